Source: an optimization exercise on an open RTL-to-GDS flow (aim: a short achievable clock period). Production flows keep margins and buffers that such runs may drop.
The RTL was checked by simulation tests, not by an equivalence proof against the original design.
Order is by start time. A run may have started before the one above it ended, and the first run may already hold edits.
Not every run is shown, and edits may drop behaviour that the tests do not exercise.
Power figures rest on the tool's default switching activity, not on a simulated workload.

==> design.v <==
package eth_frame_pkg;
    typedef logic [7:0]  byte_t;       
    typedef logic [47:0] mac_addr_t;
    typedef logic [31:0] ip_addr_t;
    typedef logic [15:0] word16_t;     
    typedef logic [15:0] len_t;        
    localparam word16_t ETH_TYPE_IPV4 = 16'h0800;
    localparam byte_t PREAMBLE_BYTE = 8'h55;
    localparam byte_t SFD_BYTE      = 8'hd5;
    localparam int PREAMBLE_LEN    = 8;    
    localparam int ETH_HDR_LEN     = 14;
    localparam int IP_ICMP_HDR_LEN = 28;   
    localparam int FCS_LEN         = 4;
    localparam int MIN_PAYLOAD_LEN = 18;
    localparam byte_t   IP_TTL        = 8'h80;
    localparam byte_t   IP_PROTO_ICMP = 8'd1;
    localparam word16_t IP_FLAGS_DF   = 16'h4000;   
    localparam byte_t ICMP_ECHO_REPLY = 8'd0;
endpackage
package icmp_tx_pkg;
    typedef struct packed {
        logic [47:0]   dest_mac;
        logic [31:0]    dest_ip;
        logic [15:0]     icmp_id;
        logic [15:0]     icmp_seq;
        logic [15:0]        payload_len;    
        logic [31:0] payload_sum;    
    } tx_request_t;
    typedef struct packed {
        logic [47:0]                      dest_mac;
        logic [47:0]                      src_mac;
        logic [28*8-1:0]        ip_icmp;
        logic [15:0]                           payload_len;
    } frame_hdr_t;
endpackage
module eth_crc32 (
    input  logic                 clk,
    input  logic                 rst_n,
    input  logic                 crc_init,
    input  logic                 crc_en,
    input  logic [7:0] crc_byte,
    output logic [31:0]          crc_value
);
    localparam logic [31:0] CRC_POLY = 32'hedb8_8320;   
    function automatic logic [31:0] crc_step(input logic [31:0] crc, input logic [7:0] data);
        logic [31:0] c;
        c = crc ^ {24'd0, data};
        for (int i = 0; i < 8; i++) begin
            if (c[0])
                c = (c >> 1) ^ CRC_POLY;
            else
                c = c >> 1;
        end
        crc_step = c;
    endfunction
    always_ff @(posedge clk or negedge rst_n) begin
        if (!rst_n) begin
            crc_value <= '1;
        end else if (crc_init) begin
            crc_value <= '1;   
        end else if (crc_en) begin
            crc_value <= crc_step(crc_value, crc_byte);
        end
    end
endmodule
module icmp_hdr_builder #(
    parameter logic [47:0] board_mac = 48'h00_11_22_33_44_55,
    parameter logic [31:0]  board_ip  = {8'd192, 8'd168, 8'd1, 8'd123}
) (
    input  logic                     clk,
    input  logic                     rst_n,
    input  logic                     start,
    input  icmp_tx_pkg::tx_request_t req,
    input  logic                     frame_done,
    output logic                     busy,
    output icmp_tx_pkg::frame_hdr_t  hdr,
    output logic                     hdr_valid
);
    localparam logic [7:0] IP_VER_IHL = 8'h45;   
    typedef enum logic [2:0] {
        st_idle,
        st_capture,
        st_fold_ip,
        st_fold_icmp,
        st_ready
    } state_t;
    state_t      state;
    icmp_tx_pkg::tx_request_t req_q;
    logic [15:0]     ip_id;       
    logic [31:0] ip_sum;
    logic [31:0] icmp_sum;
    logic [15:0]        total_len;
    logic        accept;
    function automatic logic [31:0] fold(input logic [31:0] s);
        fold = 32'(s[31:16]) + 32'(s[15:0]);
    endfunction
    assign busy      = (state != st_idle) & ~frame_done;
    assign accept    = start & ~busy;
    assign total_len = req_q.payload_len + 16'(eth_frame_pkg::IP_ICMP_HDR_LEN);
    always_ff @(posedge clk or negedge rst_n) begin
        if (!rst_n) begin
            state     <= st_idle;
            ip_id     <= '0;
            hdr_valid <= 1'b0;
        end else begin
            hdr_valid <= 1'b0;
            if (accept) begin
                state <= st_capture;
                ip_id <= ip_id + 16'd1;   
            end else begin
                case (state)
                    st_capture:   state <= st_fold_ip;
                    st_fold_ip:   state <= st_fold_icmp;
                    st_fold_icmp: begin
                        state     <= st_ready;
                        hdr_valid <= 1'b1;
                    end
                    st_ready: begin
                        if (frame_done)
                            state <= st_idle;
                    end
                    default:      state <= st_idle;
                endcase
            end
        end
    end
    always_ff @(posedge clk) begin
        if (accept)
            req_q <= req;
        case (state)
            st_capture: begin
                ip_sum   <= 32'({IP_VER_IHL, 8'h00}) + 32'(total_len) + 32'(ip_id)
                          + 32'(eth_frame_pkg::IP_FLAGS_DF) + 32'({eth_frame_pkg::IP_TTL, eth_frame_pkg::IP_PROTO_ICMP})
                          + 32'(board_ip[31:16]) + 32'(board_ip[15:0])
                          + 32'(req_q.dest_ip[31:16]) + 32'(req_q.dest_ip[15:0]);
                icmp_sum <= 32'({eth_frame_pkg::ICMP_ECHO_REPLY, 8'h00}) + 32'(req_q.icmp_id)
                          + 32'(req_q.icmp_seq) + req_q.payload_sum;
            end
            st_fold_ip:   ip_sum   <= fold(fold(ip_sum));
            st_fold_icmp: icmp_sum <= fold(fold(icmp_sum));
            default: ;
        endcase
    end
    always_comb begin
        hdr.dest_mac    = req_q.dest_mac;
        hdr.src_mac     = board_mac;
        hdr.payload_len = req_q.payload_len;
        hdr.ip_icmp     = {IP_VER_IHL, 8'h00, total_len,
                           ip_id, eth_frame_pkg::IP_FLAGS_DF,
                           eth_frame_pkg::IP_TTL, eth_frame_pkg::IP_PROTO_ICMP, ~ip_sum[15:0],
                           board_ip,
                           req_q.dest_ip,
                           eth_frame_pkg::ICMP_ECHO_REPLY, 8'h00, ~icmp_sum[15:0],   
                           req_q.icmp_id, req_q.icmp_seq};
    end
endmodule
module gmii_frame_sequencer (
    input  logic                    clk,
    input  logic                    rst_n,
    input  icmp_tx_pkg::frame_hdr_t hdr,
    input  logic                    hdr_valid,
    input  logic [7:0]    payload_data,
    input  logic [31:0]             crc_value,
    output logic                    payload_rd,
    output logic                    gmii_tx_en,
    output logic [7:0]    gmii_txd,
    output logic                    crc_init,
    output logic                    crc_en,
    output logic [7:0]    crc_byte,
    output logic                    frame_done,
    output logic                    tx_done
);
    typedef enum logic [2:0] {
        st_idle,
        st_preamble,
        st_eth_hdr,
        st_ip_hdr,
        st_payload,
        st_pad,
        st_fcs
    } state_t;
    state_t                   state;
    logic [15:0]                     cnt;        
    logic [15:0]                     len;
    logic [7:0]                    tx_byte;
    logic [eth_frame_pkg::ETH_HDR_LEN*8-1:0] eth_vec;
    logic                     done_q;
    assign len     = hdr.payload_len;
    assign eth_vec = {hdr.dest_mac, hdr.src_mac, eth_frame_pkg::ETH_TYPE_IPV4};
    always_ff @(posedge clk or negedge rst_n) begin
        if (!rst_n) begin
            state  <= st_idle;
            cnt    <= '0;
            done_q <= 1'b0;
        end else begin
            done_q <= 1'b0;
            cnt    <= cnt + 16'(1);
            case (state)
                st_idle: begin
                    cnt <= '0;
                    if (hdr_valid)
                        state <= st_preamble;
                end
                st_preamble: begin
                    if (cnt == 16'(eth_frame_pkg::PREAMBLE_LEN - 1)) begin
                        state <= st_eth_hdr;
                        cnt   <= '0;
                    end
                end
                st_eth_hdr: begin
                    if (cnt == 16'(eth_frame_pkg::ETH_HDR_LEN - 1)) begin
                        state <= st_ip_hdr;
                        cnt   <= '0;
                    end
                end
                st_ip_hdr: begin
                    if (cnt == 16'(eth_frame_pkg::IP_ICMP_HDR_LEN - 1)) begin
                        state <= (len == '0) ? st_pad : st_payload;   
                        cnt   <= '0;
                    end
                end
                st_payload: begin
                    if (cnt == len - 16'(1)) begin
                        if (len < 16'(eth_frame_pkg::MIN_PAYLOAD_LEN)) begin
                            state <= st_pad;
                        end else begin
                            state <= st_fcs;
                            cnt   <= '0;
                        end
                    end
                end
                st_pad: begin
                    if (cnt == 16'(eth_frame_pkg::MIN_PAYLOAD_LEN - 1)) begin
                        state <= st_fcs;
                        cnt   <= '0;
                    end
                end
                st_fcs: begin
                    if (cnt == 16'(eth_frame_pkg::FCS_LEN - 1)) begin
                        state  <= st_idle;
                        cnt    <= '0;
                        done_q <= 1'b1;
                    end
                end
                default: state <= st_idle;
            endcase
        end
    end
    always_comb begin
        case (state)
            st_preamble: tx_byte = (cnt == 16'(eth_frame_pkg::PREAMBLE_LEN - 1)) ? eth_frame_pkg::SFD_BYTE : eth_frame_pkg::PREAMBLE_BYTE;
            st_eth_hdr:  tx_byte = eth_vec[(eth_frame_pkg::ETH_HDR_LEN - 1 - int'(cnt)) * 8 +: 8];
            st_ip_hdr:   tx_byte = hdr.ip_icmp[(eth_frame_pkg::IP_ICMP_HDR_LEN - 1 - int'(cnt)) * 8 +: 8];
            st_payload:  tx_byte = payload_data;
            st_fcs:      tx_byte = ~crc_value[int'(cnt[1:0]) * 8 +: 8];
            default:     tx_byte = '0;   
        endcase
    end
    assign gmii_tx_en = (state != st_idle);
    assign gmii_txd   = tx_byte;
    assign crc_init = hdr_valid & (state == st_idle);
    assign crc_en   = (state == st_eth_hdr) || (state == st_ip_hdr) ||
                      (state == st_payload) || (state == st_pad);
    assign crc_byte = tx_byte;
    assign payload_rd = ((state == st_ip_hdr) && (cnt == 16'(eth_frame_pkg::IP_ICMP_HDR_LEN - 1))
                         && (len != '0))
                     || ((state == st_payload) && (cnt + 16'(1) < len));
    assign frame_done = done_q;
    assign tx_done    = done_q;
endmodule
module icmp_tx_top #(
    parameter logic [47:0] board_mac = 48'h00_11_22_33_44_55,
    parameter logic [31:0]  board_ip  = {8'd192, 8'd168, 8'd1, 8'd123}
) (
    input  logic        clk,
    input  logic        rst_n,
    input  logic        start,
    input  logic [47:0] req_dest_mac,
    input  logic [31:0] req_dest_ip,
    input  logic [15:0] req_icmp_id,
    input  logic [15:0] req_icmp_seq,
    input  logic [15:0] req_payload_len,
    input  logic [31:0] req_payload_sum,
    input  logic [7:0]  payload_data,
    output logic        busy,
    output logic        payload_rd,
    output logic        gmii_tx_en,
    output logic [7:0]  gmii_txd,
    output logic        tx_done
);
    icmp_tx_pkg::tx_request_t req;
    icmp_tx_pkg::frame_hdr_t  hdr;
    logic        hdr_valid;
    logic        frame_done;
    logic        crc_init;
    logic        crc_en;
    logic [7:0]       crc_byte;
    logic [31:0] crc_value;
    assign req.dest_mac    = req_dest_mac;
    assign req.dest_ip     = req_dest_ip;
    assign req.icmp_id     = req_icmp_id;
    assign req.icmp_seq    = req_icmp_seq;
    assign req.payload_len = req_payload_len;
    assign req.payload_sum = req_payload_sum;
    icmp_hdr_builder #(
        .board_mac (board_mac),
        .board_ip  (board_ip)
    ) hdr_builder0 (
        .clk        (clk),
        .rst_n      (rst_n),
        .start      (start),
        .req        (req),
        .frame_done (frame_done),
        .busy       (busy),
        .hdr        (hdr),
        .hdr_valid  (hdr_valid)
    );
    gmii_frame_sequencer frame_seq0 (
        .clk          (clk),
        .rst_n        (rst_n),
        .hdr          (hdr),
        .hdr_valid    (hdr_valid),
        .payload_data (payload_data),
        .crc_value    (crc_value),
        .payload_rd   (payload_rd),
        .gmii_tx_en   (gmii_tx_en),
        .gmii_txd     (gmii_txd),
        .crc_init     (crc_init),
        .crc_en       (crc_en),
        .crc_byte     (crc_byte),
        .frame_done   (frame_done),
        .tx_done      (tx_done)
    );
    eth_crc32 crc0 (
        .clk       (clk),
        .rst_n     (rst_n),
        .crc_init  (crc_init),
        .crc_en    (crc_en),
        .crc_byte  (crc_byte),
        .crc_value (crc_value)
    );
endmodule
==> run.sh <==
#!/bin/bash
# synth_recipe.tcl (not shown) runs the flow's synth.tcl, then flattens the netlist and writes it again
# the make line also repeats each setting of config.mk as NAME=value (left out here)
make -C /OpenROAD-flow-scripts/flow DESIGN_CONFIG=/design/flow/config.mk WORK_HOME=/design/flow/orfs CLKGATE_MAP_FILE= SYNTH_SCRIPT=/design/flow/synth_recipe.tcl finish
==> config.mk <==
export PLATFORM = sky130hd
export DESIGN_NAME = icmp_tx_top
export DESIGN_NICKNAME = icmp_tx_top
export VERILOG_FILES = /design/flow/design.v
export SDC_FILE = /design/flow/constraint.sdc
export NUM_CORES = 4
export LEC_CHECK = 0
export CAP_MARGIN = 20
export CORE_MARGIN = 2
export CORE_UTILIZATION = 40
export PLACE_DENSITY = 0.6
export SLEW_MARGIN = 20
==> constraint.sdc <==
create_clock -name core_clock -period 5.2 [get_ports {clk}]
set_input_delay 1.0400 -clock core_clock [delete_from_list [all_inputs] [get_ports {clk}]]
set_output_delay 1.0400 -clock core_clock [all_outputs]
set_load 0.01 [all_outputs]
==> impl_table.tex, run 1 <==
\begin{tabular}{lr}
\hline
Metric & Value \\
\hline
\multicolumn{2}{l}{\textbf{Outcome}} \\
Run status & no timing/DRC/antenna violations \\
\multicolumn{2}{l}{\textbf{Synth}} \\
Cell variety after synth & 97 \\
Cell with the most instances after synthesis & edfxtp\_1 \\
Synth Net Count & 2188 \\
List of most frequent post-synthesis cells & edfxtp\_1, xnor2\_1, nor2\_1 \\
Async SR Flop Fraction & 25.4\% \\
Cell type contributing the most total cell area after synthesis & edfxtp\_1 \\
Number of flops mapped to enable cells by yosys & 212 \\
Mean cell area of the mapped netlist & 10.6 um\^{}2 \\
Biggest area contributors in the synthesized netlist & edfxtp\_1, ha\_1, xnor2\_1, dfrtp\_1, dfstp\_2 \\
Sequential cell area fraction in the yosys report & 41.7\% \\
Syn. warnings & 3 \\
Cells after Synth & 1860 \\
Predominant post-synthesis flop cell & edfxtp\_1 \\
Cell area after synthesis & 0.0197 mm\^{}2 \\
Top-area cell type share of the netlist area & 32.4\% \\
Yosys reg bits & 284 \\
\multicolumn{2}{l}{\textbf{Min path}} \\
Worst hold path class & input pin to async pin \\
\multicolumn{2}{l}{\textbf{Timing}} \\
Total count of max-transition violations in the final report & 0 \\
Hold Violations, Final & 0 \\
Final TNS setup & 0 ns \\
Achievable frequency & 200 MHz \\
Final critical-path setup slack & 0.200 ns \\
Worst slew margin relative to its limit & 39.3\% \\
Final setup skew & 0.0271 ns \\
RSZ-0062 raised after global routing & false \\
Slew @ Worst Pin & 0.911 ns \\
Min cycle time layout & 5.00 ns \\
Setup violators final & 0 \\
Crit share post-route & 96.2\% \\
\multicolumn{2}{l}{\textbf{Power and ir drop}} \\
Cell Pwr Density & 675 mW/mm\^{}2 \\
Leakage & 0.00900 uW \\
IR Drop Worst-Case VDD & 0.368 mV \\
\multicolumn{2}{l}{\textbf{Run}} \\
Number of violations of the max-capacitance limit & 0 \\
\multicolumn{2}{l}{\textbf{Global route}} \\
Total gr overflow & 0 \\
Pin count of the biggest net entering global routing & 72 \\
Number of global-route vias before repair & 15077 \\
Met1 track utilization from global routing & 30.8\% \\
GR Util met2 & 34.8\% \\
Initial antenna violation count & 0 \\
Most congested layer reported by global routing & met2 \\
Wire length of the first global-routing pass & 86900 um \\
Combined global-route utilization of all metal layers & 22.5\% \\
Met3 capacity usage during global routing & 4.96\% \\
\multicolumn{2}{l}{\textbf{Layout}} \\
Fraction of final layout cells with drive strength greater than 1 & 10.8\% \\
Post-layout net count & 2387 \\
Synthesis-to-layout area growth & 20.2\% \\
Layout fillers & 4468 \\
Util after Layout & 48.5\% \\
Number of inserted diodes & 0 \\
\multicolumn{2}{l}{\textbf{Drt}} \\
Total routed wirelength & 56600 um \\
First-pass DRT Iterations & 5 \\
Detailed-route vias per instance & 5.49 \\
Number of design rule violations left after detail routing & 0 \\
Drt wl/cell & 20.6 um \\
Total via count in the routed design & 15108 \\
Remaining number of nets flagged by the antenna check after routing & 0 \\
Violation count after the first detailed-route iteration & 1026 \\
\multicolumn{2}{l}{\textbf{Clock tree}} \\
Inserted Clock Buffers & 37 \\
Root buffer cell & clkbuf\_16 \\
Clock input transition at the sequential cells of the worst setup and hold paths & 0.05 ns \\
H-tree lvl count & 2 \\
Clock latency of the later-clocked register in the worst-skew pair & 0.58 ns \\
Largest buffer count on any clock path & 3 \\
Number of clock sinks & 284 \\
TritonCTS clock tree & built \\
\multicolumn{2}{l}{\textbf{Worst setup path}} \\
Required time of the worst setup path & 4.16 ns \\
Startpoint types & flop \\
WP data arrival & 3.96 ns \\
Largest driver fanout on the critical path & 26 \\
WS Path Type & flop to output port \\
Worst Setup End Kind & output port \\
\multicolumn{2}{l}{\textbf{Placement}} \\
Global placement routability congestion & 0.944 \\
Number of port buffers & 182 \\
Estimated wirelength of the detail-placed design & 43800 um \\
Post-placement setup slack & 0.196 ns \\
\multicolumn{2}{l}{\textbf{Die}} \\
Boundary Pins & 183 \\
Floorplan core area & 0.0487 mm\^{}2 \\
Die Y & 226 um \\
Die Span X & 226 um \\
Total Die Area & 0.0509 mm\^{}2 \\
Row count & 81 \\
Starting density of the core & 40.3\% \\
\hline
\end{tabular}
## final cells by class
| cell class | instances | area [um^2] | share of cell area (%) |
|---|---|---|---|
| Multi-Input combinational cell | 1386 | 10700 | 45.1 |
| Sequential cell | 284 | 8210 | 34.7 |
| Timing Repair Buffer | 236 | 2230 | 9.42 |
| Clock buffer | 50 | 1030 | 4.34 |
| Tap cell | 664 | 831 | 3.51 |
| Inverter | 114 | 432 | 1.83 |
| Clock inverter | 17 | 243 | 1.03 |
## state kept, by name (all words and copies together), names as in the netlist
name	flops
hdr_builder0.req_q	160
frame_seq0.done_q	1
hdr_builder0.hdr_valid	1
hdr_builder0.ip_id	16
hdr_builder0.ip_sum	20
frame_seq0.state	3
crc0.crc_value	32
frame_seq0.cnt	16
hdr_builder0.state	3
hdr_builder0.icmp_sum	32
## metal layers
metal | wire [um] | up-vias
li1 | - | 7181
met2 | 25000 | 572
met1 | 25200 | 7234
met3 | 4170 | 121
met4 | 2280 | 0
met5 | 0 | -
## critical path, cell delays in order (launching register included)
cell             delay [ns]
dfrtp_2                0.42
buf_4                  0.32
ha_1                   0.45
a21oi_4                0.15
xnor2_1                0.48
a41oi_1                0.31
o22ai_1                0.31
or3_1                  0.35
clkdlybuf4s50_1        0.61
## metrics by stage
step                      hold WS (ns)  instance area, um^2  instances  power, uW
after floorplan                  0.486                19700       1860      10900
after global placement           0.503                22300       2682      13000
after detailed placement         0.511                22300       2682      13200
after CTS                        0.519                23500       2749      16000
after global routing             0.512                23600       2751      17200
final                            0.491                23600       2751      15900
## where the power goes
part           total [uW]  switching (uW)  internal (uW)
logic                8940            4960           3980
registers            4320             626           3690
clock network        2680            1040           1640
## cell families after synthesis
group / after synthesis / share of synthesized area [%]
DFF: 284 / 41.7
buffers and inverters: 190 / 4.40
xor gates and xnor gates: 237 / 11.5
muxes: 66 / 4.43
adders and majority gates: 158 / 11.4
AOI/OAI and AO/OA: 407 / 13.5
and+or+nand+nor: 518 / 13.0
## cells in the final DEF (no fill, tap or decap), types with 16 or more instances in the layout
| cell type | count |
|---|---|
| a21o_1 | 17 |
| a21oi_1 | 122 |
| and3_1 | 16 |
| buf_4 | 55 |
| clkbuf_16 | 38 |
| clkdlybuf4s50_1 | 180 |
| dfrtp_1 | 38 |
| dfstp_2 | 32 |
| edfxtp_1 | 212 |
| fa_1 | 36 |
| ha_1 | 120 |
| inv_1 | 112 |
| mux2i_1 | 45 |
| nand2_1 | 117 |
| nand3_1 | 46 |
| nand4_1 | 23 |
| nor2_1 | 141 |
| nor2b_1 | 18 |
| nor3_1 | 50 |
| nor4_1 | 21 |
| o21ai_0 | 74 |
| or3_1 | 23 |
| xnor2_1 | 165 |
| xor2_1 | 58 |
## path summary, 6_finish.rpt
check	start	endpoint	slack, ns	depth (start not counted)
min in group core_clock	crc0.crc_value[20]	crc0.crc_value[20]	0.52	2
worst min register to register	crc0.crc_value[20]	crc0.crc_value[20]	0.52	2
worst max register to register	hdr_builder0.req_q[34]	hdr_builder0.ip_sum[19]	0.26	19
max in group asynchronous	rst_n	crc0.crc_value[30]	3.79	2
worst min-delay path	rst_n	frame_seq0.cnt[12]	0.49	1
worst max-delay path	frame_seq0.cnt[1]	gmii_txd[1]	0.20	8
## repair_timing
item                       CTS  global route
setup buffers                0             2
setup endpoints to repair    0            28
resized for setup            0            19
hold buffers                 0             0
==> inputs of run 2 (changes only) <==
==> design.v (replaced) <==
package eth_frame_pkg;
    typedef logic [7:0]  byte_t;       
    typedef logic [47:0] mac_addr_t;
    typedef logic [31:0] ip_addr_t;
    typedef logic [15:0] word16_t;     
    typedef logic [15:0] len_t;        
    localparam word16_t ETH_TYPE_IPV4 = 16'h0800;
    localparam byte_t PREAMBLE_BYTE = 8'h55;
    localparam byte_t SFD_BYTE      = 8'hd5;
    localparam int PREAMBLE_LEN    = 8;    
    localparam int ETH_HDR_LEN     = 14;
    localparam int IP_ICMP_HDR_LEN = 28;   
    localparam int FCS_LEN         = 4;
    localparam int MIN_PAYLOAD_LEN = 18;
    localparam byte_t   IP_TTL        = 8'h80;
    localparam byte_t   IP_PROTO_ICMP = 8'd1;
    localparam word16_t IP_FLAGS_DF   = 16'h4000;   
    localparam byte_t ICMP_ECHO_REPLY = 8'd0;
endpackage
package icmp_tx_pkg;
    typedef struct packed {
        logic [47:0]   dest_mac;
        logic [31:0]    dest_ip;
        logic [15:0]     icmp_id;
        logic [15:0]     icmp_seq;
        logic [15:0]        payload_len;    
        logic [31:0] payload_sum;    
    } tx_request_t;
    typedef struct packed {
        logic [47:0]                      dest_mac;
        logic [47:0]                      src_mac;
        logic [28*8-1:0]        ip_icmp;
        logic [15:0]                           payload_len;
    } frame_hdr_t;
endpackage
module eth_crc32 (
    input  logic        clk,
    input  logic        rst_n,
    input  logic        crc_init,    
    input  logic        crc_hdr,     
    input  logic        crc_pay,     
    input  logic        crc_shift,   
    input  logic [7:0]  hdr_byte,
    input  logic [7:0]  pay_byte,
    output logic [31:0] crc_value
);
    localparam logic [31:0] CRC_POLY = 32'hedb8_8320;   
    function automatic logic [31:0] crc_tab(input logic [7:0] data);
        logic [31:0] c;
        c = {24'd0, data};
        for (int i = 0; i < 8; i++) begin
            if (c[0])
                c = (c >> 1) ^ CRC_POLY;
            else
                c = c >> 1;
        end
        crc_tab = c;
    endfunction
    logic [31:0] base;    
    assign base = {8'd0, crc_value[31:8]} ^ crc_tab(crc_value[7:0] ^ hdr_byte);
    always_ff @(posedge clk or negedge rst_n) begin
        if (!rst_n) begin
            crc_value <= '1;
        end else if (crc_pay) begin
            crc_value <= base ^ crc_tab(pay_byte);
        end else if (crc_init) begin
            crc_value <= '1;
        end else if (crc_hdr) begin
            crc_value <= base;
        end else if (crc_shift) begin
            crc_value <= {8'd0, crc_value[31:8]};
        end
    end
endmodule
module icmp_hdr_builder #(
    parameter logic [47:0] board_mac = 48'h00_11_22_33_44_55,
    parameter logic [31:0]  board_ip  = {8'd192, 8'd168, 8'd1, 8'd123}
) (
    input  logic                     clk,
    input  logic                     rst_n,
    input  logic                     start,
    input  icmp_tx_pkg::tx_request_t req,
    input  logic                     frame_end,    
    output logic                     busy,
    output logic [50*8-1:0]          hdr_img,      
    output logic                     hdr_valid,
    output logic                     len_nz,
    output logic [15:0]              len_m1
);
    localparam logic [7:0] IP_VER_IHL = 8'h45;   
    localparam logic [19:0] IP_CONST = 20'({IP_VER_IHL, 8'h00}) + 20'(eth_frame_pkg::IP_FLAGS_DF)
                                     + 20'({eth_frame_pkg::IP_TTL, eth_frame_pkg::IP_PROTO_ICMP})
                                     + 20'(board_ip[31:16]) + 20'(board_ip[15:0]);
    icmp_tx_pkg::tx_request_t req_q;
    logic        busy_q;
    logic        v1, v2, v3;
    logic        accept;
    logic [15:0] ip_id;       
    logic [15:0] total_len;
    logic [16:0] dip_sum;
    logic [16:0] icmp_a, icmp_b;
    logic [19:0] ip_sum;
    logic [17:0] icmp_sum;
    logic [15:0] ip_csum, icmp_csum;
    function automatic logic [15:0] fold2n(input logic [19:0] s);
        logic [16:0] f1;
        logic [16:0] f2;
        f1 = 17'(s[19:16]) + 17'(s[15:0]);
        f2 = 17'(f1[16]) + 17'(f1[15:0]);
        fold2n = ~f2[15:0];
    endfunction
    assign busy   = busy_q;
    assign accept = start & ~busy_q;
    always_ff @(posedge clk or negedge rst_n) begin
        if (!rst_n) begin
            busy_q    <= 1'b0;
            v1        <= 1'b0;
            v2        <= 1'b0;
            v3        <= 1'b0;
            hdr_valid <= 1'b0;
            ip_id     <= '0;
        end else begin
            busy_q    <= accept | (busy_q & ~frame_end);
            v1        <= accept;
            v2        <= v1;
            v3        <= v2;
            hdr_valid <= v3;
            if (accept)
                ip_id <= ip_id + 16'd1;   
        end
    end
    always_ff @(posedge clk) begin
        if (!busy_q)
            req_q <= req;
    end
    always_ff @(posedge clk) begin
        total_len <= req_q.payload_len + 16'(eth_frame_pkg::IP_ICMP_HDR_LEN);
        dip_sum   <= 17'(req_q.dest_ip[31:16]) + 17'(req_q.dest_ip[15:0]);
        icmp_a    <= 17'(req_q.icmp_id) + 17'(req_q.icmp_seq);
        icmp_b    <= 17'(req_q.payload_sum[30:16]) + 17'(req_q.payload_sum[15:0]);
        len_nz    <= (req_q.payload_len != '0);
        len_m1    <= req_q.payload_len - 16'd1;
        ip_sum    <= IP_CONST + 20'(total_len) + 20'(ip_id) + 20'(dip_sum);
        icmp_sum  <= 18'(icmp_a) + 18'(icmp_b);
        ip_csum   <= fold2n(ip_sum);
        icmp_csum <= fold2n(20'(icmp_sum));
    end
    assign hdr_img = {{7{eth_frame_pkg::PREAMBLE_BYTE}}, eth_frame_pkg::SFD_BYTE,
                      req_q.dest_mac, board_mac, eth_frame_pkg::ETH_TYPE_IPV4,
                      IP_VER_IHL, 8'h00, total_len,
                      ip_id, eth_frame_pkg::IP_FLAGS_DF,
                      eth_frame_pkg::IP_TTL, eth_frame_pkg::IP_PROTO_ICMP, ip_csum,
                      board_ip,
                      req_q.dest_ip,
                      eth_frame_pkg::ICMP_ECHO_REPLY, 8'h00, icmp_csum,
                      req_q.icmp_id, req_q.icmp_seq};
endmodule
module gmii_frame_sequencer (
    input  logic             clk,
    input  logic             rst_n,
    input  logic [50*8-1:0]  hdr_img,
    input  logic             hdr_valid,
    input  logic             len_nz,
    input  logic [15:0]      len_m1,
    input  logic [7:0]       payload_data,
    input  logic [31:0]      crc_value,
    output logic             payload_rd,
    output logic             gmii_tx_en,
    output logic [7:0]       gmii_txd,
    output logic             crc_init,
    output logic             crc_hdr,
    output logic             crc_pay,
    output logic             crc_shift,
    output logic [7:0]       hdr_byte,
    output logic             frame_end,
    output logic             tx_done
);
    logic [50*8-1:0] sr;
    logic [6:0]      pos;        
    logic            en_q;       
    logic            hc_q;       
    logic            data_q;     
    logic            ge67_q;     
    logic            rd_q;       
    logic [15:0]     rd_left;    
    logic            pay_q;      
    logic            fcs_q;      
    logic [3:0]      fcs_cnt;    
    logic            done_q;
    logic            last_data;
    assign last_data = data_q & ge67_q & ~rd_q;
    always_ff @(posedge clk or negedge rst_n) begin
        if (!rst_n) begin
            sr      <= '0;
            pos     <= '0;
            en_q    <= 1'b0;
            hc_q    <= 1'b0;
            data_q  <= 1'b0;
            ge67_q  <= 1'b0;
            rd_q    <= 1'b0;
            rd_left <= '0;
            pay_q   <= 1'b0;
            fcs_q   <= 1'b0;
            fcs_cnt <= '0;
            done_q  <= 1'b0;
        end else begin
            pay_q   <= rd_q;
            fcs_cnt <= {fcs_cnt[2:0], last_data};
            done_q  <= fcs_cnt[3];
            if (hdr_valid) begin
                sr     <= hdr_img;
                pos    <= '0;
                en_q   <= 1'b1;
                hc_q   <= 1'b0;
                data_q <= 1'b0;
                ge67_q <= 1'b0;
                fcs_q  <= 1'b0;
            end else begin
                sr <= {sr[49*8-1:0], 8'h00};
                if (en_q && pos != 7'd127)
                    pos <= pos + 7'd1;
                if (fcs_cnt[3])
                    en_q <= 1'b0;
                if (en_q && pos == 7'd7)
                    hc_q <= 1'b1;
                else if (pos == 7'd49)
                    hc_q <= 1'b0;
                if (hc_q && pos == 7'd49)
                    data_q <= 1'b1;
                else if (last_data)
                    data_q <= 1'b0;
                if (en_q && pos == 7'd66)
                    ge67_q <= 1'b1;
                if (last_data)
                    fcs_q <= 1'b1;
                else if (fcs_cnt[3])
                    fcs_q <= 1'b0;
            end
            if (en_q && pos == 7'd48 && len_nz) begin
                rd_q    <= 1'b1;
                rd_left <= len_m1;
            end else if (rd_q) begin
                if (rd_left == '0)
                    rd_q <= 1'b0;
                else
                    rd_left <= rd_left - 16'd1;
            end
        end
    end
    assign hdr_byte   = sr[50*8-1 -: 8];
    assign gmii_tx_en = en_q;
    assign payload_rd = rd_q;
    assign gmii_txd   = pay_q ? payload_data : (hdr_byte | ({8{fcs_q}} & ~crc_value[7:0]));
    assign crc_init   = hdr_valid;
    assign crc_hdr    = hc_q | data_q;
    assign crc_pay    = pay_q;
    assign crc_shift  = fcs_q;
    assign frame_end  = fcs_cnt[3];
    assign tx_done    = done_q;
endmodule
module icmp_tx_top #(
    parameter logic [47:0] board_mac = 48'h00_11_22_33_44_55,
    parameter logic [31:0]  board_ip  = {8'd192, 8'd168, 8'd1, 8'd123}
) (
    input  logic        clk,
    input  logic        rst_n,
    input  logic        start,
    input  logic [47:0] req_dest_mac,
    input  logic [31:0] req_dest_ip,
    input  logic [15:0] req_icmp_id,
    input  logic [15:0] req_icmp_seq,
    input  logic [15:0] req_payload_len,
    input  logic [31:0] req_payload_sum,
    input  logic [7:0]  payload_data,
    output logic        busy,
    output logic        payload_rd,
    output logic        gmii_tx_en,
    output logic [7:0]  gmii_txd,
    output logic        tx_done
);
    icmp_tx_pkg::tx_request_t req;
    logic [50*8-1:0] hdr_img;
    logic        hdr_valid;
    logic        len_nz;
    logic [15:0] len_m1;
    logic        frame_end;
    logic        crc_init;
    logic        crc_hdr;
    logic        crc_pay;
    logic        crc_shift;
    logic [7:0]  hdr_byte;
    logic [31:0] crc_value;
    assign req.dest_mac    = req_dest_mac;
    assign req.dest_ip     = req_dest_ip;
    assign req.icmp_id     = req_icmp_id;
    assign req.icmp_seq    = req_icmp_seq;
    assign req.payload_len = req_payload_len;
    assign req.payload_sum = req_payload_sum;
    icmp_hdr_builder #(
        .board_mac (board_mac),
        .board_ip  (board_ip)
    ) hdr_builder0 (
        .clk        (clk),
        .rst_n      (rst_n),
        .start      (start),
        .req        (req),
        .frame_end  (frame_end),
        .busy       (busy),
        .hdr_img    (hdr_img),
        .hdr_valid  (hdr_valid),
        .len_nz     (len_nz),
        .len_m1     (len_m1)
    );
    gmii_frame_sequencer frame_seq0 (
        .clk          (clk),
        .rst_n        (rst_n),
        .hdr_img      (hdr_img),
        .hdr_valid    (hdr_valid),
        .len_nz       (len_nz),
        .len_m1       (len_m1),
        .payload_data (payload_data),
        .crc_value    (crc_value),
        .payload_rd   (payload_rd),
        .gmii_tx_en   (gmii_tx_en),
        .gmii_txd     (gmii_txd),
        .crc_init     (crc_init),
        .crc_hdr      (crc_hdr),
        .crc_pay      (crc_pay),
        .crc_shift    (crc_shift),
        .hdr_byte     (hdr_byte),
        .frame_end    (frame_end),
        .tx_done      (tx_done)
    );
    eth_crc32 crc0 (
        .clk       (clk),
        .rst_n     (rst_n),
        .crc_init  (crc_init),
        .crc_hdr   (crc_hdr),
        .crc_pay   (crc_pay),
        .crc_shift (crc_shift),
        .hdr_byte  (hdr_byte),
        .pay_byte  (payload_data),
        .crc_value (crc_value)
    );
endmodule
==> impl_table.tex, run 2 <==
\begin{tabular}{lr}
\hline
Metric & Value \\
\hline
\multicolumn{2}{l}{\textbf{Outcome}} \\
Run status & no timing/DRC/antenna violations \\
\multicolumn{2}{l}{\textbf{Timing}} \\
Final TNS setup & 0 ns \\
Hold slack & 0.331 ns \\
Setup violators final & 0 \\
Worst slew margin relative to its limit & 28.5\% \\
RSZ-0062 raised after global routing & false \\
Achievable frequency & 275 MHz \\
Total count of max-transition violations in the final report & 0 \\
Hold Violations, Final & 0 \\
Slew @ Worst Pin & 1.07 ns \\
Final setup skew & 0.0261 ns \\
Crit share post-route & 69.9\% \\
Min cycle time layout & 3.63 ns \\
\multicolumn{2}{l}{\textbf{Synth}} \\
Mean cell area of the mapped netlist & 12.6 um\^{}2 \\
Syn. warnings & 3 \\
Cell with the most instances after synthesis & dfrtp\_1 \\
Sequential cell area fraction in the yosys report & 59.6\% \\
Cell variety after synth & 76 \\
Biggest area contributors in the synthesized netlist & dfrtp\_1, edfxtp\_1, dfxtp\_1, xnor2\_1, mux2\_2 \\
Synth Net Count & 2973 \\
Top-area cell type share of the netlist area & 33.9\% \\
Cells after Synth & 2679 \\
Cell type contributing the most total cell area after synthesis & dfrtp\_1 \\
List of most frequent post-synthesis cells & dfrtp\_1, xnor2\_1, nor2b\_1 \\
Number of flops mapped to enable cells by yosys & 159 \\
Cell area after synthesis & 0.0337 mm\^{}2 \\
Yosys reg bits & 800 \\
Async SR Flop Fraction & 61.0\% \\
Predominant post-synthesis flop cell & dfrtp\_1 \\
\multicolumn{2}{l}{\textbf{Layout}} \\
Number of flip-flops in the largest register & 400 \\
Layout fillers & 7415 \\
Multi-input combinational cell area & 0.0127 mm\^{}2 \\
Final instance count without filler cells & 4026 \\
Commonest cells after routing, fill and taps aside & dfrtp\_1, xnor2\_1, clkdlybuf4s50\_1, nor2b\_1, mux2\_2 \\
Sequential cell area & 0.0201 mm\^{}2 \\
Commonest non-fill, non-tap cell in the layout & dfrtp\_1 \\
Post-layout net count & 3164 \\
Fraction of final layout cells with drive strength greater than 1 & 15.5\% \\
Synthesis-to-layout area growth & 17.8\% \\
Util after Layout & 47.5\% \\
Largest registers in the final layout & frame\_seq0.sr: 400 flops, hdr\_builder0.req\_q: 159 flops, crc0.crc\_value: 32 flops \\
Register ranked first by flip-flop count & frame\_seq0.sr \\
\multicolumn{2}{l}{\textbf{Power and ir drop}} \\
Combinational Power Share & 34.5\% \\
Proportion of power drawn by the clock network & 26.9\% \\
Leakage & 0.0171 uW \\
IR Drop Worst-Case VDD & 0.418 mV \\
Cell Pwr Density & 586 mW/mm\^{}2 \\
Internal power of the cells & 15700 uW \\
Sequential share of power & 38.5\% \\
Switching power summed over all nets & 7580 uW \\
Fraction of power spent switching nets & 32.6\% \\
\multicolumn{2}{l}{\textbf{Global route}} \\
Wire length of the first global-routing pass & 114000 um \\
Number of global-route vias before repair & 20686 \\
Total gr overflow & 0 \\
Combined global-route utilization of all metal layers & 16.8\% \\
Pin count of the biggest net entering global routing & 179 \\
Initial antenna violation count & 1 \\
\multicolumn{2}{l}{\textbf{Clock tree}} \\
Root buffer cell & clkbuf\_16 \\
H-tree lvl count & 3 \\
Hold bufs inserted after CTS & 0 \\
Number of clock sinks & 800 \\
Inserted Clock Buffers & 87 \\
Post-CTS resize count & 0 \\
Post-CTS Setup Bufs & 0 \\
Clock latency of the later-clocked register in the worst-skew pair & 0.65 ns \\
Largest buffer count on any clock path & 3 \\
Clock input transition at the sequential cells of the worst setup and hold paths & 0.06 ns \\
TritonCTS clock tree & built \\
\multicolumn{2}{l}{\textbf{Drt}} \\
First-pass DRT Iterations & 7 \\
Remaining number of nets flagged by the antenna check after routing & 0 \\
Detailed-route vias per instance & 4.93 \\
Violation count after the first detailed-route iteration & 1289 \\
Total routed wirelength & 71500 um \\
Drt wl/cell & 17.8 um \\
Total via count in the routed design & 19849 \\
Number of design rule violations left after detail routing & 0 \\
\multicolumn{2}{l}{\textbf{Worst setup path}} \\
Required time of the worst setup path & 4.16 ns \\
Largest driver fanout on the critical path & 6 \\
WP data arrival & 2.59 ns \\
WS Path Type & input pin to output port \\
Worst Setup End Kind & output port \\
Launching element of the worst setup path & payload\_data[0] \\
Startpoint types & input pin \\
Start of the worst register-to-register path & hdr\_builder0.icmp\_sum[2] \\
\multicolumn{2}{l}{\textbf{Die}} \\
Starting density of the core & 40.3\% \\
Total Die Area & 0.0866 mm\^{}2 \\
Die Span X & 294 um \\
Die Y & 294 um \\
Floorplan core area & 0.0836 mm\^{}2 \\
Row count & 106 \\
Boundary Pins & 183 \\
\multicolumn{2}{l}{\textbf{Run}} \\
Number of violations of the max-capacitance limit & 0 \\
\multicolumn{2}{l}{\textbf{Min path}} \\
Worst hold path class & flop to flop \\
Hold path startpoint & frame\_seq0.fcs\_cnt[0] \\
\multicolumn{2}{l}{\textbf{Placement}} \\
Number of port buffers & 181 \\
Global placement routability congestion & 0.860 \\
Estimated wirelength of the detail-placed design & 49200 um \\
Placed cell count & 3861 \\
\hline
\end{tabular}
==> run 2: cell types whose count changed in the layout (fill, tap and decap cells not counted), sizes merged, moves of 25 or more <==
| cell | delta |
|---|---|
| mux2i | -43 |
| a21oi | -39 |
| edfxtp | -53 |
| clkinv | +26 |
| buf | -36 |
| nor2b | +158 |
| clkbuf | +65 |
| mux2 | +163 |
| xnor2 | +71 |
| or2 | +63 |
| dfxtp | +153 |
| dfrtp | +416 |
| inv | +27 |
| nor2 | -25 |
==> run 2: final timing paths <==
| check | cells after the start | end | slack [ns] |
|---|---|---|---|
| min in group asynchronous | 1 | hdr_builder0.ip_id[6] | 0.47 |
| worst max register to register | 10 | hdr_builder0.icmp_csum[15] | 1.66 |
| worst min-delay path | 0 | frame_seq0.fcs_cnt[1] | 0.33 |
| worst max-delay path | 4 | gmii_txd[0] | 1.57 |
| worst min register to register | 0 | frame_seq0.fcs_cnt[1] | 0.33 |
| max in group asynchronous | 2 | frame_seq0.pos[1] | 3.61 |
==> run 2: per-stage QoR <==
| stage | total power, uW | cell area, um^2 | setup WS (ns) |
|---|---|---|---|
| 2_1_floorplan | 15200 | 33700 | 1.18 |
| 3_3_place_gp | 17000 | 36700 | 1.57 |
| 3_5_place_dp | 17100 | 36700 | 1.56 |
| 4_1_cts | 23500 | 39700 | 1.55 |
| 5_1_grt | 24700 | 39700 | 1.33 |
| 6_report | 23300 | 39700 | 1.57 |
==> run 2: layout make-up <==
type                       instances  share of cell area [%]
antenna                            1                 0.00631
clock buffer                     115                    6.20
clock inverter                    49                    1.30
inverter                         137                    1.31
multi-input combinational       1645                    32.1
sequential                       800                    50.6
tap                             1080                    3.40
timing repair buffer             199                    5.08
==> run 2: power groups by stage <==
stage | clock network (uW) | logic (uW) | registers [uW]
global route | 6730 | 8870 | 9150
floorplan | 0 | 6510 | 8700
detailed placement | 0 | 8020 | 9080
finish | 6270 | 8040 | 8970
global placement | 0 | 7890 | 9060
CTS | 6450 | 8090 | 8990
==> run 2: logic make-up after synthesis <==
family | count (synthesis) | synth area share, %
flip-flops | 800 | 59.6
AND/OR/NAND/NOR | 668 | 10.5
AO/OA/AOI/OAI | 355 | 6.97
XOR/XNOR | 328 | 9.46
buffers and inverters | 234 | 2.62
multiplexers | 171 | 5.71
adder cells (fa/ha/maj) | 123 | 5.08
==> run 2: layer usage <==
metal	track usage, %	part of all wire, %	vias to the layer above
li1	-	-	9482
met1	22.4	45	9827
met3	2.78	4.0	135
met4	5.97	3.3	0
met5	0	0	-
met2	27.6	48	405
==> run 2: critical path, cell delays in order <==
cell and delay, ns:
clkdlybuf4s50_1 0.77, nand2_1 0.10, o21ai_0 0.12, clkdlybuf4s50_1 0.57
==> inputs of run 3 (changes only) <==
--- a/config.mk
+++ b/config.mk
@@ -5,8 +5,10 @@
 export SDC_FILE = /design/flow/constraint.sdc
 export NUM_CORES = 4
 export LEC_CHECK = 0
+export ABC_CLOCK_PERIOD_IN_PS = 2500
 export CAP_MARGIN = 20
 export CORE_MARGIN = 2
 export CORE_UTILIZATION = 40
 export PLACE_DENSITY = 0.6
+export SETUP_SLACK_MARGIN = 2.6
 export SLEW_MARGIN = 20
==> impl_table.tex, run 3 <==
\begin{tabular}{lr}
\hline
Metric & Value \\
\hline
\multicolumn{2}{l}{\textbf{Worst setup path}} \\
Largest driver fanout on the critical path & 3 \\
Start of the worst register-to-register path & hdr\_builder0.total\_len[3] \\
Required time of the worst setup path & 5.73 ns \\
Number of buffers and inverters on the critical path & 1 \\
Startpoint types & flop \\
WS Path Type & flop to flop \\
Cell family contributing the most delay on the critical path & simple AND/OR/NAND/NOR gates \\
Reg-to-reg slack, setup & 2.09 ns \\
Reg-to-reg endpoint & hdr\_builder0.ip\_sum[16] \\
Worst Setup End Kind & flop \\
Crit path cell chain & and3\_4 -> nor2\_4 -> nor2\_2 -> or4\_4 -> xnor2\_2 -> fa\_1 -> inv\_2 -> ha\_4 -> a21oi\_2 -> nor2b\_2 -> o21bai\_4 -> a221o\_1 -> xor2\_1 \\
Highest cell delay on the worst timing path & 0.51 ns \\
Reg2reg path depth & 13 \\
Slowest stage cell, crit path & fa\_1 \\
WP data arrival & 3.64 ns \\
\multicolumn{2}{l}{\textbf{Global route}} \\
Number of global-route vias before repair & 21192 \\
Initial antenna violation count & 2 \\
Total gr overflow & 0 \\
Combined global-route utilization of all metal layers & 17.3\% \\
Pin count of the biggest net entering global routing & 143 \\
Wire length of the first global-routing pass & 118000 um \\
\multicolumn{2}{l}{\textbf{Synth}} \\
Number of flops mapped to enable cells by yosys & 159 \\
Biggest area contributors in the synthesized netlist & dfrtp\_1, edfxtp\_1, dfxtp\_1, xnor2\_1, mux2\_2 \\
List of most frequent post-synthesis cells & dfrtp\_1, xnor2\_1, nor2b\_1 \\
Predominant post-synthesis flop cell & dfrtp\_1 \\
Cells after Synth & 2679 \\
Cell area after synthesis & 0.0337 mm\^{}2 \\
Synth Net Count & 2973 \\
Cell variety after synth & 76 \\
Sequential cell area fraction in the yosys report & 59.6\% \\
Cell type contributing the most total cell area after synthesis & dfrtp\_1 \\
Async SR Flop Fraction & 61.0\% \\
Cell with the most instances after synthesis & dfrtp\_1 \\
Syn. warnings & 3 \\
Mean cell area of the mapped netlist & 12.6 um\^{}2 \\
Yosys reg bits & 800 \\
Top-area cell type share of the netlist area & 33.9\% \\
\multicolumn{2}{l}{\textbf{Die}} \\
Row count & 106 \\
Die Span X & 294 um \\
Die Y & 294 um \\
Floorplan core area & 0.0836 mm\^{}2 \\
Starting density of the core & 40.3\% \\
Total Die Area & 0.0866 mm\^{}2 \\
Boundary Pins & 183 \\
\multicolumn{2}{l}{\textbf{Drt}} \\
Drt wl/cell & 18.1 um \\
First-pass DRT Iterations & 7 \\
Remaining number of nets flagged by the antenna check after routing & 0 \\
Detailed-route vias per instance & 5.00 \\
Total routed wirelength & 74000 um \\
Violation count after the first detailed-route iteration & 1035 \\
Number of design rule violations left after detail routing & 0 \\
Total via count in the routed design & 20386 \\
\multicolumn{2}{l}{\textbf{Layout}} \\
Util after Layout & 49.1\% \\
Fraction of final layout cells with drive strength greater than 1 & 21.6\% \\
Register ranked first by flip-flop count & frame\_seq0.sr \\
Layout fillers & 7305 \\
Number of flip-flops in the largest register & 400 \\
Commonest cells after routing, fill and taps aside & dfrtp\_1, xnor2\_1, nor2b\_1, mux2\_2, clkdlybuf4s50\_1 \\
Post-layout net count & 3220 \\
Synthesis-to-layout area growth & 21.7\% \\
Largest registers in the final layout & frame\_seq0.sr: 400 flops, hdr\_builder0.req\_q: 159 flops, crc0.crc\_value: 32 flops \\
Commonest non-fill, non-tap cell in the layout & dfrtp\_1 \\
\multicolumn{2}{l}{\textbf{Placement}} \\
Global placement routability congestion & 0.881 \\
Number of port buffers & 181 \\
Estimated wirelength of the detail-placed design & 48900 um \\
Post-placement setup slack & 1.53 ns \\
\multicolumn{2}{l}{\textbf{Timing}} \\
Total count of max-transition violations in the final report & 0 \\
RSZ-0062 raised after global routing & true \\
Final setup skew & 0.0349 ns \\
Final critical-path setup slack & 2.09 ns \\
Setup violators final & 0 \\
Slew @ Worst Pin & 0.882 ns \\
Min cycle time layout & 3.11 ns \\
Achievable frequency & 321 MHz \\
Hold Violations, Final & 0 \\
Hold slack & 0.313 ns \\
Worst slew margin relative to its limit & 41.2\% \\
Crit share post-route & 59.9\% \\
Final TNS setup & 0 ns \\
\multicolumn{2}{l}{\textbf{Clock tree}} \\
Clock input transition at the sequential cells of the worst setup and hold paths & 0.06 ns \\
Hold bufs inserted after CTS & 0 \\
Clock latency of the later-clocked register in the worst-skew pair & 0.65 ns \\
Inserted Clock Buffers & 86 \\
TritonCTS clock tree & built \\
Largest buffer count on any clock path & 3 \\
Root buffer cell & clkbuf\_16 \\
Number of clock sinks & 800 \\
H-tree lvl count & 3 \\
\multicolumn{2}{l}{\textbf{Min path}} \\
Worst hold path class & flop to flop \\
Sink of the worst hold path & frame\_seq0.fcs\_cnt[1] \\
Hold path startpoint & frame\_seq0.fcs\_cnt[0] \\
Number of cells on the worst hold path & 0 \\
\multicolumn{2}{l}{\textbf{Power and ir drop}} \\
Leakage & 0.0175 uW \\
IR Drop Worst-Case VDD & 0.404 mV \\
Cell Pwr Density & 584 mW/mm\^{}2 \\
Overall power of the completed layout & 24000 uW \\
\multicolumn{2}{l}{\textbf{Outcome}} \\
Run status & no timing/DRC/antenna violations \\
\multicolumn{2}{l}{\textbf{Run}} \\
Number of violations of the max-capacitance limit & 0 \\
\hline
\end{tabular}
run 3: cell counts after synthesis:
No cell type changed its count.
run 3: power by group:
| group | switching (uW) | total, uW | internal [uW] |
|---|---|---|---|
| Combinational | 4530 | 8920 | 4390 |
| Clock | 2540 | 6020 | 3480 |
| Sequential | 903 | 9010 | 8110 |
run 3: what timing repair did:
| item | CTS | global route |
|---|---|---|
| pin swaps | 28 | 42 |
| hold endpoints to repair | 0 | 0 |
| endpoints found under the setup margin | 94 | 61 |
| resized for setup | 132 | 86 |
| setup buffers | 34 | 25 |
| cloned | 2 | 0 |
run 3: area by class of cell:
cell class,count,area [um^2],share of cell area [%]
antenna,1,2.50,0.00611
clock buffer,121,2410,5.88
timing repair buffer,255,2550,6.23
multi-input combinational,1646,13600,33.1
sequential,800,20100,49.1
tap,1080,1350,3.30
inverter,137,518,1.26
clock inverter,39,435,1.06
run 3: logic make-up (layout without fill, tap and decap cells):
kind of cell             count (synthesis)  in the layout  synth area share [%]
AO/OA/AOI/OAI                          355            355                  6.97
XOR/XNOR                               328            328                  9.46
adder cells (fa/ha/maj)                123            123                  5.08
buffers and inverters                  234            552                  2.62
flip-flops                             800            800                  59.6
multiplexers                           171            171                  5.71
other                                    0              1                     0
AND/OR/NAND/NOR                        668            669                  10.5
run 3: worst max path at each step:
stage / depth (start not counted) / startpoint / slack (ns) / end
final: 13 / hdr_builder0.total_len[3] / 2.09 / hdr_builder0.ip_sum[16]
after global routing: 13 / hdr_builder0.total_len[3] / 1.99 / hdr_builder0.ip_sum[16]
after CTS: 13 / hdr_builder0.total_len[2] / 2.11 / hdr_builder0.ip_sum[16]
after detailed placement: 4 / payload_data[6] / 1.53 / gmii_txd[6]
after global placement: 4 / payload_data[6] / 1.54 / gmii_txd[6]
after floorplan: 1 / hdr_builder0.busy_q / 2.04 / hdr_builder0.req_q[0]
run 3: through the flow:
stage | instance area, um^2 | std cells
floorplan | 33900 | 2679
global placement | 36900 | 3856
detailed placement | 36900 | 3857
CTS | 40300 | 4053
global route | 41000 | 4078
finish | 41000 | 4079
run 3: layer usage:
| layer | part of all wire, % | track usage, % | vias up |
|---|---|---|---|
| met5 | 0 | 0 | - |
| met4 | 2.8 | 5.82 | 0 |
| met3 | 3.9 | 2.79 | 123 |
| met2 | 49 | 28.9 | 420 |
| met1 | 44 | 22.9 | 10231 |
| li1 | - | - | 9612 |
==> inputs of run 4 (changes only) <==
--- a/config.mk
+++ b/config.mk
@@ -5,10 +5,10 @@
 export SDC_FILE = /design/flow/constraint.sdc
 export NUM_CORES = 4
 export LEC_CHECK = 0
-export ABC_CLOCK_PERIOD_IN_PS = 2500
+export ABC_CLOCK_PERIOD_IN_PS = 2200
 export CAP_MARGIN = 20
 export CORE_MARGIN = 2
 export CORE_UTILIZATION = 40
 export PLACE_DENSITY = 0.6
-export SETUP_SLACK_MARGIN = 2.6
+export SETUP_SLACK_MARGIN = 3.0
 export SLEW_MARGIN = 20
==> impl_table.tex, run 4 <==
\begin{tabular}{lr}
\hline
Metric & Value \\
\hline
\multicolumn{2}{l}{\textbf{Placement}} \\
Post-detailed-placement cell area & 0.0373 mm\^{}2 \\
Global placement routability congestion & 0.873 \\
Placed cell count & 3861 \\
Number of port buffers & 181 \\
Estimated wirelength of the detail-placed design & 49400 um \\
\multicolumn{2}{l}{\textbf{Die}} \\
Die Span X & 294 um \\
Total Die Area & 0.0866 mm\^{}2 \\
Boundary Pins & 183 \\
Starting density of the core & 40.3\% \\
Die Y & 294 um \\
Row count & 106 \\
Floorplan core area & 0.0836 mm\^{}2 \\
\multicolumn{2}{l}{\textbf{Worst setup path}} \\
Largest driver fanout on the critical path & 5 \\
WP data arrival & 3.69 ns \\
Required time of the worst setup path & 5.73 ns \\
Startpoint types & flop \\
Reg2reg path depth & 13 \\
WS Path Type & flop to flop \\
Worst Setup End Kind & flop \\
\multicolumn{2}{l}{\textbf{Layout}} \\
Largest registers in the final layout & frame\_seq0.sr: 400 flops, hdr\_builder0.req\_q: 159 flops, crc0.crc\_value: 32 flops \\
Fraction of final layout cells with drive strength greater than 1 & 30.6\% \\
Util after Layout & 52.2\% \\
Number of flip-flops in the largest register & 400 \\
Number of inserted diodes & 0 \\
Final instance count without filler cells & 4208 \\
Layout fillers & 6983 \\
Post-route cell area & 0.0436 mm\^{}2 \\
Commonest cells after routing, fill and taps aside & dfrtp\_1, xnor2\_1, nor2b\_1, mux2\_2, clkdlybuf4s50\_1 \\
Register ranked first by flip-flop count & frame\_seq0.sr \\
Post-layout net count & 3347 \\
Synthesis-to-layout area growth & 29.6\% \\
Commonest non-fill, non-tap cell in the layout & dfrtp\_1 \\
\multicolumn{2}{l}{\textbf{Min path}} \\
Worst hold path class & flop to flop \\
Number of cells on the worst hold path & 0 \\
\multicolumn{2}{l}{\textbf{Power and ir drop}} \\
IR Drop Worst-Case VDD & 0.540 mV \\
Cell Pwr Density & 621 mW/mm\^{}2 \\
Leakage & 0.0186 uW \\
\multicolumn{2}{l}{\textbf{Timing}} \\
Setup violators final & 0 \\
Worst slew margin relative to its limit & 43.1\% \\
Min cycle time layout & 3.16 ns \\
Achievable frequency & 317 MHz \\
Total count of max-transition violations in the final report & 0 \\
Slew @ Worst Pin & 0.854 ns \\
Hold Violations, Final & 0 \\
Final setup skew & 0.0359 ns \\
RSZ-0062 raised after global routing & true \\
Final TNS setup & 0 ns \\
Crit share post-route & 60.7\% \\
\multicolumn{2}{l}{\textbf{Synth}} \\
Number of flops mapped to enable cells by yosys & 159 \\
Fraction of the mapped netlist area in compound gates & 6.97\% \\
Mean cell area of the mapped netlist & 12.6 um\^{}2 \\
Yosys reg bits & 800 \\
Main combinational cell family by area after synthesis & simple AND/OR/NAND/NOR gates \\
Cell area after synthesis & 0.0337 mm\^{}2 \\
List of most frequent post-synthesis cells & dfrtp\_1, xnor2\_1, nor2b\_1 \\
Biggest area contributors in the synthesized netlist & dfrtp\_1, edfxtp\_1, dfxtp\_1, xnor2\_1, mux2\_2 \\
Cell variety after synth & 76 \\
Share of the synthesized netlist area taken by xor and xnor gates & 9.46\% \\
Cells after Synth & 2679 \\
Adder-cell area share of the yosys netlist & 5.08\% \\
Predominant post-synthesis flop cell & dfrtp\_1 \\
Synth Net Count & 2973 \\
Cell with the most instances after synthesis & dfrtp\_1 \\
Top-area cell type share of the netlist area & 33.9\% \\
Post-synthesis mux area share & 5.71\% \\
Cell type contributing the most total cell area after synthesis & dfrtp\_1 \\
Sequential cell area fraction in the yosys report & 59.6\% \\
Syn. warnings & 3 \\
Simple-gate share of the synthesized area & 10.5\% \\
Async SR Flop Fraction & 61.0\% \\
\multicolumn{2}{l}{\textbf{Drt}} \\
First-pass DRT Iterations & 6 \\
Drt wl/cell & 18.6 um \\
Remaining number of nets flagged by the antenna check after routing & 0 \\
Detailed-route vias per instance & 5.00 \\
Number of design rule violations left after detail routing & 0 \\
Violation count after the first detailed-route iteration & 1161 \\
Total routed wirelength & 78300 um \\
Total via count in the routed design & 21022 \\
\multicolumn{2}{l}{\textbf{Outcome}} \\
Run status & no timing/DRC/antenna violations \\
\multicolumn{2}{l}{\textbf{Run}} \\
Number of violations of the max-capacitance limit & 0 \\
\multicolumn{2}{l}{\textbf{Global route}} \\
Wire length of the first global-routing pass & 121000 um \\
Initial antenna violation count & 1 \\
Combined global-route utilization of all metal layers & 17.8\% \\
Total gr overflow & 0 \\
Number of global-route vias before repair & 21876 \\
Pin count of the biggest net entering global routing & 150 \\
\multicolumn{2}{l}{\textbf{Clock tree}} \\
Number of clock sinks & 800 \\
Root buffer cell & clkbuf\_16 \\
Clock latency of the later-clocked register in the worst-skew pair & 0.65 ns \\
TritonCTS clock tree & built \\
H-tree lvl count & 3 \\
Inserted Clock Buffers & 88 \\
Hold bufs inserted after CTS & 0 \\
Clock input transition at the sequential cells of the worst setup and hold paths & 0.06 ns \\
Largest buffer count on any clock path & 3 \\
\hline
\end{tabular}
[run 4: worst paths after layout]
check | from | to | slack, ns
setup / recovery | hdr_builder0.total_len[2] | hdr_builder0.ip_sum[16] | 2.04
hold / removal | frame_seq0.fcs_cnt[2] | frame_seq0.fcs_cnt[3] | 0.35
setup reg to reg | hdr_builder0.total_len[2] | hdr_builder0.ip_sum[16] | 2.04
hold reg to reg | frame_seq0.fcs_cnt[2] | frame_seq0.fcs_cnt[3] | 0.35
max in group asynchronous | rst_n | hdr_builder0.hdr_valid | 3.59
min in group asynchronous | rst_n | frame_seq0.sr[73] | 0.44
[run 4: critical path, stage by stage, from the launching register on]
cell and delay, ns:
dfxtp_4 0.36, and3_4 0.18, nor2_1 0.08, nor2_1 0.06
or4_4 0.48, xnor2_2 0.17, fa_1 0.51, inv_2 0.05
ha_4 0.26, a21oi_2 0.13, nor2b_2 0.06, o21bai_4 0.18
a221o_1 0.37, xor2_1 0.16
[run 4: cells by family (layout without fill, tap and decap cells)]
family                   after synthesis  after routing
multiplexers                         171            171
buffers and inverters                234            682
flip-flops                           800            800
AND/OR/NAND/NOR                      668            669
AO/OA/AOI/OAI                        355            355
XOR/XNOR                             328            328
adder cells (fa/ha/maj)              123            123
[run 4: cell type report]
class                           count  area [um^2]  share of cell area [%]
Timing Repair Buffer              379         3680                    8.43
Tap cell                         1080         1350                    3.10
Clock inverter                     38          569                    1.30
Sequential cell                   800        20100                    46.2
Inverter                          137          520                    1.19
Clock buffer                      127         2580                    5.91
Multi-Input combinational cell   1646        14800                    33.9
Timing Repair inverter              1         5.00                  0.0115
[run 4: where the power goes]
part | switching [uW] | leakage, uW | internal (uW)
registers | 891 | 0.00895 | 8120
clock network | 2590 | 0.00154 | 4030
logic | 5470 | 0.00814 | 6010
[run 4: metrics by stage]
| step | total power, uW | hold slack, ns | setup slack, ns |
|---|---|---|---|
| after floorplan | 15600 | 0.331 | 2.04 |
| after global placement | 17300 | 0.337 | 1.40 |
| after detailed placement | 17500 | 0.338 | 1.40 |
| after CTS | 25500 | 0.356 | 2.07 |
| after global routing | 28500 | 0.358 | 1.92 |
| final | 27100 | 0.354 | 2.04 |
[run 4: repair_timing]
item / in CTS / in global routing
endpoints found under the setup margin: 290 / 208
setup buffers: 105 / 72
cloned: 3 / 2
gates resized for setup: 263 / 166
pin swaps: 101 / 96
[run 4: layer usage]
layer | up-vias | global-route usage (%) | wire (um)
li1 | 9854 | - | -
met1 | 10518 | 23.2 | 33900
met4 | 2 | 6.37 | 2730
met2 | 478 | 30.0 | 38600
met3 | 170 | 2.83 | 3080
met5 | - | 0 | 16
==> inputs of run 5 (changes only) <==
--- a/design.v
+++ b/design.v
@@ -84,13 +84,15 @@
     output logic                     busy,
     output logic [50*8-1:0]          hdr_img,      
     output logic                     hdr_valid,
+    output logic [15:0]              ip_csum_o,
+    output logic [15:0]              icmp_csum_o,
     output logic                     len_nz,
     output logic [15:0]              len_m1
 );
     localparam logic [7:0] IP_VER_IHL = 8'h45;   
-    localparam logic [19:0] IP_CONST = 20'({IP_VER_IHL, 8'h00}) + 20'(eth_frame_pkg::IP_FLAGS_DF)
-                                     + 20'({eth_frame_pkg::IP_TTL, eth_frame_pkg::IP_PROTO_ICMP})
-                                     + 20'(board_ip[31:16]) + 20'(board_ip[15:0]);
+    localparam logic [17:0] IP_CONST = 18'({IP_VER_IHL, 8'h00}) + 18'(eth_frame_pkg::IP_FLAGS_DF)
+                                     + 18'({eth_frame_pkg::IP_TTL, eth_frame_pkg::IP_PROTO_ICMP})
+                                     + 18'(board_ip[31:16]) + 18'(board_ip[15:0]);
     icmp_tx_pkg::tx_request_t req_q;
     logic        busy_q;
     logic        v1, v2, v3;
@@ -99,16 +101,12 @@
     logic [15:0] total_len;
     logic [16:0] dip_sum;
     logic [16:0] icmp_a, icmp_b;
-    logic [19:0] ip_sum;
-    logic [17:0] icmp_sum;
+    logic [16:0] ip_p;
+    logic [17:0] ip_q;
+    logic [17:0] icmp_t;
+    logic [18:0] ip_sum;
+    logic [16:0] ip_f1, icmp_f1;
     logic [15:0] ip_csum, icmp_csum;
-    function automatic logic [15:0] fold2n(input logic [19:0] s);
-        logic [16:0] f1;
-        logic [16:0] f2;
-        f1 = 17'(s[19:16]) + 17'(s[15:0]);
-        f2 = 17'(f1[16]) + 17'(f1[15:0]);
-        fold2n = ~f2[15:0];
-    endfunction
     assign busy   = busy_q;
     assign accept = start & ~busy_q;
     always_ff @(posedge clk or negedge rst_n) begin
@@ -140,19 +138,25 @@
         icmp_b    <= 17'(req_q.payload_sum[30:16]) + 17'(req_q.payload_sum[15:0]);
         len_nz    <= (req_q.payload_len != '0);
         len_m1    <= req_q.payload_len - 16'd1;
-        ip_sum    <= IP_CONST + 20'(total_len) + 20'(ip_id) + 20'(dip_sum);
-        icmp_sum  <= 18'(icmp_a) + 18'(icmp_b);
-        ip_csum   <= fold2n(ip_sum);
-        icmp_csum <= fold2n(20'(icmp_sum));
+        ip_p      <= 17'(total_len) + 17'(ip_id);
+        ip_q      <= 18'(dip_sum) + 18'(IP_CONST);
+        icmp_t    <= 18'(icmp_a) + 18'(icmp_b);
+        ip_sum    <= 19'(ip_p) + 19'(ip_q);
+        icmp_f1   <= 17'(icmp_t[17:16]) + 17'(icmp_t[15:0]);
+        ip_f1     <= 17'(ip_sum[18:16]) + 17'(ip_sum[15:0]);
+        icmp_csum <= ~(icmp_f1[15:0] + 16'(icmp_f1[16]));
+        ip_csum   <= ~(ip_f1[15:0] + 16'(ip_f1[16]));
     end
+    assign ip_csum_o   = ip_csum;
+    assign icmp_csum_o = icmp_csum;
     assign hdr_img = {{7{eth_frame_pkg::PREAMBLE_BYTE}}, eth_frame_pkg::SFD_BYTE,
                       req_q.dest_mac, board_mac, eth_frame_pkg::ETH_TYPE_IPV4,
                       IP_VER_IHL, 8'h00, total_len,
                       ip_id, eth_frame_pkg::IP_FLAGS_DF,
-                      eth_frame_pkg::IP_TTL, eth_frame_pkg::IP_PROTO_ICMP, ip_csum,
+                      eth_frame_pkg::IP_TTL, eth_frame_pkg::IP_PROTO_ICMP, 16'h0000,   
                       board_ip,
                       req_q.dest_ip,
-                      eth_frame_pkg::ICMP_ECHO_REPLY, 8'h00, icmp_csum,
+                      eth_frame_pkg::ICMP_ECHO_REPLY, 8'h00, 16'h0000,   
                       req_q.icmp_id, req_q.icmp_seq};
 endmodule
 module gmii_frame_sequencer (
@@ -160,6 +164,8 @@
     input  logic             rst_n,
     input  logic [50*8-1:0]  hdr_img,
     input  logic             hdr_valid,
+    input  logic [15:0]      ip_csum,
+    input  logic [15:0]      icmp_csum,
     input  logic             len_nz,
     input  logic [15:0]      len_m1,
     input  logic [7:0]       payload_data,
@@ -217,6 +223,10 @@
                 fcs_q  <= 1'b0;
             end else begin
                 sr <= {sr[49*8-1:0], 8'h00};
+                if (en_q && pos == 7'd7) begin
+                    sr[(49-25)*8 +: 16] <= ip_csum;
+                    sr[(49-37)*8 +: 16] <= icmp_csum;
+                end
                 if (en_q && pos != 7'd127)
                     pos <= pos + 7'd1;
                 if (fcs_cnt[3])
@@ -281,6 +291,8 @@
     icmp_tx_pkg::tx_request_t req;
     logic [50*8-1:0] hdr_img;
     logic        hdr_valid;
+    logic [15:0] ip_csum;
+    logic [15:0] icmp_csum;
     logic        len_nz;
     logic [15:0] len_m1;
     logic        frame_end;
@@ -308,6 +320,8 @@
         .busy       (busy),
         .hdr_img    (hdr_img),
         .hdr_valid  (hdr_valid),
+        .ip_csum_o  (ip_csum),
+        .icmp_csum_o(icmp_csum),
         .len_nz     (len_nz),
         .len_m1     (len_m1)
     );
@@ -316,6 +330,8 @@
         .rst_n        (rst_n),
         .hdr_img      (hdr_img),
         .hdr_valid    (hdr_valid),
+        .ip_csum      (ip_csum),
+        .icmp_csum    (icmp_csum),
         .len_nz       (len_nz),
         .len_m1       (len_m1),
         .payload_data (payload_data),
--- a/config.mk
+++ b/config.mk
@@ -5,10 +5,10 @@
 export SDC_FILE = /design/flow/constraint.sdc
 export NUM_CORES = 4
 export LEC_CHECK = 0
-export ABC_CLOCK_PERIOD_IN_PS = 2200
+export ABC_CLOCK_PERIOD_IN_PS = 2300
 export CAP_MARGIN = 20
 export CORE_MARGIN = 2
 export CORE_UTILIZATION = 40
 export PLACE_DENSITY = 0.6
-export SETUP_SLACK_MARGIN = 3.0
+export SETUP_SLACK_MARGIN = 2.9
 export SLEW_MARGIN = 20
==> impl_table.tex, run 5 <==
\begin{tabular}{lr}
\hline
Metric & Value \\
\hline
\multicolumn{2}{l}{\textbf{Drt}} \\
Remaining number of nets flagged by the antenna check after routing & 0 \\
Total routed wirelength & 71600 um \\
Total via count in the routed design & 20643 \\
Violation count after the first detailed-route iteration & 996 \\
First-pass DRT Iterations & 5 \\
Drt wl/cell & 16.7 um \\
Number of design rule violations left after detail routing & 0 \\
Detailed-route vias per instance & 4.82 \\
\multicolumn{2}{l}{\textbf{Clock tree}} \\
H-tree lvl count & 3 \\
Root buffer cell & clkbuf\_16 \\
TritonCTS clock tree & built \\
Clock input transition at the sequential cells of the worst setup and hold paths & 0.06 ns \\
Number of clock sinks & 869 \\
Clock latency of the later-clocked register in the worst-skew pair & 0.65 ns \\
Largest buffer count on any clock path & 3 \\
Inserted Clock Buffers & 94 \\
Hold bufs inserted after CTS & 0 \\
\multicolumn{2}{l}{\textbf{Layout}} \\
Commonest cells after routing, fill and taps aside & dfrtp\_1, dfxtp\_1, xnor2\_1, nor2b\_1, clkdlybuf4s50\_1 \\
Layout fillers & 7420 \\
Post-layout net count & 3340 \\
Commonest non-fill, non-tap cell in the layout & dfrtp\_1 \\
Synthesis-to-layout area growth & 23.7\% \\
Register ranked first by flip-flop count & frame\_seq0.sr \\
Number of flip-flops in the largest register & 400 \\
Fraction of final layout cells with drive strength greater than 1 & 21.4\% \\
Number of inserted diodes & 0 \\
Largest registers in the final layout & frame\_seq0.sr: 400 flops, hdr\_builder0.req\_q: 159 flops, crc0.crc\_value: 32 flops \\
\multicolumn{2}{l}{\textbf{Power and ir drop}} \\
Proportion of power drawn by the clock network & 27.0\% \\
Switching power summed over all nets & 8010 uW \\
Sequential share of power & 38.5\% \\
IR Drop Worst-Case VDD & 0.392 mV \\
Combinational Power Share & 34.5\% \\
Cell Pwr Density & 595 mW/mm\^{}2 \\
Internal power of the cells & 17500 uW \\
Overall power of the completed layout & 25600 uW \\
Leakage & 0.0186 uW \\
Fraction of power spent switching nets & 31.4\% \\
\multicolumn{2}{l}{\textbf{Min path}} \\
Worst hold path class & flop to flop \\
Number of cells on the worst hold path & 0 \\
\multicolumn{2}{l}{\textbf{Placement}} \\
Estimated wirelength of the detail-placed design & 46600 um \\
Number of port buffers & 181 \\
Global placement routability congestion & 0.862 \\
Post-placement setup slack & 1.52 ns \\
\multicolumn{2}{l}{\textbf{Timing}} \\
Hold Violations, Final & 0 \\
Hold slack & 0.326 ns \\
Final TNS setup & 0 ns \\
Achievable frequency & 364 MHz \\
RSZ-0062 raised after global routing & true \\
Final critical-path setup slack & 2.45 ns \\
Min cycle time layout & 2.75 ns \\
Setup violators final & 0 \\
Total count of max-transition violations in the final report & 0 \\
Crit share post-route & 52.9\% \\
Final setup skew & 0.0279 ns \\
Worst slew margin relative to its limit & 45.1\% \\
Slew @ Worst Pin & 0.824 ns \\
\multicolumn{2}{l}{\textbf{Worst setup path}} \\
Reg-to-reg slack, setup & 2.54 ns \\
Reg-to-reg endpoint & hdr\_builder0.icmp\_b[14] \\
Start of the worst register-to-register path & hdr\_builder0.req\_q[16] \\
WS Path Type & flop to output port \\
Worst Setup End Kind & output port \\
Startpoint types & flop \\
Reg2reg path depth & 9 \\
Worst setup path endpoint & gmii\_txd[6] \\
Launching element of the worst setup path & frame\_seq0.fcs\_q \\
Highest cell delay on the worst timing path & 0.45 ns \\
Required time of the worst setup path & 4.16 ns \\
Largest driver fanout on the critical path & 5 \\
Slowest stage cell, crit path & dfrtp\_2 \\
WP data arrival & 1.71 ns \\
Crit path cell chain & buf\_12 -> buf\_8 -> a21oi\_4 -> o21ai\_1 -> buf\_2 \\
\multicolumn{2}{l}{\textbf{Synth}} \\
Sequential cell area fraction in the yosys report & 61.8\% \\
Number of flops mapped to enable cells by yosys & 159 \\
Synth Net Count & 3025 \\
Async SR Flop Fraction & 56.2\% \\
Predominant post-synthesis flop cell & dfrtp\_1 \\
Top-area cell type share of the netlist area & 32.9\% \\
Cell variety after synth & 70 \\
Mean cell area of the mapped netlist & 12.7 um\^{}2 \\
Cell with the most instances after synthesis & dfrtp\_1 \\
Cell area after synthesis & 0.0347 mm\^{}2 \\
Syn. warnings & 3 \\
Biggest area contributors in the synthesized netlist & dfrtp\_1, edfxtp\_1, dfxtp\_1, xnor2\_1, ha\_1 \\
Yosys reg bits & 869 \\
Cells after Synth & 2728 \\
List of most frequent post-synthesis cells & dfrtp\_1, xnor2\_1, dfxtp\_1 \\
Cell type contributing the most total cell area after synthesis & dfrtp\_1 \\
\multicolumn{2}{l}{\textbf{Global route}} \\
Wire length of the first global-routing pass & 114000 um \\
Initial antenna violation count & 1 \\
Combined global-route utilization of all metal layers & 15.9\% \\
Pin count of the biggest net entering global routing & 128 \\
Total gr overflow & 0 \\
Number of global-route vias before repair & 21399 \\
\multicolumn{2}{l}{\textbf{Die}} \\
Total Die Area & 0.0892 mm\^{}2 \\
Floorplan core area & 0.0863 mm\^{}2 \\
Row count & 108 \\
Starting density of the core & 40.2\% \\
Boundary Pins & 183 \\
Die Span X & 299 um \\
Die Y & 299 um \\
\multicolumn{2}{l}{\textbf{Outcome}} \\
Run status & no timing/DRC/antenna violations \\
\multicolumn{2}{l}{\textbf{Run}} \\
Number of violations of the max-capacitance limit & 0 \\
\hline
\end{tabular}
-- run 5: what timing repair did --
| action | CTS | global route |
|---|---|---|
| pin swaps | 42 | 56 |
| cloned | 1 | 1 |
| resized for setup | 167 | 83 |
| setup buffers | 54 | 50 |
| endpoints found under the setup margin | 88 | 94 |
-- run 5: cell families after synthesis --
kind of cell / count (synthesis) / share of synthesized area [%]
AO/OA/AOI/OAI: 367 / 6.62
XOR/XNOR: 359 / 9.77
adder cells (fa/ha/maj): 126 / 4.71
buffers and inverters: 149 / 1.62
flip-flops: 869 / 61.8
multiplexers: 142 / 4.53
AND/OR/NAND/NOR: 716 / 10.9
-- run 5: worst max-delay path, delay by kind of cell, from the launching register on --
kind | cells | cell delay [ns]
flops | 1 | 0.45
buf+inv | 3 | 0.43
compound gates | 2 | 0.19
-- run 5: final cells by class --
| class | instances | area [um^2] | share of cell area [%] |
|---|---|---|---|
| clock inverters | 44 | 583 | 1.36 |
| inverters | 61 | 233 | 0.542 |
| flip-flops and latches | 869 | 21500 | 50.0 |
| clock buffers | 133 | 2700 | 6.29 |
| multi-input cells | 1711 | 13600 | 31.7 |
| well taps | 1155 | 1450 | 3.36 |
| repair buffers | 306 | 2920 | 6.79 |
-- run 5: per-layer routing --
metal,up-vias,GRT usage [%],wire (um)
met2,341,27.8,36300
li1,9952,-,-
met4,2,4.63,1770
met3,130,2.67,2390
met5,-,0,13
met1,10218,20.3,31100
-- run 5: how the worst min path moves through the flow --
stage	startpoint	end	slack, ns
floorplan	hdr_builder0.dip_sum[0]	hdr_builder0.ip_q[0]	0.31
global placement	hdr_builder0.dip_sum[1]	hdr_builder0.ip_q[1]	0.32
detailed placement	hdr_builder0.dip_sum[0]	hdr_builder0.ip_q[0]	0.32
CTS	hdr_builder0.dip_sum[0]	hdr_builder0.ip_q[0]	0.33
global route	hdr_builder0.dip_sum[1]	hdr_builder0.ip_q[1]	0.34
finish	hdr_builder0.dip_sum[0]	hdr_builder0.ip_q[0]	0.33
-- run 5: power groups by stage --
stage	sequential, uW	clock (uW)	combinational [uW]
after global routing	10000	7400	9630
after global placement	9930	0	7510
after CTS	9850	7110	8090
after floorplan	9630	0	6160
after detailed placement	9960	0	7670
final	9830	6910	8810
-- run 5: stage by stage --
stage	util (%)	cells	instance area, um^2
floorplan	-	2728	35100
global placement	44.1	3996	38100
detailed placement	44.1	3996	38100
CTS	48.8	4228	42100
global route	49.8	4279	43000
finish	49.8	4279	43000
==> inputs of run 6 (changes only) <==
--- a/design.v
+++ b/design.v
@@ -42,7 +42,8 @@
     input  logic        crc_shift,   
     input  logic [7:0]  hdr_byte,
     input  logic [7:0]  pay_byte,
-    output logic [31:0] crc_value
+    output logic [31:0] crc_value,
+    output logic [31:0] crc_next     
 );
     localparam logic [31:0] CRC_POLY = 32'hedb8_8320;   
     function automatic logic [31:0] crc_tab(input logic [7:0] data);
@@ -58,18 +59,23 @@
     endfunction
     logic [31:0] base;    
     assign base = {8'd0, crc_value[31:8]} ^ crc_tab(crc_value[7:0] ^ hdr_byte);
+    always_comb begin
+        if (crc_pay)
+            crc_next = base ^ crc_tab(pay_byte);
+        else if (crc_init)
+            crc_next = '1;
+        else if (crc_hdr)
+            crc_next = base;
+        else if (crc_shift)
+            crc_next = {8'd0, crc_value[31:8]};
+        else
+            crc_next = crc_value;
+    end
     always_ff @(posedge clk or negedge rst_n) begin
-        if (!rst_n) begin
-            crc_value <= '1;
-        end else if (crc_pay) begin
-            crc_value <= base ^ crc_tab(pay_byte);
-        end else if (crc_init) begin
+        if (!rst_n)
             crc_value <= '1;
-        end else if (crc_hdr) begin
-            crc_value <= base;
-        end else if (crc_shift) begin
-            crc_value <= {8'd0, crc_value[31:8]};
-        end
+        else
+            crc_value <= crc_next;
     end
 endmodule
 module icmp_hdr_builder #(
@@ -170,6 +176,7 @@
     input  logic [15:0]      len_m1,
     input  logic [7:0]       payload_data,
     input  logic [31:0]      crc_value,
+    input  logic [31:0]      crc_next,
     output logic             payload_rd,
     output logic             gmii_tx_en,
     output logic [7:0]       gmii_txd,
@@ -181,7 +188,8 @@
     output logic             frame_end,
     output logic             tx_done
 );
-    logic [50*8-1:0] sr;
+    logic [49*8-1:0] sr;         
+    logic [7:0]      byte_q;     
     logic [6:0]      pos;        
     logic            en_q;       
     logic            hc_q;       
@@ -194,10 +202,23 @@
     logic [3:0]      fcs_cnt;    
     logic            done_q;
     logic            last_data;
+    logic            fcs_next;
     assign last_data = data_q & ge67_q & ~rd_q;
+    assign fcs_next  = last_data | fcs_cnt[0] | fcs_cnt[1] | fcs_cnt[2];
+    always_ff @(posedge clk) begin
+        if (hdr_valid) begin
+            sr <= hdr_img[49*8-1:0];
+        end else begin
+            sr <= {sr[48*8-1:0], 8'h00};
+            if (en_q && pos == 7'd7) begin
+                sr[(48-24)*8 +: 16] <= ip_csum;
+                sr[(48-36)*8 +: 16] <= icmp_csum;
+            end
+        end
+    end
     always_ff @(posedge clk or negedge rst_n) begin
         if (!rst_n) begin
-            sr      <= '0;
+            byte_q  <= '0;
             pos     <= '0;
             en_q    <= 1'b0;
             hc_q    <= 1'b0;
@@ -211,22 +232,19 @@
             done_q  <= 1'b0;
         end else begin
             pay_q   <= rd_q;
+            fcs_q   <= fcs_next;
             fcs_cnt <= {fcs_cnt[2:0], last_data};
             done_q  <= fcs_cnt[3];
+            byte_q  <= ({8{hdr_valid}} & hdr_img[50*8-1 -: 8])
+                     | ({8{en_q}} & sr[49*8-1 -: 8])
+                     | ({8{fcs_next}} & ~crc_next[7:0]);
             if (hdr_valid) begin
-                sr     <= hdr_img;
                 pos    <= '0;
                 en_q   <= 1'b1;
                 hc_q   <= 1'b0;
                 data_q <= 1'b0;
                 ge67_q <= 1'b0;
-                fcs_q  <= 1'b0;
             end else begin
-                sr <= {sr[49*8-1:0], 8'h00};
-                if (en_q && pos == 7'd7) begin
-                    sr[(49-25)*8 +: 16] <= ip_csum;
-                    sr[(49-37)*8 +: 16] <= icmp_csum;
-                end
                 if (en_q && pos != 7'd127)
                     pos <= pos + 7'd1;
                 if (fcs_cnt[3])
@@ -241,10 +259,6 @@
                     data_q <= 1'b0;
                 if (en_q && pos == 7'd66)
                     ge67_q <= 1'b1;
-                if (last_data)
-                    fcs_q <= 1'b1;
-                else if (fcs_cnt[3])
-                    fcs_q <= 1'b0;
             end
             if (en_q && pos == 7'd48 && len_nz) begin
                 rd_q    <= 1'b1;
@@ -257,10 +271,10 @@
             end
         end
     end
-    assign hdr_byte   = sr[50*8-1 -: 8];
+    assign hdr_byte   = byte_q;
     assign gmii_tx_en = en_q;
     assign payload_rd = rd_q;
-    assign gmii_txd   = pay_q ? payload_data : (hdr_byte | ({8{fcs_q}} & ~crc_value[7:0]));
+    assign gmii_txd   = ({8{pay_q}} & payload_data) | byte_q;
     assign crc_init   = hdr_valid;
     assign crc_hdr    = hc_q | data_q;
     assign crc_pay    = pay_q;
@@ -302,6 +316,7 @@
     logic        crc_shift;
     logic [7:0]  hdr_byte;
     logic [31:0] crc_value;
+    logic [31:0] crc_next;
     assign req.dest_mac    = req_dest_mac;
     assign req.dest_ip     = req_dest_ip;
     assign req.icmp_id     = req_icmp_id;
@@ -336,6 +351,7 @@
         .len_m1       (len_m1),
         .payload_data (payload_data),
         .crc_value    (crc_value),
+        .crc_next     (crc_next),
         .payload_rd   (payload_rd),
         .gmii_tx_en   (gmii_tx_en),
         .gmii_txd     (gmii_txd),
@@ -356,6 +372,7 @@
         .crc_shift (crc_shift),
         .hdr_byte  (hdr_byte),
         .pay_byte  (payload_data),
-        .crc_value (crc_value)
+        .crc_value (crc_value),
+        .crc_next  (crc_next)
     );
 endmodule
==> impl_table.tex, run 6 <==
\begin{tabular}{lr}
\hline
Metric & Value \\
\hline
\multicolumn{2}{l}{\textbf{Layout}} \\
Layout fillers & 7238 \\
Largest registers in the final layout & frame\_seq0.sr: 392 flops, hdr\_builder0.req\_q: 159 flops, crc0.crc\_value: 32 flops \\
Final instance count without filler cells & 4187 \\
Number of inserted diodes & 0 \\
Commonest non-fill, non-tap cell in the layout & dfxtp\_1 \\
Commonest cells after routing, fill and taps aside & dfxtp\_1, nor2b\_1, xnor2\_1, nand2\_1, clkdlybuf4s50\_1 \\
Util after Layout & 49.5\% \\
Number of flip-flops in the largest register & 392 \\
Synthesis-to-layout area growth & 22.9\% \\
Register ranked first by flip-flop count & frame\_seq0.sr \\
Multi-input combinational cell area & 0.0137 mm\^{}2 \\
Fraction of final layout cells with drive strength greater than 1 & 20.5\% \\
Post-layout net count & 3338 \\
Sequential cell area & 0.0195 mm\^{}2 \\
\multicolumn{2}{l}{\textbf{Outcome}} \\
Run status & no timing/DRC/antenna violations \\
\multicolumn{2}{l}{\textbf{Global route}} \\
Number of global-route vias before repair & 20459 \\
Total gr overflow & 0 \\
Combined global-route utilization of all metal layers & 16.1\% \\
Pin count of the biggest net entering global routing & 170 \\
Initial antenna violation count & 0 \\
Wire length of the first global-routing pass & 109000 um \\
\multicolumn{2}{l}{\textbf{Timing}} \\
Setup violators final & 0 \\
RSZ-0062 raised after global routing & true \\
Worst slew margin relative to its limit & 30.0\% \\
Hold Violations, Final & 0 \\
Achievable frequency & 365 MHz \\
Final setup skew & 0.0207 ns \\
Crit share post-route & 52.6\% \\
Slew @ Worst Pin & 1.05 ns \\
Final TNS setup & 0 ns \\
Min cycle time layout & 2.74 ns \\
Total count of max-transition violations in the final report & 0 \\
\multicolumn{2}{l}{\textbf{Clock tree}} \\
Number of clock sinks & 869 \\
Clock latency of the later-clocked register in the worst-skew pair & 0.64 ns \\
H-tree lvl count & 3 \\
TritonCTS clock tree & built \\
Clock input transition at the sequential cells of the worst setup and hold paths & 0.06 ns \\
Largest buffer count on any clock path & 3 \\
Inserted Clock Buffers & 92 \\
Hold bufs inserted after CTS & 0 \\
Root buffer cell & clkbuf\_16 \\
\multicolumn{2}{l}{\textbf{Worst setup path}} \\
Reg-to-reg endpoint & crc0.crc\_value[19] \\
Worst Setup End Kind & output port \\
Start of the worst register-to-register path & frame\_seq0.byte\_q[5] \\
Reg-to-reg slack, setup & 2.59 ns \\
Reg2reg path depth & 7 \\
WS Path Type & flop to output port \\
WP data arrival & 1.70 ns \\
Startpoint types & flop \\
Largest driver fanout on the critical path & 7 \\
Required time of the worst setup path & 4.16 ns \\
\multicolumn{2}{l}{\textbf{Synth}} \\
Top-area cell type share of the netlist area & 37.3\% \\
Cell type contributing the most total cell area after synthesis & dfxtp\_1 \\
Syn. warnings & 3 \\
Predominant post-synthesis flop cell & dfxtp\_1 \\
Mean cell area of the mapped netlist & 11.9 um\^{}2 \\
Number of flops mapped to enable cells by yosys & 159 \\
Cell with the most instances after synthesis & dfxtp\_1 \\
Sequential cell area fraction in the yosys report & 59.3\% \\
Cell variety after synth & 74 \\
Biggest area contributors in the synthesized netlist & dfxtp\_1, edfxtp\_1, xnor2\_1, dfrtp\_1, ha\_1 \\
Synth Net Count & 3053 \\
Cell area after synthesis & 0.0329 mm\^{}2 \\
List of most frequent post-synthesis cells & dfxtp\_1, nor2b\_1, xnor2\_1 \\
Yosys reg bits & 869 \\
Async SR Flop Fraction & 11.0\% \\
Cells after Synth & 2756 \\
\multicolumn{2}{l}{\textbf{Placement}} \\
Global placement routability congestion & 0.887 \\
Estimated wirelength of the detail-placed design & 45400 um \\
Placed cell count & 3929 \\
Number of port buffers & 181 \\
\multicolumn{2}{l}{\textbf{Power and ir drop}} \\
Cell Pwr Density & 611 mW/mm\^{}2 \\
IR Drop Worst-Case VDD & 0.473 mV \\
Leakage & 0.0164 uW \\
\multicolumn{2}{l}{\textbf{Run}} \\
Number of violations of the max-capacitance limit & 0 \\
\multicolumn{2}{l}{\textbf{Drt}} \\
First-pass DRT Iterations & 5 \\
Remaining number of nets flagged by the antenna check after routing & 0 \\
Total via count in the routed design & 20221 \\
Total routed wirelength & 69200 um \\
Violation count after the first detailed-route iteration & 995 \\
Detailed-route vias per instance & 4.83 \\
Drt wl/cell & 16.5 um \\
Number of design rule violations left after detail routing & 0 \\
\multicolumn{2}{l}{\textbf{Die}} \\
Die Y & 291 um \\
Boundary Pins & 183 \\
Floorplan core area & 0.0817 mm\^{}2 \\
Total Die Area & 0.0846 mm\^{}2 \\
Starting density of the core & 40.3\% \\
Row count & 105 \\
Die Span X & 291 um \\
\multicolumn{2}{l}{\textbf{Min path}} \\
Worst hold path class & flop to flop \\
Sink of the worst hold path & hdr\_builder0.ip\_q[0] \\
Hold path startpoint & hdr\_builder0.dip\_sum[0] \\
Number of cells on the worst hold path & 0 \\
\hline
\end{tabular}
[run 6: cell count changes in the layout (fill, tap and decap cells not counted), moves of 10 or more]
cell,change
dfrtp_1,-397
dfxtp_1,+390
nor3_1,+18
ha_1,-16
inv_1,-13
ha_4,+15
nor2_1,+20
a22oi_1,+10
xnor2_1,-21
o21ai_1,+13
buf_6,-14
nand2_1,+19
[run 6: cell type report]
class                      count  area share (%)
multi-input combinational   1747            34.0
timing repair buffer         283            6.50
tap                         1070            3.31
inverter                      48           0.455
clock inverter                42           0.937
clock buffer                 128            6.53
sequential                   869            48.3
[run 6: critical path: stages (launching register included)]
cell and delay, ns:
dfrtp_4 0.50, buf_6 0.15, buf_12 0.13, a21o_1 0.15
buf_2 0.13
[run 6: power by group]
part / leakage (uW) / total, uW / internal, uW / switching, uW
combinational: 0.00718 / 8400 / 4370 / 4040
sequential: 0.00776 / 9880 / 8910 / 972
clock: 0.00150 / 6440 / 3770 / 2670
[run 6: cells by family (layout without fill, tap and decap cells)]
| group | after synthesis | after routing | synth area share, % |
|---|---|---|---|
| AO/OA/AOI/OAI | 371 | 371 | 7.16 |
| XOR/XNOR | 332 | 332 | 9.93 |
| adder cells (fa/ha/maj) | 126 | 126 | 4.97 |
| buffers and inverters | 140 | 501 | 1.61 |
| flip-flops | 869 | 869 | 59.3 |
| multiplexers | 142 | 142 | 4.79 |
| AND/OR/NAND/NOR | 776 | 776 | 12.3 |
[run 6: what timing repair did]
| item | in CTS | in global routing |
|---|---|---|
| resized for setup | 175 | 78 |
| setup buffers | 39 | 48 |
| setup endpoints to repair | 84 | 66 |
| pin swaps | 60 | 67 |
| cloned | 1 | 0 |
[run 6: worst max path at each step]
stage | startpoint | to | slack [ns]
2_1_floorplan | hdr_builder0.busy_q | hdr_builder0.req_q[0] | 2.04
4_1_cts | frame_seq0.pay_q | gmii_txd[5] | 2.42
6_report | frame_seq0.pay_q | gmii_txd[5] | 2.46
3_5_place_dp | payload_data[3] | gmii_txd[3] | 1.57
3_3_place_gp | payload_data[3] | gmii_txd[3] | 1.57
5_1_grt | frame_seq0.pay_q | gmii_txd[5] | 2.40
[run 6: layer usage]
layer  up-vias  wire, um  track usage [%]
met1      9653     29300             19.4
li1      10028         -                -
met5         -         0                0
met4         0      2080             5.55
met2       398     35200             28.8
met3       142      2660             2.84
[run 6: metrics by stage]
step                      setup WS, ns  hold slack [ns]  total power (uW)  area [um^2]
after floorplan                   2.04            0.310             16000        33200
after global placement            1.57            0.322             17600        36000
after detailed placement          1.57            0.323             17700        36000
after CTS                         2.42            0.334             24600        39600
after global routing              2.40            0.350             26200        40400
final                             2.46            0.329             24700        40400
==> inputs of run 7 (changes only) <==
--- a/design.v
+++ b/design.v
@@ -58,10 +58,12 @@
         crc_tab = c;
     endfunction
     logic [31:0] base;    
+    logic [7:0]  pay_m;   
     assign base = {8'd0, crc_value[31:8]} ^ crc_tab(crc_value[7:0] ^ hdr_byte);
+    assign pay_m = {8{crc_pay}} & pay_byte;
     always_comb begin
         if (crc_pay)
-            crc_next = base ^ crc_tab(pay_byte);
+            crc_next = base ^ crc_tab(pay_m);
         else if (crc_init)
             crc_next = '1;
         else if (crc_hdr)
@@ -198,6 +200,7 @@
     logic            rd_q;       
     logic [15:0]     rd_left;    
     logic            pay_q;      
+    logic            pay_c;      
     logic            fcs_q;      
     logic [3:0]      fcs_cnt;    
     logic            done_q;
@@ -227,11 +230,13 @@
             rd_q    <= 1'b0;
             rd_left <= '0;
             pay_q   <= 1'b0;
+            pay_c   <= 1'b0;
             fcs_q   <= 1'b0;
             fcs_cnt <= '0;
             done_q  <= 1'b0;
         end else begin
             pay_q   <= rd_q;
+            pay_c   <= rd_q & en_q;   
             fcs_q   <= fcs_next;
             fcs_cnt <= {fcs_cnt[2:0], last_data};
             done_q  <= fcs_cnt[3];
@@ -277,7 +282,7 @@
     assign gmii_txd   = ({8{pay_q}} & payload_data) | byte_q;
     assign crc_init   = hdr_valid;
     assign crc_hdr    = hc_q | data_q;
-    assign crc_pay    = pay_q;
+    assign crc_pay    = pay_c;
     assign crc_shift  = fcs_q;
     assign frame_end  = fcs_cnt[3];
     assign tx_done    = done_q;
==> impl_table.tex, run 7 <==
\begin{tabular}{lr}
\hline
Metric & Value \\
\hline
\multicolumn{2}{l}{\textbf{Clock tree}} \\
H-tree lvl count & 3 \\
Largest buffer count on any clock path & 3 \\
TritonCTS clock tree & built \\
Clock latency of the later-clocked register in the worst-skew pair & 0.63 ns \\
Root buffer cell & clkbuf\_16 \\
Inserted Clock Buffers & 90 \\
Number of clock sinks & 870 \\
Clock input transition at the sequential cells of the worst setup and hold paths & 0.06 ns \\
\multicolumn{2}{l}{\textbf{Drt}} \\
First-pass DRT Iterations & 5 \\
Number of design rule violations left after detail routing & 0 \\
Total routed wirelength & 67600 um \\
Total via count in the routed design & 19995 \\
Violation count after the first detailed-route iteration & 940 \\
Drt wl/cell & 16.4 um \\
Detailed-route vias per instance & 4.86 \\
Remaining number of nets flagged by the antenna check after routing & 0 \\
\multicolumn{2}{l}{\textbf{Die}} \\
Die Span X & 290 um \\
Floorplan core area & 0.0807 mm\^{}2 \\
Total Die Area & 0.0838 mm\^{}2 \\
Row count & 104 \\
Boundary Pins & 183 \\
Starting density of the core & 40.4\% \\
Die Y & 290 um \\
\multicolumn{2}{l}{\textbf{Placement}} \\
Number of port buffers & 181 \\
Post-detailed-placement cell area & 0.0357 mm\^{}2 \\
Global placement routability congestion & 0.833 \\
Estimated wirelength of the detail-placed design & 44200 um \\
\multicolumn{2}{l}{\textbf{Timing}} \\
Min cycle time layout & 2.60 ns \\
Crit share post-route & 49.9\% \\
Final setup skew & 0.0275 ns \\
Final TNS setup & 0 ns \\
Setup violators final & 0 \\
RSZ-0062 raised after global routing & true \\
Total count of max-transition violations in the final report & 0 \\
Achievable frequency & 385 MHz \\
Hold Violations, Final & 0 \\
Slew @ Worst Pin & 0.883 ns \\
Worst slew margin relative to its limit & 41.2\% \\
\multicolumn{2}{l}{\textbf{Global route}} \\
Wire length of the first global-routing pass & 107000 um \\
Initial antenna violation count & 2 \\
Combined global-route utilization of all metal layers & 16.1\% \\
Number of global-route vias before repair & 20503 \\
Total gr overflow & 0 \\
Pin count of the biggest net entering global routing & 184 \\
\multicolumn{2}{l}{\textbf{Synth}} \\
Cell area after synthesis & 0.0326 mm\^{}2 \\
Cell with the most instances after synthesis & dfxtp\_1 \\
Cell variety after synth & 78 \\
Top-area cell type share of the netlist area & 37.7\% \\
Sequential cell area fraction in the yosys report & 59.9\% \\
Syn. warnings & 3 \\
Yosys reg bits & 870 \\
Number of flops mapped to enable cells by yosys & 159 \\
Cells after Synth & 2710 \\
Predominant post-synthesis flop cell & dfxtp\_1 \\
Cell type contributing the most total cell area after synthesis & dfxtp\_1 \\
Biggest area contributors in the synthesized netlist & dfxtp\_1, edfxtp\_1, xnor2\_1, dfrtp\_1, ha\_1 \\
List of most frequent post-synthesis cells & dfxtp\_1, xnor2\_1, nor2b\_1 \\
Async SR Flop Fraction & 11.1\% \\
Mean cell area of the mapped netlist & 12.0 um\^{}2 \\
Synth Net Count & 3007 \\
\multicolumn{2}{l}{\textbf{Layout}} \\
Post-layout net count & 3274 \\
Number of flip-flops in the largest register & 392 \\
Commonest non-fill, non-tap cell in the layout & dfxtp\_1 \\
Commonest cells after routing, fill and taps aside & dfxtp\_1, xnor2\_1, nor2b\_1, nand2\_1, clkdlybuf4s50\_1 \\
Fraction of final layout cells with drive strength greater than 1 & 20.3\% \\
Largest registers in the final layout & frame\_seq0.sr: 392 flops, hdr\_builder0.req\_q: 159 flops, crc0.crc\_value: 32 flops \\
Synthesis-to-layout area growth & 23.5\% \\
Post-route cell area & 0.0403 mm\^{}2 \\
Layout fillers & 7050 \\
Register ranked first by flip-flop count & frame\_seq0.sr \\
\multicolumn{2}{l}{\textbf{Worst setup path}} \\
WS Path Type & flop to flop \\
Required time of the worst setup path & 5.76 ns \\
Startpoint types & flop \\
Reg2reg path depth & 9 \\
Reg-to-reg endpoint & hdr\_builder0.icmp\_t[16] \\
WP data arrival & 3.15 ns \\
Start of the worst register-to-register path & hdr\_builder0.icmp\_b[0] \\
Largest driver fanout on the critical path & 2 \\
Reg-to-reg slack, setup & 2.60 ns \\
Worst Setup End Kind & flop \\
\multicolumn{2}{l}{\textbf{Power and ir drop}} \\
Leakage & 0.0164 uW \\
Overall power of the completed layout & 24600 uW \\
IR Drop Worst-Case VDD & 0.373 mV \\
Cell Pwr Density & 610 mW/mm\^{}2 \\
\multicolumn{2}{l}{\textbf{Min path}} \\
Hold path startpoint & hdr\_builder0.dip\_sum[1] \\
Number of cells on the worst hold path & 0 \\
Sink of the worst hold path & hdr\_builder0.ip\_q[1] \\
Worst hold path class & flop to flop \\
\multicolumn{2}{l}{\textbf{Outcome}} \\
Run status & no timing/DRC/antenna violations \\
\multicolumn{2}{l}{\textbf{Run}} \\
Number of violations of the max-capacitance limit & 0 \\
\hline
\end{tabular}
[run 7: how the worst max path moves through the flow]
stage / from / cells after the start / slack, ns / to
final: hdr_builder0.icmp_b[0] / 9 / 2.60 / hdr_builder0.icmp_t[16]
after global routing: hdr_builder0.icmp_b[0] / 9 / 2.51 / hdr_builder0.icmp_t[16]
after CTS: hdr_builder0.icmp_b[0] / 9 / 2.56 / hdr_builder0.icmp_t[16]
after detailed placement: payload_data[0] / 3 / 1.41 / gmii_txd[0]
after global placement: payload_data[0] / 3 / 1.44 / gmii_txd[0]
after floorplan: hdr_builder0.busy_q / 1 / 2.04 / hdr_builder0.req_q[0]
[run 7: cells by family (layout without fill, tap and decap cells)]
group	Yosys count	count (layout)	synth area share, %
adder cells (fa/ha/maj)	126	126	5.02
AO/OA/AOI/OAI	371	371	7.31
multiplexers	140	140	4.76
flip-flops	870	870	59.9
buffers and inverters	149	490	1.73
AND/OR/NAND/NOR	711	711	11.6
other	0	1	0
XOR/XNOR	343	343	9.69
[run 7: routing by layer]
layer	part of all wire (%)	vias up	global-route usage [%]
li1	-	9821	-
met1	42	9650	19.3
met2	51	378	28.3
met3	3.7	144	2.84
met4	3.6	2	6.73
met5	0.019	-	0
[run 7: worst max-delay path: stages (launching register included)]
cell	delay [ns]
dfxtp_2	0.32
ha_4	0.16
fa_2	0.35
a21o_1	0.17
a311o_1	0.29
a211o_1	0.32
a211oi_4	0.24
a211oi_2	0.11
or4b_1	0.47
nand3_1	0.09
[run 7: final cells by class]
class	instances	area, um^2	area share, %
Clock inverter	35	409	1.02
Sequential cell	870	19600	48.5
Antenna cell	1	2.50	0.00621
Inverter	55	210	0.522
Clock buffer	131	2680	6.66
Multi-Input combinational cell	1691	13400	33.3
Timing Repair Buffer	269	2670	6.62
Tap cell	1060	1330	3.29
[run 7: report_power, final]
part	internal (uW)	switching (uW)	leakage [uW]
Clock	3910	2640	0.00151
Sequential	8910	957	0.00778
Combinational	4220	3950	0.00708
Total	17000	7540	0.0164
[run 7: repair_timing]
| item | 4_1_cts | 5_1_grt |
|---|---|---|
| setup buffers | 45 | 32 |
| resized for setup | 203 | 92 |
| setup endpoints to repair | 218 | 96 |
| hold buffers | 0 | 0 |
| cloned | 1 | 0 |
| pin swaps | 49 | 49 |
[run 7: metrics by stage]
step / std cells / util (%) / setup slack [ns] / hold slack, ns
finish: 4112 / 49.9 / 2.60 / 0.325
global placement: 3866 / 44.2 / 1.44 / 0.319
CTS: 4078 / 49.0 / 2.56 / 0.328
global route: 4111 / 49.9 / 2.51 / 0.329
detailed placement: 3866 / 44.2 / 1.41 / 0.313
floorplan: 2710 / - / 2.04 / 0.310
==> inputs of run 8 (changes only) <==
--- a/design.v
+++ b/design.v
@@ -35,12 +35,10 @@
 endpackage
 module eth_crc32 (
     input  logic        clk,
-    input  logic        rst_n,
-    input  logic        crc_init,    
-    input  logic        crc_hdr,     
+    input  logic        crc_upd,     
     input  logic        crc_pay,     
     input  logic        crc_shift,   
-    input  logic [7:0]  hdr_byte,
+    input  logic [7:0]  hdr_next,    
     input  logic [7:0]  pay_byte,
     output logic [31:0] crc_value,
     output logic [31:0] crc_next     
@@ -57,27 +55,22 @@
         end
         crc_tab = c;
     endfunction
-    logic [31:0] base;    
-    logic [7:0]  pay_m;   
-    assign base = {8'd0, crc_value[31:8]} ^ crc_tab(crc_value[7:0] ^ hdr_byte);
-    assign pay_m = {8{crc_pay}} & pay_byte;
+    logic [31:0] hdr_tab;   
+    logic [7:0]  pay_m;     
+    logic [31:0] stepped;
+    assign pay_m   = {8{crc_pay}} & pay_byte;
+    assign stepped = {8'd0, crc_value[31:8]} ^ crc_tab(crc_value[7:0]) ^ hdr_tab ^ crc_tab(pay_m);
     always_comb begin
-        if (crc_pay)
-            crc_next = base ^ crc_tab(pay_m);
-        else if (crc_init)
-            crc_next = '1;
-        else if (crc_hdr)
-            crc_next = base;
+        if (crc_upd)
+            crc_next = stepped;
         else if (crc_shift)
             crc_next = {8'd0, crc_value[31:8]};
         else
-            crc_next = crc_value;
+            crc_next = '1;   
     end
-    always_ff @(posedge clk or negedge rst_n) begin
-        if (!rst_n)
-            crc_value <= '1;
-        else
-            crc_value <= crc_next;
+    always_ff @(posedge clk) begin
+        hdr_tab   <= crc_tab(hdr_next);
+        crc_value <= crc_next;
     end
 endmodule
 module icmp_hdr_builder #(
@@ -182,11 +175,10 @@
     output logic             payload_rd,
     output logic             gmii_tx_en,
     output logic [7:0]       gmii_txd,
-    output logic             crc_init,
-    output logic             crc_hdr,
+    output logic             crc_upd,
     output logic             crc_pay,
     output logic             crc_shift,
-    output logic [7:0]       hdr_byte,
+    output logic [7:0]       hdr_next,
     output logic             frame_end,
     output logic             tx_done
 );
@@ -240,9 +232,7 @@
             fcs_q   <= fcs_next;
             fcs_cnt <= {fcs_cnt[2:0], last_data};
             done_q  <= fcs_cnt[3];
-            byte_q  <= ({8{hdr_valid}} & hdr_img[50*8-1 -: 8])
-                     | ({8{en_q}} & sr[49*8-1 -: 8])
-                     | ({8{fcs_next}} & ~crc_next[7:0]);
+            byte_q  <= hdr_next | ({8{fcs_next}} & ~crc_next[7:0]);
             if (hdr_valid) begin
                 pos    <= '0;
                 en_q   <= 1'b1;
@@ -276,12 +266,11 @@
             end
         end
     end
-    assign hdr_byte   = byte_q;
+    assign hdr_next   = ({8{hdr_valid}} & hdr_img[50*8-1 -: 8]) | ({8{en_q}} & sr[49*8-1 -: 8]);
     assign gmii_tx_en = en_q;
     assign payload_rd = rd_q;
     assign gmii_txd   = ({8{pay_q}} & payload_data) | byte_q;
-    assign crc_init   = hdr_valid;
-    assign crc_hdr    = hc_q | data_q;
+    assign crc_upd    = hc_q | data_q;
     assign crc_pay    = pay_c;
     assign crc_shift  = fcs_q;
     assign frame_end  = fcs_cnt[3];
@@ -315,11 +304,10 @@
     logic        len_nz;
     logic [15:0] len_m1;
     logic        frame_end;
-    logic        crc_init;
-    logic        crc_hdr;
+    logic        crc_upd;
     logic        crc_pay;
     logic        crc_shift;
-    logic [7:0]  hdr_byte;
+    logic [7:0]  hdr_next;
     logic [31:0] crc_value;
     logic [31:0] crc_next;
     assign req.dest_mac    = req_dest_mac;
@@ -360,22 +348,19 @@
         .payload_rd   (payload_rd),
         .gmii_tx_en   (gmii_tx_en),
         .gmii_txd     (gmii_txd),
-        .crc_init     (crc_init),
-        .crc_hdr      (crc_hdr),
+        .crc_upd      (crc_upd),
         .crc_pay      (crc_pay),
         .crc_shift    (crc_shift),
-        .hdr_byte     (hdr_byte),
+        .hdr_next     (hdr_next),
         .frame_end    (frame_end),
         .tx_done      (tx_done)
     );
     eth_crc32 crc0 (
         .clk       (clk),
-        .rst_n     (rst_n),
-        .crc_init  (crc_init),
-        .crc_hdr   (crc_hdr),
+        .crc_upd   (crc_upd),
         .crc_pay   (crc_pay),
         .crc_shift (crc_shift),
-        .hdr_byte  (hdr_byte),
+        .hdr_next  (hdr_next),
         .pay_byte  (payload_data),
         .crc_value (crc_value),
         .crc_next  (crc_next)
==> impl_table.tex, run 8 <==
\begin{tabular}{lr}
\hline
Metric & Value \\
\hline
\multicolumn{2}{l}{\textbf{Synth}} \\
Cell type contributing the most total cell area after synthesis & dfxtp\_1 \\
Yosys reg bits & 900 \\
Syn. warnings & 3 \\
Mean cell area of the mapped netlist & 11.9 um\^{}2 \\
Cell area after synthesis & 0.0332 mm\^{}2 \\
Biggest area contributors in the synthesized netlist & dfxtp\_1, edfxtp\_1, xnor2\_1, dfrtp\_1, ha\_1 \\
Sequential cell area fraction in the yosys report & 60.1\% \\
Async SR Flop Fraction & 7.22\% \\
Top-area cell type share of the netlist area & 40.8\% \\
Cells after Synth & 2794 \\
Cell variety after synth & 74 \\
Synth Net Count & 3091 \\
Number of flops mapped to enable cells by yosys & 159 \\
List of most frequent post-synthesis cells & dfxtp\_1, xnor2\_1, nor2b\_1 \\
Predominant post-synthesis flop cell & dfxtp\_1 \\
Cell with the most instances after synthesis & dfxtp\_1 \\
\multicolumn{2}{l}{\textbf{Drt}} \\
First-pass DRT Iterations & 5 \\
DR WL met3 & 2320 um \\
Total via count in the routed design & 19847 \\
Total routed wirelength & 66700 um \\
Remaining number of nets flagged by the antenna check after routing & 0 \\
Violation count after the first detailed-route iteration & 773 \\
Drt wl/cell & 15.9 um \\
Number of design rule violations left after detail routing & 0 \\
Detailed-route vias per instance & 4.74 \\
Detailed-route wire length on metal 1 & 29200 um \\
WL met2 & 33400 um \\
Top Metal Used & met5 \\
\multicolumn{2}{l}{\textbf{Layout}} \\
Number of flip-flops in the largest register & 392 \\
Number of inserted diodes & 0 \\
Sequential cell area & 0.0200 mm\^{}2 \\
Post-layout net count & 3339 \\
Largest registers in the final layout & frame\_seq0.sr: 392 flops, hdr\_builder0.req\_q: 159 flops, crc0.crc\_value: 32 flops \\
Commonest non-fill, non-tap cell in the layout & dfxtp\_1 \\
Util after Layout & 49.0\% \\
Multi-input combinational cell area & 0.0132 mm\^{}2 \\
Layout fillers & 7169 \\
Fraction of final layout cells with drive strength greater than 1 & 17.1\% \\
Register ranked first by flip-flop count & frame\_seq0.sr \\
Commonest cells after routing, fill and taps aside & dfxtp\_1, xnor2\_1, nor2b\_1, nand2\_1, clkdlybuf4s50\_1 \\
Synthesis-to-layout area growth & 21.3\% \\
\multicolumn{2}{l}{\textbf{Placement}} \\
Global placement routability congestion & 0.846 \\
Estimated wirelength of the detail-placed design & 45400 um \\
Number of port buffers & 181 \\
\multicolumn{2}{l}{\textbf{Min path}} \\
Sink of the worst hold path & hdr\_builder0.ip\_q[1] \\
Number of cells on the worst hold path & 0 \\
Worst hold path class & flop to flop \\
Hold path startpoint & hdr\_builder0.dip\_sum[1] \\
\multicolumn{2}{l}{\textbf{Power and ir drop}} \\
Cell Pwr Density & 559 mW/mm\^{}2 \\
Leakage & 0.0165 uW \\
IR Drop Worst-Case VDD & 0.286 mV \\
Overall power of the completed layout & 22500 uW \\
\multicolumn{2}{l}{\textbf{Clock tree}} \\
Clock latency of the later-clocked register in the worst-skew pair & 0.64 ns \\
Number of clock sinks & 900 \\
Hold bufs inserted after CTS & 0 \\
H-tree lvl count & 3 \\
Largest buffer count on any clock path & 3 \\
TritonCTS clock tree & built \\
Clock input transition at the sequential cells of the worst setup and hold paths & 0.06 ns \\
Inserted Clock Buffers & 94 \\
Root buffer cell & clkbuf\_16 \\
\multicolumn{2}{l}{\textbf{Die}} \\
Boundary Pins & 183 \\
Floorplan core area & 0.0821 mm\^{}2 \\
Starting density of the core & 40.4\% \\
Die Span X & 292 um \\
Die Y & 292 um \\
Total Die Area & 0.0853 mm\^{}2 \\
Row count & 105 \\
\multicolumn{2}{l}{\textbf{Timing}} \\
Setup violators final & 0 \\
Crit share post-route & 48.1\% \\
Final setup skew & 0.0290 ns \\
Worst slew margin relative to its limit & 39.4\% \\
Hold Violations, Final & 0 \\
Final TNS setup & 0 ns \\
Achievable frequency & 400 MHz \\
Slew @ Worst Pin & 0.910 ns \\
Total count of max-transition violations in the final report & 0 \\
RSZ-0062 raised after global routing & true \\
Min cycle time layout & 2.50 ns \\
\multicolumn{2}{l}{\textbf{Worst setup path}} \\
WP data arrival & 1.46 ns \\
WS Path Type & input pin to output port \\
Reg-to-reg endpoint & hdr\_builder0.dip\_sum[13] \\
Reg2reg path depth & 8 \\
Reg-to-reg slack, setup & 2.88 ns \\
Startpoint types & input pin \\
Start of the worst register-to-register path & hdr\_builder0.req\_q[97] \\
Worst Setup End Kind & output port \\
Required time of the worst setup path & 4.16 ns \\
Largest driver fanout on the critical path & 4 \\
\multicolumn{2}{l}{\textbf{Global route}} \\
Combined global-route utilization of all metal layers & 15.4\% \\
Initial antenna violation count & 1 \\
Pin count of the biggest net entering global routing & 100 \\
Total gr overflow & 0 \\
Wire length of the first global-routing pass & 106000 um \\
Number of global-route vias before repair & 20260 \\
\multicolumn{2}{l}{\textbf{Outcome}} \\
Run status & no timing/DRC/antenna violations \\
\multicolumn{2}{l}{\textbf{Run}} \\
Number of violations of the max-capacitance limit & 0 \\
\hline
\end{tabular}
==> run 8: changes by cell type after synthesis, moves of 10 or more <==
cell / delta
o21bai_1: +11
dfstp_2: -32
dfxtp_1: +62
nor2_1: +29
o21ai_0: +19
nand3_1: +21
nand4_1: -14
clkbuf_1: -10
xor2_1: +10
==> run 8: cell type report <==
cell class	instances	share of cell area, %
repair buffers	243	5.87
flip-flops and latches	900	49.6
multi-input cells	1744	32.8
clock inverters	41	0.994
inverters	59	0.569
well taps	1070	3.32
clock buffers	134	6.88
==> run 8: per-layer routing <==
metal,GRT usage (%),vias up
met2,27.4,329
met1,18.8,9415
met3,2.83,124
met5,0,-
li1,-,9977
met4,4.80,2
==> run 8: worst max path at each step <==
stage / start / to / slack [ns] / cells past startpoint
2_1_floorplan: hdr_builder0.busy_q / hdr_builder0.req_q[0] / 2.04 / 1
3_3_place_gp: payload_data[1] / gmii_txd[1] / 1.60 / 3
3_5_place_dp: payload_data[1] / gmii_txd[1] / 1.59 / 3
4_1_cts: frame_seq0.pay_q / gmii_txd[4] / 2.69 / 2
5_1_grt: frame_seq0.pay_q / gmii_txd[7] / 2.66 / 2
6_report: payload_data[4] / gmii_txd[4] / 2.70 / 3
==> run 8: kinds of logic (layout without fill, tap and decap cells) <==
kind of cell	count (synthesis)	after routing	synth area share (%)
adders and majority gates	126	126	4.93
DFF	900	900	60.1
and+or+nand+nor	763	763	12.0
buffers and inverters	150	477	1.75
xor gates and xnor gates	348	348	9.73
AOI/OAI and AO/OA	362	362	6.69
muxes	145	145	4.83
==> run 8: stage by stage <==
stage,worst slack (ns),area [um^2],hold slack (ns),instances
finish,2.70,40300,0.325,4191
floorplan,2.04,33400,0.310,2794
global route,2.66,40300,0.324,4191
global placement,1.60,36200,0.321,3967
CTS,2.69,39900,0.328,4172
detailed placement,1.59,36200,0.314,3967
==> run 8: where the power goes <==
group / switching (uW) / internal, uW / total, uW
Sequential: 964 / 9140 / 10100
Combinational: 2710 / 3010 / 5720
Clock: 2750 / 3950 / 6700
==> run 8: timing repair <==
item | CTS | global route
hold endpoints to repair | 0 | 0
setup endpoints to repair | 223 | 113
pin swaps | 46 | 39
cloned | 1 | 0
gates resized for setup | 183 | 59
setup buffers | 29 | 19
==> run 8: critical path, cell delays in order <==
cell and delay (ns):
buf_6 0.12, a21o_1 0.17, buf_2 0.13
==> inputs of run 9 (changes only) <==
--- a/design.v
+++ b/design.v
@@ -100,14 +100,20 @@
     logic        accept;
     logic [15:0] ip_id;       
     logic [15:0] total_len;
-    logic [16:0] dip_sum;
-    logic [16:0] icmp_a, icmp_b;
-    logic [16:0] ip_p;
-    logic [17:0] ip_q;
-    logic [17:0] icmp_t;
-    logic [18:0] ip_sum;
-    logic [16:0] ip_f1, icmp_f1;
-    logic [15:0] ip_csum, icmp_csum;
+    logic [8:0]  tl_lo;
+    logic [8:0]  lm1_lo;
+    logic [8:0]  ip_a_h, ip_a_l;
+    logic [10:0] ip_b_h, ip_b_l, ip_c_h, ip_c_l;
+    logic [10:0] ip_s_hi;
+    logic [7:0]  ip_s_lo;
+    logic [8:0]  ip_f_lo, ip_f_hi, ip_g_lo;
+    logic [15:0] ip_csum;
+    logic [8:0]  ic_a_h, ic_a_l, ic_p_h, ic_p_l;
+    logic [9:0]  ic_c_h, ic_c_l;
+    logic [9:0]  ic_s_hi;
+    logic [7:0]  ic_s_lo;
+    logic [8:0]  ic_f_lo, ic_f_hi, ic_g_lo;
+    logic [15:0] icmp_csum;
     assign busy   = busy_q;
     assign accept = start & ~busy_q;
     always_ff @(posedge clk or negedge rst_n) begin
@@ -133,20 +139,35 @@
             req_q <= req;
     end
     always_ff @(posedge clk) begin
-        total_len <= req_q.payload_len + 16'(eth_frame_pkg::IP_ICMP_HDR_LEN);
-        dip_sum   <= 17'(req_q.dest_ip[31:16]) + 17'(req_q.dest_ip[15:0]);
-        icmp_a    <= 17'(req_q.icmp_id) + 17'(req_q.icmp_seq);
-        icmp_b    <= 17'(req_q.payload_sum[30:16]) + 17'(req_q.payload_sum[15:0]);
+        tl_lo     <= 9'(req_q.payload_len[7:0]) + 9'(eth_frame_pkg::IP_ICMP_HDR_LEN);
+        total_len <= {req_q.payload_len[15:8] + 8'(tl_lo[8]), tl_lo[7:0]};
+        lm1_lo    <= 9'(req_q.payload_len[7:0]) - 9'd1;
+        len_m1    <= {req_q.payload_len[15:8] - 8'(lm1_lo[8]), lm1_lo[7:0]};
         len_nz    <= (req_q.payload_len != '0);
-        len_m1    <= req_q.payload_len - 16'd1;
-        ip_p      <= 17'(total_len) + 17'(ip_id);
-        ip_q      <= 18'(dip_sum) + 18'(IP_CONST);
-        icmp_t    <= 18'(icmp_a) + 18'(icmp_b);
-        ip_sum    <= 19'(ip_p) + 19'(ip_q);
-        icmp_f1   <= 17'(icmp_t[17:16]) + 17'(icmp_t[15:0]);
-        ip_f1     <= 17'(ip_sum[18:16]) + 17'(ip_sum[15:0]);
-        icmp_csum <= ~(icmp_f1[15:0] + 16'(icmp_f1[16]));
-        ip_csum   <= ~(ip_f1[15:0] + 16'(ip_f1[16]));
+        ip_a_h    <= 9'(req_q.dest_ip[31:24]) + 9'(req_q.dest_ip[15:8]);
+        ip_a_l    <= 9'(req_q.dest_ip[23:16]) + 9'(req_q.dest_ip[7:0]);
+        ip_b_h    <= 11'(ip_a_h) + 11'(ip_id[15:8]) + 11'(IP_CONST[16:8]);
+        ip_b_l    <= 11'(ip_a_l) + 11'(ip_id[7:0]) + 11'(IP_CONST[7:0]);
+        ip_c_h    <= ip_b_h + 11'(total_len[15:8]);
+        ip_c_l    <= ip_b_l + 11'(total_len[7:0]);
+        ip_s_lo   <= ip_c_l[7:0];
+        ip_s_hi   <= ip_c_h + 11'(ip_c_l[10:8]);
+        ip_f_lo   <= 9'(ip_s_lo) + 9'(ip_s_hi[10:8]);
+        ip_f_hi   <= 9'(ip_s_hi[7:0]) + 9'(ip_f_lo[8]);
+        ip_g_lo   <= 9'(ip_f_lo[7:0]) + 9'(ip_f_hi[8]);
+        ip_csum   <= ~{ip_f_hi[7:0] + 8'(ip_g_lo[8]), ip_g_lo[7:0]};
+        ic_a_h    <= 9'(req_q.icmp_id[15:8]) + 9'(req_q.icmp_seq[15:8]);
+        ic_a_l    <= 9'(req_q.icmp_id[7:0]) + 9'(req_q.icmp_seq[7:0]);
+        ic_p_h    <= 9'(req_q.payload_sum[30:24]) + 9'(req_q.payload_sum[15:8]);
+        ic_p_l    <= 9'(req_q.payload_sum[23:16]) + 9'(req_q.payload_sum[7:0]);
+        ic_c_h    <= 10'(ic_a_h) + 10'(ic_p_h);
+        ic_c_l    <= 10'(ic_a_l) + 10'(ic_p_l);
+        ic_s_lo   <= ic_c_l[7:0];
+        ic_s_hi   <= ic_c_h + 10'(ic_c_l[9:8]);
+        ic_f_lo   <= 9'(ic_s_lo) + 9'(ic_s_hi[9:8]);
+        ic_f_hi   <= 9'(ic_s_hi[7:0]) + 9'(ic_f_lo[8]);
+        ic_g_lo   <= 9'(ic_f_lo[7:0]) + 9'(ic_f_hi[8]);
+        icmp_csum <= ~{ic_f_hi[7:0] + 8'(ic_g_lo[8]), ic_g_lo[7:0]};
     end
     assign ip_csum_o   = ip_csum;
     assign icmp_csum_o = icmp_csum;
@@ -190,7 +211,10 @@
     logic            data_q;     
     logic            ge67_q;     
     logic            rd_q;       
-    logic [15:0]     rd_left;    
+    logic [7:0]      rd_lo;      
+    logic [7:0]      rd_hi;
+    logic            rd_lz;      
+    logic            rd_hz;      
     logic            pay_q;      
     logic            pay_c;      
     logic            fcs_q;      
@@ -220,7 +244,10 @@
             data_q  <= 1'b0;
             ge67_q  <= 1'b0;
             rd_q    <= 1'b0;
-            rd_left <= '0;
+            rd_lo   <= '0;
+            rd_hi   <= '0;
+            rd_lz   <= 1'b0;
+            rd_hz   <= 1'b0;
             pay_q   <= 1'b0;
             pay_c   <= 1'b0;
             fcs_q   <= 1'b0;
@@ -257,12 +284,21 @@
             end
             if (en_q && pos == 7'd48 && len_nz) begin
                 rd_q    <= 1'b1;
-                rd_left <= len_m1;
+                rd_lo   <= len_m1[7:0];
+                rd_hi   <= len_m1[15:8];
+                rd_lz   <= (len_m1[7:0] == '0);
+                rd_hz   <= (len_m1[15:8] == '0);
             end else if (rd_q) begin
-                if (rd_left == '0)
+                if (rd_lz && rd_hz) begin
                     rd_q <= 1'b0;
-                else
-                    rd_left <= rd_left - 16'd1;
+                end else begin
+                    rd_lo <= rd_lo - 8'd1;
+                    rd_lz <= (rd_lo == 8'd1);
+                    if (rd_lz) begin
+                        rd_hi <= rd_hi - 8'd1;
+                        rd_hz <= (rd_hi == 8'd1);
+                    end
+                end
             end
         end
     end
--- a/config.mk
+++ b/config.mk
@@ -8,7 +8,7 @@
 export ABC_CLOCK_PERIOD_IN_PS = 2300
 export CAP_MARGIN = 20
 export CORE_MARGIN = 2
-export CORE_UTILIZATION = 40
-export PLACE_DENSITY = 0.6
-export SETUP_SLACK_MARGIN = 2.9
+export CORE_UTILIZATION = 65
+export PLACE_DENSITY = 0.75
+export SETUP_SLACK_MARGIN = 3.0
 export SLEW_MARGIN = 20
==> impl_table.tex, run 9 <==
\begin{tabular}{lr}
\hline
Metric & Value \\
\hline
\multicolumn{2}{l}{\textbf{Timing}} \\
RSZ-0062 raised after global routing & true \\
Final setup skew & 0.0121 ns \\
Slew @ Worst Pin & 0.982 ns \\
Achievable frequency & 398 MHz \\
Min cycle time layout & 2.51 ns \\
Hold Violations, Final & 0 \\
Final TNS setup & 0 ns \\
Total count of max-transition violations in the final report & 0 \\
Hold slack & 0.326 ns \\
Setup violators final & 0 \\
Worst slew margin relative to its limit & 34.6\% \\
Crit share post-route & 48.4\% \\
\multicolumn{2}{l}{\textbf{Drt}} \\
DR WL met3 & 2680 um \\
Top Metal Used & met4 \\
Violation count after the first detailed-route iteration & 924 \\
Drt wl/cell & 17.0 um \\
Remaining number of nets flagged by the antenna check after routing & 0 \\
Number of design rule violations left after detail routing & 0 \\
Total via count in the routed design & 19880 \\
First-pass DRT Iterations & 5 \\
Detailed-route vias per instance & 5.15 \\
WL met2 & 32500 um \\
Total routed wirelength & 65600 um \\
Detailed-route wire length on metal 1 & 28600 um \\
\multicolumn{2}{l}{\textbf{Synth}} \\
Synth Net Count & 3153 \\
Top-area cell type share of the netlist area & 43.3\% \\
Cells after Synth & 2830 \\
Fraction of the mapped netlist area in compound gates & 4.98\% \\
Biggest area contributors in the synthesized netlist & dfxtp\_1, edfxtp\_1, xnor2\_1, ha\_1, dfrtp\_1 \\
Mean cell area of the mapped netlist & 12.2 um\^{}2 \\
Cell variety after synth & 69 \\
Sequential cell area fraction in the yosys report & 62.0\% \\
Number of flops mapped to enable cells by yosys & 159 \\
Cell type contributing the most total cell area after synthesis & dfxtp\_1 \\
Adder-cell area share of the yosys netlist & 5.86\% \\
Syn. warnings & 3 \\
Main combinational cell family by area after synthesis & simple AND/OR/NAND/NOR gates \\
Simple-gate share of the synthesized area & 10.5\% \\
Post-synthesis mux area share & 4.47\% \\
Share of the synthesized netlist area taken by xor and xnor gates & 9.76\% \\
Predominant post-synthesis flop cell & dfxtp\_1 \\
Cell with the most instances after synthesis & dfxtp\_1 \\
Cell area after synthesis & 0.0345 mm\^{}2 \\
List of most frequent post-synthesis cells & dfxtp\_1, xnor2\_1, nor2b\_1 \\
Async SR Flop Fraction & 6.89\% \\
Yosys reg bits & 972 \\
\multicolumn{2}{l}{\textbf{Global route}} \\
Pin count of the biggest net entering global routing & 113 \\
Number of global-route vias before repair & 19881 \\
Total gr overflow & 0 \\
Wire length of the first global-routing pass & 101000 um \\
Initial antenna violation count & 1 \\
Combined global-route utilization of all metal layers & 23.6\% \\
\multicolumn{2}{l}{\textbf{Worst setup path}} \\
Required time of the worst setup path & 4.16 ns \\
Worst Setup End Kind & output port \\
Library cell appearing most often on the critical path & buf\_6 \\
WP data arrival & 1.47 ns \\
Largest driver fanout on the critical path & 5 \\
Slowest stage cell, crit path & a21o\_4 \\
Highest cell delay on the worst timing path & 0.21 ns \\
WS Path Type & input pin to output port \\
Startpoint types & input pin \\
Crit path cell chain & buf\_6 -> a21o\_4 -> buf\_6 \\
\multicolumn{2}{l}{\textbf{Die}} \\
Total Die Area & 0.0550 mm\^{}2 \\
Row count & 84 \\
Starting density of the core & 65.7\% \\
Die Span X & 234 um \\
Die Y & 234 um \\
Boundary Pins & 183 \\
Floorplan core area & 0.0526 mm\^{}2 \\
\multicolumn{2}{l}{\textbf{Layout}} \\
Fraction of final layout cells with drive strength greater than 1 & 17.6\% \\
Synthesis-to-layout area growth & 19.7\% \\
Sequential cell area & 0.0214 mm\^{}2 \\
Layout fillers & 3220 \\
Commonest non-fill, non-tap cell in the layout & dfxtp\_1 \\
Number of flip-flops in the largest register & 392 \\
Largest registers in the final layout & frame\_seq0.sr: 392 flops, hdr\_builder0.req\_q: 159 flops, crc0.crc\_value: 32 flops \\
Multi-input combinational cell area & 0.0129 mm\^{}2 \\
Register ranked first by flip-flop count & frame\_seq0.sr \\
Post-layout net count & 3415 \\
Commonest cells after routing, fill and taps aside & dfxtp\_1, xnor2\_1, nor2b\_1, nand2\_1, clkdlybuf4s50\_1 \\
\multicolumn{2}{l}{\textbf{Clock tree}} \\
Inserted Clock Buffers & 94 \\
Largest buffer count on any clock path & 3 \\
Number of clock sinks & 972 \\
TritonCTS clock tree & built \\
H-tree lvl count & 3 \\
Clock input transition at the sequential cells of the worst setup and hold paths & 0.06 ns \\
Root buffer cell & clkbuf\_16 \\
Clock latency of the later-clocked register in the worst-skew pair & 0.63 ns \\
\multicolumn{2}{l}{\textbf{Power and ir drop}} \\
Leakage & 0.0176 uW \\
Cell Pwr Density & 576 mW/mm\^{}2 \\
IR Drop Worst-Case VDD & 0.343 mV \\
\multicolumn{2}{l}{\textbf{Run}} \\
Number of violations of the max-capacitance limit & 0 \\
\multicolumn{2}{l}{\textbf{Placement}} \\
Estimated wirelength of the detail-placed design & 42400 um \\
Global placement routability congestion & 0.887 \\
Number of port buffers & 181 \\
\multicolumn{2}{l}{\textbf{Outcome}} \\
Run status & no timing/DRC/antenna violations \\
\multicolumn{2}{l}{\textbf{Min path}} \\
Worst hold path class & flop to flop \\
\hline
\end{tabular}
[run 9: cell count changes after synthesis, moves of 17 or more]
cell / before / now
inv_1: 59 / 137
dfxtp_1: 676 / 746
o21ai_0: 104 / 56
o21ai_1: 1 / 28
nor2_1: 125 / 99
ha_1: 118 / 136
clkbuf_1: 78 / 61
[run 9: final timing paths]
| check | to | slack (ns) | from | cells after the start |
|---|---|---|---|---|
| max | gmii_txd[7] | 2.69 | payload_data[7] | 3 |
| min | hdr_builder0.total_len[3] | 0.33 | hdr_builder0.tl_lo[3] | 0 |
| max reg2reg | hdr_builder0.ip_b_h[8] | 2.75 | hdr_builder0.ip_id[8] | 11 |
| min reg2reg | hdr_builder0.total_len[3] | 0.33 | hdr_builder0.tl_lo[3] | 0 |
| max in group asynchronous | hdr_builder0.hdr_valid | 3.57 | rst_n | 2 |
| min in group asynchronous | hdr_builder0.ip_id[15] | 0.58 | rst_n | 1 |
[run 9: per-stage QoR]
stage | power [uW] | std cells | utilization (%) | setup slack [ns] | area, um^2
final | 23800 | 3862 | 78.6 | 2.69 | 41300
after global routing | 25100 | 3861 | 78.6 | 2.66 | 41300
after CTS | 23600 | 3825 | 77.3 | 2.67 | 40600
after detailed placement | 16600 | 3624 | 70.5 | 1.65 | 37100
after global placement | 16400 | 3624 | 70.5 | 1.69 | 37100
after floorplan | 15100 | 2830 | - | 2.04 | 34700
[run 9: what timing repair did]
| action | 4_1_cts | 5_1_grt |
|---|---|---|
| setup buffers | 23 | 35 |
| pin swaps | 21 | 52 |
| gates cloned | 2 | 0 |
| resized for setup | 166 | 85 |
| setup endpoints to repair | 161 | 69 |
| hold buffers | 0 | 0 |
[run 9: worst max-delay path: cells and delay by family]
kind            cells  cell delay (ns)
compound gates      1             0.21
buf+inv             2             0.22
[run 9: cells by family after synthesis]
logic type               count (synthesis)
AO/OA/AOI/OAI                          294
XOR/XNOR                               359
multiplexers                           139
adder cells (fa/ha/maj)                152
flip-flops                             972
other                                    1
AND/OR/NAND/NOR                        691
buffers and inverters                  222
[run 9: power breakdown]
group	leakage (uW)	internal [uW]	switching (uW)	total, uW
sequential	0.00857	9930	1110	11000
combinational	0.00750	3170	2820	6000
clock	0.00154	3960	2780	6740
total	0.0176	17100	6720	23800
[run 9: area by class of cell]
cell class / instances / share of cell area, %
antenna: 2 / 0.0121
clock inverter: 44 / 1.02
multi-input combinational: 1636 / 31.2
clock buffer: 132 / 6.50
timing repair buffer: 251 / 6.06
inverter: 137 / 1.26
tap: 688 / 2.08
sequential: 972 / 51.8
[run 9: layer usage]
layer	global-route usage, %	up-vias
met5	0	-
met2	41.1	404
li1	-	9874
met3	3.94	121
met4	6.98	0
met1	30.5	9481
==> inputs of run 10 (changes only) <==
--- a/config.mk
+++ b/config.mk
@@ -8,7 +8,7 @@
 export ABC_CLOCK_PERIOD_IN_PS = 2300
 export CAP_MARGIN = 20
 export CORE_MARGIN = 2
-export CORE_UTILIZATION = 65
-export PLACE_DENSITY = 0.75
-export SETUP_SLACK_MARGIN = 3.0
+export CORE_UTILIZATION = 40
+export PLACE_DENSITY = 0.6
+export SETUP_SLACK_MARGIN = 2.9
 export SLEW_MARGIN = 20
==> impl_table.tex, run 10 <==
\begin{tabular}{lr}
\hline
Metric & Value \\
\hline
\multicolumn{2}{l}{\textbf{Outcome}} \\
Run status & no timing/DRC/antenna violations \\
\multicolumn{2}{l}{\textbf{Timing}} \\
Hold Violations, Final & 0 \\
Setup violators final & 0 \\
Worst slew margin relative to its limit & 41.0\% \\
RSZ-0062 raised after global routing & true \\
Total count of max-transition violations in the final report & 0 \\
Achievable frequency & 388 MHz \\
Min cycle time layout & 2.58 ns \\
Slew @ Worst Pin & 0.885 ns \\
Final setup skew & 0.0268 ns \\
Final TNS setup & 0 ns \\
Crit share post-route & 49.6\% \\
\multicolumn{2}{l}{\textbf{Power and ir drop}} \\
Sequential share of power & 45.6\% \\
Proportion of power drawn by the clock network & 30.8\% \\
Fraction of power spent switching nets & 27.4\% \\
Internal power of the cells & 17500 uW \\
Combinational Power Share & 23.6\% \\
Leakage & 0.0176 uW \\
IR Drop Worst-Case VDD & 0.302 mV \\
Cell Pwr Density & 577 mW/mm\^{}2 \\
Switching power summed over all nets & 6600 uW \\
\multicolumn{2}{l}{\textbf{Synth}} \\
Cell type contributing the most total cell area after synthesis & dfxtp\_1 \\
Async SR Flop Fraction & 6.89\% \\
Biggest area contributors in the synthesized netlist & dfxtp\_1, edfxtp\_1, xnor2\_1, ha\_1, dfrtp\_1 \\
List of most frequent post-synthesis cells & dfxtp\_1, xnor2\_1, nor2b\_1 \\
Cell area after synthesis & 0.0345 mm\^{}2 \\
Sequential cell area fraction in the yosys report & 62.0\% \\
Synth Net Count & 3153 \\
Cell variety after synth & 69 \\
Yosys reg bits & 972 \\
Predominant post-synthesis flop cell & dfxtp\_1 \\
Number of flops mapped to enable cells by yosys & 159 \\
Mean cell area of the mapped netlist & 12.2 um\^{}2 \\
Top-area cell type share of the netlist area & 43.3\% \\
Cell with the most instances after synthesis & dfxtp\_1 \\
Cells after Synth & 2830 \\
Syn. warnings & 3 \\
\multicolumn{2}{l}{\textbf{Clock tree}} \\
Hold bufs inserted after CTS & 0 \\
Root buffer cell & clkbuf\_16 \\
Largest buffer count on any clock path & 3 \\
Clock latency of the later-clocked register in the worst-skew pair & 0.65 ns \\
Number of clock sinks & 972 \\
TritonCTS clock tree & built \\
Inserted Clock Buffers & 100 \\
H-tree lvl count & 3 \\
Clock input transition at the sequential cells of the worst setup and hold paths & 0.06 ns \\
\multicolumn{2}{l}{\textbf{Worst setup path}} \\
Largest driver fanout on the critical path & 4 \\
Reg-to-reg slack, setup & 2.83 ns \\
WS Path Type & flop to output port \\
Startpoint types & flop \\
WP data arrival & 1.54 ns \\
Required time of the worst setup path & 4.16 ns \\
Worst Setup End Kind & output port \\
\multicolumn{2}{l}{\textbf{Placement}} \\
Estimated wirelength of the detail-placed design & 44200 um \\
Post-detailed-placement cell area & 0.0376 mm\^{}2 \\
Number of port buffers & 181 \\
Global placement routability congestion & 0.827 \\
\multicolumn{2}{l}{\textbf{Layout}} \\
Post-layout net count & 3397 \\
Register ranked first by flip-flop count & frame\_seq0.sr \\
Commonest cells after routing, fill and taps aside & dfxtp\_1, xnor2\_1, nor2b\_1, nand2\_1, clkdlybuf4s50\_1 \\
Commonest non-fill, non-tap cell in the layout & dfxtp\_1 \\
Fraction of final layout cells with drive strength greater than 1 & 16.1\% \\
Synthesis-to-layout area growth & 20.9\% \\
Post-route cell area & 0.0417 mm\^{}2 \\
Number of flip-flops in the largest register & 392 \\
Largest registers in the final layout & frame\_seq0.sr: 392 flops, hdr\_builder0.req\_q: 159 flops, crc0.crc\_value: 32 flops \\
\multicolumn{2}{l}{\textbf{Drt}} \\
Detailed-route vias per instance & 4.49 \\
Violation count after the first detailed-route iteration & 687 \\
Total via count in the routed design & 19341 \\
First-pass DRT Iterations & 5 \\
Total routed wirelength & 64900 um \\
Number of design rule violations left after detail routing & 0 \\
Remaining number of nets flagged by the antenna check after routing & 0 \\
Drt wl/cell & 15.1 um \\
\multicolumn{2}{l}{\textbf{Die}} \\
Row count & 107 \\
Starting density of the core & 40.5\% \\
Boundary Pins & 183 \\
Total Die Area & 0.0887 mm\^{}2 \\
Die Y & 298 um \\
Floorplan core area & 0.0853 mm\^{}2 \\
Die Span X & 298 um \\
\multicolumn{2}{l}{\textbf{Global route}} \\
Total gr overflow & 0 \\
Combined global-route utilization of all metal layers & 14.6\% \\
Number of global-route vias before repair & 20133 \\
Pin count of the biggest net entering global routing & 198 \\
Wire length of the first global-routing pass & 104000 um \\
Initial antenna violation count & 1 \\
\multicolumn{2}{l}{\textbf{Run}} \\
Number of violations of the max-capacitance limit & 0 \\
\multicolumn{2}{l}{\textbf{Min path}} \\
Worst hold path class & flop to flop \\
\hline
\end{tabular}
run 10: timing repair:
item                                    in CTS  in global routing
pin swaps                                   18                 27
resized for setup                          152                 44
setup buffers                               17                 17
endpoints found under the setup margin     175                 86
gates cloned                                 0                  1
run 10: cell families after synthesis:
logic type | Yosys count | synth area share, %
fa+ha+maj | 152 | 5.86
xor+xnor | 359 | 9.76
simple gates | 691 | 10.5
flops | 972 | 62.0
other cells | 1 | 0.0109
mux | 139 | 4.47
buf+inv | 222 | 2.51
compound gates | 294 | 4.98
run 10: final timing paths:
| kind | endpoint | depth (start not counted) | startpoint |
|---|---|---|---|
| min in group asynchronous | hdr_builder0.ip_id[15] | 1 | rst_n |
| min | hdr_builder0.len_m1[6] | 0 | hdr_builder0.lm1_lo[6] |
| max | gmii_txd[7] | 3 | frame_seq0.pay_q |
| max reg2reg | hdr_builder0.ip_b_h[8] | 11 | hdr_builder0.ip_id[8] |
| min reg2reg | hdr_builder0.len_m1[6] | 0 | hdr_builder0.lm1_lo[6] |
| max in group asynchronous | frame_seq0.en_q | 2 | rst_n |
run 10: worst max-delay path, cell delays in order, from the launching register on:
cell and delay, ns:
dfrtp_2 0.45, buf_6 0.14, a21o_2 0.18, buf_6 0.11
run 10: final cells by class:
cell class	count	area, um^2
Sequential cell	972	21400
Clock inverter	40	520
Multi-Input combinational cell	1636	12700
Antenna cell	1	2.50
Timing Repair Buffer	227	2210
Inverter	137	522
Tap cell	1144	1430
Clock buffer	146	2970
Fill cell	7600	43500
run 10: power groups by stage:
stage | Clock, uW | Combinational (uW) | Sequential, uW
5_1_grt | 7950 | 6380 | 11200
3_3_place_gp | 0 | 5300 | 11100
2_1_floorplan | 0 | 4400 | 10700
3_5_place_dp | 0 | 5390 | 11100
6_report | 7410 | 5680 | 11000
4_1_cts | 7630 | 5610 | 11000
run 10: metrics by stage:
stage | hold slack, ns | total power (uW) | setup WS [ns] | std cells | utilization [%]
floorplan | 0.310 | 15100 | 2.04 | 2830 | -
global placement | 0.311 | 16400 | 1.67 | 4081 | 44.1
detailed placement | 0.312 | 16500 | 1.68 | 4081 | 44.1
CTS | 0.326 | 24200 | 2.57 | 4284 | 48.6
global route | 0.327 | 25500 | 2.56 | 4303 | 49.0
finish | 0.323 | 24100 | 2.62 | 4303 | 49.0
run 10: routing by layer:
layer	wire (um)	track usage (%)	vias to the layer above
met5	0	0	-
met4	1780	5.16	0
met3	2120	2.53	114
met2	31600	25.3	293
met1	29300	18.3	9098
li1	-	-	9836
==> inputs of run 11 (changes only) <==
--- a/design.v
+++ b/design.v
@@ -84,9 +84,8 @@
     input  logic                     frame_end,    
     output logic                     busy,
     output logic [50*8-1:0]          hdr_img,      
+    output logic                     hdr_soon,     
     output logic                     hdr_valid,
-    output logic [15:0]              ip_csum_o,
-    output logic [15:0]              icmp_csum_o,
     output logic                     len_nz,
     output logic [15:0]              len_m1
 );
@@ -169,25 +168,23 @@
         ic_g_lo   <= 9'(ic_f_lo[7:0]) + 9'(ic_f_hi[8]);
         icmp_csum <= ~{ic_f_hi[7:0] + 8'(ic_g_lo[8]), ic_g_lo[7:0]};
     end
-    assign ip_csum_o   = ip_csum;
-    assign icmp_csum_o = icmp_csum;
+    assign hdr_soon = v3;
     assign hdr_img = {{7{eth_frame_pkg::PREAMBLE_BYTE}}, eth_frame_pkg::SFD_BYTE,
                       req_q.dest_mac, board_mac, eth_frame_pkg::ETH_TYPE_IPV4,
                       IP_VER_IHL, 8'h00, total_len,
                       ip_id, eth_frame_pkg::IP_FLAGS_DF,
-                      eth_frame_pkg::IP_TTL, eth_frame_pkg::IP_PROTO_ICMP, 16'h0000,   
+                      eth_frame_pkg::IP_TTL, eth_frame_pkg::IP_PROTO_ICMP, ip_csum,
                       board_ip,
                       req_q.dest_ip,
-                      eth_frame_pkg::ICMP_ECHO_REPLY, 8'h00, 16'h0000,   
+                      eth_frame_pkg::ICMP_ECHO_REPLY, 8'h00, icmp_csum,
                       req_q.icmp_id, req_q.icmp_seq};
 endmodule
 module gmii_frame_sequencer (
     input  logic             clk,
     input  logic             rst_n,
     input  logic [50*8-1:0]  hdr_img,
+    input  logic             hdr_soon,
     input  logic             hdr_valid,
-    input  logic [15:0]      ip_csum,
-    input  logic [15:0]      icmp_csum,
     input  logic             len_nz,
     input  logic [15:0]      len_m1,
     input  logic [7:0]       payload_data,
@@ -203,7 +200,9 @@
     output logic             frame_end,
     output logic             tx_done
 );
-    logic [49*8-1:0] sr;         
+    logic [49:0]     tok;        
+    logic [7:0]      hdr_q;      
+    logic [7:0]      hdr_d;
     logic [7:0]      byte_q;     
     logic [6:0]      pos;        
     logic            en_q;       
@@ -224,20 +223,16 @@
     logic            fcs_next;
     assign last_data = data_q & ge67_q & ~rd_q;
     assign fcs_next  = last_data | fcs_cnt[0] | fcs_cnt[1] | fcs_cnt[2];
-    always_ff @(posedge clk) begin
-        if (hdr_valid) begin
-            sr <= hdr_img[49*8-1:0];
-        end else begin
-            sr <= {sr[48*8-1:0], 8'h00};
-            if (en_q && pos == 7'd7) begin
-                sr[(48-24)*8 +: 16] <= ip_csum;
-                sr[(48-36)*8 +: 16] <= icmp_csum;
-            end
-        end
+    always_comb begin
+        hdr_d = ({8{hdr_soon}} & hdr_img[49*8 +: 8]) | ({8{hdr_valid}} & hdr_img[48*8 +: 8]);
+        for (int k = 0; k < 48; k++)
+            hdr_d = hdr_d | ({8{tok[k]}} & hdr_img[(47-k)*8 +: 8]);
     end
     always_ff @(posedge clk or negedge rst_n) begin
         if (!rst_n) begin
             byte_q  <= '0;
+            tok     <= '0;
+            hdr_q   <= '0;
             pos     <= '0;
             en_q    <= 1'b0;
             hc_q    <= 1'b0;
@@ -259,7 +254,9 @@
             fcs_q   <= fcs_next;
             fcs_cnt <= {fcs_cnt[2:0], last_data};
             done_q  <= fcs_cnt[3];
-            byte_q  <= hdr_next | ({8{fcs_next}} & ~crc_next[7:0]);
+            byte_q  <= hdr_q | ({8{fcs_next}} & ~crc_next[7:0]);
+            hdr_q   <= hdr_d;
+            tok     <= {tok[48:0], hdr_valid};
             if (hdr_valid) begin
                 pos    <= '0;
                 en_q   <= 1'b1;
@@ -302,7 +299,7 @@
             end
         end
     end
-    assign hdr_next   = ({8{hdr_valid}} & hdr_img[50*8-1 -: 8]) | ({8{en_q}} & sr[49*8-1 -: 8]);
+    assign hdr_next   = hdr_q;
     assign gmii_tx_en = en_q;
     assign payload_rd = rd_q;
     assign gmii_txd   = ({8{pay_q}} & payload_data) | byte_q;
@@ -335,8 +332,7 @@
     icmp_tx_pkg::tx_request_t req;
     logic [50*8-1:0] hdr_img;
     logic        hdr_valid;
-    logic [15:0] ip_csum;
-    logic [15:0] icmp_csum;
+    logic        hdr_soon;
     logic        len_nz;
     logic [15:0] len_m1;
     logic        frame_end;
@@ -363,9 +359,8 @@
         .frame_end  (frame_end),
         .busy       (busy),
         .hdr_img    (hdr_img),
+        .hdr_soon   (hdr_soon),
         .hdr_valid  (hdr_valid),
-        .ip_csum_o  (ip_csum),
-        .icmp_csum_o(icmp_csum),
         .len_nz     (len_nz),
         .len_m1     (len_m1)
     );
@@ -373,9 +368,8 @@
         .clk          (clk),
         .rst_n        (rst_n),
         .hdr_img      (hdr_img),
+        .hdr_soon     (hdr_soon),
         .hdr_valid    (hdr_valid),
-        .ip_csum      (ip_csum),
-        .icmp_csum    (icmp_csum),
         .len_nz       (len_nz),
         .len_m1       (len_m1),
         .payload_data (payload_data),
==> impl_table.tex, run 11 <==
\begin{tabular}{lr}
\hline
Metric & Value \\
\hline
\multicolumn{2}{l}{\textbf{Clock tree}} \\
Hold bufs inserted after CTS & 0 \\
Root buffer cell & clkbuf\_16 \\
TritonCTS clock tree & built \\
Number of clock sinks & 636 \\
Largest buffer count on any clock path & 3 \\
H-tree lvl count & 3 \\
Clock input transition at the sequential cells of the worst setup and hold paths & 0.06 ns \\
Clock latency of the later-clocked register in the worst-skew pair & 0.62 ns \\
Inserted Clock Buffers & 69 \\
\multicolumn{2}{l}{\textbf{Worst setup path}} \\
WP data arrival & 1.43 ns \\
Startpoint types & input pin \\
Required time of the worst setup path & 4.16 ns \\
Highest cell delay on the worst timing path & 0.16 ns \\
Worst Setup End Kind & output port \\
Reg2reg path depth & 9 \\
Crit path cell chain & buf\_12 -> a21o\_1 -> buf\_2 \\
Largest driver fanout on the critical path & 2 \\
Slowest stage cell, crit path & a21o\_1 \\
WS Path Type & input pin to output port \\
\multicolumn{2}{l}{\textbf{Min path}} \\
Worst hold path class & flop to flop \\
Number of cells on the worst hold path & 0 \\
\multicolumn{2}{l}{\textbf{Timing}} \\
Total count of max-transition violations in the final report & 0 \\
Final setup skew & 0.0362 ns \\
Slew @ Worst Pin & 1.25 ns \\
Final TNS setup & 0 ns \\
Setup violators final & 0 \\
Min cycle time layout & 2.47 ns \\
Hold Violations, Final & 0 \\
RSZ-0062 raised after global routing & true \\
Worst slew margin relative to its limit & 16.9\% \\
Crit share post-route & 47.5\% \\
Achievable frequency & 405 MHz \\
\multicolumn{2}{l}{\textbf{Layout}} \\
Synthesis-to-layout area growth & 22.6\% \\
Layout fillers & 5578 \\
Fraction of final layout cells with drive strength greater than 1 & 10.6\% \\
Number of flip-flops in the largest register & 159 \\
Util after Layout & 49.5\% \\
Post-layout net count & 2678 \\
Multi-input combinational cell area & 0.0101 mm\^{}2 \\
Commonest cells after routing, fill and taps aside & dfxtp\_1, xnor2\_1, clkdlybuf4s50\_1, edfxtp\_1, inv\_1 \\
Number of inserted diodes & 0 \\
Register ranked first by flip-flop count & hdr\_builder0.req\_q \\
Commonest non-fill, non-tap cell in the layout & dfxtp\_1 \\
Sequential cell area & 0.0150 mm\^{}2 \\
Largest registers in the final layout & hdr\_builder0.req\_q: 159 flops, frame\_seq0.tok: 48 flops, crc0.crc\_value: 32 flops \\
\multicolumn{2}{l}{\textbf{Synth}} \\
Cell area after synthesis & 0.0253 mm\^{}2 \\
Async SR Flop Fraction & 19.3\% \\
Predominant post-synthesis flop cell & dfxtp\_1 \\
Cell type contributing the most total cell area after synthesis & dfxtp\_1 \\
Mean cell area of the mapped netlist & 11.9 um\^{}2 \\
Biggest area contributors in the synthesized netlist & dfxtp\_1, edfxtp\_1, dfrtp\_1, xnor2\_1, ha\_1 \\
Top-area cell type share of the netlist area & 28.0\% \\
List of most frequent post-synthesis cells & dfxtp\_1, xnor2\_1, edfxtp\_1 \\
Syn. warnings & 3 \\
Yosys reg bits & 636 \\
Cell variety after synth & 58 \\
Number of flops mapped to enable cells by yosys & 159 \\
Cell with the most instances after synthesis & dfxtp\_1 \\
Cells after Synth & 2126 \\
Synth Net Count & 2449 \\
Sequential cell area fraction in the yosys report & 58.9\% \\
\multicolumn{2}{l}{\textbf{Die}} \\
Starting density of the core & 40.3\% \\
Floorplan core area & 0.0629 mm\^{}2 \\
Die Y & 256 um \\
Row count & 92 \\
Total Die Area & 0.0654 mm\^{}2 \\
Boundary Pins & 183 \\
Die Span X & 256 um \\
\multicolumn{2}{l}{\textbf{Global route}} \\
Combined global-route utilization of all metal layers & 19.0\% \\
Total gr overflow & 0 \\
Number of global-route vias before repair & 16654 \\
Wire length of the first global-routing pass & 95200 um \\
Initial antenna violation count & 3 \\
Pin count of the biggest net entering global routing & 160 \\
\multicolumn{2}{l}{\textbf{Drt}} \\
Total routed wirelength & 61900 um \\
First-pass DRT Iterations & 5 \\
Drt wl/cell & 19.0 um \\
Remaining number of nets flagged by the antenna check after routing & 0 \\
Detailed-route vias per instance & 4.93 \\
Number of design rule violations left after detail routing & 0 \\
Violation count after the first detailed-route iteration & 1073 \\
Total via count in the routed design & 16074 \\
\multicolumn{2}{l}{\textbf{Run}} \\
Number of violations of the max-capacitance limit & 0 \\
\multicolumn{2}{l}{\textbf{Power and ir drop}} \\
Cell Pwr Density & 545 mW/mm\^{}2 \\
IR Drop Worst-Case VDD & 0.224 mV \\
Leakage & 0.0127 uW \\
\multicolumn{2}{l}{\textbf{Outcome}} \\
Run status & no timing/DRC/antenna violations \\
\multicolumn{2}{l}{\textbf{Placement}} \\
Global placement routability congestion & 0.903 \\
Estimated wirelength of the detail-placed design & 46100 um \\
Number of port buffers & 181 \\
\hline
\end{tabular}
-- run 11: changes by cell type after synthesis, sizes merged, moves of 15 or more --
cell   previous run  this run
mux2            122         0
a22oi             2        65
nand4            14        29
buf              24         8
xor2            126       110
dfxtp           746       354
or2              64         9
nor2b           194        20
xnor2           228       249
dfrtp            67       123
nand2           178       132
a21oi           121        85
-- run 11: worst max-delay path: cells and delay by family --
family / cells / cell delay [ns]
AO/OA/AOI/OAI: 1 / 0.16
buffers and inverters: 2 / 0.23
-- run 11: final cells by class --
cell class	count	share of cell area (%)
multi-input cells	1293	32.5
inverters	136	1.65
flip-flops and latches	636	48.1
clock inverters	39	1.39
clock buffers	89	6.13
repair buffers	219	6.84
well taps	846	3.40
-- run 11: final timing paths --
kind / start / to / slack [ns]
hold / removal: hdr_builder0.ic_c_l[5] / hdr_builder0.ic_s_lo[5] / 0.32
hold reg to reg: hdr_builder0.ic_c_l[5] / hdr_builder0.ic_s_lo[5] / 0.32
setup reg to reg: hdr_builder0.ip_id[8] / hdr_builder0.ip_b_h[9] / 2.92
max in group asynchronous: rst_n / frame_seq0.pay_c / 3.64
min in group asynchronous: rst_n / frame_seq0.rd_lo[3] / 0.56
setup / recovery: payload_data[0] / gmii_txd[0] / 2.73
-- run 11: metal layers --
metal,wire (um),up-vias,global-route usage [%],share of wire [%]
li1,-,7764,-,-
met1,26400,7704,24.9,43
met2,29000,485,31.0,47
met3,4680,117,4.48,7.6
met4,1850,4,6.29,3.0
met5,16,-,0,0.026
-- run 11: stage by stage --
stage | hold slack, ns | worst slack (ns) | instances | total power [uW] | cell area (um^2)
2_1_floorplan | 0.310 | 2.04 | 2126 | 10600 | 25600
3_3_place_gp | 0.314 | 1.56 | 3098 | 11800 | 28200
3_5_place_dp | 0.313 | 1.55 | 3098 | 11900 | 28200
4_1_cts | 0.320 | 2.71 | 3243 | 16900 | 30800
5_1_grt | 0.323 | 2.70 | 3258 | 18000 | 31100
6_report | 0.320 | 2.73 | 3258 | 17000 | 31100
-- run 11: power by group --
part / switching [uW] / internal, uW
Combinational: 2310 / 2360
Sequential: 940 / 6400
Clock: 2010 / 2930
Total: 5260 / 11700
-- run 11: cells by family after synthesis --
group                      count (synthesis)  synth area share, %
xor gates and xnor gates                 362                 12.8
other                                      1               0.0148
muxes                                      6                0.237
DFF                                      636                 58.9
and+or+nand+nor                          427                 8.27
adders and majority gates                152                 7.98
AOI/OAI and AO/OA                        345                 8.83
buffers and inverters                    197                 2.94
-- run 11: what timing repair did --
action                                  in CTS  in global routing
setup buffers                               17                 15
gates resized for setup                    141                 45
endpoints found under the setup margin      53                 38
pin swaps                                   15                 17
==> inputs of run 12 (changes only) <==
--- a/design.v
+++ b/design.v
@@ -203,7 +203,7 @@
     logic [49:0]     tok;        
     logic [7:0]      hdr_q;      
     logic [7:0]      hdr_d;
-    logic [7:0]      byte_q;     
+    logic [7:0]      byte_n;     
     logic [6:0]      pos;        
     logic            en_q;       
     logic            hc_q;       
@@ -230,7 +230,7 @@
     end
     always_ff @(posedge clk or negedge rst_n) begin
         if (!rst_n) begin
-            byte_q  <= '0;
+            byte_n  <= '1;
             tok     <= '0;
             hdr_q   <= '0;
             pos     <= '0;
@@ -254,7 +254,7 @@
             fcs_q   <= fcs_next;
             fcs_cnt <= {fcs_cnt[2:0], last_data};
             done_q  <= fcs_cnt[3];
-            byte_q  <= hdr_q | ({8{fcs_next}} & ~crc_next[7:0]);
+            byte_n  <= ~(hdr_q | ({8{fcs_next}} & ~crc_next[7:0]));
             hdr_q   <= hdr_d;
             tok     <= {tok[48:0], hdr_valid};
             if (hdr_valid) begin
@@ -302,7 +302,7 @@
     assign hdr_next   = hdr_q;
     assign gmii_tx_en = en_q;
     assign payload_rd = rd_q;
-    assign gmii_txd   = ({8{pay_q}} & payload_data) | byte_q;
+    assign gmii_txd   = ~(~({8{pay_q}} & payload_data) & byte_n);
     assign crc_upd    = hc_q | data_q;
     assign crc_pay    = pay_c;
     assign crc_shift  = fcs_q;
==> impl_table.tex, run 12 <==
\begin{tabular}{lr}
\hline
Metric & Value \\
\hline
\multicolumn{2}{l}{\textbf{Power and ir drop}} \\
Cell Pwr Density & 545 mW/mm\^{}2 \\
Leakage & 0.0128 uW \\
IR Drop Worst-Case VDD & 0.229 mV \\
\multicolumn{2}{l}{\textbf{Placement}} \\
Post-detailed-placement cell area & 0.0283 mm\^{}2 \\
Global placement routability congestion & 0.917 \\
Post-placement setup slack & 1.53 ns \\
Number of port buffers & 181 \\
Estimated wirelength of the detail-placed design & 45100 um \\
\multicolumn{2}{l}{\textbf{Layout}} \\
Post-layout net count & 2676 \\
Register ranked first by flip-flop count & hdr\_builder0.req\_q \\
Number of flip-flops in the largest register & 159 \\
Fraction of final layout cells with drive strength greater than 1 & 10.9\% \\
Commonest non-fill, non-tap cell in the layout & dfxtp\_1 \\
Synthesis-to-layout area growth & 22.8\% \\
Util after Layout & 49.6\% \\
Commonest cells after routing, fill and taps aside & dfxtp\_1, xnor2\_1, clkdlybuf4s50\_1, edfxtp\_1, inv\_1 \\
Post-route cell area & 0.0311 mm\^{}2 \\
Largest registers in the final layout & hdr\_builder0.req\_q: 159 flops, frame\_seq0.tok: 48 flops, crc0.crc\_value: 32 flops \\
Layout fillers & 5565 \\
\multicolumn{2}{l}{\textbf{Synth}} \\
Yosys reg bits & 636 \\
Number of flops mapped to enable cells by yosys & 159 \\
Cell with the most instances after synthesis & dfxtp\_1 \\
Cell variety after synth & 61 \\
List of most frequent post-synthesis cells & dfxtp\_1, xnor2\_1, edfxtp\_1 \\
Predominant post-synthesis flop cell & dfxtp\_1 \\
Cells after Synth & 2134 \\
Synth Net Count & 2457 \\
Async SR Flop Fraction & 19.3\% \\
Top-area cell type share of the netlist area & 27.9\% \\
Cell type contributing the most total cell area after synthesis & dfxtp\_1 \\
Syn. warnings & 3 \\
Mean cell area of the mapped netlist & 11.9 um\^{}2 \\
Cell area after synthesis & 0.0254 mm\^{}2 \\
Sequential cell area fraction in the yosys report & 58.9\% \\
Biggest area contributors in the synthesized netlist & dfxtp\_1, edfxtp\_1, dfrtp\_1, xnor2\_1, ha\_1 \\
\multicolumn{2}{l}{\textbf{Min path}} \\
Sink of the worst hold path & hdr\_builder0.ip\_s\_lo[4] \\
Hold path startpoint & hdr\_builder0.ip\_c\_l[4] \\
Number of cells on the worst hold path & 0 \\
Worst hold path class & flop to flop \\
\multicolumn{2}{l}{\textbf{Worst setup path}} \\
Slowest stage cell, crit path & buf\_6 \\
Reg-to-reg slack, setup & 2.88 ns \\
Reg2reg path depth & 8 \\
WP data arrival & 1.40 ns \\
Largest driver fanout on the critical path & 9 \\
Reg-to-reg endpoint & hdr\_builder0.ip\_b\_h[9] \\
Required time of the worst setup path & 4.16 ns \\
Start of the worst register-to-register path & hdr\_builder0.ip\_id[9] \\
Crit path cell chain & buf\_6 -> nand2\_4 -> nand2\_4 -> buf\_6 \\
Worst Setup End Kind & output port \\
WS Path Type & input pin to output port \\
Startpoint types & input pin \\
Highest cell delay on the worst timing path & 0.13 ns \\
\multicolumn{2}{l}{\textbf{Drt}} \\
First-pass DRT Iterations & 7 \\
Number of design rule violations left after detail routing & 0 \\
Detailed-route vias per instance & 4.94 \\
Drt wl/cell & 18.6 um \\
Total routed wirelength & 60600 um \\
Remaining number of nets flagged by the antenna check after routing & 0 \\
Violation count after the first detailed-route iteration & 997 \\
Total via count in the routed design & 16104 \\
\multicolumn{2}{l}{\textbf{Die}} \\
Die Span X & 256 um \\
Floorplan core area & 0.0629 mm\^{}2 \\
Die Y & 256 um \\
Row count & 92 \\
Total Die Area & 0.0655 mm\^{}2 \\
Boundary Pins & 183 \\
Starting density of the core & 40.4\% \\
\multicolumn{2}{l}{\textbf{Clock tree}} \\
Number of clock sinks & 636 \\
Inserted Clock Buffers & 69 \\
H-tree lvl count & 3 \\
Largest buffer count on any clock path & 3 \\
Clock latency of the later-clocked register in the worst-skew pair & 0.60 ns \\
Root buffer cell & clkbuf\_16 \\
TritonCTS clock tree & built \\
Clock input transition at the sequential cells of the worst setup and hold paths & 0.06 ns \\
\multicolumn{2}{l}{\textbf{Global route}} \\
Initial antenna violation count & 2 \\
Number of global-route vias before repair & 16497 \\
Combined global-route utilization of all metal layers & 18.5\% \\
Total gr overflow & 0 \\
Pin count of the biggest net entering global routing & 131 \\
Wire length of the first global-routing pass & 93300 um \\
\multicolumn{2}{l}{\textbf{Timing}} \\
Setup violators final & 0 \\
Crit share post-route & 46.9\% \\
Final critical-path setup slack & 2.76 ns \\
Hold Violations, Final & 0 \\
Hold slack & 0.322 ns \\
Worst slew margin relative to its limit & 31.5\% \\
Final setup skew & 0.0270 ns \\
Min cycle time layout & 2.44 ns \\
Slew @ Worst Pin & 1.02 ns \\
Total count of max-transition violations in the final report & 0 \\
Final TNS setup & 0 ns \\
Achievable frequency & 410 MHz \\
RSZ-0062 raised after global routing & true \\
\multicolumn{2}{l}{\textbf{Run}} \\
Number of violations of the max-capacitance limit & 0 \\
\multicolumn{2}{l}{\textbf{Outcome}} \\
Run status & no timing/DRC/antenna violations \\
\hline
\end{tabular}
-- run 12: changes by cell type after synthesis, moves of 3 or more --
cell      delta
dfstp_2      +8
o21ba_2      +3
dfrtp_1      -8
nand2_1     +16
o21bai_1     -7
o21ba_1      +3
a21o_1       -8
-- run 12: how the worst max path moves through the flow --
stage	start	end	slack, ns	cells after the start
after CTS	frame_seq0.pay_q	gmii_txd[6]	2.74	4
after detailed placement	payload_data[0]	gmii_txd[0]	1.53	4
after floorplan	hdr_builder0.busy_q	hdr_builder0.req_q[0]	2.04	1
final	payload_data[1]	gmii_txd[1]	2.76	4
after global routing	frame_seq0.pay_q	gmii_txd[6]	2.72	4
after global placement	payload_data[0]	gmii_txd[0]	1.55	4
-- run 12: stage by stage --
step           total power [uW]  instances
2_1_floorplan             10600       2134
6_report                  17000       3257
4_1_cts                   17000       3245
3_5_place_dp              11900       3104
5_1_grt                   18000       3256
3_3_place_gp              11800       3104
-- run 12: final cells by class --
class	instances	area [um^2]	area share [%]
flip-flops and latches	636	15000	48.0
clock buffers	101	2110	6.77
repair buffers	207	2080	6.68
repair inverters	1	5.00	0.0161
clock inverters	27	246	0.791
multi-input cells	1301	10200	32.6
well taps	846	1060	3.40
diodes	1	2.50	0.00804
inverters	137	518	1.66
-- run 12: routing by layer --
layer / wire (um) / GRT usage [%] / vias up / share of wire (%)
met5: 10 / 0 / - / 0.016
met4: 1620 / 5.86 / 2 / 2.7
met3: 3760 / 3.61 / 102 / 6.2
met2: 28100 / 30.0 / 507 / 46
met1: 27100 / 25.1 / 7718 / 45
li1: - / - / 7775 / -
-- run 12: worst max-delay path: cells and delay by family --
kind,cells,cell delay [ns]
buffers and inverters,2,0.24
AND/OR/NAND/NOR,2,0.12
-- run 12: cell families (layout without fill, tap and decap cells) --
kind of cell	after synthesis	count (layout)	synth area share (%)
AND/OR/NAND/NOR	443	443	8.50
flip-flops	636	636	58.9
XOR/XNOR	362	362	12.8
other	1	2	0.0148
buffers and inverters	197	473	2.94
adder cells (fa/ha/maj)	152	152	7.97
AO/OA/AOI/OAI	337	337	8.62
multiplexers	6	6	0.237
-- run 12: power breakdown --
part	switching, uW	internal, uW
clock	1980	2980
sequential	929	6410
combinational	2320	2360
total	5230	11800
-- run 12: timing repair --
action,in CTS,in global routing
setup buffers,13,10
pin swaps,17,13
gates resized for setup,142,38
endpoints found under the hold margin,0,0
hold buffers,0,0
endpoints found under the setup margin,62,86
cloned,0,1
==> inputs of run 13 (changes only) <==
--- a/config.mk
+++ b/config.mk
@@ -8,7 +8,7 @@
 export ABC_CLOCK_PERIOD_IN_PS = 2300
 export CAP_MARGIN = 20
 export CORE_MARGIN = 2
-export CORE_UTILIZATION = 40
-export PLACE_DENSITY = 0.6
+export CORE_UTILIZATION = 60
+export PLACE_DENSITY = 0.7
 export SETUP_SLACK_MARGIN = 2.9
 export SLEW_MARGIN = 20
==> impl_table.tex, run 13 <==
\begin{tabular}{lr}
\hline
Metric & Value \\
\hline
\multicolumn{2}{l}{\textbf{Power and ir drop}} \\
Combinational Power Share & 28.1\% \\
Switching power summed over all nets & 5130 uW \\
Cell Pwr Density & 546 mW/mm\^{}2 \\
Leakage & 0.0127 uW \\
Proportion of power drawn by the clock network & 27.8\% \\
Fraction of power spent switching nets & 30.8\% \\
Internal power of the cells & 11500 uW \\
IR Drop Worst-Case VDD & 0.355 mV \\
Overall power of the completed layout & 16700 uW \\
Sequential share of power & 44.1\% \\
\multicolumn{2}{l}{\textbf{Layout}} \\
Synthesis-to-layout area growth & 20.2\% \\
Number of flip-flops in the largest register & 159 \\
Post-route cell area & 0.0305 mm\^{}2 \\
Register ranked first by flip-flop count & hdr\_builder0.req\_q \\
Layout fillers & 2921 \\
Post-layout net count & 2662 \\
Commonest cells after routing, fill and taps aside & dfxtp\_1, xnor2\_1, clkdlybuf4s50\_1, edfxtp\_1, inv\_1 \\
Largest registers in the final layout & hdr\_builder0.req\_q: 159 flops, frame\_seq0.tok: 48 flops, crc0.crc\_value: 32 flops \\
Commonest non-fill, non-tap cell in the layout & dfxtp\_1 \\
Fraction of final layout cells with drive strength greater than 1 & 10.5\% \\
Util after Layout & 72.9\% \\
Final instance count without filler cells & 2932 \\
\multicolumn{2}{l}{\textbf{Timing}} \\
RSZ-0062 raised after global routing & true \\
Slew @ Worst Pin & 1.10 ns \\
Hold Violations, Final & 0 \\
Total count of max-transition violations in the final report & 0 \\
Min cycle time layout & 2.46 ns \\
Setup violators final & 0 \\
Final setup skew & 0.0137 ns \\
Final TNS setup & 0 ns \\
Worst slew margin relative to its limit & 26.6\% \\
Crit share post-route & 47.4\% \\
Achievable frequency & 406 MHz \\
\multicolumn{2}{l}{\textbf{Synth}} \\
Top-area cell type share of the netlist area & 27.9\% \\
Sequential cell area fraction in the yosys report & 58.9\% \\
Synth Net Count & 2457 \\
Cell with the most instances after synthesis & dfxtp\_1 \\
Syn. warnings & 3 \\
Cell type contributing the most total cell area after synthesis & dfxtp\_1 \\
Cell variety after synth & 61 \\
Cells after Synth & 2134 \\
Async SR Flop Fraction & 19.3\% \\
Yosys reg bits & 636 \\
Predominant post-synthesis flop cell & dfxtp\_1 \\
Cell area after synthesis & 0.0254 mm\^{}2 \\
List of most frequent post-synthesis cells & dfxtp\_1, xnor2\_1, edfxtp\_1 \\
Number of flops mapped to enable cells by yosys & 159 \\
Biggest area contributors in the synthesized netlist & dfxtp\_1, edfxtp\_1, dfrtp\_1, xnor2\_1, ha\_1 \\
Mean cell area of the mapped netlist & 11.9 um\^{}2 \\
\multicolumn{2}{l}{\textbf{Clock tree}} \\
Inserted Clock Buffers & 61 \\
Root buffer cell & clkbuf\_16 \\
TritonCTS clock tree & built \\
Clock latency of the later-clocked register in the worst-skew pair & 0.62 ns \\
Largest buffer count on any clock path & 3 \\
Number of clock sinks & 636 \\
Hold bufs inserted after CTS & 0 \\
Clock input transition at the sequential cells of the worst setup and hold paths & 0.06 ns \\
H-tree lvl count & 2 \\
\multicolumn{2}{l}{\textbf{Die}} \\
Floorplan core area & 0.0419 mm\^{}2 \\
Starting density of the core & 60.6\% \\
Boundary Pins & 183 \\
Total Die Area & 0.0439 mm\^{}2 \\
Die Y & 210 um \\
Die Span X & 210 um \\
Row count & 75 \\
\multicolumn{2}{l}{\textbf{Worst setup path}} \\
Worst Setup End Kind & output port \\
WS Path Type & input pin to output port \\
WP data arrival & 1.42 ns \\
Required time of the worst setup path & 4.16 ns \\
Startpoint types & input pin \\
Start of the worst register-to-register path & hdr\_builder0.ip\_id[8] \\
Largest driver fanout on the critical path & 4 \\
Launching element of the worst setup path & payload\_data[6] \\
\multicolumn{2}{l}{\textbf{Global route}} \\
Pin count of the biggest net entering global routing & 160 \\
Wire length of the first global-routing pass & 90300 um \\
Number of global-route vias before repair & 16382 \\
Combined global-route utilization of all metal layers & 27.1\% \\
Initial antenna violation count & 2 \\
Total gr overflow & 0 \\
\multicolumn{2}{l}{\textbf{Min path}} \\
Worst hold path class & flop to flop \\
Hold path startpoint & hdr\_builder0.ip\_c\_l[2] \\
\multicolumn{2}{l}{\textbf{Drt}} \\
Detailed-route vias per instance & 5.55 \\
Remaining number of nets flagged by the antenna check after routing & 0 \\
Total routed wirelength & 58600 um \\
Drt wl/cell & 20.0 um \\
Total via count in the routed design & 16268 \\
First-pass DRT Iterations & 8 \\
Violation count after the first detailed-route iteration & 1256 \\
Number of design rule violations left after detail routing & 0 \\
\multicolumn{2}{l}{\textbf{Placement}} \\
Estimated wirelength of the detail-placed design & 43400 um \\
Number of port buffers & 181 \\
Global placement routability congestion & 0.913 \\
Placed cell count & 2800 \\
Post-detailed-placement cell area & 0.0279 mm\^{}2 \\
\multicolumn{2}{l}{\textbf{Run}} \\
Number of violations of the max-capacitance limit & 0 \\
\multicolumn{2}{l}{\textbf{Outcome}} \\
Run status & no timing/DRC/antenna violations \\
\hline
\end{tabular}
-- run 13: changes by cell type in the layout (fill, tap and decap cells not counted), moves of 2 or more --
| cell | before | now |
|---|---|---|
| clkbuf_16 | 75 | 66 |
| inv_6 | 5 | 2 |
| clkinv_2 | 11 | 6 |
| and3_4 | 0 | 3 |
| a21oi_2 | 5 | 7 |
| clkbuf_2 | 0 | 2 |
| nor4_2 | 2 | 0 |
| o21ai_1 | 12 | 10 |
| inv_4 | 1 | 3 |
| and3_1 | 21 | 19 |
| buf_12 | 4 | 2 |
| bufinv_16 | 3 | 5 |
-- run 13: power groups by stage --
| stage | logic [uW] | clock network (uW) | registers [uW] |
|---|---|---|---|
| after floorplan | 3620 | 0 | 7020 |
| final | 4680 | 4640 | 7350 |
| after global placement | 4360 | 0 | 7400 |
| after detailed placement | 4490 | 0 | 7430 |
| after global routing | 5210 | 4920 | 7460 |
| after CTS | 4610 | 4720 | 7330 |
-- run 13: kinds of logic after synthesis --
| kind of cell | share of synthesized area (%) |
|---|---|
| flops | 58.9 |
| other cells | 0.0148 |
| simple gates | 8.50 |
| buf+inv | 2.94 |
| xor+xnor | 12.8 |
| fa+ha+maj | 7.97 |
| compound gates | 8.62 |
| mux | 0.237 |
-- run 13: repair_timing --
action                                  CTS  global route
setup buffers                             8             7
resized for setup                       135            42
cloned                                    0             0
pin swaps                                12            32
endpoints found under the setup margin   55            40
-- run 13: layout make-up --
| class | instances | area, um^2 | share of cell area [%] |
|---|---|---|---|
| sequential | 636 | 15000 | 49.1 |
| inverter | 137 | 518 | 1.70 |
| antenna | 1 | 2.50 | 0.00820 |
| clock inverter | 21 | 249 | 0.816 |
| tap | 539 | 674 | 2.21 |
| clock buffer | 95 | 1910 | 6.25 |
| timing repair buffer | 202 | 2000 | 6.55 |
| multi-input combinational | 1301 | 10200 | 33.4 |
-- run 13: layer usage --
layer | routed length (um) | vias up | part of all wire, % | track usage, %
met5 | 30 | - | 0.051 | 0
met4 | 1930 | 4 | 3.3 | 9.61
met3 | 3600 | 121 | 6.1 | 4.25
met2 | 27700 | 540 | 47 | 44.1
met1 | 25400 | 7876 | 43 | 37.2
li1 | - | 7727 | - | -
-- run 13: worst paths after layout --
path | endpoint | slack [ns] | depth (start not counted)
worst max-delay path | gmii_txd[6] | 2.74 | 4
worst min-delay path | hdr_builder0.ip_s_lo[2] | 0.33 | 0
worst min register to register | hdr_builder0.ip_s_lo[2] | 0.33 | 0
min in group asynchronous | frame_seq0.fcs_q | 0.51 | 1
max in group asynchronous | frame_seq0.rd_q | 3.57 | 2
worst max register to register | hdr_builder0.ip_b_h[9] | 2.86 | 9
-- run 13: critical path, stage by stage --
cell	delay [ns]
buf_4	0.15
nand2_2	0.06
nand2_1	0.04
buf_2	0.13
-- run 13: metrics by stage --
step / setup WS, ns / hold WS, ns
after floorplan: 2.04 / 0.310
after global placement: 1.49 / 0.310
after detailed placement: 1.50 / 0.312
after CTS: 2.72 / 0.326
after global routing: 2.71 / 0.329
final: 2.74 / 0.326
==> inputs of run 14 (changes only) <==
--- a/config.mk
+++ b/config.mk
@@ -8,7 +8,9 @@
 export ABC_CLOCK_PERIOD_IN_PS = 2300
 export CAP_MARGIN = 20
 export CORE_MARGIN = 2
-export CORE_UTILIZATION = 60
-export PLACE_DENSITY = 0.7
+export CORE_UTILIZATION = 40
+export CTS_CLUSTER_DIAMETER = 150
+export CTS_CLUSTER_SIZE = 30
+export PLACE_DENSITY = 0.6
 export SETUP_SLACK_MARGIN = 2.9
 export SLEW_MARGIN = 20
==> impl_table.tex, run 14 <==
\begin{tabular}{lr}
\hline
Metric & Value \\
\hline
\multicolumn{2}{l}{\textbf{Layout}} \\
Largest registers in the final layout & hdr\_builder0.req\_q: 159 flops, frame\_seq0.tok: 48 flops, crc0.crc\_value: 32 flops \\
Register ranked first by flip-flop count & hdr\_builder0.req\_q \\
Synthesis-to-layout area growth & 16.0\% \\
Number of flip-flops in the largest register & 159 \\
Fraction of final layout cells with drive strength greater than 1 & 7.43\% \\
Commonest non-fill, non-tap cell in the layout & dfxtp\_1 \\
Commonest cells after routing, fill and taps aside & dfxtp\_1, xnor2\_1, clkdlybuf4s50\_1, edfxtp\_1, inv\_1 \\
Post-route cell area & 0.0294 mm\^{}2 \\
Post-layout net count & 2631 \\
\multicolumn{2}{l}{\textbf{Timing}} \\
Slew @ Worst Pin & 0.827 ns \\
Achievable frequency & 408 MHz \\
Hold Violations, Final & 0 \\
Setup violators final & 0 \\
RSZ-0062 raised after global routing & true \\
Final setup skew & 0.0290 ns \\
Crit share post-route & 47.2\% \\
Min cycle time layout & 2.45 ns \\
Total count of max-transition violations in the final report & 0 \\
Worst slew margin relative to its limit & 44.9\% \\
Final TNS setup & 0 ns \\
\multicolumn{2}{l}{\textbf{Global route}} \\
Total gr overflow & 0 \\
Number of global-route vias before repair & 15941 \\
Initial antenna violation count & 2 \\
Wire length of the first global-routing pass & 90600 um \\
Combined global-route utilization of all metal layers & 17.8\% \\
Pin count of the biggest net entering global routing & 131 \\
\multicolumn{2}{l}{\textbf{Worst setup path}} \\
Reg-to-reg slack, setup & 2.89 ns \\
Start of the worst register-to-register path & frame\_seq0.tok[6] \\
Worst Setup End Kind & output port \\
Crit path cell chain & buf\_4 -> nand2\_2 -> nand2\_1 -> buf\_2 \\
WS Path Type & input pin to output port \\
Slowest stage cell, crit path & buf\_4 \\
Number of buffers and inverters on the critical path & 2 \\
Reg-to-reg endpoint & frame\_seq0.hdr\_q[4] \\
Startpoint types & input pin \\
Highest cell delay on the worst timing path & 0.14 ns \\
Largest driver fanout on the critical path & 4 \\
WP data arrival & 1.41 ns \\
Required time of the worst setup path & 4.16 ns \\
Reg2reg path depth & 4 \\
Cell family contributing the most delay on the critical path & buffers and inverters \\
Launching element of the worst setup path & payload\_data[6] \\
\multicolumn{2}{l}{\textbf{Power and ir drop}} \\
Leakage & 0.0120 uW \\
Cell Pwr Density & 489 mW/mm\^{}2 \\
Switching power summed over all nets & 4710 uW \\
Sequential share of power & 50.8\% \\
Proportion of power drawn by the clock network & 17.0\% \\
Fraction of power spent switching nets & 32.7\% \\
Internal power of the cells & 9680 uW \\
Combinational Power Share & 32.2\% \\
IR Drop Worst-Case VDD & 0.251 mV \\
\multicolumn{2}{l}{\textbf{Synth}} \\
Main combinational cell family by area after synthesis & XOR/XNOR gates \\
Cells after Synth & 2134 \\
Syn. warnings & 3 \\
Predominant post-synthesis flop cell & dfxtp\_1 \\
Synth Net Count & 2457 \\
Adder-cell area share of the yosys netlist & 7.97\% \\
Share of the synthesized netlist area taken by xor and xnor gates & 12.8\% \\
Cell type contributing the most total cell area after synthesis & dfxtp\_1 \\
Yosys reg bits & 636 \\
Number of flops mapped to enable cells by yosys & 159 \\
Cell with the most instances after synthesis & dfxtp\_1 \\
Sequential cell area fraction in the yosys report & 58.9\% \\
Mean cell area of the mapped netlist & 11.9 um\^{}2 \\
Async SR Flop Fraction & 19.3\% \\
Post-synthesis mux area share & 0.237\% \\
Cell area after synthesis & 0.0254 mm\^{}2 \\
Biggest area contributors in the synthesized netlist & dfxtp\_1, edfxtp\_1, dfrtp\_1, xnor2\_1, ha\_1 \\
Cell variety after synth & 61 \\
Fraction of the mapped netlist area in compound gates & 8.62\% \\
Simple-gate share of the synthesized area & 8.50\% \\
List of most frequent post-synthesis cells & dfxtp\_1, xnor2\_1, edfxtp\_1 \\
Top-area cell type share of the netlist area & 27.9\% \\
\multicolumn{2}{l}{\textbf{Drt}} \\
Detailed-route wire length on metal 1 & 26700 um \\
Total routed wirelength & 59100 um \\
First-pass DRT Iterations & 5 \\
DR WL met3 & 3700 um \\
Top Metal Used & met5 \\
Total via count in the routed design & 15679 \\
Remaining number of nets flagged by the antenna check after routing & 0 \\
Number of design rule violations left after detail routing & 0 \\
Detailed-route vias per instance & 4.94 \\
Drt wl/cell & 18.6 um \\
WL met2 & 27300 um \\
Violation count after the first detailed-route iteration & 1209 \\
\multicolumn{2}{l}{\textbf{Die}} \\
Row count & 92 \\
Floorplan core area & 0.0629 mm\^{}2 \\
Die Span X & 256 um \\
Total Die Area & 0.0655 mm\^{}2 \\
Boundary Pins & 183 \\
Die Y & 256 um \\
Starting density of the core & 40.4\% \\
\multicolumn{2}{l}{\textbf{Clock tree}} \\
Number of clock sinks & 636 \\
Largest buffer count on any clock path & 3 \\
Inserted Clock Buffers & 25 \\
Clock latency of the later-clocked register in the worst-skew pair & 0.60 ns \\
H-tree lvl count & 1 \\
Hold bufs inserted after CTS & 0 \\
TritonCTS clock tree & built \\
Clock input transition at the sequential cells of the worst setup and hold paths & 0.11 ns \\
Root buffer cell & clkbuf\_16 \\
\multicolumn{2}{l}{\textbf{Min path}} \\
Worst hold path class & flop to flop \\
Sink of the worst hold path & hdr\_builder0.ip\_s\_lo[6] \\
Number of cells on the worst hold path & 0 \\
Hold path startpoint & hdr\_builder0.ip\_c\_l[6] \\
\multicolumn{2}{l}{\textbf{Outcome}} \\
Run status & no timing/DRC/antenna violations \\
\multicolumn{2}{l}{\textbf{Run}} \\
Number of violations of the max-capacitance limit & 0 \\
\multicolumn{2}{l}{\textbf{Placement}} \\
Estimated wirelength of the detail-placed design & 45100 um \\
Number of port buffers & 181 \\
Post-detailed-placement cell area & 0.0283 mm\^{}2 \\
Global placement routability congestion & 0.917 \\
\hline
\end{tabular}
==> run 14: how the worst max path moves through the flow <==
stage                                  endpoint  slack (ns)  cells after the start
after floorplan           hdr_builder0.req_q[0]        2.04                      1
after global placement              gmii_txd[0]        1.55                      4
after detailed placement            gmii_txd[0]        1.53                      4
after CTS                           gmii_txd[6]        2.72                      4
after global routing                gmii_txd[6]        2.68                      4
final                               gmii_txd[6]        2.75                      4
==> run 14: routing by layer <==
| metal | global-route usage, % | up-vias |
|---|---|---|
| met5 | 0 | - |
| li1 | - | 7638 |
| met3 | 2.77 | 75 |
| met2 | 29.5 | 440 |
| met1 | 24.7 | 7524 |
| met4 | 4.08 | 2 |
==> run 14: final cells by class <==
| type | count | area, um^2 |
|---|---|---|
| flip-flops and latches | 636 | 15000 |
| fillers | 5746 | 33400 |
| clock buffers | 44 | 707 |
| inverters | 137 | 518 |
| multi-input cells | 1301 | 10100 |
| diodes | 3 | 7.51 |
| repair buffers | 206 | 2020 |
| repair inverters | 1 | 5.00 |
| well taps | 846 | 1060 |
| clock inverters | 2 | 38.8 |
==> run 14: logic make-up after synthesis <==
| kind of cell | after synthesis |
|---|---|
| flip-flops | 636 |
| AND/OR/NAND/NOR | 443 |
| XOR/XNOR | 362 |
| adder cells (fa/ha/maj) | 152 |
| multiplexers | 6 |
| other | 1 |
| AO/OA/AOI/OAI | 337 |
| buffers and inverters | 197 |
==> run 14: worst reg2reg max path, cell delays in order (launching register included) <==
cell and delay [ns]:
dfrtp_1 0.62, a22o_1 0.32, a221oi_1 0.50, nand3_1 0.14, or4_1 0.59
==> run 14: power by group through the flow <==
stage / registers [uW] / clock network (uW) / logic [uW]
after global placement: 7420 / 0 / 4380
after floorplan: 7020 / 0 / 3620
after CTS: 7320 / 2530 / 4600
after detailed placement: 7440 / 0 / 4480
final: 7310 / 2440 / 4640
after global routing: 7440 / 2700 / 5190
==> run 14: timing repair <==
action | 4_1_cts | 5_1_grt
setup buffers | 12 | 10
endpoints found under the setup margin | 62 | 113
pin swaps | 16 | 10
gates cloned | 0 | 1
gates resized for setup | 141 | 29
endpoints found under the hold margin | 0 | 0
==> run 14: stage by stage <==
| stage | power (uW) | hold slack (ns) | setup WS (ns) | std cells | utilization [%] |
|---|---|---|---|---|---|
| after global routing | 15300 | 0.341 | 2.68 | 3173 | 46.8 |
| after CTS | 14400 | 0.338 | 2.72 | 3162 | 46.5 |
| after floorplan | 10600 | 0.310 | 2.04 | 2134 | - |
| final | 14400 | 0.331 | 2.75 | 3176 | 46.8 |
| after detailed placement | 11900 | 0.312 | 1.53 | 3104 | 45.0 |
| after global placement | 11800 | 0.311 | 1.55 | 3104 | 45.0 |
==> inputs of run 15 (changes only) <==
--- a/design.v
+++ b/design.v
@@ -36,10 +36,9 @@
 module eth_crc32 (
     input  logic        clk,
     input  logic        crc_upd,     
-    input  logic        crc_pay,     
     input  logic        crc_shift,   
     input  logic [7:0]  hdr_next,    
-    input  logic [7:0]  pay_byte,
+    input  logic [7:0]  pay_byte,    
     output logic [31:0] crc_value,
     output logic [31:0] crc_next     
 );
@@ -56,10 +55,8 @@
         crc_tab = c;
     endfunction
     logic [31:0] hdr_tab;   
-    logic [7:0]  pay_m;     
     logic [31:0] stepped;
-    assign pay_m   = {8{crc_pay}} & pay_byte;
-    assign stepped = {8'd0, crc_value[31:8]} ^ crc_tab(crc_value[7:0]) ^ hdr_tab ^ crc_tab(pay_m);
+    assign stepped = {8'd0, crc_value[31:8]} ^ crc_tab(crc_value[7:0]) ^ hdr_tab ^ crc_tab(pay_byte);
     always_comb begin
         if (crc_upd)
             crc_next = stepped;
@@ -73,6 +70,22 @@
         crc_value <= crc_next;
     end
 endmodule
+module payload_gate (
+    input  logic       clk,
+    input  logic       rst_n,
+    input  logic       rd,           
+    input  logic [7:0] payload_data,
+    output logic [7:0] pay_byte
+);
+    logic pay_q;
+    always_ff @(posedge clk or negedge rst_n) begin
+        if (!rst_n)
+            pay_q <= 1'b0;
+        else
+            pay_q <= rd;
+    end
+    assign pay_byte = {8{pay_q}} & payload_data;
+endmodule
 module icmp_hdr_builder #(
     parameter logic [47:0] board_mac = 48'h00_11_22_33_44_55,
     parameter logic [31:0]  board_ip  = {8'd192, 8'd168, 8'd1, 8'd123}
@@ -83,7 +96,14 @@
     input  icmp_tx_pkg::tx_request_t req,
     input  logic                     frame_end,    
     output logic                     busy,
-    output logic [50*8-1:0]          hdr_img,      
+    output logic [47:0]              dest_mac,
+    output logic [31:0]              dest_ip,
+    output logic [15:0]              icmp_id,
+    output logic [15:0]              icmp_seq,
+    output logic [15:0]              total_len_o,
+    output logic [15:0]              ip_id_o,
+    output logic [15:0]              ip_csum_o,
+    output logic [15:0]              icmp_csum_o,
     output logic                     hdr_soon,     
     output logic                     hdr_valid,
     output logic                     len_nz,
@@ -169,41 +189,49 @@
         icmp_csum <= ~{ic_f_hi[7:0] + 8'(ic_g_lo[8]), ic_g_lo[7:0]};
     end
     assign hdr_soon = v3;
-    assign hdr_img = {{7{eth_frame_pkg::PREAMBLE_BYTE}}, eth_frame_pkg::SFD_BYTE,
-                      req_q.dest_mac, board_mac, eth_frame_pkg::ETH_TYPE_IPV4,
-                      IP_VER_IHL, 8'h00, total_len,
-                      ip_id, eth_frame_pkg::IP_FLAGS_DF,
-                      eth_frame_pkg::IP_TTL, eth_frame_pkg::IP_PROTO_ICMP, ip_csum,
-                      board_ip,
-                      req_q.dest_ip,
-                      eth_frame_pkg::ICMP_ECHO_REPLY, 8'h00, icmp_csum,
-                      req_q.icmp_id, req_q.icmp_seq};
+    assign dest_mac    = req_q.dest_mac;
+    assign dest_ip     = req_q.dest_ip;
+    assign icmp_id     = req_q.icmp_id;
+    assign icmp_seq    = req_q.icmp_seq;
+    assign total_len_o = total_len;
+    assign ip_id_o     = ip_id;
+    assign ip_csum_o   = ip_csum;
+    assign icmp_csum_o = icmp_csum;
 endmodule
-module gmii_frame_sequencer (
+module gmii_frame_sequencer #(
+    parameter logic [47:0] board_mac = 48'h00_11_22_33_44_55,
+    parameter logic [31:0]  board_ip  = {8'd192, 8'd168, 8'd1, 8'd123}
+) (
     input  logic             clk,
     input  logic             rst_n,
-    input  logic [50*8-1:0]  hdr_img,
+    input  logic [47:0]      dest_mac,
+    input  logic [31:0]      dest_ip,
+    input  logic [15:0]      icmp_id,
+    input  logic [15:0]      icmp_seq,
+    input  logic [15:0]      total_len,
+    input  logic [15:0]      ip_id,
+    input  logic [15:0]      ip_csum,
+    input  logic [15:0]      icmp_csum,
     input  logic             hdr_soon,
     input  logic             hdr_valid,
     input  logic             len_nz,
     input  logic [15:0]      len_m1,
-    input  logic [7:0]       payload_data,
     input  logic [31:0]      crc_value,
     input  logic [31:0]      crc_next,
     output logic             payload_rd,
     output logic             gmii_tx_en,
-    output logic [7:0]       gmii_txd,
+    output logic [7:0]       byte_n_d,    
     output logic             crc_upd,
-    output logic             crc_pay,
     output logic             crc_shift,
     output logic [7:0]       hdr_next,
     output logic             frame_end,
     output logic             tx_done
 );
+    localparam logic [7:0] IP_VER_IHL = 8'h45;   
+    logic [50*8-1:0] hdr_img;    
     logic [49:0]     tok;        
     logic [7:0]      hdr_q;      
     logic [7:0]      hdr_d;
-    logic [7:0]      byte_n;     
     logic [6:0]      pos;        
     logic            en_q;       
     logic            hc_q;       
@@ -214,8 +242,6 @@
     logic [7:0]      rd_hi;
     logic            rd_lz;      
     logic            rd_hz;      
-    logic            pay_q;      
-    logic            pay_c;      
     logic            fcs_q;      
     logic [3:0]      fcs_cnt;    
     logic            done_q;
@@ -223,6 +249,15 @@
     logic            fcs_next;
     assign last_data = data_q & ge67_q & ~rd_q;
     assign fcs_next  = last_data | fcs_cnt[0] | fcs_cnt[1] | fcs_cnt[2];
+    assign hdr_img = {{7{eth_frame_pkg::PREAMBLE_BYTE}}, eth_frame_pkg::SFD_BYTE,
+                      dest_mac, board_mac, eth_frame_pkg::ETH_TYPE_IPV4,
+                      IP_VER_IHL, 8'h00, total_len,
+                      ip_id, eth_frame_pkg::IP_FLAGS_DF,
+                      eth_frame_pkg::IP_TTL, eth_frame_pkg::IP_PROTO_ICMP, ip_csum,
+                      board_ip,
+                      dest_ip,
+                      eth_frame_pkg::ICMP_ECHO_REPLY, 8'h00, icmp_csum,
+                      icmp_id, icmp_seq};
     always_comb begin
         hdr_d = ({8{hdr_soon}} & hdr_img[49*8 +: 8]) | ({8{hdr_valid}} & hdr_img[48*8 +: 8]);
         for (int k = 0; k < 48; k++)
@@ -230,7 +265,6 @@
     end
     always_ff @(posedge clk or negedge rst_n) begin
         if (!rst_n) begin
-            byte_n  <= '1;
             tok     <= '0;
             hdr_q   <= '0;
             pos     <= '0;
@@ -243,18 +277,13 @@
             rd_hi   <= '0;
             rd_lz   <= 1'b0;
             rd_hz   <= 1'b0;
-            pay_q   <= 1'b0;
-            pay_c   <= 1'b0;
             fcs_q   <= 1'b0;
             fcs_cnt <= '0;
             done_q  <= 1'b0;
         end else begin
-            pay_q   <= rd_q;
-            pay_c   <= rd_q & en_q;   
             fcs_q   <= fcs_next;
             fcs_cnt <= {fcs_cnt[2:0], last_data};
             done_q  <= fcs_cnt[3];
-            byte_n  <= ~(hdr_q | ({8{fcs_next}} & ~crc_next[7:0]));
             hdr_q   <= hdr_d;
             tok     <= {tok[48:0], hdr_valid};
             if (hdr_valid) begin
@@ -302,13 +331,33 @@
     assign hdr_next   = hdr_q;
     assign gmii_tx_en = en_q;
     assign payload_rd = rd_q;
-    assign gmii_txd   = ~(~({8{pay_q}} & payload_data) & byte_n);
+    assign byte_n_d   = ~(hdr_q | ({8{fcs_next}} & ~crc_next[7:0]));
     assign crc_upd    = hc_q | data_q;
-    assign crc_pay    = pay_c;
     assign crc_shift  = fcs_q;
     assign frame_end  = fcs_cnt[3];
     assign tx_done    = done_q;
 endmodule
+module gmii_out_lane (
+    input  logic clk,
+    input  logic rst_n,
+    input  logic rd,         
+    input  logic byte_n_d,
+    input  logic pd,
+    output logic txd
+);
+    logic pay_q;
+    logic byte_n;
+    always_ff @(posedge clk or negedge rst_n) begin
+        if (!rst_n) begin
+            pay_q  <= 1'b0;
+            byte_n <= 1'b1;
+        end else begin
+            pay_q  <= rd;
+            byte_n <= byte_n_d;
+        end
+    end
+    assign txd = ~(~(pay_q & pd) & byte_n);
+endmodule
 module icmp_tx_top #(
     parameter logic [47:0] board_mac = 48'h00_11_22_33_44_55,
     parameter logic [31:0]  board_ip  = {8'd192, 8'd168, 8'd1, 8'd123}
@@ -330,14 +379,22 @@
     output logic        tx_done
 );
     icmp_tx_pkg::tx_request_t req;
-    logic [50*8-1:0] hdr_img;
+    logic [47:0] h_dest_mac;
+    logic [31:0] h_dest_ip;
+    logic [15:0] h_icmp_id;
+    logic [15:0] h_icmp_seq;
+    logic [15:0] h_total_len;
+    logic [15:0] h_ip_id;
+    logic [15:0] h_ip_csum;
+    logic [15:0] h_icmp_csum;
     logic        hdr_valid;
     logic        hdr_soon;
     logic        len_nz;
     logic [15:0] len_m1;
     logic        frame_end;
     logic        crc_upd;
-    logic        crc_pay;
+    logic [7:0]  pay_byte;
+    logic [7:0]  byte_n_d;
     logic        crc_shift;
     logic [7:0]  hdr_next;
     logic [31:0] crc_value;
@@ -358,40 +415,125 @@
         .req        (req),
         .frame_end  (frame_end),
         .busy       (busy),
-        .hdr_img    (hdr_img),
+        .dest_mac   (h_dest_mac),
+        .dest_ip    (h_dest_ip),
+        .icmp_id    (h_icmp_id),
+        .icmp_seq   (h_icmp_seq),
+        .total_len_o(h_total_len),
+        .ip_id_o    (h_ip_id),
+        .ip_csum_o  (h_ip_csum),
+        .icmp_csum_o(h_icmp_csum),
         .hdr_soon   (hdr_soon),
         .hdr_valid  (hdr_valid),
         .len_nz     (len_nz),
         .len_m1     (len_m1)
     );
-    gmii_frame_sequencer frame_seq0 (
+    gmii_frame_sequencer #(
+        .board_mac (board_mac),
+        .board_ip  (board_ip)
+    ) frame_seq0 (
         .clk          (clk),
         .rst_n        (rst_n),
-        .hdr_img      (hdr_img),
+        .dest_mac     (h_dest_mac),
+        .dest_ip      (h_dest_ip),
+        .icmp_id      (h_icmp_id),
+        .icmp_seq     (h_icmp_seq),
+        .total_len    (h_total_len),
+        .ip_id        (h_ip_id),
+        .ip_csum      (h_ip_csum),
+        .icmp_csum    (h_icmp_csum),
         .hdr_soon     (hdr_soon),
         .hdr_valid    (hdr_valid),
         .len_nz       (len_nz),
         .len_m1       (len_m1),
-        .payload_data (payload_data),
         .crc_value    (crc_value),
         .crc_next     (crc_next),
         .payload_rd   (payload_rd),
         .gmii_tx_en   (gmii_tx_en),
-        .gmii_txd     (gmii_txd),
+        .byte_n_d     (byte_n_d),
         .crc_upd      (crc_upd),
-        .crc_pay      (crc_pay),
         .crc_shift    (crc_shift),
         .hdr_next     (hdr_next),
         .frame_end    (frame_end),
         .tx_done      (tx_done)
     );
+    payload_gate pay_gate0 (
+        .clk          (clk),
+        .rst_n        (rst_n),
+        .rd           (payload_rd),
+        .payload_data (payload_data),
+        .pay_byte     (pay_byte)
+    );
+    gmii_out_lane lane0 (
+        .clk      (clk),
+        .rst_n    (rst_n),
+        .rd       (payload_rd),
+        .byte_n_d (byte_n_d[0]),
+        .pd       (payload_data[0]),
+        .txd      (gmii_txd[0])
+    );
+    gmii_out_lane lane1 (
+        .clk      (clk),
+        .rst_n    (rst_n),
+        .rd       (payload_rd),
+        .byte_n_d (byte_n_d[1]),
+        .pd       (payload_data[1]),
+        .txd      (gmii_txd[1])
+    );
+    gmii_out_lane lane2 (
+        .clk      (clk),
+        .rst_n    (rst_n),
+        .rd       (payload_rd),
+        .byte_n_d (byte_n_d[2]),
+        .pd       (payload_data[2]),
+        .txd      (gmii_txd[2])
+    );
+    gmii_out_lane lane3 (
+        .clk      (clk),
+        .rst_n    (rst_n),
+        .rd       (payload_rd),
+        .byte_n_d (byte_n_d[3]),
+        .pd       (payload_data[3]),
+        .txd      (gmii_txd[3])
+    );
+    gmii_out_lane lane4 (
+        .clk      (clk),
+        .rst_n    (rst_n),
+        .rd       (payload_rd),
+        .byte_n_d (byte_n_d[4]),
+        .pd       (payload_data[4]),
+        .txd      (gmii_txd[4])
+    );
+    gmii_out_lane lane5 (
+        .clk      (clk),
+        .rst_n    (rst_n),
+        .rd       (payload_rd),
+        .byte_n_d (byte_n_d[5]),
+        .pd       (payload_data[5]),
+        .txd      (gmii_txd[5])
+    );
+    gmii_out_lane lane6 (
+        .clk      (clk),
+        .rst_n    (rst_n),
+        .rd       (payload_rd),
+        .byte_n_d (byte_n_d[6]),
+        .pd       (payload_data[6]),
+        .txd      (gmii_txd[6])
+    );
+    gmii_out_lane lane7 (
+        .clk      (clk),
+        .rst_n    (rst_n),
+        .rd       (payload_rd),
+        .byte_n_d (byte_n_d[7]),
+        .pd       (payload_data[7]),
+        .txd      (gmii_txd[7])
+    );
     eth_crc32 crc0 (
         .clk       (clk),
         .crc_upd   (crc_upd),
-        .crc_pay   (crc_pay),
         .crc_shift (crc_shift),
         .hdr_next  (hdr_next),
-        .pay_byte  (payload_data),
+        .pay_byte  (pay_byte),
         .crc_value (crc_value),
         .crc_next  (crc_next)
     );
--- a/config.mk
+++ b/config.mk
@@ -9,8 +9,7 @@
 export CAP_MARGIN = 20
 export CORE_MARGIN = 2
 export CORE_UTILIZATION = 40
-export CTS_CLUSTER_DIAMETER = 150
-export CTS_CLUSTER_SIZE = 30
 export PLACE_DENSITY = 0.6
 export SETUP_SLACK_MARGIN = 2.9
 export SLEW_MARGIN = 20
+export SYNTH_HIERARCHICAL = 1
==> impl_table.tex, run 15 <==
\begin{tabular}{lr}
\hline
Metric & Value \\
\hline
\multicolumn{2}{l}{\textbf{Worst setup path}} \\
WS Path Type & flop to output port \\
Reg-to-reg endpoint & hdr\_builder0.ip\_b\_h[9] \\
Startpoint types & flop \\
Worst Setup End Kind & output port \\
Start of the worst register-to-register path & hdr\_builder0.ip\_id[9] \\
WP data arrival & 1.46 ns \\
Reg-to-reg slack, setup & 2.91 ns \\
Reg2reg path depth & 10 \\
Required time of the worst setup path & 4.16 ns \\
Largest driver fanout on the critical path & 1 \\
\multicolumn{2}{l}{\textbf{Drt}} \\
Total via count in the routed design & 15817 \\
Drt wl/cell & 18.7 um \\
Remaining number of nets flagged by the antenna check after routing & 0 \\
First-pass DRT Iterations & 6 \\
Detailed-route vias per instance & 4.95 \\
Number of design rule violations left after detail routing & 0 \\
Violation count after the first detailed-route iteration & 1092 \\
Total routed wirelength & 59900 um \\
\multicolumn{2}{l}{\textbf{Synth}} \\
Cell area after synthesis & 0.0262 mm\^{}2 \\
List of most frequent post-synthesis cells & dfxtp\_1, xnor2\_1, edfxtp\_1 \\
Cell variety after synth & 70 \\
Biggest area contributors in the synthesized netlist & dfxtp\_1, edfxtp\_1, dfrtp\_1, xnor2\_1, ha\_1 \\
Fraction of the mapped netlist area in compound gates & 7.86\% \\
Cell with the most instances after synthesis & dfxtp\_1 \\
Post-synthesis mux area share & 0.167\% \\
Share of the synthesized netlist area taken by xor and xnor gates & 11.9\% \\
Sequential cell area fraction in the yosys report & 57.6\% \\
Mean cell area of the mapped netlist & 12.2 um\^{}2 \\
Syn. warnings & 11 \\
Cells after Synth & 2159 \\
Predominant post-synthesis flop cell & dfxtp\_1 \\
Number of flops mapped to enable cells by yosys & 159 \\
Cell type contributing the most total cell area after synthesis & dfxtp\_1 \\
Main combinational cell family by area after synthesis & XOR/XNOR gates \\
Synth Net Count & 2499 \\
Top-area cell type share of the netlist area & 26.9\% \\
Async SR Flop Fraction & 20.2\% \\
Adder-cell area share of the yosys netlist & 8.52\% \\
Simple-gate share of the synthesized area & 8.44\% \\
Yosys reg bits & 642 \\
\multicolumn{2}{l}{\textbf{Timing}} \\
Worst slew margin relative to its limit & 29.6\% \\
Min cycle time layout & 2.50 ns \\
Slew @ Worst Pin & 1.06 ns \\
RSZ-0062 raised after global routing & true \\
Hold Violations, Final & 0 \\
Total count of max-transition violations in the final report & 0 \\
Crit share post-route & 48.0\% \\
Final setup skew & 0.0206 ns \\
Final TNS setup & 0 ns \\
Achievable frequency & 401 MHz \\
Setup violators final & 0 \\
\multicolumn{2}{l}{\textbf{Die}} \\
Die Span X & 260 um \\
Starting density of the core & 40.6\% \\
Die Y & 260 um \\
Total Die Area & 0.0677 mm\^{}2 \\
Floorplan core area & 0.0647 mm\^{}2 \\
Boundary Pins & 183 \\
Row count & 93 \\
\multicolumn{2}{l}{\textbf{Run}} \\
Number of violations of the max-capacitance limit & 0 \\
\multicolumn{2}{l}{\textbf{Layout}} \\
Number of flip-flops in the largest register & 159 \\
Commonest cells after routing, fill and taps aside & dfxtp\_1, xnor2\_1, clkdlybuf4s50\_1, edfxtp\_1, ha\_1 \\
Layout fillers & 5783 \\
Sequential cell area & 0.0151 mm\^{}2 \\
Number of inserted diodes & 0 \\
Largest registers in the final layout & hdr\_builder0.req\_q: 159 flops, frame\_seq0.tok: 48 flops, crc0.crc\_value: 32 flops \\
Register ranked first by flip-flop count & hdr\_builder0.req\_q \\
Commonest non-fill, non-tap cell in the layout & dfxtp\_1 \\
Multi-input combinational cell area & 0.00993 mm\^{}2 \\
Synthesis-to-layout area growth & 17.6\% \\
Fraction of final layout cells with drive strength greater than 1 & 10.0\% \\
Util after Layout & 47.7\% \\
Post-route cell area & 0.0309 mm\^{}2 \\
Post-layout net count & 2622 \\
\multicolumn{2}{l}{\textbf{Global route}} \\
Total gr overflow & 0 \\
Combined global-route utilization of all metal layers & 17.9\% \\
Initial antenna violation count & 1 \\
Pin count of the biggest net entering global routing & 161 \\
Wire length of the first global-routing pass & 92100 um \\
Number of global-route vias before repair & 16237 \\
\multicolumn{2}{l}{\textbf{Clock tree}} \\
Number of clock sinks & 642 \\
Hold bufs inserted after CTS & 0 \\
Largest buffer count on any clock path & 3 \\
Inserted Clock Buffers & 70 \\
Clock latency of the later-clocked register in the worst-skew pair & 0.60 ns \\
H-tree lvl count & 3 \\
Root buffer cell & clkbuf\_16 \\
Clock input transition at the sequential cells of the worst setup and hold paths & 0.06 ns \\
TritonCTS clock tree & built \\
\multicolumn{2}{l}{\textbf{Min path}} \\
Sink of the worst hold path & hdr\_builder0.ip\_s\_lo[0] \\
Number of cells on the worst hold path & 0 \\
Worst hold path class & flop to flop \\
Hold path startpoint & hdr\_builder0.ip\_c\_l[0] \\
\multicolumn{2}{l}{\textbf{Placement}} \\
Global placement routability congestion & 0.913 \\
Number of port buffers & 181 \\
Estimated wirelength of the detail-placed design & 44600 um \\
Post-detailed-placement cell area & 0.0283 mm\^{}2 \\
\multicolumn{2}{l}{\textbf{Power and ir drop}} \\
Leakage & 0.0127 uW \\
Cell Pwr Density & 443 mW/mm\^{}2 \\
IR Drop Worst-Case VDD & 0.313 mV \\
\multicolumn{2}{l}{\textbf{Outcome}} \\
Run status & no timing/DRC/antenna violations \\
\hline
\end{tabular}
-- run 15: changes by cell type after synthesis, sizes merged, moves of 20 or more --
cell,before,now
buf,9,121
nand2,148,86
nor2,85,123
o21ai,78,42
inv,137,108
nand3,43,63
-- run 15: cell type report --
cell class	instances	area share, %
clock buffer	93	6.39
clock inverter	37	1.33
inverter	108	1.33
multi-input combinational	1253	32.2
sequential	642	49.0
tap	855	3.47
timing repair buffer	207	6.33
-- run 15: report_power, final --
| part | internal (uW) | total [uW] | switching, uW |
|---|---|---|---|
| Combinational | 1570 | 2920 | 1350 |
| Sequential | 5470 | 5730 | 258 |
| Clock | 2960 | 5030 | 2070 |
| Total | 10000 | 13700 | 3680 |
-- run 15: modules after synthesis, one instance, submodules excluded, a selection --
module	copies in the design	flops+latches	area (um^2)	cells
gmii_out_lane	8	2	61.3	3
eth_crc32	1	62	3020	281
payload_gate	1	1	75.1	9
-- run 15: kinds of logic after synthesis --
logic type / after synthesis
flops: 642
simple gates: 442
xor+xnor: 339
compound gates: 299
buf+inv: 264
fa+ha+maj: 169
mux: 4
-- run 15: how the worst max path moves through the flow --
| stage | endpoint | slack, ns | from |
|---|---|---|---|
| after floorplan | hdr_builder0.req_q[0] | 2.04 | hdr_builder0.busy_q |
| after global placement | crc0.crc_value[24] | 1.99 | payload_data[4] |
| after detailed placement | crc0.crc_value[24] | 1.95 | payload_data[4] |
| after CTS | gmii_txd[7] | 2.66 | lane7.byte_n |
| after global routing | gmii_txd[7] | 2.67 | lane7.byte_n |
| final | gmii_txd[7] | 2.70 | lane7.byte_n |
-- run 15: critical path: stages, from the launching register on --
cell and delay [ns]:
dfstp_2 0.53, a21bo_1 0.19, buf_2 0.13
-- run 15: timing repair --
action | 4_1_cts | 5_1_grt
setup buffers | 6 | 16
gates cloned | 0 | 0
endpoints found under the setup margin | 34 | 33
hold endpoints to repair | 0 | 0
pin swaps | 7 | 15
gates resized for setup | 86 | 13
-- run 15: layer usage --
layer	routed length [um]	global-route usage [%]	vias up
met4	1770	6.89	0
met2	27400	28.5	449
met1	27400	24.4	7634
met3	3320	3.05	110
li1	-	-	7624
met5	0	0	-
-- run 15: stage by stage --
step,total power (uW),hold slack [ns],instances,worst slack (ns)
after floorplan,8070,0.310,2159,2.04
after global placement,8630,0.311,3043,1.99
after detailed placement,8690,0.312,3043,1.95
after CTS,13800,0.325,3179,2.66
after global routing,14300,0.330,3195,2.67
final,13700,0.321,3195,2.70
==> inputs of run 16 (changes only) <==
--- a/design.v
+++ b/design.v
@@ -104,6 +104,7 @@
     output logic [15:0]              ip_id_o,
     output logic [15:0]              ip_csum_o,
     output logic [15:0]              icmp_csum_o,
+    output logic                     hdr_soon2,    
     output logic                     hdr_soon,     
     output logic                     hdr_valid,
     output logic                     len_nz,
@@ -118,11 +119,13 @@
     logic        v1, v2, v3;
     logic        accept;
     logic [15:0] ip_id;       
+    logic        id_lo_ff;    
     logic [15:0] total_len;
     logic [8:0]  tl_lo;
     logic [8:0]  lm1_lo;
     logic [8:0]  ip_a_h, ip_a_l;
-    logic [10:0] ip_b_h, ip_b_l, ip_c_h, ip_c_l;
+    logic [9:0]  ip_b_h, ip_b_l;
+    logic [10:0] ip_c_h, ip_c_l, ip_d_h, ip_d_l;
     logic [10:0] ip_s_hi;
     logic [7:0]  ip_s_lo;
     logic [8:0]  ip_f_lo, ip_f_hi, ip_g_lo;
@@ -143,14 +146,19 @@
             v3        <= 1'b0;
             hdr_valid <= 1'b0;
             ip_id     <= '0;
+            id_lo_ff  <= 1'b0;
         end else begin
             busy_q    <= accept | (busy_q & ~frame_end);
             v1        <= accept;
             v2        <= v1;
             v3        <= v2;
             hdr_valid <= v3;
-            if (accept)
-                ip_id <= ip_id + 16'd1;   
+            if (accept) begin
+                ip_id[7:0] <= ip_id[7:0] + 8'd1;
+                id_lo_ff   <= (ip_id[7:0] == 8'hfe);
+                if (id_lo_ff)
+                    ip_id[15:8] <= ip_id[15:8] + 8'd1;
+            end
         end
     end
     always_ff @(posedge clk) begin
@@ -165,12 +173,14 @@
         len_nz    <= (req_q.payload_len != '0);
         ip_a_h    <= 9'(req_q.dest_ip[31:24]) + 9'(req_q.dest_ip[15:8]);
         ip_a_l    <= 9'(req_q.dest_ip[23:16]) + 9'(req_q.dest_ip[7:0]);
-        ip_b_h    <= 11'(ip_a_h) + 11'(ip_id[15:8]) + 11'(IP_CONST[16:8]);
-        ip_b_l    <= 11'(ip_a_l) + 11'(ip_id[7:0]) + 11'(IP_CONST[7:0]);
-        ip_c_h    <= ip_b_h + 11'(total_len[15:8]);
-        ip_c_l    <= ip_b_l + 11'(total_len[7:0]);
-        ip_s_lo   <= ip_c_l[7:0];
-        ip_s_hi   <= ip_c_h + 11'(ip_c_l[10:8]);
+        ip_b_h    <= 10'(ip_a_h) + 10'(ip_id[15:8]);
+        ip_b_l    <= 10'(ip_a_l) + 10'(ip_id[7:0]);
+        ip_c_h    <= 11'(ip_b_h) + 11'(total_len[15:8]);
+        ip_c_l    <= 11'(ip_b_l) + 11'(total_len[7:0]);
+        ip_d_h    <= ip_c_h + 11'(IP_CONST[16:8]);
+        ip_d_l    <= ip_c_l + 11'(IP_CONST[7:0]);
+        ip_s_lo   <= ip_d_l[7:0];
+        ip_s_hi   <= ip_d_h + 11'(ip_d_l[10:8]);
         ip_f_lo   <= 9'(ip_s_lo) + 9'(ip_s_hi[10:8]);
         ip_f_hi   <= 9'(ip_s_hi[7:0]) + 9'(ip_f_lo[8]);
         ip_g_lo   <= 9'(ip_f_lo[7:0]) + 9'(ip_f_hi[8]);
@@ -188,7 +198,8 @@
         ic_g_lo   <= 9'(ic_f_lo[7:0]) + 9'(ic_f_hi[8]);
         icmp_csum <= ~{ic_f_hi[7:0] + 8'(ic_g_lo[8]), ic_g_lo[7:0]};
     end
-    assign hdr_soon = v3;
+    assign hdr_soon2 = v2;
+    assign hdr_soon  = v3;
     assign dest_mac    = req_q.dest_mac;
     assign dest_ip     = req_q.dest_ip;
     assign icmp_id     = req_q.icmp_id;
@@ -212,6 +223,7 @@
     input  logic [15:0]      ip_id,
     input  logic [15:0]      ip_csum,
     input  logic [15:0]      icmp_csum,
+    input  logic             hdr_soon2,   
     input  logic             hdr_soon,
     input  logic             hdr_valid,
     input  logic             len_nz,
@@ -220,7 +232,7 @@
     input  logic [31:0]      crc_next,
     output logic             payload_rd,
     output logic             gmii_tx_en,
-    output logic [7:0]       byte_n_d,    
+    output logic [7:0]       byte_d,      
     output logic             crc_upd,
     output logic             crc_shift,
     output logic [7:0]       hdr_next,
@@ -231,7 +243,8 @@
     logic [50*8-1:0] hdr_img;    
     logic [49:0]     tok;        
     logic [7:0]      hdr_q;      
-    logic [7:0]      hdr_d;
+    logic [7:0]      hdr_a_d, hdr_b_d;
+    logic [7:0]      hdr_a, hdr_b;   
     logic [6:0]      pos;        
     logic            en_q;       
     logic            hc_q;       
@@ -259,14 +272,20 @@
                       eth_frame_pkg::ICMP_ECHO_REPLY, 8'h00, icmp_csum,
                       icmp_id, icmp_seq};
     always_comb begin
-        hdr_d = ({8{hdr_soon}} & hdr_img[49*8 +: 8]) | ({8{hdr_valid}} & hdr_img[48*8 +: 8]);
-        for (int k = 0; k < 48; k++)
-            hdr_d = hdr_d | ({8{tok[k]}} & hdr_img[(47-k)*8 +: 8]);
+        hdr_a_d = ({8{hdr_soon2}} & hdr_img[49*8 +: 8]) | ({8{hdr_soon}} & hdr_img[48*8 +: 8])
+                | ({8{hdr_valid}} & hdr_img[47*8 +: 8]);
+        for (int k = 0; k < 23; k++)
+            hdr_a_d = hdr_a_d | ({8{tok[k]}} & hdr_img[(46-k)*8 +: 8]);
+        hdr_b_d = '0;
+        for (int k = 23; k < 47; k++)
+            hdr_b_d = hdr_b_d | ({8{tok[k]}} & hdr_img[(46-k)*8 +: 8]);
     end
     always_ff @(posedge clk or negedge rst_n) begin
         if (!rst_n) begin
             tok     <= '0;
             hdr_q   <= '0;
+            hdr_a   <= '0;
+            hdr_b   <= '0;
             pos     <= '0;
             en_q    <= 1'b0;
             hc_q    <= 1'b0;
@@ -284,7 +303,9 @@
             fcs_q   <= fcs_next;
             fcs_cnt <= {fcs_cnt[2:0], last_data};
             done_q  <= fcs_cnt[3];
-            hdr_q   <= hdr_d;
+            hdr_a   <= hdr_a_d;
+            hdr_b   <= hdr_b_d;
+            hdr_q   <= hdr_a | hdr_b;
             tok     <= {tok[48:0], hdr_valid};
             if (hdr_valid) begin
                 pos    <= '0;
@@ -331,7 +352,7 @@
     assign hdr_next   = hdr_q;
     assign gmii_tx_en = en_q;
     assign payload_rd = rd_q;
-    assign byte_n_d   = ~(hdr_q | ({8{fcs_next}} & ~crc_next[7:0]));
+    assign byte_d     = hdr_q | ({8{fcs_next}} & ~crc_next[7:0]);
     assign crc_upd    = hc_q | data_q;
     assign crc_shift  = fcs_q;
     assign frame_end  = fcs_cnt[3];
@@ -341,22 +362,33 @@
     input  logic clk,
     input  logic rst_n,
     input  logic rd,         
-    input  logic byte_n_d,
+    input  logic byte_d,
     input  logic pd,
     output logic txd
 );
     logic pay_q;
+    logic byte_q;
     logic byte_n;
+    logic pay_n;
     always_ff @(posedge clk or negedge rst_n) begin
         if (!rst_n) begin
             pay_q  <= 1'b0;
-            byte_n <= 1'b1;
+            byte_q <= 1'b0;
         end else begin
             pay_q  <= rd;
-            byte_n <= byte_n_d;
+            byte_q <= byte_d;
         end
     end
-    assign txd = ~(~(pay_q & pd) & byte_n);
+    assign byte_n = ~byte_q;
+    nand2_gate pay_nand (.a(pay_q), .b(pd), .y(pay_n));
+    nand2_gate out_nand (.a(pay_n), .b(byte_n), .y(txd));
+endmodule
+module nand2_gate (
+    input  logic a,
+    input  logic b,
+    output logic y
+);
+    assign y = ~(a & b);
 endmodule
 module icmp_tx_top #(
     parameter logic [47:0] board_mac = 48'h00_11_22_33_44_55,
@@ -388,13 +420,14 @@
     logic [15:0] h_ip_csum;
     logic [15:0] h_icmp_csum;
     logic        hdr_valid;
+    logic        hdr_soon2;
     logic        hdr_soon;
     logic        len_nz;
     logic [15:0] len_m1;
     logic        frame_end;
     logic        crc_upd;
     logic [7:0]  pay_byte;
-    logic [7:0]  byte_n_d;
+    logic [7:0]  byte_d;
     logic        crc_shift;
     logic [7:0]  hdr_next;
     logic [31:0] crc_value;
@@ -423,6 +456,7 @@
         .ip_id_o    (h_ip_id),
         .ip_csum_o  (h_ip_csum),
         .icmp_csum_o(h_icmp_csum),
+        .hdr_soon2  (hdr_soon2),
         .hdr_soon   (hdr_soon),
         .hdr_valid  (hdr_valid),
         .len_nz     (len_nz),
@@ -442,6 +476,7 @@
         .ip_id        (h_ip_id),
         .ip_csum      (h_ip_csum),
         .icmp_csum    (h_icmp_csum),
+        .hdr_soon2    (hdr_soon2),
         .hdr_soon     (hdr_soon),
         .hdr_valid    (hdr_valid),
         .len_nz       (len_nz),
@@ -450,7 +485,7 @@
         .crc_next     (crc_next),
         .payload_rd   (payload_rd),
         .gmii_tx_en   (gmii_tx_en),
-        .byte_n_d     (byte_n_d),
+        .byte_d       (byte_d),
         .crc_upd      (crc_upd),
         .crc_shift    (crc_shift),
         .hdr_next     (hdr_next),
@@ -468,7 +503,7 @@
         .clk      (clk),
         .rst_n    (rst_n),
         .rd       (payload_rd),
-        .byte_n_d (byte_n_d[0]),
+        .byte_d   (byte_d[0]),
         .pd       (payload_data[0]),
         .txd      (gmii_txd[0])
     );
@@ -476,7 +511,7 @@
         .clk      (clk),
         .rst_n    (rst_n),
         .rd       (payload_rd),
-        .byte_n_d (byte_n_d[1]),
+        .byte_d   (byte_d[1]),
         .pd       (payload_data[1]),
         .txd      (gmii_txd[1])
     );
@@ -484,7 +519,7 @@
         .clk      (clk),
         .rst_n    (rst_n),
         .rd       (payload_rd),
-        .byte_n_d (byte_n_d[2]),
+        .byte_d   (byte_d[2]),
         .pd       (payload_data[2]),
         .txd      (gmii_txd[2])
     );
@@ -492,7 +527,7 @@
         .clk      (clk),
         .rst_n    (rst_n),
         .rd       (payload_rd),
-        .byte_n_d (byte_n_d[3]),
+        .byte_d   (byte_d[3]),
         .pd       (payload_data[3]),
         .txd      (gmii_txd[3])
     );
@@ -500,7 +535,7 @@
         .clk      (clk),
         .rst_n    (rst_n),
         .rd       (payload_rd),
-        .byte_n_d (byte_n_d[4]),
+        .byte_d   (byte_d[4]),
         .pd       (payload_data[4]),
         .txd      (gmii_txd[4])
     );
@@ -508,7 +543,7 @@
         .clk      (clk),
         .rst_n    (rst_n),
         .rd       (payload_rd),
-        .byte_n_d (byte_n_d[5]),
+        .byte_d   (byte_d[5]),
         .pd       (payload_data[5]),
         .txd      (gmii_txd[5])
     );
@@ -516,7 +551,7 @@
         .clk      (clk),
         .rst_n    (rst_n),
         .rd       (payload_rd),
-        .byte_n_d (byte_n_d[6]),
+        .byte_d   (byte_d[6]),
         .pd       (payload_data[6]),
         .txd      (gmii_txd[6])
     );
@@ -524,7 +559,7 @@
         .clk      (clk),
         .rst_n    (rst_n),
         .rd       (payload_rd),
-        .byte_n_d (byte_n_d[7]),
+        .byte_d   (byte_d[7]),
         .pd       (payload_data[7]),
         .txd      (gmii_txd[7])
     );
--- a/config.mk
+++ b/config.mk
@@ -10,6 +10,6 @@
 export CORE_MARGIN = 2
 export CORE_UTILIZATION = 40
 export PLACE_DENSITY = 0.6
-export SETUP_SLACK_MARGIN = 2.9
+export SETUP_SLACK_MARGIN = 3.0
 export SLEW_MARGIN = 20
 export SYNTH_HIERARCHICAL = 1
==> impl_table.tex, run 16 <==
\begin{tabular}{lr}
\hline
Metric & Value \\
\hline
\multicolumn{2}{l}{\textbf{Synth}} \\
Predominant post-synthesis flop cell & dfxtp\_1 \\
Sequential cell area fraction in the yosys report & 58.6\% \\
Synth Net Count & 2540 \\
Syn. warnings & 11 \\
Adder-cell area share of the yosys netlist & 7.63\% \\
Async SR Flop Fraction & 21.5\% \\
Share of the synthesized netlist area taken by xor and xnor gates & 11.9\% \\
Main combinational cell family by area after synthesis & XOR/XNOR gates \\
Fraction of the mapped netlist area in compound gates & 8.10\% \\
Post-synthesis mux area share & 0.161\% \\
Top-area cell type share of the netlist area & 27.6\% \\
Cells after Synth & 2213 \\
Cell type contributing the most total cell area after synthesis & dfxtp\_1 \\
Simple-gate share of the synthesized area & 8.50\% \\
Mean cell area of the mapped netlist & 12.3 um\^{}2 \\
Cell with the most instances after synthesis & dfxtp\_1 \\
Yosys reg bits & 679 \\
Cell area after synthesis & 0.0272 mm\^{}2 \\
List of most frequent post-synthesis cells & dfxtp\_1, xnor2\_1, edfxtp\_1 \\
Cell variety after synth & 76 \\
Biggest area contributors in the synthesized netlist & dfxtp\_1, edfxtp\_1, dfrtp\_1, xnor2\_1, ha\_1 \\
Number of flops mapped to enable cells by yosys & 159 \\
\multicolumn{2}{l}{\textbf{Timing}} \\
Crit share post-route & 45.9\% \\
Slew @ Worst Pin & 0.918 ns \\
Final setup skew & 0.0324 ns \\
Setup violators final & 0 \\
RSZ-0062 raised after global routing & true \\
Min cycle time layout & 2.39 ns \\
Achievable frequency & 419 MHz \\
Worst slew margin relative to its limit & 38.3\% \\
Final TNS setup & 0 ns \\
Total count of max-transition violations in the final report & 0 \\
Hold Violations, Final & 0 \\
\multicolumn{2}{l}{\textbf{Layout}} \\
Post-route cell area & 0.0322 mm\^{}2 \\
Largest registers in the final layout & hdr\_builder0.req\_q: 159 flops, frame\_seq0.tok: 47 flops, crc0.crc\_value: 32 flops \\
Register ranked first by flip-flop count & hdr\_builder0.req\_q \\
Number of flip-flops in the largest register & 159 \\
Commonest non-fill, non-tap cell in the layout & dfxtp\_1 \\
Fraction of final layout cells with drive strength greater than 1 & 11.3\% \\
Synthesis-to-layout area growth & 18.6\% \\
Post-layout net count & 2674 \\
Commonest cells after routing, fill and taps aside & dfxtp\_1, xnor2\_1, clkdlybuf4s50\_1, edfxtp\_1, dfrtp\_1 \\
Number of inserted diodes & 0 \\
\multicolumn{2}{l}{\textbf{Worst setup path}} \\
Startpoint types & input pin \\
Worst Setup End Kind & output port \\
Crit path cell chain & buf\_6 -> nand2\_2 -> nand2\_2 -> buf\_6 \\
Largest driver fanout on the critical path & 2 \\
Start of the worst register-to-register path & hdr\_builder0.ip\_id[8] \\
Slowest stage cell, crit path & buf\_6 \\
Launching element of the worst setup path & payload\_data[6] \\
Highest cell delay on the worst timing path & 0.11 ns \\
WP data arrival & 1.35 ns \\
WS Path Type & input pin to output port \\
Required time of the worst setup path & 4.16 ns \\
\multicolumn{2}{l}{\textbf{Die}} \\
Floorplan core area & 0.0672 mm\^{}2 \\
Starting density of the core & 40.4\% \\
Boundary Pins & 183 \\
Row count & 95 \\
Die Span X & 265 um \\
Total Die Area & 0.0700 mm\^{}2 \\
Die Y & 265 um \\
\multicolumn{2}{l}{\textbf{Global route}} \\
Pin count of the biggest net entering global routing & 108 \\
Total gr overflow & 0 \\
Number of global-route vias before repair & 16550 \\
Combined global-route utilization of all metal layers & 17.4\% \\
Wire length of the first global-routing pass & 93300 um \\
Initial antenna violation count & 0 \\
\multicolumn{2}{l}{\textbf{Drt}} \\
Total routed wirelength & 60600 um \\
Detailed-route vias per instance & 4.98 \\
Number of design rule violations left after detail routing & 0 \\
Violation count after the first detailed-route iteration & 1063 \\
First-pass DRT Iterations & 7 \\
Total via count in the routed design & 16318 \\
Remaining number of nets flagged by the antenna check after routing & 0 \\
Drt wl/cell & 18.5 um \\
\multicolumn{2}{l}{\textbf{Min path}} \\
Hold path startpoint & hdr\_builder0.tl\_lo[2] \\
Worst hold path class & flop to flop \\
\multicolumn{2}{l}{\textbf{Clock tree}} \\
Clock input transition at the sequential cells of the worst setup and hold paths & 0.06 ns \\
Clock latency of the later-clocked register in the worst-skew pair & 0.61 ns \\
Root buffer cell & clkbuf\_16 \\
H-tree lvl count & 3 \\
Largest buffer count on any clock path & 3 \\
Number of clock sinks & 679 \\
TritonCTS clock tree & built \\
Inserted Clock Buffers & 72 \\
\multicolumn{2}{l}{\textbf{Run}} \\
Number of violations of the max-capacitance limit & 0 \\
\multicolumn{2}{l}{\textbf{Outcome}} \\
Run status & no timing/DRC/antenna violations \\
\multicolumn{2}{l}{\textbf{Placement}} \\
Number of port buffers & 181 \\
Estimated wirelength of the detail-placed design & 44400 um \\
Global placement routability congestion & 0.890 \\
Post-detailed-placement cell area & 0.0293 mm\^{}2 \\
\hline
\end{tabular}
-- run 16: cell types whose count changed in the layout (fill, tap and decap cells not counted), sizes merged, moves of 11 or more --
cell,delta
xor2,+18
dfxtp,+21
nor2,-12
nor3,-11
a22oi,-31
dfrtp,+24
a211oi,+11
clkbuf,+14
or2,+12
nand2,+11
ha,-13
-- run 16: worst max-delay path: cells and delay by family --
| kind | cells | cell delay (ns) |
|---|---|---|
| buf+inv | 2 | 0.20 |
| simple gates | 2 | 0.10 |
-- run 16: repair_timing --
| item | CTS | global route |
|---|---|---|
| setup endpoints to repair | 55 | 35 |
| gates cloned | 3 | 0 |
| hold buffers | 0 | 0 |
| pin swaps | 20 | 13 |
| resized for setup | 116 | 11 |
| setup buffers | 15 | 12 |
-- run 16: cell families (layout without fill, tap and decap cells) --
| logic type | after synthesis | after routing |
|---|---|---|
| compound gates | 316 | 316 |
| xor+xnor | 349 | 349 |
| fa+ha+maj | 156 | 156 |
| buf+inv | 254 | 447 |
| flops | 679 | 679 |
| simple gates | 455 | 456 |
| mux | 4 | 4 |
-- run 16: layout make-up --
cell class                      instances  area (um^2)
Fill cell                            5860        34900
Multi-Input combinational cell       1281        10200
Clock inverter                         28          320
Sequential cell                       679        15900
Tap cell                              873         1090
Clock buffer                          106         2130
Timing Repair Buffer                  214         2170
Inverter                               99          378
-- run 16: path summary, 6_finish.rpt --
path	end	slack, ns	depth (start not counted)
setup / recovery	gmii_txd[6]	2.81	4
hold / removal	hdr_builder0.total_len[2]	0.32	0
max in group asynchronous	hdr_builder0.ip_id[0]	3.60	2
min in group asynchronous	frame_seq0.tok[6]	0.53	1
hold reg to reg	hdr_builder0.total_len[2]	0.32	0
setup reg to reg	hdr_builder0.ip_b_h[8]	3.08	7
-- run 16: metal layers --
layer	global-route usage, %	wire length, um	part of all wire (%)	vias to the layer above
met1	22.1	26100	43	7922
met2	30.0	30000	50	398
met5	0	0	0	-
met4	6.50	1990	3.3	0
li1	-	-	-	7878
met3	2.72	2530	4.2	120
-- run 16: Yosys stat by module (local to each module, per instance), excerpt --
module         flops+latches  cells inside  copies in the design  cell area [um^2]
gmii_out_lane              2             3                     8              53.8
payload_gate               1             9                     1              75.1
eth_crc32                 62           281                     1              3020
nand2_gate                 0             1                    16              3.75
-- run 16: through the flow --
step,util [%],worst slack (ns),hold slack [ns],cells
after CTS,47.7,2.81,0.324,3268
after detailed placement,43.7,1.96,0.312,3116
after global routing,48.0,2.80,0.328,3280
after global placement,43.7,1.98,0.311,3116
final,48.0,2.81,0.318,3280
after floorplan,-,1.59,0.310,2213
Power of run 16 is not shown: the default activity estimate is doubtful for this run.
==> inputs of run 17 (changes only) <==
--- a/config.mk
+++ b/config.mk
@@ -12,4 +12,3 @@
 export PLACE_DENSITY = 0.6
 export SETUP_SLACK_MARGIN = 3.0
 export SLEW_MARGIN = 20
-export SYNTH_HIERARCHICAL = 1
==> impl_table.tex, run 17 <==
\begin{tabular}{lr}
\hline
Metric & Value \\
\hline
\multicolumn{2}{l}{\textbf{Outcome}} \\
Run status & no timing/DRC/antenna violations \\
\multicolumn{2}{l}{\textbf{Timing}} \\
Final critical-path setup slack & 2.48 ns \\
Final setup skew & 0.0457 ns \\
Slew @ Worst Pin & 0.734 ns \\
RSZ-0062 raised after global routing & true \\
Worst slew margin relative to its limit & 51.1\% \\
Hold Violations, Final & 0 \\
Setup violators final & 0 \\
Final TNS setup & 0 ns \\
Total count of max-transition violations in the final report & 0 \\
Crit share post-route & 52.2\% \\
Achievable frequency & 368 MHz \\
Min cycle time layout & 2.72 ns \\
\multicolumn{2}{l}{\textbf{Drt}} \\
Drt wl/cell & 18.0 um \\
Number of design rule violations left after detail routing & 0 \\
Total via count in the routed design & 16008 \\
First-pass DRT Iterations & 5 \\
Remaining number of nets flagged by the antenna check after routing & 0 \\
Detailed-route vias per instance & 4.86 \\
Violation count after the first detailed-route iteration & 1223 \\
Total routed wirelength & 59300 um \\
\multicolumn{2}{l}{\textbf{Global route}} \\
Combined global-route utilization of all metal layers & 17.8\% \\
Pin count of the biggest net entering global routing & 81 \\
Total gr overflow & 0 \\
Wire length of the first global-routing pass & 91400 um \\
Number of global-route vias before repair & 16270 \\
Initial antenna violation count & 1 \\
\multicolumn{2}{l}{\textbf{Worst setup path}} \\
Required time of the worst setup path & 4.16 ns \\
Largest driver fanout on the critical path & 6 \\
WS Path Type & input pin to output port \\
WP data arrival & 1.68 ns \\
Startpoint types & input pin \\
Reg2reg path depth & 9 \\
Worst Setup End Kind & output port \\
\multicolumn{2}{l}{\textbf{Layout}} \\
Layout fillers & 5711 \\
Post-layout net count & 2708 \\
Commonest non-fill, non-tap cell in the layout & dfxtp\_1 \\
Final instance count without filler cells & 3296 \\
Fraction of final layout cells with drive strength greater than 1 & 10.4\% \\
Number of inserted diodes & 0 \\
Largest registers in the final layout & hdr\_builder0.req\_q: 159 flops, frame\_seq0.tok: 47 flops, crc0.crc\_value: 32 flops \\
Number of flip-flops in the largest register & 159 \\
Commonest cells after routing, fill and taps aside & dfxtp\_1, xnor2\_1, clkdlybuf4s50\_1, edfxtp\_1, inv\_1 \\
Register ranked first by flip-flop count & hdr\_builder0.req\_q \\
Synthesis-to-layout area growth & 21.2\% \\
\multicolumn{2}{l}{\textbf{Clock tree}} \\
H-tree lvl count & 3 \\
Clock latency of the later-clocked register in the worst-skew pair & 0.62 ns \\
Number of clock sinks & 671 \\
Largest buffer count on any clock path & 3 \\
Clock input transition at the sequential cells of the worst setup and hold paths & 0.06 ns \\
TritonCTS clock tree & built \\
Inserted Clock Buffers & 71 \\
Hold bufs inserted after CTS & 0 \\
Root buffer cell & clkbuf\_16 \\
\multicolumn{2}{l}{\textbf{Synth}} \\
Async SR Flop Fraction & 20.6\% \\
Sequential cell area fraction in the yosys report & 59.8\% \\
Top-area cell type share of the netlist area & 28.5\% \\
Cell type contributing the most total cell area after synthesis & dfxtp\_1 \\
Number of flops mapped to enable cells by yosys & 159 \\
Mean cell area of the mapped netlist & 12.2 um\^{}2 \\
Cell area after synthesis & 0.0263 mm\^{}2 \\
Predominant post-synthesis flop cell & dfxtp\_1 \\
Yosys reg bits & 671 \\
Cell with the most instances after synthesis & dfxtp\_1 \\
List of most frequent post-synthesis cells & dfxtp\_1, xnor2\_1, edfxtp\_1 \\
Biggest area contributors in the synthesized netlist & dfxtp\_1, edfxtp\_1, dfrtp\_1, xnor2\_1, ha\_1 \\
Cell variety after synth & 64 \\
Synth Net Count & 2474 \\
Syn. warnings & 5 \\
Cells after Synth & 2149 \\
\multicolumn{2}{l}{\textbf{Die}} \\
Boundary Pins & 183 \\
Floorplan core area & 0.0647 mm\^{}2 \\
Die Y & 260 um \\
Starting density of the core & 40.6\% \\
Row count & 93 \\
Total Die Area & 0.0678 mm\^{}2 \\
Die Span X & 260 um \\
\multicolumn{2}{l}{\textbf{Placement}} \\
Global placement routability congestion & 0.924 \\
Placed cell count & 3125 \\
Estimated wirelength of the detail-placed design & 43900 um \\
Number of port buffers & 181 \\
Post-placement setup slack & 1.38 ns \\
\multicolumn{2}{l}{\textbf{Run}} \\
Number of violations of the max-capacitance limit & 0 \\
\multicolumn{2}{l}{\textbf{Min path}} \\
Worst hold path class & flop to flop \\
Number of cells on the worst hold path & 0 \\
\hline
\end{tabular}
[run 17: worst max-delay path: stages]
cell,delay (ns)
buf_4,0.15
and2_4,0.14
or2_4,0.22
buf_6,0.12
[run 17: final timing paths]
check | from | to | slack (ns)
min in group asynchronous | rst_n | lane1.byte_q | 0.44
max | payload_data[3] | gmii_txd[3] | 2.48
max reg2reg | lane7.pay_q | crc0.crc_value[20] | 3.03
min | hdr_builder0.ic_c_l[4] | hdr_builder0.ic_s_lo[4] | 0.32
max in group asynchronous | rst_n | hdr_builder0.ip_id[1] | 3.67
min reg2reg | hdr_builder0.ic_c_l[4] | hdr_builder0.ic_s_lo[4] | 0.32
[run 17: logic make-up (layout without fill, tap and decap cells)]
| logic type | Yosys count | count (layout) | share of synthesized area, % |
|---|---|---|---|
| xor gates and xnor gates | 349 | 349 | 12.9 |
| AOI/OAI and AO/OA | 343 | 343 | 8.44 |
| adders and majority gates | 154 | 154 | 7.79 |
| DFF | 671 | 671 | 59.8 |
| buffers and inverters | 224 | 516 | 3.42 |
| muxes | 1 | 1 | 0.0381 |
| and+or+nand+nor | 407 | 407 | 7.60 |
[run 17: area by class of cell]
| type | instances | area [um^2] | share of cell area [%] |
|---|---|---|---|
| sequential | 671 | 15700 | 49.4 |
| multi-input combinational | 1254 | 9890 | 31.0 |
| timing repair buffer | 227 | 2230 | 7.01 |
| clock buffer | 100 | 2040 | 6.40 |
| tap | 855 | 1070 | 3.36 |
| inverter | 158 | 598 | 1.88 |
| clock inverter | 31 | 292 | 0.915 |
[run 17: per-stage QoR]
stage	utilization (%)	cell area (um^2)	hold slack, ns
4_1_cts	48.8	31600	0.320
3_3_place_gp	44.9	29100	0.311
6_report	49.2	31800	0.323
5_1_grt	49.2	31800	0.330
2_1_floorplan	-	26500	0.310
3_5_place_dp	44.9	29100	0.312
[run 17: metal layers]
layer,wire length [um],GRT usage (%),share of wire (%),vias up
met5,0,0,0,-
met4,1670,5.73,2.8,0
met3,3450,3.54,5.8,98
met2,27200,28.3,46,393
met1,26900,24.6,45,7702
li1,-,-,-,7815
[run 17: repair_timing]
item,CTS,global route
gates resized for setup,113,41
endpoints found under the setup margin,69,51
gates cloned,3,0
setup buffers,16,21
endpoints found under the hold margin,0,0
pin swaps,2,22
Power of run 17 is not shown: the default activity estimate is doubtful for this run.
==> inputs of run 18 (changes only) <==
--- a/config.mk
+++ b/config.mk
@@ -8,7 +8,8 @@
 export ABC_CLOCK_PERIOD_IN_PS = 2300
 export CAP_MARGIN = 20
 export CORE_MARGIN = 2
-export CORE_UTILIZATION = 40
-export PLACE_DENSITY = 0.6
+export CORE_UTILIZATION = 55
+export PLACE_DENSITY = 0.7
 export SETUP_SLACK_MARGIN = 3.0
 export SLEW_MARGIN = 20
+export SYNTH_HIERARCHICAL = 1
==> impl_table.tex, run 18 <==
\begin{tabular}{lr}
\hline
Metric & Value \\
\hline
\multicolumn{2}{l}{\textbf{Drt}} \\
Number of design rule violations left after detail routing & 0 \\
Violation count after the first detailed-route iteration & 1127 \\
Total routed wirelength & 58000 um \\
First-pass DRT Iterations & 7 \\
Drt wl/cell & 19.0 um \\
Detailed-route vias per instance & 5.38 \\
Total via count in the routed design & 16427 \\
Remaining number of nets flagged by the antenna check after routing & 0 \\
\multicolumn{2}{l}{\textbf{Die}} \\
Row count & 81 \\
Total Die Area & 0.0512 mm\^{}2 \\
Die Span X & 226 um \\
Boundary Pins & 183 \\
Starting density of the core & 55.6\% \\
Die Y & 226 um \\
Floorplan core area & 0.0488 mm\^{}2 \\
\multicolumn{2}{l}{\textbf{Global route}} \\
Pin count of the biggest net entering global routing & 151 \\
Combined global-route utilization of all metal layers & 23.1\% \\
Number of global-route vias before repair & 16583 \\
Wire length of the first global-routing pass & 89600 um \\
Total gr overflow & 0 \\
Initial antenna violation count & 1 \\
\multicolumn{2}{l}{\textbf{Synth}} \\
Cell with the most instances after synthesis & dfxtp\_1 \\
Syn. warnings & 11 \\
Mean cell area of the mapped netlist & 12.3 um\^{}2 \\
Predominant post-synthesis flop cell & dfxtp\_1 \\
Sequential cell area fraction in the yosys report & 58.6\% \\
Synth Net Count & 2540 \\
Top-area cell type share of the netlist area & 27.6\% \\
Cell type contributing the most total cell area after synthesis & dfxtp\_1 \\
Biggest area contributors in the synthesized netlist & dfxtp\_1, edfxtp\_1, dfrtp\_1, xnor2\_1, ha\_1 \\
Number of flops mapped to enable cells by yosys & 159 \\
Cell variety after synth & 76 \\
Cells after Synth & 2213 \\
Yosys reg bits & 679 \\
Async SR Flop Fraction & 21.5\% \\
Cell area after synthesis & 0.0272 mm\^{}2 \\
List of most frequent post-synthesis cells & dfxtp\_1, xnor2\_1, edfxtp\_1 \\
\multicolumn{2}{l}{\textbf{Worst setup path}} \\
Start of the worst register-to-register path & hdr\_builder0.req\_q[80] \\
Largest driver fanout on the critical path & 2 \\
Highest cell delay on the worst timing path & 0.11 ns \\
Library cell appearing most often on the critical path & nand2\_4 \\
Number of buffers and inverters on the critical path & 2 \\
Launching element of the worst setup path & payload\_data[7] \\
WP data arrival & 1.37 ns \\
Cell family contributing the most delay on the critical path & buffers and inverters \\
Slowest stage cell, crit path & buf\_8 \\
Worst Setup End Kind & output port \\
Required time of the worst setup path & 4.16 ns \\
WS Path Type & input pin to output port \\
Startpoint types & input pin \\
Crit path cell chain & buf\_8 -> nand2\_4 -> nand2\_4 -> buf\_6 \\
\multicolumn{2}{l}{\textbf{Timing}} \\
Final TNS setup & 0 ns \\
Final setup skew & 0.0184 ns \\
Achievable frequency & 415 MHz \\
Slew @ Worst Pin & 1.04 ns \\
Setup violators final & 0 \\
Min cycle time layout & 2.41 ns \\
Worst slew margin relative to its limit & 30.3\% \\
Total count of max-transition violations in the final report & 0 \\
RSZ-0062 raised after global routing & true \\
Hold Violations, Final & 0 \\
Final critical-path setup slack & 2.79 ns \\
Crit share post-route & 46.3\% \\
\multicolumn{2}{l}{\textbf{Layout}} \\
Commonest non-fill, non-tap cell in the layout & dfxtp\_1 \\
Number of inserted diodes & 0 \\
Number of flip-flops in the largest register & 159 \\
Post-layout net count & 2660 \\
Largest registers in the final layout & hdr\_builder0.req\_q: 159 flops, frame\_seq0.tok: 47 flops, crc0.crc\_value: 32 flops \\
Synthesis-to-layout area growth & 16.7\% \\
Register ranked first by flip-flop count & hdr\_builder0.req\_q \\
Final instance count without filler cells & 3052 \\
Commonest cells after routing, fill and taps aside & dfxtp\_1, xnor2\_1, clkdlybuf4s50\_1, edfxtp\_1, dfrtp\_1 \\
Fraction of final layout cells with drive strength greater than 1 & 10.5\% \\
\multicolumn{2}{l}{\textbf{Min path}} \\
Hold path startpoint & hdr\_builder0.tl\_lo[6] \\
Worst hold path class & flop to flop \\
\multicolumn{2}{l}{\textbf{Placement}} \\
Estimated wirelength of the detail-placed design & 42900 um \\
Placed cell count & 2906 \\
Post-placement setup slack & 1.96 ns \\
Global placement routability congestion & 0.914 \\
Number of port buffers & 181 \\
\multicolumn{2}{l}{\textbf{Clock tree}} \\
Largest buffer count on any clock path & 3 \\
TritonCTS clock tree & built \\
Clock latency of the later-clocked register in the worst-skew pair & 0.60 ns \\
Inserted Clock Buffers & 68 \\
Number of clock sinks & 679 \\
H-tree lvl count & 3 \\
Root buffer cell & clkbuf\_16 \\
Clock input transition at the sequential cells of the worst setup and hold paths & 0.06 ns \\
Hold bufs inserted after CTS & 0 \\
\multicolumn{2}{l}{\textbf{Run}} \\
Number of violations of the max-capacitance limit & 0 \\
\multicolumn{2}{l}{\textbf{Outcome}} \\
Run status & no timing/DRC/antenna violations \\
\hline
\end{tabular}
[run 18: metal layers]
| metal | global-route usage (%) | vias to the layer above | wire (um) |
|---|---|---|---|
| li1 | - | 7828 | - |
| met1 | 31.0 | 7975 | 25300 |
| met2 | 36.5 | 490 | 26800 |
| met3 | 4.97 | 132 | 3720 |
| met4 | 9.30 | 2 | 2220 |
| met5 | 0 | - | 8 |
[run 18: timing repair]
action                                  4_1_cts  5_1_grt
resized for setup                           113       15
gates cloned                                  1        0
pin swaps                                    21       11
endpoints found under the setup margin       46       24
setup buffers                                13        7
[run 18: cell type report]
| cell class | count | area [um^2] |
|---|---|---|
| fillers | 3681 | 17200 |
| flip-flops and latches | 679 | 15900 |
| multi-input cells | 1281 | 10200 |
| repair buffers | 204 | 2060 |
| clock buffers | 98 | 1980 |
| well taps | 664 | 831 |
| inverters | 99 | 378 |
| clock inverters | 27 | 322 |
[run 18: per-stage QoR]
step / hold WS [ns] / area (um^2) / util [%]
4_1_cts: 0.325 / 31600 / 64.6
6_report: 0.322 / 31700 / 64.9
5_1_grt: 0.325 / 31700 / 64.9
3_5_place_dp: 0.312 / 29100 / 59.5
3_3_place_gp: 0.311 / 29100 / 59.5
2_1_floorplan: 0.310 / 27400 / -
[run 18: cells by family after synthesis]
group / Yosys count / synth area share [%]
mux: 4 / 0.161
simple gates: 455 / 8.50
buf+inv: 254 / 5.15
flops: 679 / 58.6
xor+xnor: 349 / 11.9
compound gates: 316 / 8.10
fa+ha+maj: 156 / 7.63
[run 18: Yosys stat by module, one instance, submodules excluded, excerpt]
| module | times used | cell area, um^2 |
|---|---|---|
| gmii_out_lane | 8 | 53.8 |
| payload_gate | 1 | 75.1 |
| nand2_gate | 16 | 3.75 |
| eth_crc32 | 1 | 3020 |
[run 18: final timing paths]
kind,endpoint,cells past startpoint,slack (ns)
worst max register to register,hdr_builder0.ip_a_l[8],7,3.09
max in group asynchronous,hdr_builder0.ip_id[8],2,3.66
min in group asynchronous,frame_seq0.rd_lo[0],1,0.49
worst min register to register,hdr_builder0.total_len[6],0,0.32
worst min-delay path,hdr_builder0.total_len[6],0,0.32
worst max-delay path,gmii_txd[7],4,2.79
Power of run 18 is not shown: the default activity estimate is doubtful for this run.
==> inputs of run 19 (changes only) <==
==> config.mk (replaced) <==
export PLATFORM = sky130hd
export DESIGN_NAME = icmp_tx_top
export DESIGN_NICKNAME = icmp_tx_top
export VERILOG_FILES = /design/flow/design.v
export SDC_FILE = /design/flow/constraint.sdc
export NUM_CORES = 4
export LEC_CHECK = 0
export ABC_CLOCK_PERIOD_IN_PS = 2000
export CAP_MARGIN = 20
export CORE_MARGIN = 2
export CORE_UTILIZATION = 40
export PLACE_DENSITY = 0.6
export SETUP_SLACK_MARGIN = 3.2
export SLEW_MARGIN = 20
export SYNTH_HIERARCHICAL = 1
==> impl_table.tex, run 19 <==
\begin{tabular}{lr}
\hline
Metric & Value \\
\hline
\multicolumn{2}{l}{\textbf{Layout}} \\
Commonest non-fill, non-tap cell in the layout & dfxtp\_1 \\
Util after Layout & 49.0\% \\
Synthesis-to-layout area growth & 21.1\% \\
Number of flip-flops in the largest register & 159 \\
Commonest cells after routing, fill and taps aside & dfxtp\_1, xnor2\_1, clkdlybuf4s50\_1, edfxtp\_1, dfrtp\_1 \\
Post-route cell area & 0.0329 mm\^{}2 \\
Largest registers in the final layout & hdr\_builder0.req\_q: 159 flops, frame\_seq0.tok: 47 flops, crc0.crc\_value: 32 flops \\
Fraction of final layout cells with drive strength greater than 1 & 14.0\% \\
Number of inserted diodes & 0 \\
Post-layout net count & 2706 \\
Register ranked first by flip-flop count & hdr\_builder0.req\_q \\
\multicolumn{2}{l}{\textbf{Synth}} \\
Number of flops mapped to enable cells by yosys & 159 \\
Predominant post-synthesis flop cell & dfxtp\_1 \\
Cell area after synthesis & 0.0272 mm\^{}2 \\
Syn. warnings & 11 \\
Cell type contributing the most total cell area after synthesis & dfxtp\_1 \\
Top-area cell type share of the netlist area & 27.6\% \\
List of most frequent post-synthesis cells & dfxtp\_1, xnor2\_1, edfxtp\_1 \\
Yosys reg bits & 679 \\
Synth Net Count & 2540 \\
Cells after Synth & 2213 \\
Sequential cell area fraction in the yosys report & 58.6\% \\
Async SR Flop Fraction & 21.5\% \\
Cell variety after synth & 76 \\
Cell with the most instances after synthesis & dfxtp\_1 \\
Mean cell area of the mapped netlist & 12.3 um\^{}2 \\
Biggest area contributors in the synthesized netlist & dfxtp\_1, edfxtp\_1, dfrtp\_1, xnor2\_1, ha\_1 \\
\multicolumn{2}{l}{\textbf{Placement}} \\
Global placement routability congestion & 0.882 \\
Number of port buffers & 181 \\
Post-detailed-placement cell area & 0.0296 mm\^{}2 \\
Estimated wirelength of the detail-placed design & 44600 um \\
\multicolumn{2}{l}{\textbf{Global route}} \\
Total gr overflow & 0 \\
Pin count of the biggest net entering global routing & 160 \\
Combined global-route utilization of all metal layers & 17.3\% \\
Number of global-route vias before repair & 16701 \\
Wire length of the first global-routing pass & 93300 um \\
Initial antenna violation count & 2 \\
\multicolumn{2}{l}{\textbf{Worst setup path}} \\
Worst Setup End Kind & output port \\
Startpoint types & input pin \\
Required time of the worst setup path & 4.16 ns \\
Largest driver fanout on the critical path & 2 \\
Reg-to-reg slack, setup & 3.08 ns \\
WP data arrival & 1.35 ns \\
WS Path Type & input pin to output port \\
\multicolumn{2}{l}{\textbf{Die}} \\
Starting density of the core & 40.4\% \\
Die Y & 265 um \\
Die Span X & 265 um \\
Total Die Area & 0.0700 mm\^{}2 \\
Boundary Pins & 183 \\
Floorplan core area & 0.0672 mm\^{}2 \\
Row count & 95 \\
\multicolumn{2}{l}{\textbf{Drt}} \\
Total routed wirelength & 60900 um \\
First-pass DRT Iterations & 5 \\
Remaining number of nets flagged by the antenna check after routing & 0 \\
Drt wl/cell & 18.4 um \\
Violation count after the first detailed-route iteration & 1252 \\
Total via count in the routed design & 16415 \\
Number of design rule violations left after detail routing & 0 \\
Detailed-route vias per instance & 4.96 \\
\multicolumn{2}{l}{\textbf{Timing}} \\
Final TNS setup & 0 ns \\
Achievable frequency & 419 MHz \\
Hold Violations, Final & 0 \\
Min cycle time layout & 2.39 ns \\
Setup violators final & 0 \\
Worst slew margin relative to its limit & 13.8\% \\
RSZ-0062 raised after global routing & true \\
Crit share post-route & 45.9\% \\
Total count of max-transition violations in the final report & 0 \\
Final setup skew & 0.0289 ns \\
Slew @ Worst Pin & 1.29 ns \\
\multicolumn{2}{l}{\textbf{Clock tree}} \\
Clock latency of the later-clocked register in the worst-skew pair & 0.61 ns \\
Largest buffer count on any clock path & 3 \\
Root buffer cell & clkbuf\_16 \\
Inserted Clock Buffers & 73 \\
H-tree lvl count & 3 \\
TritonCTS clock tree & built \\
Clock input transition at the sequential cells of the worst setup and hold paths & 0.06 ns \\
Number of clock sinks & 679 \\
\multicolumn{2}{l}{\textbf{Min path}} \\
Worst hold path class & flop to flop \\
\multicolumn{2}{l}{\textbf{Run}} \\
Number of violations of the max-capacitance limit & 0 \\
\multicolumn{2}{l}{\textbf{Outcome}} \\
Run status & no timing/DRC/antenna violations \\
\hline
\end{tabular}
==> run 19: cell counts after synthesis <==
No cell type changed its count.
==> run 19: metal layers <==
layer	up-vias	track usage [%]	share of wire (%)
met5	-	0	0.021
met4	2	6.31	3.3
met3	115	3.53	5.2
met2	390	29.2	49
met1	7977	22.1	43
li1	7931	-	-
==> run 19: worst max-delay path, stage by stage <==
cell	delay, ns
buf_8	0.11
nand2_8	0.05
nand2_4	0.04
buf_6	0.11
==> run 19: final cells by class <==
cell class	instances	area, um^2
fill	5830	34300
sequential	679	15900
multi-input combinational	1282	10600
timing repair buffer	244	2420
clock buffer	106	2200
tap	873	1090
inverter	99	378
clock inverter	28	274
==> run 19: kinds of logic (layout without fill, tap and decap cells) <==
logic type | count (synthesis) | after routing | synth area share (%)
flip-flops | 679 | 679 | 58.6
AND/OR/NAND/NOR | 455 | 457 | 8.50
XOR/XNOR | 349 | 349 | 11.9
AO/OA/AOI/OAI | 316 | 316 | 8.10
buffers and inverters | 254 | 477 | 5.15
adder cells (fa/ha/maj) | 156 | 156 | 7.63
multiplexers | 4 | 4 | 0.161
==> run 19: what timing repair did <==
item,CTS,global route
cloned,1,1
pin swaps,18,29
resized for setup,138,51
setup buffers,42,17
setup endpoints to repair,86,56
hold buffers,0,0
==> run 19: worst paths after layout <==
| path | start | to | cells past startpoint |
|---|---|---|---|
| worst max-delay path | payload_data[5] | gmii_txd[5] | 4 |
| worst min-delay path | hdr_builder0.tl_lo[0] | hdr_builder0.total_len[0] | 0 |
| worst max register to register | hdr_builder0.ip_id[0] | hdr_builder0.ip_b_l[8] | 7 |
| worst min register to register | hdr_builder0.tl_lo[0] | hdr_builder0.total_len[0] | 0 |
| max in group asynchronous | rst_n | hdr_builder0.ip_id[9] | 2 |
| min in group asynchronous | rst_n | frame_seq0.tok[6] | 1 |
==> run 19: Yosys stat by module, one instance, submodules excluded, a selection <==
module,times used,cells inside,flip-flops and latches
nand2_gate,16,1,0
eth_crc32,1,281,62
payload_gate,1,9,1
gmii_out_lane,8,3,2
==> run 19: stage by stage <==
step | worst slack (ns) | cells | hold WS [ns]
global placement | 1.89 | 3116 | 0.310
finish | 2.81 | 3311 | 0.325
global route | 2.80 | 3311 | 0.329
detailed placement | 1.84 | 3116 | 0.312
CTS | 2.81 | 3293 | 0.311
floorplan | 1.59 | 2213 | 0.310
Power of run 19 is not shown: the default activity estimate is doubtful for this run.

==> re-timing with driven ports <==
Ports are ideal in the flow. The routed layouts listed here were re-timed in OpenROAD.
Step 1 (the two cells are an assumption about what drives the block):
set clk [get_ports {clk}]
set_driving_cell -lib_cell sky130_fd_sc_hd__clkbuf_16 $clk
set_driving_cell -lib_cell sky130_fd_sc_hd__buf_2 [delete_from_list [all_inputs] $clk]
Step 2 times the ports against the registers' clock, not the clock port: input delays grow and output delays shrink by t, the midpoint of the rising clock arrivals with the driver on.
Slacks: ideal / step 1 / step 2; pairs: ideal / step 1.
run	shift t [ns]	slack for setup (ns)	hold slack, ns	worst setup path after step 2	latest minus earliest clock arrival (ns)
run 1	0.621	0.200 / 0.140 / 0.261	0.491 / 0.458 / 0.519	register to register	0.030 / 0.031
run 2	0.698	1.567 / 1.541 / 1.541	0.331 / 0.331 / 0.331	input to output	0.029 / 0.028
run 3	0.695	2.087 / 2.087 / 2.087	0.313 / 0.313 / 0.313	register to register	0.037 / 0.038
run 4	0.699	2.041 / 2.041 / 2.041	0.354 / 0.354 / 0.354	register to register	0.037 / 0.037
run 5	0.696	2.450 / 2.389 / 2.325	0.326 / 0.326 / 0.326	input to register	0.035 / 0.035
run 6	0.691	2.463 / 2.400 / 2.336	0.329 / 0.329 / 0.329	input to register	0.023 / 0.023
run 7	0.678	2.604 / 2.569 / 2.341	0.325 / 0.325 / 0.325	input to register	0.030 / 0.030
run 8	0.691	2.698 / 2.649 / 2.275	0.325 / 0.325 / 0.325	input to register	0.035 / 0.035
run 9	0.683	2.685 / 2.651 / 2.339	0.326 / 0.326 / 0.326	input to register	0.019 / 0.019
run 10	0.696	2.621 / 2.559 / 2.273	0.323 / 0.323 / 0.323	input to register	0.033 / 0.033
run 11	0.656	2.732 / 2.682 / 2.365	0.320 / 0.320 / 0.320	input to register	0.036 / 0.036
run 12	0.655	2.762 / 2.716 / 2.341	0.322 / 0.322 / 0.322	input to register	0.032 / 0.033
run 13	0.667	2.738 / 2.706 / 2.356	0.326 / 0.326 / 0.326	input to register	0.017 / 0.017
run 14	0.655	2.747 / 2.685 / 2.382	0.331 / 0.331 / 0.331	input to register	0.031 / 0.031
run 15	0.659	2.703 / 2.642 / 2.388	0.321 / 0.321 / 0.321	input to register	0.028 / 0.027
run 16	0.662	2.815 / 2.781 / 2.266	0.318 / 0.318 / 0.318	input to register	0.032 / 0.032
run 17	0.663	2.485 / 2.455 / 2.366	0.323 / 0.323 / 0.323	input to register	0.049 / 0.050
run 18	0.653	2.793 / 2.732 / 2.405	0.322 / 0.322 / 0.322	input to register	0.024 / 0.025
run 19	0.661	2.814 / 2.772 / 2.451	0.325 / 0.325 / 0.325	input to register	0.033 / 0.033
After both steps setup and hold are still met in every run listed. For run 16, which loses most, drivers alone change the setup slack by -0.034 ns; drivers and shift together by -0.549 ns.
